Source: an optimization exercise on an open RTL-to-GDS flow (aim: small area). Production flows keep margins and buffers that such runs may drop. At most, simulation tests tie the RTL to the original design; equivalence was not proved. The runs stand in the order in which they began. Some may have run side by side, so a run need not build on the results above it, and the first need not be the original design. Not every run is shown, and edits may drop behaviour that the tests do not exercise. Function not checked in run 1: the RTL went through the layout flow alone. The clock cells of runs 11 to 19 come from the design's own scripts or RTL, not from TritonCTS. The flow treats the clock pin as an ideal source. Dropping or thinning the clock tree relies on that and would not hold on a real chip. Power and IR drop assume default switching activity.

==> flow/constraint.sdc <==
create_clock -name core_clock -period 5.0 [get_ports {clk}]
set_input_delay 1.0000 -clock core_clock [delete_from_list [all_inputs] [get_ports {clk}]]
set_output_delay 1.0000 -clock core_clock [all_outputs]
set_load 0.01 [all_outputs]
==> flow/config.mk <==
export PLATFORM = sky130hd
export DESIGN_NAME = us_frontend_top
export DESIGN_NICKNAME = us_frontend_top
export VERILOG_FILES = /design/flow/design.v
export SDC_FILE = /design/flow/constraint.sdc
export NUM_CORES = 4
export LEC_CHECK = 0
export CAP_MARGIN = 20
export CORE_MARGIN = 2
export CORE_UTILIZATION = 40
export SLEW_MARGIN = 20
==> flow/design.v <==
`default_nettype none
package us_pkg;
	localparam int BF_DATA_WIDTH      = 70;   
	localparam int BF_BIT_COUNT_WIDTH = 8;    
	localparam int SCK_HALF_CYCLES    = 2;
	localparam int SCK_HALF_CNT_WIDTH =      
		(SCK_HALF_CYCLES > 1) ? $clog2(SCK_HALF_CYCLES) : 1;
	localparam int ACQ_CNT_WIDTH      = 20;   
	localparam int START_DELAY_CYCLES = 10;   
	localparam int START_DELAY_WIDTH  = 8;    
endpackage
`default_nettype wire
`timescale 1ns/1ps
`default_nettype none
module delayed_pulser #(
	parameter int DELAY = us_pkg::START_DELAY_CYCLES   
) (
	input  logic clk,
	input  logic rst_n,
	input  logic sig_in,    
	output logic pulse      
);
	logic                         sig_d;      
	logic                         sig_rise;   
	logic                         busy;       
	logic [us_pkg::START_DELAY_WIDTH-1:0] cnt;        
	assign sig_rise = sig_in & ~sig_d;
	always_ff @(posedge clk or negedge rst_n) begin
		if (!rst_n) begin
			sig_d <= 1'b0;
			busy  <= 1'b0;
			cnt   <= '0;
			pulse <= 1'b0;
		end else begin
			sig_d <= sig_in;
			pulse <= 1'b0;                                   
			if (busy) begin
				if (cnt == '0) begin
					pulse <= 1'b1;                           
					busy  <= 1'b0;
				end else begin
					cnt <= cnt - 1'b1;
				end
			end else if (sig_rise) begin
				busy <= 1'b1;                                
				cnt  <= us_pkg::START_DELAY_WIDTH'(DELAY - 1);
			end
		end
	end
endmodule
`default_nettype wire
`timescale 1ns/1ps
`default_nettype none
module bf_spi_master (
	input  logic                                 clk,
	input  logic                                 rst_n,
	input  logic                                 start,        
	input  logic [us_pkg::BF_DATA_WIDTH-1:0]      data_in,      
	input  logic [us_pkg::BF_BIT_COUNT_WIDTH-1:0] num_of_bit,   
	input  logic                                 spi_sdi,
	output logic                                 done,         
	output logic [us_pkg::BF_DATA_WIDTH-1:0]      rd_data,      
	output logic                                 spi_cs_n,
	output logic                                 spi_sck,
	output logic                                 spi_sdo
);
	typedef enum logic [1:0] {
		st_idle,
		st_shift,    
		st_trail,    
		st_done
	} state_t;
	state_t                        state;
	logic [us_pkg::SCK_HALF_CNT_WIDTH-1:0] half_cnt;     
	logic [us_pkg::BF_BIT_COUNT_WIDTH-1:0] bit_cnt;      
	logic [us_pkg::BF_DATA_WIDTH-1:0]      tx_sr;        
	logic [us_pkg::BF_DATA_WIDTH-1:0]      rx_sr;        
	logic [us_pkg::BF_DATA_WIDTH-1:0]      tx_aligned;   
	logic                          half_end;     
	assign tx_aligned = data_in << (us_pkg::BF_DATA_WIDTH - int'(num_of_bit));
	assign half_end   = (half_cnt == us_pkg::SCK_HALF_CNT_WIDTH'(us_pkg::SCK_HALF_CYCLES - 1));
	always_ff @(posedge clk or negedge rst_n) begin
		if (!rst_n) begin
			state    <= st_idle;
			half_cnt <= '0;
			bit_cnt  <= '0;
			spi_cs_n <= 1'b1;
			spi_sck  <= 1'b0;
			spi_sdo  <= 1'b0;
			done     <= 1'b0;
		end else begin
			done <= 1'b0;
			case (state)
				st_idle: begin
					if (start) begin
						state    <= st_shift;
						spi_cs_n <= 1'b0;                    
						spi_sck  <= 1'b0;
						spi_sdo  <= tx_aligned[us_pkg::BF_DATA_WIDTH-1];
						half_cnt <= '0;
						bit_cnt  <= num_of_bit - 1'b1;
					end
				end
				st_shift: begin
					half_cnt <= half_end ? '0 : half_cnt + 1'b1;
					if (half_end) begin
						if (!spi_sck) begin
							spi_sck <= 1'b1;                 
						end else begin
							spi_sck <= 1'b0;                 
							if (bit_cnt == '0) begin
								state <= st_trail;
							end else begin
								bit_cnt <= bit_cnt - 1'b1;
								spi_sdo <= tx_sr[us_pkg::BF_DATA_WIDTH-2];
							end
						end
					end
				end
				st_trail: begin
					half_cnt <= half_end ? '0 : half_cnt + 1'b1;
					if (half_end) begin
						state    <= st_done;
						spi_cs_n <= 1'b1;                    
						spi_sdo  <= 1'b0;
					end
				end
				default: begin                               
					state <= st_idle;
					done  <= 1'b1;
				end
			endcase
		end
	end
	always_ff @(posedge clk) begin
		if (state == st_idle && start) begin
			tx_sr <= tx_aligned;
			rx_sr <= '0;                                     
		end else if (state == st_shift && half_end) begin
			if (!spi_sck)
				rx_sr <= {rx_sr[us_pkg::BF_DATA_WIDTH-2:0], spi_sdi};   
			else
				tx_sr <= tx_sr << 1;
		end
		if (state == st_done)
			rd_data <= rx_sr;                                
	end
endmodule
`default_nettype wire
`timescale 1ns/1ps
`default_nettype none
module echo_acq_fsm (
	input  logic                            clk,
	input  logic                            rst_n,
	input  logic                            start,                  
	input  logic [us_pkg::ACQ_CNT_WIDTH-1:0] adc_start_length,       
	input  logic [us_pkg::ACQ_CNT_WIDTH-1:0] adc_init_delay,         
	input  logic [us_pkg::ACQ_CNT_WIDTH-1:0] adc_samples_per_echo,   
	output logic                            tx_en,                  
	output logic                            fifo_en,                
	output logic                            done                    
);
	typedef enum logic [1:0] {
		st_idle,
		st_fire,      
		st_wait,      
		st_window     
	} state_t;
	state_t                   state;
	logic [us_pkg::ACQ_CNT_WIDTH-1:0] cnt;        
	logic                     cnt_zero;   
	assign cnt_zero = (cnt == '0);
	always_ff @(posedge clk or negedge rst_n) begin
		if (!rst_n) begin
			state   <= st_idle;
			cnt     <= '0;
			tx_en   <= 1'b0;
			fifo_en <= 1'b0;
			done    <= 1'b0;
		end else begin
			done <= 1'b0;
			case (state)
				st_idle: begin
					if (start) begin
						state <= st_fire;
						tx_en <= 1'b1;                       
						cnt   <= adc_start_length - 1'b1;
					end
				end
				st_fire: begin
					if (cnt_zero) begin
						state <= st_wait;
						tx_en <= 1'b0;
						cnt   <= adc_init_delay - 1'b1;      
					end else begin
						cnt <= cnt - 1'b1;
					end
				end
				st_wait: begin
					if (cnt_zero) begin
						state   <= st_window;
						fifo_en <= 1'b1;                     
						cnt     <= adc_samples_per_echo - 1'b1;
					end else begin
						cnt <= cnt - 1'b1;
					end
				end
				default: begin                               
					if (cnt_zero) begin
						state   <= st_idle;
						fifo_en <= 1'b0;
						done    <= 1'b1;                     
					end else begin
						cnt <= cnt - 1'b1;
					end
				end
			endcase
		end
	end
endmodule
`default_nettype wire
`timescale 1ns/1ps
`default_nettype none
module us_frontend_top (
	input  logic                                 clk,
	input  logic                                 rst_n,
	input  logic                                 bf_spi_start,           
	input  logic                                 bf_tx_en,               
	input  logic [us_pkg::BF_DATA_WIDTH-1:0]      data_in,
	input  logic [us_pkg::BF_BIT_COUNT_WIDTH-1:0] num_of_bit,
	input  logic [us_pkg::ACQ_CNT_WIDTH-1:0]      adc_start_length,
	input  logic [us_pkg::ACQ_CNT_WIDTH-1:0]      adc_init_delay,
	input  logic [us_pkg::ACQ_CNT_WIDTH-1:0]      adc_samples_per_echo,
	input  logic                                 spi_sdi,
	output logic                                 spi_cs_n,
	output logic                                 spi_sck,
	output logic                                 spi_sdo,
	output logic                                 bf_spi_done,
	output logic [us_pkg::BF_DATA_WIDTH-1:0]      rd_data,
	output logic                                 bf_tx_en_pin,           
	output logic                                 fifo_en,                
	output logic                                 fsm_done
);
	logic spi_start_pulse;   
	logic tx_start_pulse;    
	delayed_pulser spi_start_pulser (
		.clk    (clk),
		.rst_n  (rst_n),
		.sig_in (bf_spi_start),
		.pulse  (spi_start_pulse)
	);
	bf_spi_master bf_spi_master_inst (
		.clk        (clk),
		.rst_n      (rst_n),
		.start      (spi_start_pulse),
		.data_in    (data_in),
		.num_of_bit (num_of_bit),
		.spi_sdi    (spi_sdi),
		.done       (bf_spi_done),
		.rd_data    (rd_data),
		.spi_cs_n   (spi_cs_n),
		.spi_sck    (spi_sck),
		.spi_sdo    (spi_sdo)
	);
	delayed_pulser tx_start_pulser (
		.clk    (clk),
		.rst_n  (rst_n),
		.sig_in (bf_tx_en),
		.pulse  (tx_start_pulse)
	);
	echo_acq_fsm echo_acq_fsm_inst (
		.clk                  (clk),
		.rst_n                (rst_n),
		.start                (tx_start_pulse),
		.adc_start_length     (adc_start_length),
		.adc_init_delay       (adc_init_delay),
		.adc_samples_per_echo (adc_samples_per_echo),
		.tx_en                (bf_tx_en_pin),
		.fifo_en              (fifo_en),
		.done                 (fsm_done)
	);
endmodule
`default_nettype wire
==> flow/run.sh <==
#!/bin/bash
# synth_recipe.tcl (not shown) runs the flow's synth.tcl, then flattens the netlist and writes it again
# the make line also repeats each setting of config.mk as NAME=value (left out here)
make -C /OpenROAD-flow-scripts/flow DESIGN_CONFIG=/design/flow/config.mk WORK_HOME=/design/flow/orfs CLKGATE_MAP_FILE= SYNTH_SCRIPT=/design/flow/synth_recipe.tcl finish
==> results of run 1 <==
## sequential cells by signal (all words and copies together), names as in the netlist, 8 cells and up
signal,count
bf_spi_master_inst.rx_sr,70
bf_spi_master_inst.tx_sr,69
bf_spi_master_inst.bit_cnt,8
tx_start_pulser.cnt,8
spi_start_pulser.cnt,8
bf_spi_master_inst.rd_data,70
echo_acq_fsm_inst.cnt,20
## layout make-up
| type | instances | area, µm² |
|---|---|---|
| tap | 539 | 674.4 |
| sequential | 271 | 7128 |
| inverter | 29 | 108.9 |
| multi-input combinational | 1338 | 9321 |
| timing repair buffer | 272 | 2645 |
| clock inverter | 16 | 156.4 |
| clock buffer | 37 | 787.0 |
| fill | 3822 | 21130 |
## stage by stage
step | hold WS, ns | cells
global placement | 0.4152 | 2449
finish | 0.4364 | 2502
detailed placement | 0.4254 | 2449
CTS | 0.4409 | 2502
floorplan | 0.4081 | 1757
global route | 0.4588 | 2502
## critical path, stage by stage
cell	delay [ns]
clkdlybuf4s50_1	0.66
xnor2_2	0.69
mux4_2	0.44
mux4_2	0.56
a2111oi_0	0.56
buf_4	0.21
o221ai_1	0.11
o211a_1	0.13
## routing by layer
layer	vias to the layer above	track usage, %	part of all wire, %
met3	69	5.229	9.2
li1	6936	-	-
met1	7106	35.31	46
met5	-	0	0
met4	0	4.378	1.7
met2	662	35.34	43
## cells in the final DEF, fill, tap and decap left out, types with 8 or more instances in the layout
master / count
mux2_2: 15
and2_1: 10
o21ai_0: 96
xor2_1: 37
o21a_1: 8
a21oi_1: 142
and3_1: 12
a211oi_1: 13
nand2b_1: 11
buf_4: 49
dfrtp_1: 61
nor2_1: 97
o211ai_1: 18
xnor2_1: 41
inv_1: 27
a22oi_1: 35
nor4_1: 20
a32oi_1: 11
a221oi_1: 8
nand2_1: 301
a22o_1: 13
nor3_1: 51
nand3_1: 52
o22ai_1: 21
mux4_2: 66
or3_1: 10
ha_1: 17
clkdlybuf4s50_1: 217
a221o_1: 8
dfxtp_1: 70
mux2i_1: 82
clkbuf_16: 30
a21o_1: 9
edfxtp_1: 139
## logic make-up after synthesis
group / synth area share, %
AO/OA/AOI/OAI: 17.02
flip-flops: 41.97
XOR/XNOR: 4.479
AND/OR/NAND/NOR: 16.82
buffers and inverters: 3.735
multiplexers: 14.58
adder cells (fa/ha/maj): 1.400
## worst paths after layout
check	depth (start not counted)	from	end	slack, ns
setup reg to reg	6	echo_acq_fsm_inst.cnt[2]	echo_acq_fsm_inst.cnt[7]	1.50
max in group asynchronous	2	rst_n	spi_start_pulser.cnt[7]	3.83
setup / recovery	8	num_of_bit[2]	bf_spi_master_inst.spi_sdo	1.07
hold reg to reg	0	bf_spi_master_inst.rx_sr[69]	bf_spi_master_inst.rd_data[69]	0.44
hold / removal	0	bf_spi_master_inst.rx_sr[69]	bf_spi_master_inst.rd_data[69]	0.44
min in group asynchronous	2	rst_n	echo_acq_fsm_inst.cnt[17]	0.63
## power breakdown
group	leakage [nW]	internal [W]	switching, W	total (W)
Combinational	4.39	0.00141	0.00206	0.00347
Clock	0.462	0.00122	0.000900	0.00212
Sequential	2.63	0.00299	0.000346	0.00334
Total	7.48	0.00563	0.00330	0.00893
==> results_dict.tcl, run 1 <==
set metrics [dict create \
    synthTopCellsByCount "302 x nand2_1, 142 x a21oi_1, 139 x edfxtp_1, 97 x nor2_1, 97 x o21ai_0" \
    yosysMostFrequentCell "nand2_1" \
    drive_above_1_share_pct 11.36 \
    startpoint_type "input port" \
    drv_slew 0 \
    htree_levels 1 \
    worst_ep_arrival_time_ns 4.37 \
    drt_wl_total_mm 53.13 \
    die_area_um2 44120 \
    first_iter_violations 1503 \
    yosys_warnings 3 \
    die_y_um 210.1 \
    syn_area_um2 16980 \
    ys_seq_area_share_pct 41.97 \
    via_per_inst 5.904 \
    post-cts-setup-buffers 0 \
    placed_area_um2 19880 \
    synth-seq-cells 271 \
    p_per_area_nw_per_um2 429.1 \
    syn_avg_cell_area_um2 9.666 \
    cts_sinks 271 \
    setup_viol 0 \
    diodes 0 \
    syn_nets 1919 \
    setup_tns_ns 0 \
    cts_max_path_buffers 3 \
    area_growth_pct 22.59 \
    utilization_pct 49.64 \
    die_w_um 210.1 \
    path_clk_slew_ns 0.06 \
    grt_first_pass_wirelength_mm 82.90 \
    p_total_w 0.008934 \
    yosysUniqueCellTypes 79 \
    worstSetupEndpointType "flop" \
    portBuffers 219 \
    yosys.area.top_type "edfxtp_1" \
    critPathMaxFanout 11 \
    pre_cts_slack_ns 0.5771 \
    vias 14773 \
    grt_max_degree 81 \
    gp_congestion 0.9918 \
    post-route-period-util_pct 78.55 \
    synthTopCellsByArea "edfxtp_1 25%, dfrtp_1 9.0%, mux4_2 8.8%, dfxtp_1 8.3%, nand2_1 6.7%" \
    p_leak_nw 7.478 \
    ant_nets 0 \
    skew_ns 0.01613 \
    drc 0 \
    async_flop_share_pct 22.88 \
    drt-pass1-iter-count 6 \
    synth_top_area_share_pct 24.58 \
    cts_tree "done" \
    synth_edf_count 139 \
    routedWlPerCell_um 21.23 \
    ctsHoldBuffers 0 \
    initial_core_util_pct 40.49 \
    rsz0062_at_grt "no" \
    grt.total_usage_pct 23.62 \
    hold_path_class "reg2reg" \
    insertion_delay_ns 0.56 \
    max-cap-violations 0 \
    antenna_found_initial 0 \
    stdcell_area_um2 20820 \
    core_area_um2 41950 \
    dpl.hpwl_mm 39.38 \
    tightest_slew_ns 0.9322 \
    fin_ws_ns 1.073 \
    rows 75 \
    overflow 0 \
    cts_made_buffers 29 \
    cts-root-buf "clkbuf_16" \
    grt_pass1_vias 14217 \
    boundaryPins 220 \
    hold_viol 0 \
    timing.fmax_mhz 254.6 \
    cts_resized 0 \
    peakVddDrop_v 0.0003310 \
    synth_cells 1757 \
    fin_nets 2103 \
    cp.required_ns 5.44 \
    synth-main-ff-cell "edfxtp_1" \
    fin_crit_ns 3.927 \
    status "complete, no violations" \
    crit_type "in2reg" \
    slew_headroom_pct 37.85 \
]
==> run 2: changes to the inputs <==
==> flow/design.v (replaced) <==
`default_nettype none
package us_pkg;
	localparam int BF_DATA_WIDTH      = 70;   
	localparam int BF_BIT_COUNT_WIDTH = 8;    
	localparam int ACQ_CNT_WIDTH      = 20;   
endpackage
`default_nettype wire
`timescale 1ns/1ps
`default_nettype none
module us_frontend_top (
	input  logic                                 clk,
	input  logic                                 rst_n,
	input  logic                                 bf_spi_start,           
	input  logic                                 bf_tx_en,               
	input  logic [us_pkg::BF_DATA_WIDTH-1:0]      data_in,
	input  logic [us_pkg::BF_BIT_COUNT_WIDTH-1:0] num_of_bit,
	input  logic [us_pkg::ACQ_CNT_WIDTH-1:0]      adc_start_length,
	input  logic [us_pkg::ACQ_CNT_WIDTH-1:0]      adc_init_delay,
	input  logic [us_pkg::ACQ_CNT_WIDTH-1:0]      adc_samples_per_echo,
	input  logic                                 spi_sdi,
	output logic                                 spi_cs_n,
	output logic                                 spi_sck,
	output logic                                 spi_sdo,
	output logic                                 bf_spi_done,
	output logic [us_pkg::BF_DATA_WIDTH-1:0]      rd_data,
	output logic                                 bf_tx_en_pin,           
	output logic                                 fifo_en,                
	output logic                                 fsm_done
);
	localparam int DW = us_pkg::BF_DATA_WIDTH;
	localparam int CW = us_pkg::ACQ_CNT_WIDTH;
	typedef enum logic [1:0] {
		sp_idle = 2'b00,
		sp_dly  = 2'b01,    
		sp_frm  = 2'b11,    
		sp_post = 2'b10     
	} sp_state_t;
	sp_state_t     sp_st;
	logic          sp_d;         
	logic [1:0]    q;            
	logic [6:0]    b;            
	logic [DW-1:0] rx_sr;        
	logic          sp_start;
	logic          wrap;
	logic          b_zero;
	logic          rx_shift;
	logic [DW:0]   tx_ext;       
	assign sp_start = bf_spi_start & ~sp_d & (sp_st == sp_idle);
	assign wrap     = (q == 2'd3);
	assign b_zero   = (b == '0);
	assign rx_shift = (sp_st == sp_frm) & (q == 2'd1) & ~b_zero;
	assign tx_ext   = {data_in, data_in[0]};
	always_ff @(posedge clk or negedge rst_n) begin
		if (!rst_n) begin
			sp_st <= sp_idle;
			sp_d  <= 1'b0;
		end else begin
			sp_d <= bf_spi_start;
			case (sp_st)
				sp_idle: if (sp_start)           sp_st <= sp_dly;
				sp_dly:  if (wrap && b_zero)     sp_st <= sp_frm;
				sp_frm:  if (q == 2'd1 && b_zero) sp_st <= sp_post;
				default: if (wrap)               sp_st <= sp_idle;
			endcase
		end
	end
	always_ff @(posedge clk) begin
		q <= sp_start ? 2'd1 : q + 2'd1;
		if (sp_start)
			b <= 7'd2;
		else if (wrap)
			b <= (sp_st == sp_dly && b_zero) ? num_of_bit[6:0] : b - 7'd1;
		if (sp_st == sp_dly)
			rx_sr <= '0;
		else if (rx_shift)
			rx_sr <= {rx_sr[DW-2:0], spi_sdi};
	end
	assign spi_cs_n    = ~(sp_st == sp_frm);
	assign spi_sck     = (sp_st == sp_frm) & q[1];
	assign spi_sdo     = (sp_st == sp_frm) & tx_ext[b];
	assign bf_spi_done = (sp_st == sp_post) & wrap;
	assign rd_data     = rx_sr;
	logic [2:0]    ac_st;
	logic          ac_d;         
	logic [CW-1:0] c;            
	logic [CW-1:0] c_load;
	logic          c_one;
	logic          ac_adv;
	logic          ac_idle;
	assign c_one   = (c == CW'(1));
	assign ac_idle = ~ac_st[2] & ~ac_st[0];
	always_comb begin
		if (ac_idle)
			ac_adv = bf_tx_en & ~ac_d;
		else if (ac_st[2] & ~ac_st[1])           
			ac_adv = 1'b1;
		else
			ac_adv = c_one;
		if (~ac_st[0])                           
			c_load = CW'(11);
		else if (~ac_st[1])                      
			c_load = adc_start_length;
		else if (~ac_st[2])                      
			c_load = adc_init_delay;
		else                                     
			c_load = adc_samples_per_echo;
	end
	always_ff @(posedge clk or negedge rst_n) begin
		if (!rst_n) begin
			ac_st <= 3'b000;
			ac_d  <= 1'b0;
		end else begin
			ac_d <= bf_tx_en;
			if (ac_adv)
				ac_st <= {ac_st[1:0], ~ac_st[2]};
		end
	end
	always_ff @(posedge clk) begin
		c <= ac_adv ? c_load : c - CW'(1);
	end
	assign bf_tx_en_pin = ac_st[1] & ~ac_st[2];
	assign fifo_en      = ac_st[1] & ~ac_st[0];
	assign fsm_done     = ac_st[2] & ~ac_st[1];
endmodule
`default_nettype wire
==> run 2 against run 1 <==
Fmax is 5.5% lower; sequential share of layout area is 6.9 points lower; critical endpoint is now spi_sdo; still clean on timing, DRC and antenna; critical path type is now reg2out; critical path depth is 2 lower; non-clock buffer count is 47 lower; sequential cell count is 165 lower.
==> results_dict.tcl, run 2 <==
set metrics [dict create \
    gp_congestion 0.8403 \
    fin_ws_ns 0.8449 \
    regMostFlops "rx_sr" \
    yosysMostFrequentCell "nand2_1" \
    p_comb_share_pct 24.9 \
    synth-seq-cells 106 \
    yosysUniqueCellTypes 51 \
    grt_max_degree 73 \
    synth_top_area_share_pct 37.13 \
    num-fill-cells 1174 \
    fin_nets 962 \
    dpl.hpwl_mm 10.69 \
    synth_xor_area_share_pct 2.789 \
    rows 42 \
    drv_slew 0 \
    syn_area_um2 5338 \
    insertion_delay_ns 0.34 \
    p_sw_w 0.0006737 \
    async_flop_share_pct 6.604 \
    slew_headroom_pct 33.86 \
    cts_sinks 106 \
    path_cells "mux4_2 -> nor2b_1 -> a211o_1 -> a21boi_1 -> o311ai_1 -> clkdlybuf4s50_1" \
    p_per_area_nw_per_um2 285.8 \
    fin_crit_ns 4.155 \
    syn_nets 773 \
    skew_ns 0.009896 \
    startpoint_type "flop" \
    grt_first_pass_wirelength_mm 22.80 \
    synth-main-ff-cell "dfxtp_1" \
    hold_path_class "reg2reg" \
    drive_above_1_share_pct 5.990 \
    synthTopCellsByCount "176 x nand2_1, 99 x dfxtp_1, 82 x a21oi_1, 48 x mux2i_1, 23 x buf_2" \
    area_growth_pct 47.98 \
    synthTopCellsByArea "dfxtp_1 37%, nand2_1 12%, mux2i_1 9.0%, a21oi_1 7.7%, mux4_2 6.8%" \
    cp.required_ns 4.00 \
    seq_area_um2 2157 \
    portBuffers 218 \
    synth_comb_area_leader "simple AND/OR/NAND/NOR gates" \
    setup_tns_ns 0 \
    hold_viol 0 \
    initial_core_util_pct 40.63 \
    power_frac_clock_pct 31.6 \
    post-route-period-util_pct 83.10 \
    antenna_found_initial 0 \
    synth_compound_area_share_pct 14.11 \
    diodes 0 \
    crit_type "reg2out" \
    cts_max_path_buffers 2 \
    yosys.area.top_type "dfxtp_1" \
    p_leak_nw 2.747 \
    rsz0062_at_grt "no" \
    htree_levels 3 \
    vias 5005 \
    drt-pass1-iter-count 4 \
    worst_ep_arrival_time_ns 3.16 \
    synth_cells 624 \
    worstHoldPathCells 1 \
    die_area_um2 14280 \
    drt_wl_total_mm 14.03 \
    multi_input_area_um2 2945 \
    reg_top3 "rx_sr: 70 flops, c: 20 flops, b: 7 flops" \
    critPathSlowestCell "dfxtp_1" \
    synth-simple-area-share_pct 20.28 \
    regToRegSetupSlack_ns 1.75 \
    p_int_w 0.001584 \
    r2r_end "rx_sr[26]" \
    switching_share_pct 29.84 \
    grt_pass1_vias 4786 \
    cts_made_buffers 9 \
    synth_edf_count 0 \
    pre_cts_slack_ns 0.9071 \
    overflow 0 \
    critPathMaxStageDelay_ns 0.98 \
    drc 0 \
    syn_avg_cell_area_um2 8.554 \
    layout_commonest_cell "clkdlybuf4s50_1" \
    core_area_um2 13140 \
    cts-root-buf "clkbuf_16" \
    synthMuxAreaShare_pct 16.17 \
    seqPwrFrac_pct 43.5 \
    utilization_pct 60.12 \
    post-cts-setup-buffers 0 \
    first_iter_violations 303 \
    critPathMaxFanout 19 \
    status "complete, no violations" \
    ys_seq_area_share_pct 40.41 \
    r2r_start "b[0]" \
    path_clk_slew_ns 0.07 \
    peakVddDrop_v 0.0001822 \
    cts_tree "done" \
    routedWlPerCell_um 14.11 \
    timing.fmax_mhz 240.7 \
    die_y_um 119.5 \
    reg2reg_depth 7 \
    largest_reg_flops 70 \
    yosys_warnings 1 \
    tightest_slew_ns 0.9908 \
    via_per_inst 5.035 \
    holdPathEnd "q[0]" \
    worstSetupEndpointType "output pin" \
    boundaryPins 220 \
    hold_start "q[0]" \
    grt.total_usage_pct 19.34 \
    die_w_um 119.5 \
    final_cell_mix "218 x clkdlybuf4s50_1, 176 x nand2_1, 99 x dfxtp_1, 82 x a21oi_1, 48 x mux2i_1" \
    ant_nets 0 \
    cts_resized 0 \
    max-cap-violations 0 \
    ctsHoldBuffers 0 \
    synthAdderAreaFrac_pct 1.406 \
    setup_viol 0 \
]
run 2: cell count changes in the layout (fill, tap and decap cells not counted), moves of 40 or more:
cell      delta
nor3_1      -40
dfrtp_1     -54
nand3_1     -46
nand2_1    -125
edfxtp_1   -139
nor2_1      -77
mux4_2      -50
buf_4       -42
o21ai_0     -94
a21oi_1     -60
run 2: cells by family after synthesis:
group | Yosys count
simple gates | 245
compound gates | 127
flops | 106
mux | 66
buf+inv | 57
xor+xnor | 17
fa+ha+maj | 6
run 2: how the worst max path moves through the flow:
stage                     cells after the start  endpoint  slack (ns)        start
after detailed placement                      7   spi_sdo        0.91  data_in[18]
after CTS                                     6   spi_sdo        0.80         b[0]
final                                         6   spi_sdo        0.84         b[0]
after floorplan                               5   spi_sdo        1.89  data_in[18]
after global placement                        7   spi_sdo        0.92  data_in[18]
after global routing                          6   spi_sdo        0.66         b[0]
run 2: power by group through the flow:
stage | clock (W) | combinational [W] | sequential, W
5_1_grt | 0.000770 | 0.000612 | 0.000994
4_1_cts | 0.000730 | 0.000569 | 0.000984
6_report | 0.000713 | 0.000562 | 0.000983
2_1_floorplan | 0 | 0.000431 | 0.000917
3_3_place_gp | 0 | 0.000557 | 0.000999
3_5_place_dp | 0 | 0.000567 | 0.00100
run 2: stage by stage:
stage               power, W  hold WS, ns  std cells  cell area [µm²]
global route        0.002377       0.4572        994             7899
floorplan           0.001348       0.3919        624             5338
CTS                 0.002284       0.4391        994             7899
global placement    0.001556       0.4013        978             7595
detailed placement  0.001570       0.4250        978             7595
finish              0.002258       0.4330        994             7899
run 2: critical path, delay by kind of cell, from the launching register on:
family / cells / cell delay, ns
DFF: 1 / 0.98
and+or+nand+nor: 1 / 0.15
muxes: 1 / 0.62
AOI/OAI and AO/OA: 3 / 0.56
buffers and inverters: 1 / 0.50
run 2: layout make-up:
type / count / share of cell area (%)
multi-input cells: 461 / 37.29
repair buffers: 225 / 28.29
flip-flops and latches: 106 / 27.31
clock buffers: 10 / 2.899
well taps: 176 / 2.788
clock inverters: 6 / 0.9504
inverters: 10 / 0.4752
run 2: routing by layer:
layer	wire (µm)	vias up	GRT usage, %	part of all wire (%)
met3	747	22	3.042	5.3
met2	6856	151	32.71	49
met4	238	0	6.029	1.7
met5	0	-	0	0
met1	6186	2295	25.43	44
li1	-	2537	-	-
==> run 3: changes to the inputs <==
==> flow/flow/run.sh (new file) <==
#!/bin/bash
# Standard layout, with the smallest buffer on every port.
set -euo pipefail
bash standard.sh BUFFER_PORTS_ARGS="-buffer_cell sky130_fd_sc_hd__buf_1" finish > standard.log 2>&1
==> flow/standard.sh (new file) <==
#!/bin/bash
# synth_recipe.tcl (not shown) runs the flow's synth.tcl, then flattens the netlist and writes it again
# the make line also repeats each setting of config.mk as NAME=value (left out here)
make -C /OpenROAD-flow-scripts/flow DESIGN_CONFIG=/design/flow/config.mk WORK_HOME=/design/flow/orfs CLKGATE_MAP_FILE= SYNTH_SCRIPT=/design/flow/synth_recipe.tcl "${@:-finish}"
--- a/flow/config.mk
+++ b/flow/config.mk
@@ -10,2 +10,3 @@
 export CORE_UTILIZATION = 40
+export CTS_BUF_LIST = sky130_fd_sc_hd__clkbuf_8
 export SLEW_MARGIN = 20
removed: flow/run.sh
==> run 3 against run 2 <==
Still clean; non-clock buffer count stayed put; first-iteration DRC count grew 9.9%; die area did not move; setup slack gained 0.43 ns; critical endpoint unchanged.
==> results_dict.tcl, run 3 <==
set metrics [dict create \
    fin_nets 962 \
    peakVddDrop_v 0.0001525 \
    dpl.hpwl_mm 9.584 \
    syn_area_um2 5338 \
    synthTopCellsByCount "176 x nand2_1, 99 x dfxtp_1, 82 x a21oi_1, 48 x mux2i_1, 23 x buf_2" \
    portBuffers 218 \
    cp.required_ns 4.00 \
    p_leak_nw 2.140 \
    grt_pass1_vias 4646 \
    hold_viol 0 \
    synthTopCellsByArea "dfxtp_1 37%, nand2_1 12%, mux2i_1 9.0%, a21oi_1 7.7%, mux4_2 6.8%" \
    startpoint_type "flop" \
    route.top_layer_used "met4" \
    layout_commonest_cell "buf_1" \
    rows 42 \
    regMostFlops "rx_sr" \
    die_w_um 119.5 \
    cts_max_path_buffers 2 \
    fin_crit_ns 3.726 \
    cts_resized 0 \
    setup_tns_ns 0 \
    yosys_warnings 1 \
    cts_tree "done" \
    boundaryPins 220 \
    drv_slew 0 \
    synth-seq-cells 106 \
    first_iter_violations 333 \
    path_clk_slew_ns 0.11 \
    diodes 0 \
    async_flop_share_pct 6.604 \
    dr_wl_met3_um 693 \
    synth_edf_count 0 \
    synth_cells 624 \
    cts_sinks 106 \
    worstSetupEndpointType "output pin" \
    yosysUniqueCellTypes 51 \
    stdcell_area_um2 6416 \
    placed_area_um2 6231 \
    wl_met1_mm 6.009 \
    post-cts-setup-buffers 0 \
    routedWlPerCell_um 13.15 \
    insertion_delay_ns 0.37 \
    cts-root-buf "clkbuf_8" \
    setup_viol 0 \
    final_cell_mix "218 x buf_1, 176 x nand2_1, 99 x dfxtp_1, 82 x a21oi_1, 48 x mux2i_1" \
    htree_levels 3 \
    p_total_w 0.001960 \
    vias 4988 \
    drc 0 \
    die_area_um2 14280 \
    grt_max_degree 74 \
    core_area_um2 13140 \
    ctsHoldBuffers 0 \
    reg_top3 "rx_sr: 70 flops, c: 20 flops, b: 7 flops" \
    largest_reg_flops 70 \
    skew_ns 0.009276 \
    cts_made_buffers 9 \
    drt_wl_total_mm 13.08 \
    drt-pass1-iter-count 5 \
    yosys.area.top_type "dfxtp_1" \
    synth_top_area_share_pct 37.13 \
    antenna_found_initial 0 \
    max-cap-violations 0 \
    synth-main-ff-cell "dfxtp_1" \
    critPathMaxFanout 11 \
    post-route-period-util_pct 74.51 \
    yosysMostFrequentCell "nand2_1" \
    p_per_area_nw_per_um2 305.5 \
    ant_nets 0 \
    crit_type "reg2out" \
    status "complete, no violations" \
    rsz0062_at_grt "no" \
    die_y_um 119.5 \
    tightest_slew_ns 0.9976 \
    overflow 0 \
    timing.fmax_mhz 268.4 \
    area_growth_pct 20.21 \
    gp_congestion 0.8779 \
    ys_seq_area_share_pct 40.41 \
    worst_ep_arrival_time_ns 2.73 \
    slew_headroom_pct 33.40 \
    grt.total_usage_pct 17.73 \
    initial_core_util_pct 40.63 \
    dr_wl_met2_mm 6.196 \
    hold_path_class "reg2reg" \
    grt_first_pass_wirelength_mm 21.27 \
    via_per_inst 5.018 \
    drive_above_1_share_pct 6.112 \
    syn_nets 773 \
    syn_avg_cell_area_um2 8.554 \
]
## run 3: final timing paths
kind | end | cells after the start | start | slack [ns]
max in group asynchronous | sp_st[1] | 1 | rst_n | 4.20
max | spi_sdo | 7 | b[0] | 1.27
min | q[0] | 1 | q[0] | 0.44
max reg2reg | rx_sr[30] | 7 | b[1] | 2.10
min in group asynchronous | ac_d | 1 | rst_n | 0.52
min reg2reg | q[0] | 1 | q[0] | 0.44
## run 3: per-layer routing
layer,vias to the layer above,global-route usage (%)
li1,2536,-
met1,2275,24.27
met2,161,28.93
met3,16,2.804
met4,0,5.368
met5,-,0
## run 3: cell families (layout without fill, tap and decap cells)
kind of cell / Yosys count / after routing / share of synthesized area [%]
simple gates: 245 / 245 / 20.28
compound gates: 127 / 127 / 14.11
flops: 106 / 106 / 40.41
mux: 66 / 66 / 16.17
buf+inv: 57 / 251 / 4.829
xor+xnor: 17 / 17 / 2.789
fa+ha+maj: 6 / 6 / 1.406
## run 3: area by class of cell
| cell class | instances | area [µm²] |
|---|---|---|
| sequential | 106 | 2157 |
| clock buffer | 9 | 123.9 |
| timing repair buffer | 225 | 870.8 |
| inverter | 10 | 37.54 |
| clock inverter | 7 | 61.31 |
| multi-input combinational | 461 | 2945 |
| tap | 176 | 220.2 |
| fill | 1303 | 6721 |
## run 3: critical path: stages, from the launching register on
cell and delay (ns):
dfxtp_1 0.67, buf_4 0.30, mux4_2 0.54, nor2b_1 0.15, a211o_1 0.29, a21boi_1 0.14, o311ai_1 0.12, buf_1 0.15
## run 3: power breakdown
part | internal, W | total, W | switching (W)
clock | 0.000191 | 0.000500 | 0.000309
sequential | 0.000877 | 0.000995 | 0.000118
combinational | 0.000230 | 0.000465 | 0.000235
total | 0.00130 | 0.00196 | 0.000663
## run 3: stage by stage
| step | hold slack [ns] | setup slack [ns] | instances | util, % |
|---|---|---|---|---|
| 2_1_floorplan | 0.3919 | 1.891 | 624 | - |
| 3_3_place_gp | 0.4003 | 1.613 | 978 | 47.43 |
| 3_5_place_dp | 0.4136 | 1.601 | 978 | 47.43 |
| 4_1_cts | 0.4396 | 1.224 | 994 | 48.84 |
| 5_1_grt | 0.4803 | 1.091 | 994 | 48.84 |
| 6_report | 0.4385 | 1.274 | 994 | 48.84 |
==> run 4: changes to the inputs <==
==> flow/design.v (replaced) <==
`default_nettype none
package us_pkg;
	localparam int BF_DATA_WIDTH      = 70;   
	localparam int BF_BIT_COUNT_WIDTH = 8;    
	localparam int ACQ_CNT_WIDTH      = 20;   
endpackage
`default_nettype wire
`timescale 1ns/1ps
`default_nettype none
module us_frontend_top (
	input  logic                                 clk,
	input  logic                                 rst_n,
	input  logic                                 bf_spi_start,           
	input  logic                                 bf_tx_en,               
	input  logic [us_pkg::BF_DATA_WIDTH-1:0]      data_in,
	input  logic [us_pkg::BF_BIT_COUNT_WIDTH-1:0] num_of_bit,
	input  logic [us_pkg::ACQ_CNT_WIDTH-1:0]      adc_start_length,
	input  logic [us_pkg::ACQ_CNT_WIDTH-1:0]      adc_init_delay,
	input  logic [us_pkg::ACQ_CNT_WIDTH-1:0]      adc_samples_per_echo,
	input  logic                                 spi_sdi,
	output logic                                 spi_cs_n,
	output logic                                 spi_sck,
	output logic                                 spi_sdo,
	output logic                                 bf_spi_done,
	output logic [us_pkg::BF_DATA_WIDTH-1:0]      rd_data,
	output logic                                 bf_tx_en_pin,           
	output logic                                 fifo_en,                
	output logic                                 fsm_done
);
	localparam int DW = us_pkg::BF_DATA_WIDTH;
	localparam int CW = us_pkg::ACQ_CNT_WIDTH;
	logic [1:0]    sp_st;
	logic          sp_d;         
	logic [8:0]    sc;
	logic [DW-1:0] rx_sr;        
	logic [6:0]    b;
	logic [1:0]    r;
	logic          sp_idle, sp_dly, sp_frm, sp_post;
	logic          sp_start, b_zero, r_two, r_zero, sp_step, sp_adv;
	logic          rx_shift, rx_hold;
	logic [DW:0]   tx_ext;       
	logic [71:0]   tx_pad;
	logic [7:0]    b_lo;         
	logic [8:0]    b_hi;         
	logic [8:0]    tx_grp;       
	assign b        = sc[8:2];
	assign r        = sc[1:0];
	assign sp_idle  = ~sp_st[1] & ~sp_st[0];
	assign sp_dly   = ~sp_st[1] &  sp_st[0];
	assign sp_frm   =  sp_st[1] &  sp_st[0];
	assign sp_post  =  sp_st[1] & ~sp_st[0];
	assign sp_start = sp_idle & bf_spi_start & ~sp_d;
	assign b_zero   = ~|b;
	assign r_two    = r[1] & ~r[0];
	assign r_zero   = ~r[1] & ~r[0];
	assign sp_step  = b_zero & r_two;
	assign sp_adv   = sp_start | (sp_st[0] & sp_step) | (sp_post & r_zero);
	assign rx_shift = sp_frm & r_two & ~b_zero;
	assign rx_hold  = ~rx_shift & ~sp_dly;
	assign tx_ext   = {data_in, data_in[0]};
	assign tx_pad   = {1'b0, tx_ext};
	for (genvar k = 0; k < 8; k++) begin : g_lo
		assign b_lo[k] = (b[2:0] == 3'(k));
	end
	for (genvar j = 0; j < 9; j++) begin : g_hi
		assign b_hi[j]   = sp_frm & (b[6:3] == 4'(j));
		assign tx_grp[j] = |(b_lo & tx_pad[8*j +: 8]);
	end
	always_ff @(posedge clk or negedge rst_n) begin
		if (!rst_n) begin
			sp_st <= 2'b00;
			sp_d  <= 1'b0;
		end else begin
			sp_d <= bf_spi_start;
			if (sp_adv)
				sp_st <= {sp_st[0], ~sp_st[1]};
		end
	end
	always_ff @(posedge clk) begin
		if (sp_start)
			sc <= {7'd3, 2'd0};
		else if (sp_dly && sp_step)
			sc <= {num_of_bit[6:0], 2'd3};
		else
			sc <= sc - 9'd1;
		rx_sr <= ({DW{rx_shift}} & {rx_sr[DW-2:0], spi_sdi}) | ({DW{rx_hold}} & rx_sr);
	end
	assign spi_cs_n    = ~sp_frm;
	assign spi_sck     = sp_frm & ~r[1];
	assign spi_sdo     = |(b_hi & tx_grp);
	assign bf_spi_done = sp_post & r_zero;
	assign rd_data     = rx_sr;
	logic [2:0]    ac_st;
	logic          ac_d;         
	logic [CW-1:0] c;            
	logic [CW:0]   c_low0;       
	logic [CW-1:0] c_dec;
	logic          c_one;
	logic          ac_adv, ld_k, ld_1, ld_2, ld_3, dec;
	assign c_low0[0] = 1'b1;
	for (genvar i = 0; i < CW; i++) begin : g_dec
		assign c_low0[i+1] = c_low0[i] & ~c[i];
		assign c_dec[i]    = c[i] ^ c_low0[i];
	end
	assign c_one = c[0] & ~|c[CW-1:1];
	assign ac_adv = (~ac_st[2] & ~ac_st[0] & bf_tx_en & ~ac_d)    
	              | (ac_st[2] & ~ac_st[1])                         
	              | ((ac_st[0] | ac_st[1]) & ~(ac_st[2] & ~ac_st[1]) & c_one);
	assign ld_k = ac_adv & ~ac_st[0];                 
	assign ld_1 = ac_adv &  ac_st[0] & ~ac_st[1];     
	assign ld_2 = ac_adv &  ac_st[1] & ~ac_st[2];     
	assign ld_3 = ac_adv &  ac_st[2] &  ac_st[0];     
	assign dec  = ~ac_adv;
	always_ff @(posedge clk or negedge rst_n) begin
		if (!rst_n) begin
			ac_st <= 3'b000;
			ac_d  <= 1'b0;
		end else begin
			ac_d <= bf_tx_en;
			if (ac_adv)
				ac_st <= {ac_st[1:0], ~ac_st[2]};
		end
	end
	always_ff @(posedge clk) begin
		c <= ({CW{ld_1}} & adc_start_length)
		   | ({CW{ld_2}} & adc_init_delay)
		   | ({CW{ld_3}} & adc_samples_per_echo)
		   | ({CW{ld_k}} & CW'(11))
		   | ({CW{dec}} & c_dec);
	end
	assign bf_tx_en_pin = ac_st[1] & ~ac_st[2];
	assign fifo_en      = ac_st[1] & ~ac_st[0];
	assign fsm_done     = ac_st[2] & ~ac_st[1];
endmodule
`default_nettype wire
==> run 4 against run 3 <==
Via count shrank 14%; first-iteration DRC count shrank 35%; cell count shrank 20%; critical path type is now reg2reg; critical endpoint is now c[19]; largest cell class unchanged; highest routed layer unchanged.
==> results_dict.tcl, run 4 <==
set metrics [dict create \
    synth-simple-area-share_pct 8.594 \
    first_iter_violations 216 \
    wl_met1_mm 5.430 \
    regMostFlops "rx_sr" \
    diodes 0 \
    die_w_um 113.9 \
    max-cap-violations 0 \
    yosys.area.top_type "dfxtp_1" \
    skew_ns 0.01505 \
    cp.required_ns 5.27 \
    via_per_inst 5.405 \
    hold_viol 0 \
    worstHoldPathCells 1 \
    ctsHoldBuffers 0 \
    syn_avg_cell_area_um2 10.79 \
    vias 4308 \
    synth_edf_count 0 \
    critPathMaxFanout 3 \
    p_per_area_nw_per_um2 453.9 \
    crit_type "reg2reg" \
    rows 40 \
    syn_area_um2 4833 \
    worstSetupEndpointType "flop" \
    cts_made_buffers 9 \
    grt_first_pass_wirelength_mm 19.09 \
    fin_crit_ns 4.273 \
    timing.fmax_mhz 234.0 \
    synth_comb_area_leader "compound AO/OA/AOI/OAI gates" \
    seq_area_um2 2157 \
    yosys_warnings 1 \
    portBuffers 218 \
    initial_core_util_pct 40.58 \
    core_area_um2 11910 \
    rsz0062_at_grt "no" \
    syn_nets 611 \
    overflow 0 \
    cts_tree "done" \
    boundaryPins 220 \
    route.top_layer_used "met4" \
    synthTopCellsByCount "99 x dfxtp_1, 87 x a22o_1, 36 x nor2_1, 27 x inv_1, 22 x clkbuf_1" \
    multi_input_area_um2 2391 \
    setup_tns_ns 0 \
    slew_headroom_pct 37.08 \
    routedWlPerCell_um 15.45 \
    hold_path_class "reg2reg" \
    area_growth_pct 21.20 \
    die_y_um 113.9 \
    gp_congestion 0.7829 \
    drt_wl_total_mm 12.32 \
    synth_cells 448 \
    ant_nets 0 \
    antenna_found_initial 0 \
    fin_nets 810 \
    yosysMostFrequentCell "dfxtp_1" \
    synth_compound_area_share_pct 24.44 \
    grt_max_degree 71 \
    reg2reg_depth 22 \
    synth-seq-cells 106 \
    placed_area_um2 5698 \
    ys_seq_area_share_pct 44.63 \
    synthMuxAreaShare_pct 9.526 \
    path_clk_slew_ns 0.10 \
    worst_ep_arrival_time_ns 4.54 \
    async_flop_share_pct 6.604 \
    tightest_slew_ns 0.9414 \
    layout_commonest_cell "buf_1" \
    hold_start "sc[0]" \
    setup_viol 0 \
    dr_wl_met3_um 881 \
    synth_xor_area_share_pct 1.450 \
    cts_resized 0 \
    dr_wl_met2_mm 5.831 \
    num-fill-cells 1139 \
    holdPathEnd "sc[0]" \
    synthTopCellsByArea "dfxtp_1 41%, a22o_1 16%, mux4_2 6.5%, ha_1 5.2%, a221o_1 3.9%" \
    cts_sinks 106 \
    synth-main-ff-cell "dfxtp_1" \
    status "complete, no violations" \
    largest_reg_flops 70 \
    synthAdderAreaFrac_pct 5.177 \
    cts-root-buf "clkbuf_8" \
    grt.total_usage_pct 18.39 \
    drc 0 \
    r2r_start "c[0]" \
    fin_hold_ws_ns 0.4773 \
    yosysUniqueCellTypes 48 \
    drt-pass1-iter-count 4 \
    grt_pass1_vias 4071 \
    peakVddDrop_v 0.0002518 \
    post-route-period-util_pct 85.46 \
    cts_max_path_buffers 2 \
    r2r_end "c[19]" \
    regToRegSetupSlack_ns 0.73 \
    drv_slew 0 \
    reg_top3 "rx_sr: 70 flops, c: 20 flops, sc: 9 flops" \
    final_cell_mix "218 x buf_1, 99 x dfxtp_1, 87 x a22o_1, 35 x nor2_1, 28 x inv_1" \
    insertion_delay_ns 0.38 \
    synth_top_area_share_pct 41.00 \
    p_leak_nw 2.273 \
    drive_above_1_share_pct 6.923 \
    stdcell_area_um2 5858 \
    die_area_um2 12980 \
    dpl.hpwl_mm 8.857 \
    post-cts-setup-buffers 0 \
    startpoint_type "flop" \
    htree_levels 3 \
]
==> run 4: stage by stage <==
step	instances	setup slack, ns	util (%)	power, W
finish	797	0.7272	49.18	0.002659
global route	797	0.4880	49.18	0.002867
CTS	797	0.6936	49.16	0.002692
detailed placement	783	0.7236	47.84	0.002218
global placement	783	0.8067	47.84	0.002187
floorplan	448	0.9988	-	0.002012
==> run 4: layout make-up <==
cell class                 instances  area share (%)
inverter                          28           1.794
clock inverter                     5          0.5767
timing repair buffer             224           14.74
multi-input combinational        278           40.82
tap                              147           3.140
sequential                       106           36.82
clock buffer                       9           2.114
==> run 4: kinds of logic after synthesis <==
| group | count (synthesis) |
|---|---|
| AO/OA/AOI/OAI | 136 |
| buffers and inverters | 64 |
| adder cells (fa/ha/maj) | 20 |
| flip-flops | 106 |
| XOR/XNOR | 8 |
| multiplexers | 28 |
| AND/OR/NAND/NOR | 86 |
==> run 4: layer usage <==
metal | GRT usage (%) | vias to the layer above
li1 | - | 2090
met1 | 23.16 | 2055
met2 | 30.08 | 150
met3 | 6.376 | 13
met4 | 5.041 | 0
met5 | 0 | -
==> run 4: worst max-delay path, cell delays in order (launching register included) <==
cell and delay (ns):
dfxtp_1 0.37, inv_1 0.06, ha_1 0.19, ha_1 0.19
ha_1 0.19, ha_1 0.18, ha_1 0.19, ha_1 0.18
ha_1 0.18, ha_1 0.17, ha_1 0.18, ha_1 0.18
ha_1 0.18, ha_1 0.18, ha_1 0.18, ha_1 0.18
ha_1 0.18, ha_1 0.18, ha_1 0.18, ha_1 0.19
xnor2_1 0.15, nor2_1 0.05, a221o_1 0.27
==> run 4: how the worst max path moves through the flow <==
| stage | depth (start not counted) | endpoint | startpoint |
|---|---|---|---|
| floorplan | 22 | c[19] | c[0] |
| global placement | 22 | c[19] | c[0] |
| detailed placement | 22 | c[19] | c[0] |
| CTS | 22 | c[19] | c[0] |
| global route | 22 | c[19] | c[0] |
| finish | 22 | c[19] | c[0] |
==> run 4: where the power goes <==
part           total [W]  switching (W)  internal [W]
clock           0.000464       0.000288      0.000176
sequential       0.00113       0.000151      0.000979
combinational    0.00106       0.000581      0.000484
==> run 5: changes to the inputs <==
==> flow/flow/run.sh (replaced) <==
#!/bin/bash
# Standard layout with two changes:
#  - synthesis maps the logic with flow/abc_area.script (area-oriented
#    ABC mapping) instead of ORFS's speed script; everything else in the
#    synthesis, including the register mapping and names, is the standard one
#  - the smallest buffer (buf_1) on every port
set -euo pipefail
W=$(pwd)
sed 's|^  log_cmd abc {\*}\$abc_args$|  set abc_args [lreplace $abc_args 1 1 '"$W"'/flow/abc_area.script]\n  log_cmd abc {*}$abc_args|' \
	"$FLOW_HOME/scripts/synth.tcl" > "$W/synth_area.tcl"
grep -q "flow/abc_area.script" "$W/synth_area.tcl"
sed 's|source \$::env(SCRIPTS_DIR)/synth.tcl|source '"$W"'/synth_area.tcl|' "$W/synth_recipe.tcl" > "$W/area_synth.tcl"
grep -q "synth_area.tcl" "$W/area_synth.tcl"
bash standard.sh SYNTH_SCRIPT="$W/area_synth.tcl" \
	BUFFER_PORTS_ARGS="-buffer_cell sky130_fd_sc_hd__buf_1" finish > standard.log 2>&1
==> flow/flow/abc_area.script (new file) <==
&get -n
&st
&dch
&nf -R 1000 -p -C 32
&put
==> run 5 against run 4 <==
Non-clock buffer count stayed put; synthesized cell count is 11% lower; first-iteration DRC count is 69% higher; worst hold slack better by 0.0023 ns; sequential cell count stayed put; count of clock-buffer cells in the layout stayed put; fmax is 3.5% higher; wire length is 4.4% lower; largest cell class is now flip-flops and latches; highest routed layer unchanged.
==> results_dict.tcl, run 5 <==
set metrics [dict create \
    cts_max_path_buffers 2 \
    placed_area_um2 5339 \
    diodes 0 \
    startpoint_type "flop" \
    vias 4247 \
    hold_path_class "reg2reg" \
    seq_area_um2 2157 \
    setup_tns_ns 0 \
    drive_above_1_share_pct 4.219 \
    core_area_um2 10370 \
    fin_crit_ns 4.128 \
    slew_headroom_pct 47.99 \
    peakVddDrop_v 0.0003077 \
    p_leak_nw 1.987 \
    gp_congestion 0.8746 \
    stdcell_area_um2 5534 \
    cts_tree "done" \
    synthTopCellsByCount "99 x dfxtp_1, 72 x a22o_1, 26 x a222oi_1, 25 x clkinv_1, 22 x o21ai_0" \
    overflow 0 \
    largest_reg_flops 70 \
    via_per_inst 5.473 \
    critPathMaxFanout 2 \
    dpl.hpwl_mm 8.906 \
    worstSetupEndpointType "flop" \
    cp.required_ns 5.29 \
    reg_top3 "rx_sr: 70 flops, c: 20 flops, sc: 9 flops" \
    setup_viol 0 \
    initial_core_util_pct 41.34 \
    drt-pass1-iter-count 6 \
    die_area_um2 11560 \
    rsz0062_at_grt "no" \
    fin_nets 798 \
    yosys.area.top_type "dfxtp_1" \
    cts_resized 0 \
    multi_input_area_um2 2067 \
    grt_pass1_vias 3955 \
    tightest_slew_ns 0.7793 \
    post-route-period-util_pct 82.56 \
    ys_seq_area_share_pct 50.32 \
    synth-seq-cells 106 \
    yosysMostFrequentCell "dfxtp_1" \
    crit_type "reg2reg" \
    portBuffers 218 \
    drv_slew 0 \
    grt.total_usage_pct 19.89 \
    yosys_warnings 1 \
    utilization_pct 53.37 \
    boundaryPins 220 \
    syn_nets 563 \
    routedWlPerCell_um 15.16 \
    yosysUniqueCellTypes 35 \
    fin_hold_ws_ns 0.4796 \
    synth_cells 400 \
    worstHoldPathCells 1 \
    final_cell_mix "218 x buf_1, 99 x dfxtp_1, 72 x a22o_1, 26 x a222oi_1, 25 x clkinv_1" \
    antenna_found_initial 0 \
    synth_edf_count 0 \
    regMostFlops "rx_sr" \
    synth_top_area_share_pct 46.23 \
    timing.fmax_mhz 242.2 \
    drc 0 \
    hold_viol 0 \
    htree_levels 3 \
    skew_ns 0.01042 \
    place_inst 760 \
    layout_commonest_cell "buf_1" \
    syn_avg_cell_area_um2 10.72 \
    grt_first_pass_wirelength_mm 18.34 \
    async_flop_share_pct 6.604 \
    max-cap-violations 0 \
    cts_made_buffers 9 \
    cts_sinks 106 \
    insertion_delay_ns 0.37 \
    area_growth_pct 29.10 \
    status "complete, no violations" \
    p_per_area_nw_per_um2 414.1 \
    die_y_um 107.5 \
    worst_ep_arrival_time_ns 4.41 \
    first_iter_violations 366 \
    drt_wl_total_mm 11.77 \
    reg2reg_depth 20 \
    rows 37 \
    stdcell_count 776 \
    post-cts-setup-buffers 0 \
    num-fill-cells 1011 \
    syn_area_um2 4287 \
    path_clk_slew_ns 0.10 \
    grt_max_degree 72 \
    die_w_um 107.5 \
    synthTopCellsByArea "dfxtp_1 46%, a22o_1 15%, a222oi_1 6.1%, ha_1 5.8%, dfrtp_1 4.1%" \
    cts-root-buf "clkbuf_8" \
    ant_nets 0 \
    synth-main-ff-cell "dfxtp_1" \
    ctsHoldBuffers 0 \
]
run 5: changes by cell type after synthesis, moves of 20 or more:
| cell | delta |
|---|---|
| clkinv_1 | +25 |
| inv_1 | -27 |
| a222oi_1 | +26 |
| o21ai_0 | +20 |
| clkbuf_1 | -22 |
| a22oi_1 | +20 |
run 5: path summary, 6_finish.rpt:
check / startpoint / end / slack, ns
setup reg to reg: c[0] / c[18] / 0.87
min in group asynchronous: rst_n / ac_d / 0.50
setup / recovery: c[0] / c[18] / 0.87
max in group asynchronous: rst_n / sp_d / 4.23
hold / removal: rx_sr[69] / rx_sr[69] / 0.48
hold reg to reg: rx_sr[69] / rx_sr[69] / 0.48
run 5: layout make-up:
cell class / instances / share of cell area [%]
inverter: 25 / 1.696
sequential: 106 / 38.98
tap: 136 / 3.075
clock inverter: 7 / 1.063
multi-input combinational: 269 / 37.35
timing repair buffer: 224 / 15.60
clock buffer: 9 / 2.238
run 5: per-layer routing:
metal	part of all wire [%]	GRT usage, %	vias up
met3	6.8	3.390	21
met5	0	0	-
met1	42	23.54	1955
li1	-	-	2090
met4	2.9	10.44	0
met2	49	34.32	181
run 5: power by group:
group	internal (W)	leakage (nW)	switching [W]
Clock	0.000190	0.0979	0.000303
Combinational	0.000267	1.00	0.000482
Sequential	0.000942	0.885	0.000107
Total	0.00140	1.99	0.000891
run 5: logic make-up (layout without fill, tap and decap cells):
group           Yosys count  after routing  synth area share [%]
buf+inv                  25            265                 2.189
xor+xnor                  6              6                 1.226
compound gates          166            166                 30.94
flops                   106            106                 50.32
fa+ha+maj                20             20                 5.838
mux                       1              1                0.2627
simple gates             76             76                 9.223
run 5: stage by stage:
stage	power [W]	worst slack [ns]
floorplan	0.001541	0.3207
global placement	0.001790	1.001
detailed placement	0.001809	0.8647
CTS	0.002312	0.8285
global route	0.002453	0.6227
finish	0.002291	0.8719
run 5: critical path, cell delays in order (launching register included):
cell      delay [ns]
dfxtp_1         0.35
clkinv_1        0.10
ha_1            0.21
ha_1            0.18
ha_1            0.18
ha_1            0.18
ha_1            0.18
ha_1            0.18
ha_1            0.18
ha_1            0.18
ha_1            0.19
ha_1            0.18
ha_1            0.19
ha_1            0.18
ha_1            0.19
ha_1            0.18
ha_1            0.19
ha_1            0.18
ha_1            0.18
ha_1            0.27
o21ai_0         0.19
==> run 6: changes to the inputs <==
--- a/flow/design.v
+++ b/flow/design.v
@@ -94,13 +94,13 @@
 	logic          ac_d;         
-	logic [CW-1:0] c;            
-	logic [CW:0]   c_low0;       
-	logic [CW-1:0] c_dec;
+	logic [CW-1:0] cn;           
+	logic [CW:0]   cn_ones;      
+	logic [CW-1:0] cn_inc;
 	logic          c_one;
-	logic          ac_adv, ld_k, ld_1, ld_2, ld_3, dec;
-	assign c_low0[0] = 1'b1;
-	for (genvar i = 0; i < CW; i++) begin : g_dec
-		assign c_low0[i+1] = c_low0[i] & ~c[i];
-		assign c_dec[i]    = c[i] ^ c_low0[i];
+	logic          ac_adv, ld_k, ld_1, ld_2, ld_3, cnt;
+	assign cn_ones[0] = 1'b1;
+	for (genvar i = 0; i < CW; i++) begin : g_inc
+		assign cn_ones[i+1] = cn_ones[i] & cn[i];
+		assign cn_inc[i]    = cn[i] ^ cn_ones[i];
 	end
-	assign c_one = c[0] & ~|c[CW-1:1];
+	assign c_one = ~cn[0] & &cn[CW-1:1];
 	assign ac_adv = (~ac_st[2] & ~ac_st[0] & bf_tx_en & ~ac_d)    
@@ -112,3 +112,3 @@
 	assign ld_3 = ac_adv &  ac_st[2] &  ac_st[0];     
-	assign dec  = ~ac_adv;
+	assign cnt  = ~ac_adv;
 	always_ff @(posedge clk or negedge rst_n) begin
@@ -124,7 +124,7 @@
 	always_ff @(posedge clk) begin
-		c <= ({CW{ld_1}} & adc_start_length)
-		   | ({CW{ld_2}} & adc_init_delay)
-		   | ({CW{ld_3}} & adc_samples_per_echo)
-		   | ({CW{ld_k}} & CW'(11))
-		   | ({CW{dec}} & c_dec);
+		cn <= ~(({CW{ld_1}} & adc_start_length)
+		      | ({CW{ld_2}} & adc_init_delay)
+		      | ({CW{ld_3}} & adc_samples_per_echo)
+		      | ({CW{ld_k}} & CW'(11))
+		      | ({CW{cnt}} & ~cn_inc));
 	end
--- a/flow/config.mk
+++ b/flow/config.mk
@@ -10,3 +10,5 @@
 export CORE_UTILIZATION = 40
-export CTS_BUF_LIST = sky130_fd_sc_hd__clkbuf_8
+export CTS_BUF_LIST = sky130_fd_sc_hd__clkbuf_16
+export CTS_CLUSTER_DIAMETER = 300
+export CTS_CLUSTER_SIZE = 60
 export SLEW_MARGIN = 20
==> run 6 against run 5 <==
Clock skew decreased by 0.0033 ns; non-clock buffer count unchanged; register-to-register slack about the same; global-route usage increased by 1.0 points; critical path type unchanged; largest power group unchanged; highest routed layer unchanged.
==> results_dict.tcl, run 6 <==
set metrics [dict create \
    status "complete, no violations" \
    grt_pass1_vias 4005 \
    cts_tree "done" \
    num-fill-cells 983 \
    antenna_found_initial 0 \
    overflow 0 \
    synth_top_area_share_pct 46.62 \
    fin_hold_ws_ns 0.4819 \
    path_clk_slew_ns 0.07 \
    p_int_w 0.001697 \
    layout_commonest_cell "buf_1" \
    path_common_cell "ha_1" \
    boundaryPins 220 \
    busiest_layer "met2" \
    synth-seq-cells 106 \
    cts_sinks 106 \
    rsz0062_at_grt "no" \
    hold_viol 0 \
    area_growth_pct 31.61 \
    timing.fmax_mhz 242.1 \
    syn_nets 557 \
    p_leak_nw 2.019 \
    p_sw_w 0.001003 \
    ctsHoldBuffers 0 \
    met1_usage_pct 24.54 \
    grt.total_usage_pct 20.91 \
    synthTopCellsByCount "99 x dfxtp_1, 71 x a22o_1, 27 x nand2_1, 26 x o21ai_0, 21 x a22oi_1" \
    synth_xor_area_share_pct 1.236 \
    cts_max_path_buffers 2 \
    ys_seq_area_share_pct 50.74 \
    syn_area_um2 4252 \
    die_y_um 107.1 \
    hold_path_class "reg2reg" \
    power_frac_clock_pct 24.4 \
    grt_max_degree 72 \
    dpl.hpwl_mm 9.152 \
    setup_viol 0 \
    synthAdderAreaFrac_pct 5.886 \
    stdcell_area_um2 5595 \
    p_per_area_nw_per_um2 482.5 \
    use_met3_pct 3.951 \
    fin_crit_ns 4.131 \
    slew_headroom_pct 36.42 \
    ant_nets 0 \
    utilization_pct 54.20 \
    rows 37 \
    path_buf_inv 0 \
    yosys.area.top_type "dfxtp_1" \
    synthTopCellsByArea "dfxtp_1 47%, a22o_1 15%, ha_1 5.9%, dfrtp_1 4.1%, a221oi_1 3.9%" \
    crit_type "reg2reg" \
    max-cap-violations 0 \
    cts_resized 0 \
    htree_levels 3 \
    grt_first_pass_wirelength_mm 19.17 \
    setup_tns_ns 0 \
    worst_ep_arrival_time_ns 4.38 \
    yosysMostFrequentCell "dfxtp_1" \
    vias 4297 \
    critPathSlowestCell "dfxtp_1" \
    synth_comb_area_leader "compound AO/OA/AOI/OAI gates" \
    drt-pass1-iter-count 5 \
    core_area_um2 10320 \
    drv_slew 0 \
    cp.required_ns 5.25 \
    async_flop_share_pct 6.604 \
    switching_share_pct 37.16 \
    post-route-period-util_pct 82.61 \
    diodes 0 \
    drive_above_1_share_pct 4.107 \
    synth_edf_count 0 \
    critPathTopFamily "adder cells" \
    critPathMaxFanout 3 \
    regMostFlops "rx_sr" \
    cts-root-buf "clkbuf_16" \
    p_comb_share_pct 33.8 \
    post-cts-setup-buffers 0 \
    peakVddDrop_v 0.0002043 \
    grtUsageMet2_pct 36.93 \
    initial_core_util_pct 41.18 \
    cts_made_buffers 9 \
    synthMuxAreaShare_pct 0.5297 \
    path_cells "ha_1 -> ha_1 -> ha_1 -> ha_1 -> ha_1 -> ha_1 -> ha_1 -> ha_1 -> ha_1 -> ha_1 -> ha_1 -> ha_1 -> ha_1 -> ha_1 -> ha_1 -> ha_1 -> ha_1 -> ha_1 -> xor2_1 -> o21ai_0 -> a221oi_1" \
    yosysUniqueCellTypes 33 \
    synth-main-ff-cell "dfxtp_1" \
    die_w_um 107.1 \
    reg_top3 "rx_sr: 70 flops, cn: 20 flops, sc: 9 flops" \
    worstSetupEndpointType "flop" \
    synth_cells 394 \
    final_cell_mix "218 x buf_1, 99 x dfxtp_1, 71 x a22o_1, 27 x nand2_1, 26 x o21ai_0" \
    yosys_warnings 1 \
    via_per_inst 5.588 \
    insertion_delay_ns 0.34 \
    placed_area_um2 5308 \
    seqPwrFrac_pct 41.8 \
    pre_cts_slack_ns 0.8599 \
    startpoint_type "flop" \
    syn_avg_cell_area_um2 10.79 \
    critPathMaxStageDelay_ns 0.33 \
    synth-simple-area-share_pct 10.89 \
    fin_ws_ns 0.8694 \
    drt_wl_total_mm 12.47 \
    drc 0 \
    tightest_slew_ns 0.9405 \
    routedWlPerCell_um 16.21 \
    die_area_um2 11470 \
    gp_congestion 0.8074 \
    portBuffers 218 \
    first_iter_violations 285 \
    largest_reg_flops 70 \
    synth_compound_area_share_pct 30.19 \
    fin_nets 792 \
    skew_ns 0.007134 \
]
-- run 6: changes by cell type after synthesis, moves of 15 or more --
cell | previous run | this run
clkinv_1 | 25 | 6
a221oi_1 | 2 | 19
a222oi_1 | 26 | 9
nand2_1 | 12 | 27
-- run 6: cell type report --
class                           count  area [µm²]  share of cell area, %
Inverter                            6       22.52                 0.4025
Clock buffer                        9       225.2                  4.025
Tap cell                          136       170.2                  3.041
Multi-Input combinational cell    282        2105                  37.61
Sequential cell                   106        2157                  38.55
Clock inverter                      6       52.55                 0.9392
Timing Repair Buffer              224       863.3                  15.43
-- run 6: power by group through the flow --
stage | sequential, W | clock [W] | combinational (W)
2_1_floorplan | 0.00111 | 0 | 0.000631
3_3_place_gp | 0.00114 | 0 | 0.000891
3_5_place_dp | 0.00114 | 0 | 0.000912
4_1_cts | 0.00113 | 0.000676 | 0.000916
5_1_grt | 0.00115 | 0.000714 | 0.00102
6_report | 0.00113 | 0.000659 | 0.000913
-- run 6: cells by family (layout without fill, tap and decap cells) --
| family | Yosys count | after routing |
|---|---|---|
| compound gates | 165 | 165 |
| flops | 106 | 106 |
| simple gates | 90 | 90 |
| fa+ha+maj | 20 | 20 |
| xor+xnor | 6 | 6 |
| buf+inv | 6 | 245 |
| mux | 1 | 1 |
-- run 6: path summary, 6_finish.rpt --
check	endpoint	start	cells past startpoint	slack [ns]
min in group asynchronous	ac_d	rst_n	1	0.55
min reg2reg	rx_sr[69]	rx_sr[69]	1	0.48
max in group asynchronous	sp_st[1]	rst_n	1	4.18
max reg2reg	cn[19]	cn[0]	21	0.87
min	rx_sr[69]	rx_sr[69]	1	0.48
max	cn[19]	cn[0]	21	0.87
-- run 6: through the flow --
| stage | power (W) | cells |
|---|---|---|
| after floorplan | 0.001739 | 394 |
| after global placement | 0.002030 | 754 |
| after detailed placement | 0.002055 | 754 |
| after CTS | 0.002718 | 769 |
| after global routing | 0.002891 | 769 |
| final | 0.002700 | 769 |
-- run 6: metal layers --
| layer | wire (µm) | vias up |
|---|---|---|
| met3 | 849 | 19 |
| met1 | 5019 | 2012 |
| li1 | - | 2082 |
| met4 | 298 | 0 |
| met2 | 6300 | 184 |
| met5 | 0 | - |
==> run 7: changes to the inputs <==
--- a/flow/config.mk
+++ b/flow/config.mk
@@ -10,5 +10,3 @@
 export CORE_UTILIZATION = 40
-export CTS_BUF_LIST = sky130_fd_sc_hd__clkbuf_16
-export CTS_CLUSTER_DIAMETER = 300
-export CTS_CLUSTER_SIZE = 60
+export CTS_BUF_LIST = sky130_fd_sc_hd__clkbuf_8
 export SLEW_MARGIN = 20
==> run 7 against run 6 <==
Highest routed layer unchanged; register-to-register slack is essentially flat; cell count is the same; largest cell class unchanged; worst hold slack gained 0.0074 ns.
==> results_dict.tcl, run 7 <==
set metrics [dict create \
    status "complete, no violations" \
    synthTopCellsByArea "dfxtp_1 47%, a22o_1 15%, ha_1 5.9%, dfrtp_1 4.1%, a221oi_1 3.9%" \
    fin_nets 792 \
    cts_made_buffers 9 \
    slew_headroom_pct 33.72 \
    rsz0062_at_grt "no" \
    p_int_w 0.001540 \
    initial_core_util_pct 41.18 \
    cp.required_ns 5.27 \
    ctsHoldBuffers 0 \
    syn_avg_cell_area_um2 10.79 \
    post-route-period-util_pct 82.61 \
    placed_area_um2 5308 \
    num-fill-cells 996 \
    overflow 0 \
    drive_above_1_share_pct 4.107 \
    htree_levels 3 \
    drc 0 \
    synth-main-ff-cell "dfxtp_1" \
    routedWlPerCell_um 16.20 \
    synth_cells 394 \
    die_area_um2 11470 \
    place_inst 754 \
    yosysMostFrequentCell "dfxtp_1" \
    die_y_um 107.1 \
    stdcell_count 769 \
    drt_wl_total_mm 12.45 \
    yosysUniqueCellTypes 33 \
    grt.total_usage_pct 20.84 \
    rows 37 \
    timing.fmax_mhz 242.1 \
    ant_nets 0 \
    yosys_warnings 1 \
    grt_first_pass_wirelength_mm 19.13 \
    setup_viol 0 \
    seq_area_um2 2157 \
    grt_max_degree 72 \
    vias 4318 \
    cts_resized 0 \
    synth_edf_count 0 \
    syn_nets 557 \
    cts_sinks 106 \
    p_per_area_nw_per_um2 458.3 \
    yosys.area.top_type "dfxtp_1" \
    critPathMaxFanout 3 \
    drv_slew 0 \
    drt-pass1-iter-count 8 \
    multi_input_area_um2 2105 \
    switching_share_pct 38.86 \
    post-cts-setup-buffers 0 \
    skew_ns 0.009812 \
    max-cap-violations 0 \
    largest_reg_flops 70 \
    regMostFlops "rx_sr" \
    grt_pass1_vias 4027 \
    seqPwrFrac_pct 44.8 \
    power_frac_clock_pct 19.0 \
    cts_tree "done" \
    setup_tns_ns 0 \
    p_leak_nw 1.973 \
    worst_ep_arrival_time_ns 4.40 \
    ys_seq_area_share_pct 50.74 \
    startpoint_type "flop" \
    insertion_delay_ns 0.36 \
    core_area_um2 10320 \
    cts_max_path_buffers 2 \
    p_sw_w 0.0009785 \
    dpl.hpwl_mm 9.152 \
    path_clk_slew_ns 0.10 \
    diodes 0 \
    syn_area_um2 4252 \
    gp_congestion 0.8074 \
    synth-seq-cells 106 \
    final_cell_mix "218 x buf_1, 99 x dfxtp_1, 71 x a22o_1, 27 x nand2_1, 26 x o21ai_0" \
    crit_type "reg2reg" \
    cts-root-buf "clkbuf_8" \
    hold_path_class "reg2reg" \
    reg_top3 "rx_sr: 70 flops, cn: 20 flops, sc: 9 flops" \
    via_per_inst 5.615 \
    area_growth_pct 29.22 \
    synth_top_area_share_pct 46.62 \
    pre_cts_slack_ns 0.8599 \
    fin_crit_ns 4.131 \
    synthTopCellsByCount "99 x dfxtp_1, 71 x a22o_1, 27 x nand2_1, 26 x o21ai_0, 21 x a22oi_1" \
    p_comb_share_pct 36.1 \
    tightest_slew_ns 0.9804 \
    stdcell_area_um2 5494 \
    layout_commonest_cell "buf_1" \
    die_w_um 107.1 \
    peakVddDrop_v 0.0002029 \
    worstSetupEndpointType "flop" \
    async_flop_share_pct 6.604 \
    boundaryPins 220 \
    hold_viol 0 \
    first_iter_violations 277 \
    fin_ws_ns 0.8694 \
    antenna_found_initial 0 \
    portBuffers 218 \
]
run 7: cell counts after synthesis:
No cell type changed its count.
run 7: power by group through the flow:
| stage | Clock, W | Combinational [W] | Sequential [W] |
|---|---|---|---|
| after floorplan | 0 | 0.000631 | 0.00111 |
| after global placement | 0 | 0.000891 | 0.00114 |
| after detailed placement | 0 | 0.000912 | 0.00114 |
| after CTS | 0.000498 | 0.000916 | 0.00113 |
| after global routing | 0.000533 | 0.00102 | 0.00115 |
| final | 0.000479 | 0.000910 | 0.00113 |
run 7: path summary, 6_finish.rpt:
check,startpoint,slack [ns],endpoint,cells past startpoint
min reg2reg,rx_sr[69],0.49,rx_sr[69],1
min in group asynchronous,rst_n,0.52,ac_d,1
max in group asynchronous,rst_n,4.21,sp_st[1],1
max reg2reg,cn[0],0.87,cn[19],21
max,cn[0],0.87,cn[19],21
min,rx_sr[69],0.49,rx_sr[69],1
run 7: area by class of cell:
cell class                      count  area share (%)
Clock inverter                      6          0.9565
Tap cell                          136           3.097
Inverter                            6          0.4099
Multi-Input combinational cell    282           38.31
Clock buffer                        9           2.255
Timing Repair Buffer              224           15.71
Sequential cell                   106           39.26
run 7: per-layer routing:
layer	wire, µm	global-route usage [%]
met1	5020	24.01
met2	6301	37.21
met3	890	4.681
met4	241	8.256
met5	0	0
run 7: logic make-up after synthesis:
kind of cell    Yosys count  share of synthesized area, %
compound gates          165                         30.19
flops                   106                         50.74
simple gates             90                         10.89
fa+ha+maj                20                         5.886
xor+xnor                  6                         1.236
buf+inv                   6                        0.5297
mux                       1                        0.5297
run 7: through the flow:
| step | power (W) | hold slack (ns) | util (%) |
|---|---|---|---|
| 3_5_place_dp | 0.002055 | 0.4643 | 51.41 |
| 4_1_cts | 0.002539 | 0.4936 | 53.12 |
| 3_3_place_gp | 0.002030 | 0.4562 | 51.41 |
| 2_1_floorplan | 0.001739 | 0.4381 | - |
| 6_report | 0.002518 | 0.4894 | 53.22 |
| 5_1_grt | 0.002709 | 0.5225 | 53.22 |
run 7: critical path: stages, from the launching register on:
cell and delay [ns]:
dfxtp_1 0.34, ha_1 0.20, ha_1 0.19, ha_1 0.19, ha_1 0.18, ha_1 0.18
ha_1 0.19, ha_1 0.18, ha_1 0.18, ha_1 0.18, ha_1 0.18, ha_1 0.18
ha_1 0.18, ha_1 0.18, ha_1 0.18, ha_1 0.18, ha_1 0.18, ha_1 0.18
ha_1 0.19, xor2_1 0.12, o21ai_0 0.08, a221oi_1 0.21
==> run 8: changes to the inputs <==
--- a/flow/flow/run.sh
+++ b/flow/flow/run.sh
@@ -14,2 +14,2 @@
 bash standard.sh SYNTH_SCRIPT="$W/area_synth.tcl" \
-	BUFFER_PORTS_ARGS="-buffer_cell sky130_fd_sc_hd__buf_1" finish > standard.log 2>&1
+	BUFFER_PORTS_ARGS="-buffer_cell sky130_fd_sc_hd__buf_1" CTS_ARGS="-buf_list sky130_fd_sc_hd__clkbuf_8 -root_buf sky130_fd_sc_hd__clkbuf_8 -sink_clustering_enable -sink_clustering_size 30 -sink_clustering_max_diameter 200 -repair_clock_nets" finish > standard.log 2>&1
==> run 8 against run 7 <==
Still clean; cell count unchanged; clock power about the same; die area unchanged; area after synthesis unchanged; register-to-register slack about the same; cell area unchanged; non-clock buffer count unchanged; critical endpoint unchanged; largest cell class unchanged; highest routed layer unchanged.
==> results_dict.tcl, run 8 <==
set metrics [dict create \
    status "complete, no violations" \
    rsz0062_at_grt "no" \
    critPathMaxFanout 3 \
    drv_slew 0 \
    drt_wl_total_mm 12.45 \
    grt_max_degree 72 \
    synth-seq-cells 106 \
    worst_ep_arrival_time_ns 4.40 \
    peakVddDrop_v 0.0002029 \
    via_per_inst 5.615 \
    path_clk_slew_ns 0.10 \
    vias 4318 \
    htree_levels 3 \
    placed_area_um2 5308 \
    critPathLaunch "cn[0]" \
    regToRegSetupSlack_ns 0.87 \
    portBuffers 218 \
    die_w_um 107.1 \
    grt_pass1_vias 4027 \
    synth_cells 394 \
    syn_nets 557 \
    place_inst 754 \
    syn_area_um2 4252 \
    synthTopCellsByArea "dfxtp_1 47%, a22o_1 15%, ha_1 5.9%, dfrtp_1 4.1%, a221oi_1 3.9%" \
    first_iter_violations 277 \
    startpoint_type "flop" \
    grt.total_usage_pct 20.84 \
    async_flop_share_pct 6.604 \
    diodes 0 \
    drt-pass1-iter-count 8 \
    fin_nets 792 \
    layout_commonest_cell "buf_1" \
    gp_congestion 0.8074 \
    tightest_slew_ns 0.9804 \
    dpl.hpwl_mm 9.152 \
    reg2reg_depth 21 \
    seqPwrFrac_pct 44.8 \
    max-cap-violations 0 \
    r2r_end "cn[19]" \
    synth_top_area_share_pct 46.62 \
    cts-root-buf "clkbuf_8" \
    skew_ns 0.009812 \
    worstHoldPathCells 1 \
    setup_viol 0 \
    switching_share_pct 38.86 \
    synth-main-ff-cell "dfxtp_1" \
    core_area_um2 10320 \
    p_int_w 0.001540 \
    crit_type "reg2reg" \
    die_area_um2 11470 \
    slew_headroom_pct 33.72 \
    hold_viol 0 \
    largest_reg_flops 70 \
    initial_core_util_pct 41.18 \
    p_sw_w 0.0009785 \
    yosysMostFrequentCell "dfxtp_1" \
    p_comb_share_pct 36.1 \
    timing.fmax_mhz 242.1 \
    stdcell_count 769 \
    p_leak_nw 1.973 \
    ys_seq_area_share_pct 50.74 \
    post-cts-setup-buffers 0 \
    ctsHoldBuffers 0 \
    yosys.area.top_type "dfxtp_1" \
    area_growth_pct 29.22 \
    worstSetupEndpointType "flop" \
    antenna_found_initial 0 \
    die_y_um 107.1 \
    post-route-period-util_pct 82.61 \
    insertion_delay_ns 0.36 \
    fin_hold_ws_ns 0.4894 \
    grt_first_pass_wirelength_mm 19.13 \
    cts_resized 0 \
    p_per_area_nw_per_um2 458.3 \
    synth_edf_count 0 \
    cts_tree "done" \
    stdcell_area_um2 5494 \
    setup_tns_ns 0 \
    rows 37 \
    holdPathEnd "rx_sr[69]" \
    ant_nets 0 \
    final_cell_mix "218 x buf_1, 99 x dfxtp_1, 71 x a22o_1, 27 x nand2_1, 26 x o21ai_0" \
    yosysUniqueCellTypes 33 \
    fin_crit_ns 4.131 \
    regMostFlops "rx_sr" \
    cts_made_buffers 9 \
    drc 0 \
    num-fill-cells 996 \
    drive_above_1_share_pct 4.107 \
    hold_path_class "reg2reg" \
    boundaryPins 220 \
    cts_max_path_buffers 2 \
    r2r_start "cn[0]" \
    power_frac_clock_pct 19.0 \
    overflow 0 \
    cts_sinks 106 \
    yosys_warnings 1 \
    hold_start "rx_sr[69]" \
    cp.required_ns 5.27 \
    routedWlPerCell_um 16.20 \
    reg_top3 "rx_sr: 70 flops, cn: 20 flops, sc: 9 flops" \
    synthTopCellsByCount "99 x dfxtp_1, 71 x a22o_1, 27 x nand2_1, 26 x o21ai_0, 21 x a22oi_1" \
    syn_avg_cell_area_um2 10.79 \
]
-- run 8: cell counts after synthesis --
Identical to the previous run, type by type.
-- run 8: how the worst max path moves through the flow --
| stage | endpoint | depth (start not counted) |
|---|---|---|
| 5_1_grt | cn[19] | 21 |
| 2_1_floorplan | rx_sr[0] | 5 |
| 4_1_cts | cn[19] | 21 |
| 6_report | cn[19] | 21 |
| 3_5_place_dp | cn[19] | 21 |
| 3_3_place_gp | cn[19] | 21 |
-- run 8: layer usage --
metal / share of wire [%] / routed length, µm / vias to the layer above / track usage (%)
met1: 40 / 5020 / 2047 / 24.01
met3: 7.1 / 890 / 13 / 4.681
met4: 1.9 / 241 / 0 / 8.256
li1: - / - / 2081 / -
met2: 51 / 6301 / 177 / 37.21
met5: 0 / 0 / - / 0
-- run 8: cell families after synthesis --
kind of cell    count (synthesis)  synth area share (%)
compound gates                165                 30.19
flops                         106                 50.74
simple gates                   90                 10.89
fa+ha+maj                      20                 5.886
xor+xnor                        6                 1.236
buf+inv                         6                0.5297
mux                             1                0.5297
-- run 8: final cells by class --
class | count | area, µm² | area share (%)
timing repair buffer | 224 | 863.3 | 15.71
multi-input combinational | 282 | 2105 | 38.31
clock inverter | 6 | 52.55 | 0.9565
sequential | 106 | 2157 | 39.26
inverter | 6 | 22.52 | 0.4099
clock buffer | 9 | 123.9 | 2.255
tap | 136 | 170.2 | 3.097
-- run 8: per-stage QoR --
| stage | setup slack (ns) | util (%) | total power, W |
|---|---|---|---|
| after global placement | 0.9133 | 51.41 | 0.002030 |
| after detailed placement | 0.8599 | 51.41 | 0.002055 |
| after CTS | 0.8372 | 53.12 | 0.002539 |
| after global routing | 0.5597 | 53.22 | 0.002709 |
| after floorplan | 0.3844 | - | 0.001739 |
| final | 0.8694 | 53.22 | 0.002518 |
-- run 8: power by group through the flow --
stage / Sequential, W / Clock, W / Combinational, W
3_5_place_dp: 0.00114 / 0 / 0.000912
5_1_grt: 0.00115 / 0.000533 / 0.00102
4_1_cts: 0.00113 / 0.000498 / 0.000916
2_1_floorplan: 0.00111 / 0 / 0.000631
6_report: 0.00113 / 0.000479 / 0.000910
3_3_place_gp: 0.00114 / 0 / 0.000891
-- run 8: critical path: stages (launching register included) --
cell and delay, ns:
dfxtp_1 0.34, ha_1 0.20, ha_1 0.19, ha_1 0.19, ha_1 0.18, ha_1 0.18
ha_1 0.19, ha_1 0.18, ha_1 0.18, ha_1 0.18, ha_1 0.18, ha_1 0.18
ha_1 0.18, ha_1 0.18, ha_1 0.18, ha_1 0.18, ha_1 0.18, ha_1 0.18
ha_1 0.19, xor2_1 0.12, o21ai_0 0.08, a221oi_1 0.21
==> run 9: changes to the inputs <==
--- a/flow/flow/run.sh
+++ b/flow/flow/run.sh
@@ -14,2 +14,2 @@
 bash standard.sh SYNTH_SCRIPT="$W/area_synth.tcl" \
-	BUFFER_PORTS_ARGS="-buffer_cell sky130_fd_sc_hd__buf_1" CTS_ARGS="-buf_list sky130_fd_sc_hd__clkbuf_8 -root_buf sky130_fd_sc_hd__clkbuf_8 -sink_clustering_enable -sink_clustering_size 30 -sink_clustering_max_diameter 200 -repair_clock_nets" finish > standard.log 2>&1
+	BUFFER_PORTS_ARGS="-buffer_cell sky130_fd_sc_hd__buf_1" CTS_ARGS="-buf_list sky130_fd_sc_hd__clkbuf_4 -root_buf sky130_fd_sc_hd__clkbuf_8 -sink_clustering_enable -sink_clustering_size 20 -sink_clustering_max_diameter 100 -repair_clock_nets" finish > standard.log 2>&1
==> run 9 against run 8 <==
Sequential power about the same; global-route usage unchanged; combinational power about the same; setup slack unchanged; sequential share of layout area stayed put; synthesized cell count is the same; largest power group unchanged; via count stayed put; utilization is the same; area after synthesis did not move; fmax unchanged; non-clock buffer count did not move; critical path depth stayed put.
==> results_dict.tcl, run 9 <==
set metrics [dict create \
    initial_core_util_pct 41.18 \
    worst_ep_arrival_time_ns 4.40 \
    first_iter_violations 277 \
    crit_type "reg2reg" \
    p_leak_nw 1.973 \
    ctsHoldBuffers 0 \
    place_inst 754 \
    timing.fmax_mhz 242.1 \
    grt.total_usage_pct 20.84 \
    ys_seq_area_share_pct 50.74 \
    rsz0062_at_grt "no" \
    synth-main-ff-cell "dfxtp_1" \
    cts-root-buf "clkbuf_8" \
    grt_max_degree 72 \
    syn_nets 557 \
    synthTopCellsByArea "dfxtp_1 47%, a22o_1 15%, ha_1 5.9%, dfrtp_1 4.1%, a221oi_1 3.9%" \
    vias 4318 \
    cts_sinks 106 \
    synth-seq-cells 106 \
    area_growth_pct 29.22 \
    insertion_delay_ns 0.36 \
    post-cts-setup-buffers 0 \
    slew_headroom_pct 33.72 \
    post-route-period-util_pct 82.61 \
    cts_max_path_buffers 2 \
    reg_top3 "rx_sr: 70 flops, cn: 20 flops, sc: 9 flops" \
    tightest_slew_ns 0.9804 \
    critPathMaxFanout 3 \
    diodes 0 \
    status "complete, no violations" \
    cts_tree "done" \
    syn_area_um2 4252 \
    antenna_found_initial 0 \
    path_clk_slew_ns 0.10 \
    synth_top_area_share_pct 46.62 \
    utilization_pct 53.22 \
    htree_levels 3 \
    ant_nets 0 \
    async_flop_share_pct 6.604 \
    setup_tns_ns 0 \
    rows 37 \
    fin_crit_ns 4.131 \
    layout_commonest_cell "buf_1" \
    die_area_um2 11470 \
    synthMuxAreaShare_pct 0.5297 \
    yosys.area.top_type "dfxtp_1" \
    synthTopCellsByCount "99 x dfxtp_1, 71 x a22o_1, 27 x nand2_1, 26 x o21ai_0, 21 x a22oi_1" \
    peakVddDrop_v 0.0002029 \
    boundaryPins 220 \
    hold_viol 0 \
    cts_resized 0 \
    yosys_warnings 1 \
    drc 0 \
    drv_slew 0 \
    yosysMostFrequentCell "dfxtp_1" \
    regMostFlops "rx_sr" \
    hold_path_class "reg2reg" \
    synth-simple-area-share_pct 10.89 \
    drt-pass1-iter-count 8 \
    die_y_um 107.1 \
    syn_avg_cell_area_um2 10.79 \
    final_cell_mix "218 x buf_1, 99 x dfxtp_1, 71 x a22o_1, 27 x nand2_1, 26 x o21ai_0" \
    via_per_inst 5.615 \
    grt_first_pass_wirelength_mm 19.13 \
    dpl.hpwl_mm 9.152 \
    setup_viol 0 \
    overflow 0 \
    fin_nets 792 \
    worstSetupEndpointType "flop" \
    drt_wl_total_mm 12.45 \
    cts_made_buffers 9 \
    synth_edf_count 0 \
    synth_cells 394 \
    routedWlPerCell_um 16.20 \
    p_per_area_nw_per_um2 458.3 \
    synth_comb_area_leader "compound AO/OA/AOI/OAI gates" \
    portBuffers 218 \
    startpoint_type "flop" \
    max-cap-violations 0 \
    fin_ws_ns 0.8694 \
    synth_xor_area_share_pct 1.236 \
    pre_cts_slack_ns 0.8599 \
    core_area_um2 10320 \
    drive_above_1_share_pct 4.107 \
    stdcell_count 769 \
    gp_congestion 0.8074 \
    die_w_um 107.1 \
    synth_compound_area_share_pct 30.19 \
    skew_ns 0.009812 \
    largest_reg_flops 70 \
    grt_pass1_vias 4027 \
    yosysUniqueCellTypes 33 \
    synthAdderAreaFrac_pct 5.886 \
    cp.required_ns 5.27 \
]
-- run 9: cell counts in the layout (fill, tap and decap cells not counted) --
No cell type changed its count.
-- run 9: path summary, 6_finish.rpt --
| path | startpoint | depth (start not counted) | slack (ns) | to |
|---|---|---|---|---|
| max | cn[0] | 21 | 0.87 | cn[19] |
| min | rx_sr[69] | 1 | 0.49 | rx_sr[69] |
| max reg2reg | cn[0] | 21 | 0.87 | cn[19] |
| min reg2reg | rx_sr[69] | 1 | 0.49 | rx_sr[69] |
| max in group asynchronous | rst_n | 1 | 4.21 | sp_st[1] |
| min in group asynchronous | rst_n | 1 | 0.52 | ac_d |
-- run 9: where the power goes --
part / internal (W) / leakage (nW) / switching [W]
logic: 0.000367 / 1.00 / 0.000544
clock network: 0.000185 / 0.0838 / 0.000294
registers: 0.000988 / 0.888 / 0.000141
total: 0.00154 / 1.97 / 0.000979
-- run 9: through the flow --
stage / power, W / area [µm²] / hold slack, ns
final: 0.002518 / 5494 / 0.4894
after CTS: 0.002539 / 5484 / 0.4936
after floorplan: 0.001739 / 4263 / 0.4381
after detailed placement: 0.002055 / 5308 / 0.4643
after global placement: 0.002030 / 5308 / 0.4562
after global routing: 0.002709 / 5494 / 0.5225
-- run 9: kinds of logic (layout without fill, tap and decap cells) --
family / Yosys count / after routing
adder cells (fa/ha/maj): 20 / 20
flip-flops: 106 / 106
multiplexers: 1 / 1
AO/OA/AOI/OAI: 165 / 165
buffers and inverters: 6 / 245
XOR/XNOR: 6 / 6
AND/OR/NAND/NOR: 90 / 90
-- run 9: layout make-up --
cell class                 count  area (µm²)
tap                          136       170.2
inverter                       6       22.52
fill                         996        4830
clock inverter                 6       52.55
clock buffer                   9       123.9
sequential                   106        2157
multi-input combinational    282        2105
timing repair buffer         224       863.3
-- run 9: routing by layer --
| metal | track usage, % | vias up | routed length [µm] |
|---|---|---|---|
| met3 | 4.681 | 13 | 890 |
| met2 | 37.21 | 177 | 6301 |
| met5 | 0 | - | 0 |
| li1 | - | 2081 | - |
| met1 | 24.01 | 2047 | 5020 |
| met4 | 8.256 | 0 | 241 |
-- run 9: worst max-delay path: stages, from the launching register on --
cell and delay (ns):
dfxtp_1 0.34, ha_1 0.20, ha_1 0.19, ha_1 0.19, ha_1 0.18, ha_1 0.18
ha_1 0.19, ha_1 0.18, ha_1 0.18, ha_1 0.18, ha_1 0.18, ha_1 0.18
ha_1 0.18, ha_1 0.18, ha_1 0.18, ha_1 0.18, ha_1 0.18, ha_1 0.18
ha_1 0.19, xor2_1 0.12, o21ai_0 0.08, a221oi_1 0.21
==> run 10: changes to the inputs <==
--- a/flow/flow/run.sh
+++ b/flow/flow/run.sh
@@ -14,2 +14,2 @@
 bash standard.sh SYNTH_SCRIPT="$W/area_synth.tcl" \
-	BUFFER_PORTS_ARGS="-buffer_cell sky130_fd_sc_hd__buf_1" CTS_ARGS="-buf_list sky130_fd_sc_hd__clkbuf_4 -root_buf sky130_fd_sc_hd__clkbuf_8 -sink_clustering_enable -sink_clustering_size 20 -sink_clustering_max_diameter 100 -repair_clock_nets" finish > standard.log 2>&1
+	BUFFER_PORTS_ARGS="-buffer_cell sky130_fd_sc_hd__buf_1" finish > standard.log 2>&1
--- a/flow/config.mk
+++ b/flow/config.mk
@@ -7,3 +7,3 @@
 export LEC_CHECK = 0
-export CAP_MARGIN = 20
+export CAP_MARGIN = 0
 export CORE_MARGIN = 2
@@ -11,2 +11,2 @@
 export CTS_BUF_LIST = sky130_fd_sc_hd__clkbuf_8
-export SLEW_MARGIN = 20
+export SLEW_MARGIN = 0
==> run 10 against run 9 <==
Still clean on timing, DRC and antenna; global-route usage unchanged; first-iteration DRC count decreased by 3.2%; synthesized cell count unchanged; register-to-register slack about the same; highest routed layer unchanged.
==> results_dict.tcl, run 10 <==
set metrics [dict create \
    drc 0 \
    first_iter_violations 268 \
    hold_viol 0 \
    critPathLaunch "cn[0]" \
    reg_top3 "rx_sr: 70 flops, cn: 20 flops, sc: 9 flops" \
    largest_reg_flops 70 \
    drt-pass1-iter-count 6 \
    die_w_um 107.1 \
    synthTopCellsByCount "99 x dfxtp_1, 71 x a22o_1, 27 x nand2_1, 26 x o21ai_0, 21 x a22oi_1" \
    core_area_um2 10320 \
    worstSetupEndpointType "flop" \
    grt.total_usage_pct 20.84 \
    fin_nets 792 \
    insertion_delay_ns 0.36 \
    busiest_layer "met2" \
    yosysUniqueCellTypes 33 \
    timing.fmax_mhz 241.9 \
    regMostFlops "rx_sr" \
    cts_resized 0 \
    htree_levels 3 \
    place_inst 754 \
    vias 4309 \
    syn_nets 557 \
    ant_nets 0 \
    worst_ep_arrival_time_ns 4.40 \
    fin_crit_ns 4.135 \
    rows 37 \
    setup_viol 0 \
    p_per_area_nw_per_um2 458.1 \
    slew_headroom_pct 15.51 \
    switching_share_pct 38.77 \
    p_comb_share_pct 36.2 \
    hold_path_class "reg2reg" \
    initial_core_util_pct 41.18 \
    die_area_um2 11470 \
    setup_tns_ns 0 \
    crit_type "reg2reg" \
    dpl.hpwl_mm 9.152 \
    p_leak_nw 1.970 \
    synth-main-ff-cell "dfxtp_1" \
    peakVddDrop_v 0.0002023 \
    r2r_start "cn[0]" \
    use_met3_pct 4.681 \
    syn_area_um2 4252 \
    gp_congestion 0.8074 \
    cts_made_buffers 9 \
    reg2reg_depth 21 \
    yosysMostFrequentCell "dfxtp_1" \
    num-fill-cells 995 \
    boundaryPins 220 \
    grtUsageMet2_pct 37.21 \
    overflow 0 \
    r2r_end "cn[19]" \
    fin_hold_ws_ns 0.4891 \
    area_growth_pct 28.99 \
    yosys_warnings 1 \
    die_y_um 107.1 \
    rsz0062_at_grt "no" \
    regToRegSetupSlack_ns 0.87 \
    layout_commonest_cell "buf_1" \
    diodes 0 \
    post-cts-setup-buffers 0 \
    async_flop_share_pct 6.604 \
    synth_cells 394 \
    max-cap-violations 0 \
    startpoint_type "flop" \
    stdcell_count 769 \
    fin_ws_ns 0.8653 \
    antenna_found_initial 0 \
    grt_max_degree 72 \
    cts_sinks 106 \
    p_sw_w 0.0009740 \
    drv_slew 0 \
    portBuffers 218 \
    cts-root-buf "clkbuf_8" \
    grt_first_pass_wirelength_mm 19.13 \
    ctsHoldBuffers 0 \
    pre_cts_slack_ns 0.8599 \
    synthTopCellsByArea "dfxtp_1 47%, a22o_1 15%, ha_1 5.9%, dfrtp_1 4.1%, a221oi_1 3.9%" \
    p_int_w 0.001538 \
    synth_edf_count 0 \
    syn_avg_cell_area_um2 10.79 \
    ys_seq_area_share_pct 50.74 \
    final_cell_mix "218 x buf_1, 99 x dfxtp_1, 71 x a22o_1, 27 x nand2_1, 26 x o21ai_0" \
    seqPwrFrac_pct 44.8 \
    tightest_slew_ns 1.265 \
    power_frac_clock_pct 19.0 \
    critPathMaxFanout 3 \
    synth_top_area_share_pct 46.62 \
    via_per_inst 5.603 \
    met1_usage_pct 24.01 \
    routedWlPerCell_um 16.15 \
    synth-seq-cells 106 \
    drt_wl_total_mm 12.42 \
    skew_ns 0.008891 \
    cp.required_ns 5.27 \
    cts_tree "done" \
    setup.worst_path.end "cn[19]" \
    cts_max_path_buffers 2 \
    grt_pass1_vias 4027 \
    p_total_w 0.002512 \
    drive_above_1_share_pct 3.791 \
    post-route-period-util_pct 82.69 \
    status "complete, no violations" \
    yosys.area.top_type "dfxtp_1" \
    path_clk_slew_ns 0.10 \
]
## run 10: worst max-delay path, cell delays in order (launching register included)
cell and delay [ns]:
dfxtp_1 0.34, ha_1 0.20, ha_1 0.19, ha_1 0.19, ha_1 0.18, ha_1 0.18, ha_1 0.19, ha_1 0.18
ha_1 0.18, ha_1 0.18, ha_1 0.18, ha_1 0.18, ha_1 0.18, ha_1 0.18, ha_1 0.18, ha_1 0.18
ha_1 0.18, ha_1 0.18, ha_1 0.19, xor2_1 0.12, o21ai_0 0.08, a221oi_1 0.22
## run 10: worst min-delay path by stage
stage               startpoint         to  depth (start not counted)
CTS                  rx_sr[69]  rx_sr[69]                          1
global placement     rx_sr[69]  rx_sr[69]                          1
finish               rx_sr[69]  rx_sr[69]                          1
floorplan                sc[0]      sc[0]                          1
global route         rx_sr[44]  rx_sr[44]                          1
detailed placement   rx_sr[69]  rx_sr[69]                          1
## run 10: logic make-up (layout without fill, tap and decap cells)
| logic type | count (synthesis) | in the layout | share of synthesized area, % |
|---|---|---|---|
| compound gates | 165 | 165 | 30.19 |
| flops | 106 | 106 | 50.74 |
| simple gates | 90 | 90 | 10.89 |
| fa+ha+maj | 20 | 20 | 5.886 |
| xor+xnor | 6 | 6 | 1.236 |
| buf+inv | 6 | 245 | 0.5297 |
| mux | 1 | 1 | 0.5297 |
## run 10: routing by layer
metal | wire length (µm) | vias up
li1 | - | 2081
met1 | 5102 | 2054
met2 | 6312 | 162
met3 | 770 | 12
met4 | 231 | 0
met5 | 0 | -
## run 10: area by class of cell
class                           instances  area, µm²  share of cell area (%)
Sequential cell                       106       2157                   39.33
Multi-Input combinational cell        282       2095                   38.19
Timing Repair Buffer                  224      863.3                   15.74
Tap cell                              136      170.2                   3.103
Clock buffer                            9      123.9                   2.259
Clock inverter                          6      52.55                  0.9582
Inverter                                6      22.52                  0.4107
## run 10: power groups by stage
stage          clock network (W)  registers, W  logic [W]
2_1_floorplan                  0       0.00111   0.000631
3_3_place_gp                   0       0.00114   0.000891
3_5_place_dp                   0       0.00114   0.000912
4_1_cts                 0.000498       0.00113   0.000916
5_1_grt                 0.000533       0.00115    0.00102
6_report                0.000477       0.00113   0.000910
## run 10: per-stage QoR
stage	utilization, %	cell area [µm²]
3_5_place_dp	51.41	5308
6_report	53.12	5484
3_3_place_gp	51.41	5308
4_1_cts	53.12	5484
5_1_grt	53.12	5484
2_1_floorplan	-	4263
==> run 11: changes to the inputs <==
--- a/flow/flow/run.sh
+++ b/flow/flow/run.sh
@@ -7,2 +7,3 @@
 set -euo pipefail
+export CTS_K=4 CTS_BUF=sky130_fd_sc_hd__clkbuf_16 CTS_NET=clk
 W=$(pwd)
@@ -14,2 +15,2 @@
 bash standard.sh SYNTH_SCRIPT="$W/area_synth.tcl" \
-	BUFFER_PORTS_ARGS="-buffer_cell sky130_fd_sc_hd__buf_1" finish > standard.log 2>&1
+	BUFFER_PORTS_ARGS="-buffer_cell sky130_fd_sc_hd__buf_1" PRE_CTS_TCL="$W/flow/manual_cts.tcl" finish > standard.log 2>&1
==> flow/flow/manual_cts.tcl (new file) <==
# Sourced before ORFS's CTS step (PRE_CTS_TCL).  Replaces clock_tree_synthesis
# with a one-level clock tree: the flip-flops are split into CTS_K groups by
# location (k-means), each group driven by one CTS_BUF placed at its centre,
# and every group buffer driven straight from the clock net.  All flip-flops
# sit behind exactly one buffer of the same type.
proc clock_tree_synthesis { args } {
  set db [ord::get_db]
  set block [ord::get_db_block]
  set k $::env(CTS_K)
  set master [$db findMaster $::env(CTS_BUF)]
  set clk_net [$block findNet $::env(CTS_NET)]
  set sinks {}
  set xs {}
  set ys {}
  foreach it [$clk_net getITerms] {
    set inst [$it getInst]
    set bb [$inst getBBox]
    lappend sinks $it
    lappend xs [expr {([$bb xMin] + [$bb xMax]) / 2.0}]
    lappend ys [expr {([$bb yMin] + [$bb yMax]) / 2.0}]
  }
  set n [llength $sinks]
  puts "manual CTS: $n sinks, $k groups of $::env(CTS_BUF)"
  # initial centres: spread along the sinks sorted by x+y
  set order [lsort -real -indices [lmap x $xs y $ys { expr {$x + $y} }]]
  set cx {}
  set cy {}
  for { set c 0 } { $c < $k } { incr c } {
    set i [lindex $order [expr {int(($c + 0.5) * $n / $k)}]]
    lappend cx [lindex $xs $i]
    lappend cy [lindex $ys $i]
  }
  set maxsz [expr {int(ceil(double($n) / $k)) + 2}]
  for { set iter 0 } { $iter < 50 } { incr iter } {
    # balanced assignment: nearest centre with room, farthest sinks first
    set cnt [lrepeat $k 0]
    set asg [lrepeat $n -1]
    set pairs {}
    for { set i 0 } { $i < $n } { incr i } {
      for { set c 0 } { $c < $k } { incr c } {
        set dx [expr {[lindex $xs $i] - [lindex $cx $c]}]
        set dy [expr {[lindex $ys $i] - [lindex $cy $c]}]
        lappend pairs [list [expr {abs($dx) + abs($dy)}] $i $c]
      }
    }
    foreach p [lsort -real -index 0 $pairs] {
      lassign $p d i c
      if { [lindex $asg $i] >= 0 || [lindex $cnt $c] >= $maxsz } { continue }
      lset asg $i $c
      lset cnt $c [expr {[lindex $cnt $c] + 1}]
    }
    set sx [lrepeat $k 0.0]
    set sy [lrepeat $k 0.0]
    for { set i 0 } { $i < $n } { incr i } {
      set c [lindex $asg $i]
      lset sx $c [expr {[lindex $sx $c] + [lindex $xs $i]}]
      lset sy $c [expr {[lindex $sy $c] + [lindex $ys $i]}]
    }
    for { set c 0 } { $c < $k } { incr c } {
      if { [lindex $cnt $c] > 0 } {
        lset cx $c [expr {[lindex $sx $c] / [lindex $cnt $c]}]
        lset cy $c [expr {[lindex $sy $c] / [lindex $cnt $c]}]
      }
    }
  }
  for { set c 0 } { $c < $k } { incr c } {
    set inst [odb::dbInst_create $block $master "clkbuf_manual_$c"]
    set net [odb::dbNet_create $block "clknet_manual_$c"]
    $net setSigType CLOCK
    $inst setLocation [expr {int([lindex $cx $c])}] [expr {int([lindex $cy $c])}]
    $inst setPlacementStatus PLACED
    [$inst findITerm A] connect $clk_net
    [$inst findITerm X] connect $net
    puts "manual CTS: group $c, [lindex $cnt $c] sinks, buffer at [lindex $cx $c] [lindex $cy $c]"
  }
  for { set i 0 } { $i < $n } { incr i } {
    set it [lindex $sinks $i]
    $it disconnect
    $it connect [$block findNet "clknet_manual_[lindex $asg $i]"]
  }
}
==> run 11 against run 10 <==
Clock power shrank 26%; sequential cell count unchanged; global-route usage down 1.3 points; via count shrank 0.42%; clock skew rose by 0.016 ns; wire length fell by 0.95%; still clean; cell area shrank 1.4%; utilization shrank 0.74 points; total power decreased by 5.0%; cell count down 1.4%; critical path type unchanged; combinational power is essentially flat; synthesized cell count is the same.
==> results_dict.tcl, run 11 <==
set metrics [dict create \
    path_buf_inv 0 \
    timing.fmax_mhz 241.9 \
    area_growth_pct 27.19 \
    yosysUniqueCellTypes 33 \
    setup_viol 0 \
    drc 0 \
    fin_crit_ns 4.134 \
    final_cell_mix "218 x buf_1, 99 x dfxtp_1, 71 x a22o_1, 27 x nand2_1, 26 x o21ai_0" \
    syn_nets 557 \
    layout_commonest_cell "buf_1" \
    cp.required_ns 5.06 \
    core_area_um2 10320 \
    insertion_delay_ns 0.17 \
    synth-seq-cells 106 \
    rows 37 \
    portBuffers 218 \
    drive_above_1_share_pct 2.090 \
    p_total_w 0.002387 \
    post-cts-setup-buffers 0 \
    stdcell_area_um2 5408 \
    crit_type "reg2reg" \
    critPathTopFamily "adder cells" \
    syn_area_um2 4252 \
    yosysMostFrequentCell "dfxtp_1" \
    syn_avg_cell_area_um2 10.79 \
    drt_wl_total_mm 12.30 \
    grt.total_usage_pct 19.58 \
    overflow 0 \
    worst_ep_arrival_time_ns 4.19 \
    die_area_um2 11470 \
    worstSetupEndpointType "flop" \
    critPathMaxFanout 3 \
    diodes 0 \
    path_common_cell "ha_1" \
    skew_ns 0.02463 \
    ys_seq_area_share_pct 50.74 \
    cts_resized 0 \
    dr_wl_met3_um 910 \
    drv_slew 0 \
    reg_top3 "rx_sr: 70 flops, cn: 20 flops, sc: 9 flops" \
    ctsHoldBuffers 0 \
    peakVddDrop_v 0.0002031 \
    grt_first_pass_wirelength_mm 18.92 \
    route.top_layer_used "met4" \
    p_leak_nw 1.935 \
    synth_cells 394 \
    placed_area_um2 5308 \
    critPathMaxStageDelay_ns 0.34 \
    post-route-period-util_pct 82.68 \
    path_clk_slew_ns 0.10 \
    synth_edf_count 0 \
    utilization_pct 52.38 \
    startpoint_type "flop" \
    dpl.hpwl_mm 9.152 \
    via_per_inst 5.661 \
    initial_core_util_pct 41.18 \
    ant_nets 0 \
    die_w_um 107.1 \
    boundaryPins 220 \
    routedWlPerCell_um 16.22 \
    wl_met1_mm 4.883 \
    hold_path_class "reg2reg" \
    drt-pass1-iter-count 6 \
    synthTopCellsByArea "dfxtp_1 47%, a22o_1 15%, ha_1 5.9%, dfrtp_1 4.1%, a221oi_1 3.9%" \
    slew_headroom_pct 16.96 \
    dr_wl_met2_mm 6.271 \
    rsz0062_at_grt "no" \
    synth_top_area_share_pct 46.62 \
    gp_congestion 0.8074 \
    first_iter_violations 301 \
    vias 4291 \
    max-cap-violations 0 \
    setup_tns_ns 0 \
    regMostFlops "rx_sr" \
    grt_pass1_vias 4005 \
    die_y_um 107.1 \
    yosys.area.top_type "dfxtp_1" \
    antenna_found_initial 0 \
    path_cells "ha_1 -> ha_1 -> ha_1 -> ha_1 -> ha_1 -> ha_1 -> ha_1 -> ha_1 -> ha_1 -> ha_1 -> ha_1 -> ha_1 -> ha_1 -> ha_1 -> ha_1 -> ha_1 -> ha_1 -> ha_1 -> xor2_1 -> o21ai_0 -> a221oi_1" \
    async_flop_share_pct 6.604 \
    synthTopCellsByCount "99 x dfxtp_1, 71 x a22o_1, 27 x nand2_1, 26 x o21ai_0, 21 x a22oi_1" \
    fin_nets 787 \
    yosys_warnings 1 \
    grt_max_degree 72 \
    tightest_slew_ns 1.243 \
    largest_reg_flops 70 \
    status "complete, no violations" \
    synth-main-ff-cell "dfxtp_1" \
    hold_viol 0 \
    p_per_area_nw_per_um2 441.4 \
    critPathSlowestCell "dfxtp_1" \
]
==> run 11: cell count changes in the layout (fill, tap and decap cells not counted), sizes merged <==
cell	before	now
clkbuf	9	4
clkinv	8	6
clkinvlp	2	0
inv	2	0
==> run 11: worst paths after layout <==
kind / from / to / slack (ns) / cells past startpoint
worst max-delay path: cn[0] / cn[19] / 0.87 / 21
worst min-delay path: rx_sr[69] / rx_sr[69] / 0.49 / 1
worst max register to register: cn[0] / cn[19] / 0.87 / 21
worst min register to register: rx_sr[69] / rx_sr[69] / 0.49 / 1
max in group asynchronous: rst_n / ac_st[0] / 3.99 / 1
min in group asynchronous: rst_n / sp_st[1] / 0.74 / 1
==> run 11: logic make-up (layout without fill, tap and decap cells) <==
kind of cell    Yosys count  count (layout)  synth area share, %
simple gates             90              90                10.89
flops                   106             106                50.74
xor+xnor                  6               6                1.236
buf+inv                   6             234               0.5297
mux                       1               1               0.5297
fa+ha+maj                20              20                5.886
compound gates          165             165                30.19
==> run 11: metal layers <==
metal	vias up	global-route usage [%]
met5	-	0
met4	0	3.247
met3	12	2.492
met2	172	37.39
met1	2043	23.56
li1	2064	-
==> run 11: final cells by class <==
class | instances | area (µm²)
plain buffers | 4 | 100.1
flip-flops and latches | 106 | 2157
fillers | 999 | 4916
inverters | 6 | 22.52
multi-input cells | 282 | 2095
repair buffers | 224 | 863.3
well taps | 136 | 170.2
==> run 11: report_power, final <==
part | leakage, nW | switching (W) | internal (W)
sequential | 0.888 | 0.000137 | 0.000988
combinational | 0.998 | 0.000545 | 0.000365
clock | 0.0493 | 0.000205 | 0.000147
total | 1.94 | 0.000887 | 0.00150
==> run 11: through the flow <==
step	std cells	worst slack (ns)	hold slack (ns)
floorplan	394	0.3844	0.4381
global placement	754	0.9133	0.4562
detailed placement	754	0.8599	0.4643
CTS	758	0.8584	0.4683
global route	758	0.5633	0.5219
finish	758	0.8660	0.4889
==> run 12: changes to the inputs <==
--- a/flow/flow/run.sh
+++ b/flow/flow/run.sh
@@ -7,3 +7,3 @@
 set -euo pipefail
-export CTS_K=4 CTS_BUF=sky130_fd_sc_hd__clkbuf_16 CTS_NET=clk
+export CTS_K=3 CTS_BUF=sky130_fd_sc_hd__clkbuf_16 CTS_NET=clk
 W=$(pwd)
--- a/flow/config.mk
+++ b/flow/config.mk
@@ -9,3 +9,3 @@
 export CORE_MARGIN = 2
-export CORE_UTILIZATION = 40
+export CORE_UTILIZATION = 60
 export CTS_BUF_LIST = sky130_fd_sc_hd__clkbuf_8
==> run 12 against run 11 <==
Utilization increased by 26 points; register-to-register slack got worse by 0.04 ns; sequential share of layout area increased by 0.56 points; clock power decreased by 12%; fmax decreased by 0.86%; die area decreased by 32%; combinational power about the same; highest routed layer unchanged.
==> results_dict.tcl, run 12 <==
set metrics [dict create \
    insertion_delay_ns 0.18 \
    via_per_inst 6.001 \
    regToRegSetupSlack_ns 0.83 \
    crit_type "reg2reg" \
    grt_pass1_vias 3614 \
    yosys_warnings 1 \
    overflow 0 \
    ys_seq_area_share_pct 50.74 \
    p_per_area_nw_per_um2 441.6 \
    die_area_um2 7776 \
    path_clk_slew_ns 0.12 \
    routedWlPerCell_um 16.15 \
    dr_wl_met2_mm 5.743 \
    max-cap-violations 0 \
    status "complete, no violations" \
    hold_path_class "reg2reg" \
    post-route-period-util_pct 83.39 \
    die_y_um 88.18 \
    drt-pass1-iter-count 6 \
    tightest_slew_ns 1.094 \
    syn_avg_cell_area_um2 10.79 \
    path_cells "ha_1 -> ha_1 -> ha_1 -> ha_1 -> ha_1 -> ha_1 -> ha_1 -> ha_1 -> ha_1 -> ha_1 -> ha_1 -> ha_1 -> ha_1 -> ha_1 -> ha_1 -> ha_1 -> ha_1 -> ha_1 -> xor2_1 -> o21ai_0 -> a221oi_1" \
    initial_core_util_pct 62.23 \
    p_leak_nw 1.923 \
    largest_reg_flops 70 \
    placed_area_um2 5258 \
    diodes 0 \
    peakVddDrop_v 0.0002850 \
    r2r_end "cn[19]" \
    rsz0062_at_grt "no" \
    gp_congestion 0.8960 \
    wl_met1_mm 4.645 \
    critPathLaunch "cn[0]" \
    synth_top_area_share_pct 46.62 \
    yosys.area.top_type "dfxtp_1" \
    rows 30 \
    syn_nets 557 \
    startpoint_type "flop" \
    stdcell_area_um2 5333 \
    antenna_found_initial 0 \
    grt_first_pass_wirelength_mm 16.75 \
    skew_ns 0.01314 \
    setup.worst_path.end "cn[19]" \
    grt.total_usage_pct 26.30 \
    fin_nets 786 \
    worstSetupEndpointType "flop" \
    path_buf_inv 0 \
    regMostFlops "rx_sr" \
    first_iter_violations 294 \
    slew_headroom_pct 26.89 \
    boundaryPins 220 \
    drc 0 \
    area_growth_pct 25.43 \
    syn_area_um2 4252 \
    core_area_um2 6832 \
    drv_slew 0 \
    fin_crit_ns 4.170 \
    portBuffers 218 \
    cts_resized 0 \
    drt_wl_total_mm 11.58 \
    setup_viol 0 \
    yosysUniqueCellTypes 33 \
    vias 4303 \
    async_flop_share_pct 6.604 \
    dr_wl_met3_um 945 \
    worst_ep_arrival_time_ns 4.26 \
    reg2reg_depth 21 \
    timing.fmax_mhz 239.8 \
    synthTopCellsByArea "dfxtp_1 47%, a22o_1 15%, ha_1 5.9%, dfrtp_1 4.1%, a221oi_1 3.9%" \
    critPathTopFamily "adder cells" \
    path_common_cell "ha_1" \
    drive_above_1_share_pct 1.932 \
    crit_cells 21 \
    synth_cells 394 \
    dpl.hpwl_mm 8.543 \
    ant_nets 0 \
    final_cell_mix "218 x buf_1, 99 x dfxtp_1, 71 x a22o_1, 27 x nand2_1, 26 x o21ai_0" \
    critPathMaxStageDelay_ns 0.35 \
    reg_top3 "rx_sr: 70 flops, cn: 20 flops, sc: 9 flops" \
    setup_tns_ns 0 \
    ctsHoldBuffers 0 \
    route.top_layer_used "met4" \
    cp.required_ns 5.09 \
    layout_commonest_cell "buf_1" \
    grt_max_degree 72 \
    synth-seq-cells 106 \
    critPathMaxFanout 3 \
    synth_edf_count 0 \
    die_w_um 88.18 \
    r2r_start "cn[0]" \
    synthTopCellsByCount "99 x dfxtp_1, 71 x a22o_1, 27 x nand2_1, 26 x o21ai_0, 21 x a22oi_1" \
    critPathSlowestCell "dfxtp_1" \
    post-cts-setup-buffers 0 \
    synth-main-ff-cell "dfxtp_1" \
    hold_viol 0 \
    yosysMostFrequentCell "dfxtp_1" \
]
-- run 12: cell counts after synthesis --
Identical to the previous run, type by type.
-- run 12: routing by layer --
metal  track usage, %  up-vias
li1                 -     2061
met4            4.408        0
met5                0        -
met1            34.57     1995
met3            3.393       21
met2            47.10      226
-- run 12: cell families after synthesis --
logic type | Yosys count | synth area share, %
buf+inv | 6 | 0.5297
flops | 106 | 50.74
compound gates | 165 | 30.19
simple gates | 90 | 10.89
xor+xnor | 6 | 1.236
mux | 1 | 0.5297
fa+ha+maj | 20 | 5.886
-- run 12: report_power, final --
group | switching [W] | total (W) | internal (W)
clock network | 0.000198 | 0.000311 | 0.000112
registers | 0.000145 | 0.00113 | 0.000988
logic | 0.000546 | 0.000911 | 0.000365
total | 0.000890 | 0.00235 | 0.00147
-- run 12: worst min path at each step --
stage,start,depth (start not counted),end
after global routing,rx_sr[69],1,rx_sr[69]
after detailed placement,rx_sr[69],1,rx_sr[69]
after CTS,rx_sr[69],1,rx_sr[69]
after global placement,rx_sr[69],1,rx_sr[69]
final,rx_sr[69],1,rx_sr[69]
after floorplan,sc[0],1,sc[0]
-- run 12: through the flow --
step / power (W) / util (%) / cells / hold WS [ns] / setup WS, ns
global route: 0.002510 / 78.06 / 717 / 0.5088 / 0.5642
CTS: 0.002296 / 78.06 / 717 / 0.4629 / 0.8255
global placement: 0.002004 / 76.96 / 714 / 0.4564 / 0.9692
floorplan: 0.001739 / - / 394 / 0.4381 / 0.3844
finish: 0.002355 / 78.06 / 717 / 0.4878 / 0.8303
detailed placement: 0.002049 / 76.96 / 714 / 0.4617 / 0.8325
-- run 12: final cells by class --
| type | instances | area, µm² |
|---|---|---|
| timing repair buffer | 224 | 863.3 |
| sequential | 106 | 2157 |
| inverter | 6 | 22.52 |
| buffer | 3 | 75.07 |
| fill | 529 | 1499 |
| multi-input combinational | 282 | 2095 |
| tap | 96 | 120.1 |
==> run 13: changes to the inputs <==
--- a/flow/config.mk
+++ b/flow/config.mk
@@ -9,3 +9,3 @@
 export CORE_MARGIN = 2
-export CORE_UTILIZATION = 60
+export CORE_UTILIZATION = 70
 export CTS_BUF_LIST = sky130_fd_sc_hd__clkbuf_8
==> run 13 against run 12 <==
Via count grew 3.0%; sequential power about the same; clock skew decreased by 0.0044 ns; combinational power increased by 3.3%; critical endpoint unchanged; highest routed layer unchanged.
==> results_dict.tcl, run 13 <==
set metrics [dict create \
    drt_wl_total_mm 12.67 \
    timing.fmax_mhz 242.1 \
    setup_viol 0 \
    tightest_slew_ns 1.149 \
    ctsHoldBuffers 0 \
    reg2reg_depth 21 \
    cts_resized 0 \
    critPathMaxStageDelay_ns 0.35 \
    synth_cells 394 \
    worst_ep_arrival_time_ns 4.22 \
    yosysMostFrequentCell "dfxtp_1" \
    hold_start "rx_sr[69]" \
    status "complete, no violations" \
    vias 4433 \
    max-cap-violations 0 \
    p_per_area_nw_per_um2 448.1 \
    setup_tns_ns 0 \
    routedWlPerCell_um 18.20 \
    p_sw_w 0.0009044 \
    pre_cts_slack_ns 0.8997 \
    yosysUniqueCellTypes 33 \
    power_frac_clock_pct 13.0 \
    layout_commonest_cell "buf_1" \
    gp_congestion 0.9436 \
    syn_nets 557 \
    drc 0 \
    synthTopCellsByCount "99 x dfxtp_1, 71 x a22o_1, 27 x nand2_1, 26 x o21ai_0, 21 x a22oi_1" \
    regToRegSetupSlack_ns 0.87 \
    path_clk_slew_ns 0.12 \
    ant_nets 0 \
    cp.required_ns 5.08 \
    syn_avg_cell_area_um2 10.79 \
    slew_headroom_pct 23.20 \
    drt-pass1-iter-count 8 \
    placed_area_um2 5244 \
    synth-seq-cells 106 \
    drive_above_1_share_pct 1.932 \
    critPathTopFamily "adder cells" \
    skew_ns 0.008762 \
    grt_max_degree 72 \
    path_common_cell "ha_1" \
    critPathSlowestCell "dfxtp_1" \
    post-cts-setup-buffers 0 \
    worstSetupEndpointType "flop" \
    place_inst 693 \
    overflow 0 \
    rsz0062_at_grt "no" \
    grt.total_usage_pct 35.46 \
    post-route-period-util_pct 82.62 \
    fin_crit_ns 4.131 \
    fin_nets 786 \
    first_iter_violations 453 \
    initial_core_util_pct 72.24 \
    peakVddDrop_v 0.0003445 \
    p_comb_share_pct 39.5 \
    synth_top_area_share_pct 46.62 \
    yosys.area.top_type "dfxtp_1" \
    hold_path_class "reg2reg" \
    critPathLaunch "cn[0]" \
    holdPathEnd "rx_sr[69]" \
    die_w_um 81.94 \
    regMostFlops "rx_sr" \
    reg_top3 "rx_sr: 70 flops, cn: 20 flops, sc: 9 flops" \
    largest_reg_flops 70 \
    dpl.hpwl_mm 9.176 \
    seqPwrFrac_pct 47.5 \
    ys_seq_area_share_pct 50.74 \
    switching_share_pct 37.94 \
    stdcell_area_um2 5319 \
    synth-main-ff-cell "dfxtp_1" \
    utilization_pct 90.37 \
    antenna_found_initial 0 \
    path_buf_inv 0 \
    p_int_w 0.001479 \
    syn_area_um2 4252 \
    crit_type "reg2reg" \
    core_area_um2 5886 \
    die_area_um2 6713 \
    yosys_warnings 1 \
    stdcell_count 696 \
    r2r_start "cn[0]" \
    rows 28 \
    final_cell_mix "218 x buf_1, 99 x dfxtp_1, 71 x a22o_1, 27 x nand2_1, 26 x o21ai_0" \
    via_per_inst 6.369 \
    area_growth_pct 25.10 \
    p_leak_nw 1.928 \
    die_y_um 81.94 \
    hold_viol 0 \
    synth_edf_count 0 \
    startpoint_type "flop" \
    boundaryPins 220 \
    r2r_end "cn[19]" \
    critPathMaxFanout 3 \
    diodes 0 \
    grt_first_pass_wirelength_mm 18.95 \
    path_cells "ha_1 -> ha_1 -> ha_1 -> ha_1 -> ha_1 -> ha_1 -> ha_1 -> ha_1 -> ha_1 -> ha_1 -> ha_1 -> ha_1 -> ha_1 -> ha_1 -> ha_1 -> ha_1 -> ha_1 -> ha_1 -> xor2_1 -> o21ai_0 -> a221oi_1" \
    synthTopCellsByArea "dfxtp_1 47%, a22o_1 15%, ha_1 5.9%, dfrtp_1 4.1%, a221oi_1 3.9%" \
    insertion_delay_ns 0.17 \
    async_flop_share_pct 6.604 \
    drv_slew 0 \
    fin_ws_ns 0.8690 \
    grt_pass1_vias 4002 \
    worstHoldPathCells 1 \
    portBuffers 218 \
]
-- run 13: cell counts after synthesis --
Identical to the previous run, type by type.
-- run 13: metal layers --
layer / global-route usage [%] / wire, µm / vias up
li1: - / - / 2059
met1: 44.16 / 4810 / 2082
met2: 60.65 / 6405 / 251
met3: 7.473 / 1090 / 41
met4: 12.67 / 361 / 0
met5: 0.8333 / 0 / -
-- run 13: stage by stage --
step | power, W | hold WS [ns]
finish | 0.002384 | 0.4910
global route | 0.002548 | 0.5021
CTS | 0.002313 | 0.4610
detailed placement | 0.002061 | 0.4566
global placement | 0.002004 | 0.4568
floorplan | 0.001739 | 0.4381
-- run 13: cell type report --
type                    instances  area [µm²]
plain buffers                   3       75.07
fillers                       263       566.8
inverters                       6       22.52
multi-input cells             282        2095
flip-flops and latches        106        2157
well taps                      75       93.84
repair buffers                224       875.8
-- run 13: worst register-to-register path, cell delays in order, from the launching register on --
cell      delay, ns
dfxtp_1        0.35
ha_1           0.20
ha_1           0.19
ha_1           0.18
ha_1           0.19
ha_1           0.18
ha_1           0.18
ha_1           0.18
ha_1           0.17
ha_1           0.18
ha_1           0.18
ha_1           0.18
ha_1           0.18
ha_1           0.19
ha_1           0.18
ha_1           0.18
ha_1           0.18
ha_1           0.19
ha_1           0.19
xor2_1         0.11
o21ai_0        0.08
a221oi_1       0.22
-- run 13: worst max-delay path by stage --
stage | endpoint | depth (start not counted)
floorplan | rx_sr[0] | 5
global placement | cn[19] | 21
detailed placement | cn[19] | 21
CTS | cn[19] | 21
global route | cn[19] | 21
finish | cn[19] | 21
-- run 13: cell families after synthesis --
family	share of synthesized area, %
AOI/OAI and AO/OA	30.19
DFF	50.74
and+or+nand+nor	10.89
adders and majority gates	5.886
xor gates and xnor gates	1.236
buffers and inverters	0.5297
muxes	0.5297
-- run 13: power groups by stage --
stage          Combinational [W]  Sequential (W)  Clock [W]
2_1_floorplan           0.000631         0.00111          0
3_3_place_gp            0.000872         0.00113          0
3_5_place_dp            0.000915         0.00115          0
4_1_cts                 0.000927         0.00115   0.000238
5_1_grt                  0.00105         0.00115   0.000340
6_report                0.000941         0.00113   0.000310
==> run 14: changes to the inputs <==
--- a/flow/flow/run.sh
+++ b/flow/flow/run.sh
@@ -6,2 +6,3 @@
 #  - the smallest buffer (buf_1) on every port
+#  - a one-level clock tree (flow/manual_cts.tcl) instead of TritonCTS
 set -euo pipefail
--- a/flow/config.mk
+++ b/flow/config.mk
@@ -9,3 +9,3 @@
 export CORE_MARGIN = 2
-export CORE_UTILIZATION = 70
+export CORE_UTILIZATION = 60
 export CTS_BUF_LIST = sky130_fd_sc_hd__clkbuf_8
==> run 14 against run 13 <==
Still clean; clock power about the same; cell area increased by 0.26%; total power shrank 1.2%; sequential cell count unchanged; sequential share of layout area fell by 0.10 points; worst hold slack worse by 0.0031 ns; critical path depth did not move; die area rose by 16%; combinational power fell by 3.2%.
==> results_dict.tcl, run 14 <==
set metrics [dict create \
    drt_wl_total_mm 11.58 \
    max-cap-violations 0 \
    path_clk_slew_ns 0.12 \
    hold_viol 0 \
    place_inst 714 \
    status "complete, no violations" \
    post-route-period-util_pct 83.39 \
    worst_ep_arrival_time_ns 4.26 \
    slew_headroom_pct 26.89 \
    tightest_slew_ns 1.094 \
    p_leak_nw 1.923 \
    synth_cells 394 \
    timing.fmax_mhz 239.8 \
    area_growth_pct 25.43 \
    ant_nets 0 \
    grt_first_pass_wirelength_mm 16.75 \
    reg_top3 "rx_sr: 70 flops, cn: 20 flops, sc: 9 flops" \
    grt_pass1_vias 3614 \
    critPathSlowestCell "dfxtp_1" \
    ctsHoldBuffers 0 \
    syn_nets 557 \
    critPathLaunch "cn[0]" \
    core_area_um2 6832 \
    utilization_pct 78.06 \
    p_total_w 0.002355 \
    peakVddDrop_v 0.0002850 \
    rsz0062_at_grt "no" \
    synth_top_area_share_pct 46.62 \
    async_flop_share_pct 6.604 \
    hold_path_class "reg2reg" \
    final_cell_mix "218 x buf_1, 99 x dfxtp_1, 71 x a22o_1, 27 x nand2_1, 26 x o21ai_0" \
    synth_comb_area_leader "compound AO/OA/AOI/OAI gates" \
    synth-simple-area-share_pct 10.89 \
    yosys.area.top_type "dfxtp_1" \
    boundaryPins 220 \
    synth_edf_count 0 \
    drt-pass1-iter-count 6 \
    largest_reg_flops 70 \
    yosysUniqueCellTypes 33 \
    die_y_um 88.18 \
    insertion_delay_ns 0.18 \
    yosysMostFrequentCell "dfxtp_1" \
    overflow 0 \
    num-fill-cells 529 \
    skew_ns 0.01314 \
    setup_viol 0 \
    cp.required_ns 5.09 \
    fin_crit_ns 4.170 \
    stdcell_count 717 \
    drv_slew 0 \
    gp_congestion 0.8960 \
    p_per_area_nw_per_um2 441.6 \
    setup_tns_ns 0 \
    synth_compound_area_share_pct 30.19 \
    ys_seq_area_share_pct 50.74 \
    layout_commonest_cell "buf_1" \
    path_common_cell "ha_1" \
    initial_core_util_pct 62.23 \
    syn_area_um2 4252 \
    rows 30 \
    r2r_start "cn[0]" \
    first_iter_violations 294 \
    fin_nets 786 \
    synthTopCellsByCount "99 x dfxtp_1, 71 x a22o_1, 27 x nand2_1, 26 x o21ai_0, 21 x a22oi_1" \
    worstSetupEndpointType "flop" \
    regMostFlops "rx_sr" \
    routedWlPerCell_um 16.15 \
    critPathTopFamily "adder cells" \
    syn_avg_cell_area_um2 10.79 \
    cts_resized 0 \
    synth_xor_area_share_pct 1.236 \
    vias 4303 \
    antenna_found_initial 0 \
    crit_type "reg2reg" \
    synthAdderAreaFrac_pct 5.886 \
    synth-main-ff-cell "dfxtp_1" \
    die_w_um 88.18 \
    path_cells "ha_1 -> ha_1 -> ha_1 -> ha_1 -> ha_1 -> ha_1 -> ha_1 -> ha_1 -> ha_1 -> ha_1 -> ha_1 -> ha_1 -> ha_1 -> ha_1 -> ha_1 -> ha_1 -> ha_1 -> ha_1 -> xor2_1 -> o21ai_0 -> a221oi_1" \
    grt_max_degree 72 \
    post-cts-setup-buffers 0 \
    die_area_um2 7776 \
    portBuffers 218 \
    hold_start "rx_sr[69]" \
    critPathMaxFanout 3 \
    drc 0 \
    synthMuxAreaShare_pct 0.5297 \
    drive_above_1_share_pct 1.932 \
    dpl.hpwl_mm 8.543 \
    synth-seq-cells 106 \
    startpoint_type "flop" \
    diodes 0 \
    path_buf_inv 0 \
    grt.total_usage_pct 26.30 \
    critPathMaxStageDelay_ns 0.35 \
    via_per_inst 6.001 \
    yosys_warnings 1 \
    synthTopCellsByArea "dfxtp_1 47%, a22o_1 15%, ha_1 5.9%, dfrtp_1 4.1%, a221oi_1 3.9%" \
]
run 14: cell types whose count changed in the layout (fill, tap and decap cells not counted):
cell / delta
buf_12: -1
buf_4: +1
run 14: final timing paths:
path / end / slack [ns] / cells past startpoint
setup / recovery: cn[19] / 0.83 / 21
hold reg to reg: rx_sr[69] / 0.49 / 1
max in group asynchronous: ac_d / 4.01 / 1
setup reg to reg: cn[19] / 0.83 / 21
min in group asynchronous: ac_st[0] / 0.71 / 1
hold / removal: rx_sr[69] / 0.49 / 1
run 14: per-stage QoR:
stage	worst slack, ns	hold WS [ns]	cell area (µm²)
2_1_floorplan	0.3844	0.4381	4263
3_3_place_gp	0.9692	0.4564	5258
3_5_place_dp	0.8325	0.4617	5258
4_1_cts	0.8255	0.4629	5333
5_1_grt	0.5642	0.5088	5333
6_report	0.8303	0.4878	5333
run 14: cell type report:
type	instances	area, µm²	area share [%]
Multi-Input combinational cell	282	2095	39.28
Buffer	3	75.07	1.408
Inverter	6	22.52	0.4223
Timing Repair Buffer	224	863.3	16.19
Tap cell	96	120.1	2.252
Sequential cell	106	2157	40.45
run 14: metal layers:
layer | up-vias | share of wire [%] | global-route usage, %
li1 | 2061 | - | -
met1 | 1995 | 40 | 34.57
met2 | 226 | 50 | 47.10
met3 | 21 | 8.2 | 3.393
met4 | 0 | 2.1 | 4.408
met5 | - | 0 | 0
run 14: where the power goes:
| group | switching, W | total [W] | leakage, nW | internal, W |
|---|---|---|---|---|
| logic | 0.000546 | 0.000911 | 0.998 | 0.000365 |
| clock network | 0.000198 | 0.000311 | 0.0370 | 0.000112 |
| registers | 0.000145 | 0.00113 | 0.888 | 0.000988 |
run 14: kinds of logic after synthesis:
logic type | count (synthesis)
AO/OA/AOI/OAI | 165
XOR/XNOR | 6
adder cells (fa/ha/maj) | 20
buffers and inverters | 6
flip-flops | 106
multiplexers | 1
AND/OR/NAND/NOR | 90
==> run 15: changes to the inputs <==
--- a/flow/config.mk
+++ b/flow/config.mk
@@ -11,2 +11,4 @@
 export CTS_BUF_LIST = sky130_fd_sc_hd__clkbuf_8
+export GPL_ROUTABILITY_DRIVEN = 0
+export GPL_TIMING_DRIVEN = 0
 export SLEW_MARGIN = 0
==> run 15 against run 14 <==
Critical endpoint is now cn[18]; cell count decreased by 0.14%; critical path type unchanged; die area did not move; sequential share of layout area shrank 0.21 points; critical path depth fell by 1; worst hold slack better by 0.0047 ns; still clean on timing, DRC and antenna; area after synthesis is the same; first-iteration DRC count is 11% lower; total power grew 0.44%; combinational power up 2%.
==> results_dict.tcl, run 15 <==
set metrics [dict create \
    post-route-period-util_pct 85.59 \
    stdcell_count 716 \
    portBuffers 218 \
    yosysMostFrequentCell "dfxtp_1" \
    fin_ws_ns 0.7205 \
    post-cts-setup-buffers 0 \
    first_iter_violations 263 \
    startpoint_type "flop" \
    synth_cells 394 \
    critPathMaxStageDelay_ns 0.36 \
    die_area_um2 7776 \
    ys_seq_area_share_pct 50.74 \
    yosys.area.top_type "dfxtp_1" \
    drv_slew 0 \
    syn_avg_cell_area_um2 10.79 \
    max-cap-violations 0 \
    reg_top3 "rx_sr: 70 flops, cn: 20 flops, sc: 9 flops" \
    core_area_um2 6832 \
    synthTopCellsByArea "dfxtp_1 47%, a22o_1 15%, ha_1 5.9%, dfrtp_1 4.1%, a221oi_1 3.9%" \
    synth-seq-cells 106 \
    synth_edf_count 0 \
    yosys_warnings 1 \
    syn_area_um2 4252 \
    async_flop_share_pct 6.604 \
    overflow 0 \
    grt.total_usage_pct 27.55 \
    status "complete, no violations" \
    p_total_w 0.002365 \
    via_per_inst 5.987 \
    critPathLaunch "cn[0]" \
    fin_crit_ns 4.280 \
    ant_nets 0 \
    synth_top_area_share_pct 46.62 \
    critPathMaxFanout 3 \
    grt_pass1_vias 3906 \
    path_clk_slew_ns 0.12 \
    routedWlPerCell_um 16.19 \
    final_cell_mix "218 x buf_1, 99 x dfxtp_1, 71 x a22o_1, 27 x nand2_1, 26 x o21ai_0" \
    hold_start "sc[0]" \
    utilization_pct 78.46 \
    cts_resized 0 \
    met1_usage_pct 35.84 \
    yosysUniqueCellTypes 33 \
    worst_ep_arrival_time_ns 4.34 \
    slew_headroom_pct 14.28 \
    insertion_delay_ns 0.18 \
    diodes 0 \
    hold_path_class "reg2reg" \
    grt_max_degree 44 \
    area_growth_pct 26.07 \
    p_leak_nw 1.927 \
    die_y_um 88.18 \
    peakVddDrop_v 0.0002603 \
    regMostFlops "rx_sr" \
    crit_type "reg2reg" \
    ctsHoldBuffers 0 \
    fin_nets 785 \
    syn_nets 557 \
    synth-main-ff-cell "dfxtp_1" \
    initial_core_util_pct 62.23 \
    p_per_area_nw_per_um2 441.3 \
    setup_tns_ns 0 \
    hold_viol 0 \
    antenna_found_initial 0 \
    path_cells "ha_1 -> ha_1 -> ha_1 -> ha_1 -> ha_1 -> ha_1 -> ha_1 -> ha_1 -> ha_1 -> ha_1 -> ha_1 -> ha_1 -> ha_1 -> ha_1 -> ha_1 -> ha_1 -> ha_1 -> ha_1 -> o21ai_0 -> a221oi_1" \
    skew_ns 0.01171 \
    rsz0062_at_grt "no" \
    layout_commonest_cell "buf_1" \
    worstSetupEndpointType "flop" \
    drive_above_1_share_pct 1.774 \
    grt_first_pass_wirelength_mm 17.75 \
    critPathSlowestCell "dfxtp_1" \
    use_met3_pct 4.713 \
    tightest_slew_ns 1.281 \
    grtUsageMet2_pct 47.85 \
    place_inst 712 \
    pre_cts_slack_ns 0.7934 \
    largest_reg_flops 70 \
    dpl.hpwl_mm 8.710 \
    busiest_layer "met2" \
    vias 4287 \
    r2r_start "cn[0]" \
    path_common_cell "ha_1" \
    drc 0 \
    boundaryPins 220 \
    rows 30 \
    die_w_um 88.18 \
    cp.required_ns 5.06 \
    setup_viol 0 \
    num-fill-cells 519 \
    synthTopCellsByCount "99 x dfxtp_1, 71 x a22o_1, 27 x nand2_1, 26 x o21ai_0, 21 x a22oi_1" \
    timing.fmax_mhz 233.7 \
    drt-pass1-iter-count 5 \
    drt_wl_total_mm 11.59 \
]
[run 15: cell counts after synthesis]
Identical to the previous run, type by type.
[run 15: cell families after synthesis]
logic type      synth area share (%)
compound gates                 30.19
flops                          50.74
simple gates                   10.89
fa+ha+maj                      5.886
xor+xnor                       1.236
buf+inv                       0.5297
mux                           0.5297
[run 15: worst paths after layout]
kind / to / slack, ns / depth (start not counted)
worst min register to register: sc[0] / 0.49 / 1
max in group asynchronous: ac_d / 4.04 / 1
worst max-delay path: cn[18] / 0.72 / 20
worst max register to register: cn[18] / 0.72 / 20
worst min-delay path: sc[0] / 0.49 / 1
min in group asynchronous: ac_st[2] / 0.69 / 1
[run 15: per-layer routing]
layer / up-vias / share of wire, %
met5: - / 0
met3: 26 / 8.3
li1: 2067 / -
met4: 0 / 2.4
met1: 1980 / 41
met2: 214 / 49
[run 15: final cells by class]
type,count,area [µm²],share of cell area [%]
plain buffers,3,75.07,1.401
inverters,6,22.52,0.4202
multi-input cells,282,2095,39.08
flip-flops and latches,106,2157,40.24
well taps,96,120.1,2.241
repair buffers,223,890.9,16.62
[run 15: where the power goes]
part	switching (W)	internal (W)	total, W
Combinational	0.000549	0.000378	0.000927
Clock	0.000197	0.000113	0.000309
Sequential	0.000141	0.000988	0.00113
Total	0.000887	0.00148	0.00237
[run 15: worst max-delay path, delay by kind of cell, from the launching register on]
kind | cells | cell delay (ns)
flops | 1 | 0.36
fa+ha+maj | 18 | 3.42
compound gates | 2 | 0.39
[run 15: metrics by stage]
stage | hold slack [ns] | area [µm²]
3_3_place_gp | 0.4565 | 5201
4_1_cts | 0.4717 | 5353
2_1_floorplan | 0.4381 | 4263
6_report | 0.4925 | 5360
5_1_grt | 0.5187 | 5360
3_5_place_dp | 0.4704 | 5278
==> run 16: changes to the inputs <==
--- a/flow/flow/run.sh
+++ b/flow/flow/run.sh
@@ -16,2 +16,2 @@
 bash standard.sh SYNTH_SCRIPT="$W/area_synth.tcl" \
-	BUFFER_PORTS_ARGS="-buffer_cell sky130_fd_sc_hd__buf_1" PRE_CTS_TCL="$W/flow/manual_cts.tcl" finish > standard.log 2>&1
+	BUFFER_PORTS_ARGS="-buffer_cell sky130_fd_sc_hd__buf_1" RECOVER_POWER=100 PRE_CTS_TCL="$W/flow/manual_cts.tcl" finish > standard.log 2>&1
--- a/flow/config.mk
+++ b/flow/config.mk
@@ -11,4 +11,2 @@
 export CTS_BUF_LIST = sky130_fd_sc_hd__clkbuf_8
-export GPL_ROUTABILITY_DRIVEN = 0
-export GPL_TIMING_DRIVEN = 0
 export SLEW_MARGIN = 0
==> run 16 against run 15 <==
Setup slack improved by 0.11 ns; sequential share of layout area rose by 0.30 points; wire length barely moved; sequential cell count did not move; via count fell by 0.30%; clock skew rose by 0.0017 ns; first-iteration DRC count rose by 22%; cell count rose by 0.14%.
==> results_dict.tcl, run 16 <==
set metrics [dict create \
    status "complete, no violations" \
    ant_nets 0 \
    syn_area_um2 4252 \
    async_flop_share_pct 6.604 \
    die_w_um 88.18 \
    syn_avg_cell_area_um2 10.79 \
    timing.fmax_mhz 239.6 \
    final_cell_mix "217 x buf_1, 99 x dfxtp_1, 71 x a22o_1, 27 x nand2_1, 26 x o21ai_0" \
    post-cts-setup-buffers 0 \
    p_per_area_nw_per_um2 441.2 \
    hold_path_class "reg2reg" \
    crit_type "reg2reg" \
    num-fill-cells 533 \
    critPathMaxStageDelay_ns 0.35 \
    synth_cells 394 \
    antenna_found_initial 0 \
    area_growth_pct 25.13 \
    drt-pass1-iter-count 5 \
    crit_cells 21 \
    grt.total_usage_pct 26.30 \
    post-route-period-util_pct 83.46 \
    critPathLaunch "cn[0]" \
    layout_commonest_cell "buf_1" \
    synth_edf_count 0 \
    boundaryPins 220 \
    reg2reg_depth 21 \
    yosys.area.top_type "dfxtp_1" \
    yosysUniqueCellTypes 33 \
    grt_first_pass_wirelength_mm 16.75 \
    r2r_end "cn[19]" \
    cts_resized 0 \
    vias 4274 \
    largest_reg_flops 70 \
    initial_core_util_pct 62.23 \
    routedWlPerCell_um 16.15 \
    drc 0 \
    die_area_um2 7776 \
    synthTopCellsByArea "dfxtp_1 47%, a22o_1 15%, ha_1 5.9%, dfrtp_1 4.1%, a221oi_1 3.9%" \
    ys_seq_area_share_pct 50.74 \
    synth-seq-cells 106 \
    syn_nets 557 \
    ctsHoldBuffers 0 \
    portBuffers 218 \
    critPathSlowestCell "dfxtp_1" \
    skew_ns 0.01343 \
    via_per_inst 5.961 \
    fin_nets 786 \
    placed_area_um2 5258 \
    cp.required_ns 5.09 \
    regToRegSetupSlack_ns 0.83 \
    slew_headroom_pct 9.195 \
    hold_viol 0 \
    dpl.hpwl_mm 8.543 \
    core_area_um2 6832 \
    synth-main-ff-cell "dfxtp_1" \
    tightest_slew_ns 1.362 \
    reg_top3 "rx_sr: 70 flops, cn: 20 flops, sc: 9 flops" \
    utilization_pct 77.88 \
    gp_congestion 0.8960 \
    first_iter_violations 322 \
    regMostFlops "rx_sr" \
    max-cap-violations 0 \
    rows 30 \
    drive_above_1_share_pct 1.610 \
    drv_slew 0 \
    setup_tns_ns 0 \
    synthTopCellsByCount "99 x dfxtp_1, 71 x a22o_1, 27 x nand2_1, 26 x o21ai_0, 21 x a22oi_1" \
    path_cells "ha_1 -> ha_1 -> ha_1 -> ha_1 -> ha_1 -> ha_1 -> ha_1 -> ha_1 -> ha_1 -> ha_1 -> ha_1 -> ha_1 -> ha_1 -> ha_1 -> ha_1 -> ha_1 -> ha_1 -> ha_1 -> xor2_1 -> o21ai_0 -> a221oi_1" \
    yosys_warnings 1 \
    critPathMaxFanout 3 \
    diodes 0 \
    path_common_cell "ha_1" \
    startpoint_type "flop" \
    path_clk_slew_ns 0.13 \
    worst_ep_arrival_time_ns 4.27 \
    r2r_start "cn[0]" \
    fin_crit_ns 4.173 \
    drt_wl_total_mm 11.58 \
    overflow 0 \
    setup_viol 0 \
    stdcell_area_um2 5320 \
    setup.worst_path.end "cn[19]" \
    insertion_delay_ns 0.18 \
    yosysMostFrequentCell "dfxtp_1" \
    grt_pass1_vias 3614 \
    peakVddDrop_v 0.0002849 \
    worstSetupEndpointType "flop" \
    die_y_um 88.18 \
    synth_top_area_share_pct 46.62 \
    p_leak_nw 1.913 \
    grt_max_degree 72 \
    path_buf_inv 0 \
    critPathTopFamily "adder cells" \
    rsz0062_at_grt "no" \
]
[run 16: cell counts after synthesis]
Identical to the previous run, type by type.
[run 16: power breakdown]
group / internal, W / leakage [nW] / switching, W
registers: 0.000988 / 0.888 / 0.000145
clock network: 0.000112 / 0.0370 / 0.000200
logic: 0.000357 / 0.988 / 0.000545
total: 0.00146 / 1.91 / 0.000890
[run 16: cell families (layout without fill, tap and decap cells)]
logic type / count (synthesis) / after routing / share of synthesized area (%)
and+or+nand+nor: 90 / 90 / 10.89
xor gates and xnor gates: 6 / 6 / 1.236
AOI/OAI and AO/OA: 165 / 165 / 30.19
adders and majority gates: 20 / 20 / 5.886
buffers and inverters: 6 / 233 / 0.5297
DFF: 106 / 106 / 50.74
muxes: 1 / 1 / 0.5297
[run 16: worst reg2reg max path, delay by kind of cell (launching register included)]
kind	cells	cell delay, ns
adder cells (fa/ha/maj)	18	3.32
flip-flops	1	0.35
AO/OA/AOI/OAI	2	0.29
XOR/XNOR	1	0.14
[run 16: metrics by stage]
| stage | total power (W) | hold slack [ns] | setup slack, ns | cells |
|---|---|---|---|---|
| after global placement | 0.002004 | 0.4564 | 0.9692 | 714 |
| after CTS | 0.002296 | 0.4629 | 0.8255 | 717 |
| after detailed placement | 0.002049 | 0.4617 | 0.8325 | 714 |
| final | 0.002347 | 0.4892 | 0.8271 | 717 |
| after floorplan | 0.001739 | 0.4381 | 0.3844 | 394 |
| after global routing | 0.002503 | 0.5088 | 0.5642 | 717 |
[run 16: area by class of cell]
cell class                      instances  area (µm²)  area share, %
Buffer                                  3       75.07          1.411
Inverter                                6       22.52         0.4233
Multi-Input combinational cell        282        2095          39.37
Sequential cell                       106        2157          40.55
Tap cell                               96       120.1          2.258
Timing Repair Buffer                  224       850.8          15.99
[run 16: how the worst min path moves through the flow]
stage,from,endpoint,slack [ns],cells after the start
finish,rx_sr[69],rx_sr[69],0.49,1
global route,rx_sr[69],rx_sr[69],0.51,1
CTS,rx_sr[69],rx_sr[69],0.46,1
detailed placement,rx_sr[69],rx_sr[69],0.46,1
global placement,rx_sr[69],rx_sr[69],0.46,1
floorplan,sc[0],sc[0],0.44,1
[run 16: routing by layer]
| layer | up-vias | global-route usage [%] | routed length (µm) | share of wire (%) |
|---|---|---|---|---|
| met2 | 210 | 47.10 | 5670 | 49 |
| li1 | 2062 | - | - | - |
| met4 | 0 | 4.408 | 252 | 2.2 |
| met5 | - | 0 | 0 | 0 |
| met1 | 1979 | 34.57 | 4743 | 41 |
| met3 | 23 | 3.393 | 916 | 7.9 |
==> run 17: changes to the inputs <==
--- a/flow/flow/manual_cts.tcl
+++ b/flow/flow/manual_cts.tcl
@@ -32,3 +32,3 @@
   }
-  set maxsz [expr {int(ceil(double($n) / $k)) + 2}]
+  set maxsz [expr {int(ceil(double($n) / $k))}]
   for { set iter 0 } { $iter < 50 } { incr iter } {
==> run 17 against run 16 <==
Still clean; via count grew 0.58%; sequential cell count is the same; critical path depth is the same; fmax is essentially flat; sequential power is essentially flat; area after synthesis is the same; total power shrank 0.21%; worst hold slack lost 0.0018 ns; clock skew shrank 0.0033 ns; global-route usage shrank 0.28 points; wire length shrank 1.1%; setup slack lost 0.0019 ns.
==> results_dict.tcl, run 17 <==
set metrics [dict create \
    reg2reg_depth 21 \
    seqPwrFrac_pct 48.3 \
    drive_above_1_share_pct 1.610 \
    crit_type "reg2reg" \
    die_area_um2 7776 \
    initial_core_util_pct 62.23 \
    setup_tns_ns 0 \
    ant_nets 0 \
    yosys_warnings 1 \
    drt-pass1-iter-count 5 \
    syn_nets 557 \
    p_leak_nw 1.913 \
    drv_slew 0 \
    synthTopCellsByArea "dfxtp_1 47%, a22o_1 15%, ha_1 5.9%, dfrtp_1 4.1%, a221oi_1 3.9%" \
    antenna_found_initial 0 \
    ys_seq_area_share_pct 50.74 \
    drc 0 \
    grt_pass1_vias 3593 \
    setup.worst_path.end "cn[19]" \
    portBuffers 218 \
    critPathLaunch "cn[0]" \
    vias 4299 \
    power_frac_clock_pct 13.3 \
    slew_headroom_pct 9.221 \
    syn_avg_cell_area_um2 10.79 \
    path_clk_slew_ns 0.12 \
    utilization_pct 77.88 \
    area_growth_pct 25.13 \
    setup_viol 0 \
    timing.fmax_mhz 239.5 \
    yosysUniqueCellTypes 33 \
    worstSetupEndpointType "flop" \
    async_flop_share_pct 6.604 \
    critPathMaxFanout 3 \
    p_per_area_nw_per_um2 440.3 \
    gp_congestion 0.8960 \
    drt_wl_total_mm 11.46 \
    syn_area_um2 4252 \
    via_per_inst 5.996 \
    cp.required_ns 5.10 \
    hold_path_class "reg2reg" \
    hold_viol 0 \
    synthTopCellsByCount "99 x dfxtp_1, 71 x a22o_1, 27 x nand2_1, 26 x o21ai_0, 21 x a22oi_1" \
    core_area_um2 6832 \
    dr_wl_met2_mm 5.620 \
    fin_nets 786 \
    cts_resized 0 \
    startpoint_type "flop" \
    yosysMostFrequentCell "dfxtp_1" \
    worst_ep_arrival_time_ns 4.28 \
    fin_crit_ns 4.175 \
    peakVddDrop_v 0.0002962 \
    grt_max_degree 72 \
    status "complete, no violations" \
    synth_cells 394 \
    first_iter_violations 340 \
    layout_commonest_cell "buf_1" \
    die_w_um 88.18 \
    place_inst 714 \
    post-cts-setup-buffers 0 \
    r2r_start "cn[0]" \
    dr_wl_met3_um 972 \
    dpl.hpwl_mm 8.543 \
    switching_share_pct 37.79 \
    tightest_slew_ns 1.362 \
    regMostFlops "rx_sr" \
    ctsHoldBuffers 0 \
    synth_top_area_share_pct 46.62 \
    grt.total_usage_pct 26.03 \
    reg_top3 "rx_sr: 70 flops, cn: 20 flops, sc: 9 flops" \
    post-route-period-util_pct 83.49 \
    wl_met1_mm 4.599 \
    insertion_delay_ns 0.18 \
    synth-seq-cells 106 \
    synth_edf_count 0 \
    final_cell_mix "217 x buf_1, 99 x dfxtp_1, 71 x a22o_1, 27 x nand2_1, 26 x o21ai_0" \
    rsz0062_at_grt "no" \
    stdcell_count 717 \
    regToRegSetupSlack_ns 0.83 \
    grt_first_pass_wirelength_mm 16.59 \
    max-cap-violations 0 \
    synth-main-ff-cell "dfxtp_1" \
    die_y_um 88.18 \
    p_sw_w 0.0008851 \
    yosys.area.top_type "dfxtp_1" \
    skew_ns 0.01013 \
    largest_reg_flops 70 \
    route.top_layer_used "met4" \
    r2r_end "cn[19]" \
    boundaryPins 220 \
    overflow 0 \
    p_int_w 0.001457 \
    p_comb_share_pct 38.4 \
    routedWlPerCell_um 15.98 \
    rows 30 \
    diodes 0 \
]
-- run 17: final cells by class --
cell class	count	area [µm²]
Sequential cell	106	2157
Tap cell	96	120.1
Inverter	6	22.52
Buffer	3	75.07
Fill cell	536	1511
Multi-Input combinational cell	282	2095
Timing Repair Buffer	224	850.8
-- run 17: worst min path at each step --
stage / startpoint / to / slack (ns) / cells after the start
floorplan: sc[0] / sc[0] / 0.44 / 1
global placement: rx_sr[69] / rx_sr[69] / 0.46 / 1
detailed placement: rx_sr[69] / rx_sr[69] / 0.46 / 1
CTS: rx_sr[69] / rx_sr[69] / 0.46 / 1
global route: rx_sr[69] / rx_sr[69] / 0.51 / 1
finish: rx_sr[69] / rx_sr[69] / 0.49 / 1
-- run 17: power groups by stage --
stage | Combinational, W | Clock (W) | Sequential, W
after floorplan | 0.000631 | 0 | 0.00111
after global placement | 0.000870 | 0 | 0.00113
after detailed placement | 0.000899 | 0 | 0.00115
after CTS | 0.000906 | 0.000238 | 0.00115
after global routing | 0.00100 | 0.000345 | 0.00115
final | 0.000900 | 0.000311 | 0.00113
-- run 17: per-stage QoR --
stage | setup WS [ns] | hold slack [ns] | total power, W | instance area (µm²)
after floorplan | 0.3844 | 0.4381 | 0.001739 | 4263
after global placement | 0.9692 | 0.4564 | 0.002004 | 5258
after detailed placement | 0.8325 | 0.4617 | 0.002049 | 5258
after CTS | 0.8255 | 0.4629 | 0.002295 | 5333
after global routing | 0.5633 | 0.5077 | 0.002498 | 5320
final | 0.8253 | 0.4874 | 0.002343 | 5320
-- run 17: logic make-up (layout without fill, tap and decap cells) --
| kind of cell | Yosys count | in the layout | share of synthesized area [%] |
|---|---|---|---|
| AO/OA/AOI/OAI | 165 | 165 | 30.19 |
| XOR/XNOR | 6 | 6 | 1.236 |
| adder cells (fa/ha/maj) | 20 | 20 | 5.886 |
| buffers and inverters | 6 | 233 | 0.5297 |
| flip-flops | 106 | 106 | 50.74 |
| multiplexers | 1 | 1 | 0.5297 |
| AND/OR/NAND/NOR | 90 | 90 | 10.89 |
-- run 17: metal layers --
layer | GRT usage, % | vias to the layer above
li1 | - | 2062
met5 | 0 | -
met2 | 46.48 | 219
met4 | 4.959 | 0
met1 | 34.09 | 1996
met3 | 3.299 | 22
-- run 17: critical path, cell delays in order, from the launching register on --
cell	delay, ns
dfxtp_1	0.35
ha_1	0.20
ha_1	0.18
ha_1	0.19
ha_1	0.19
ha_1	0.19
ha_1	0.18
ha_1	0.18
ha_1	0.18
ha_1	0.18
ha_1	0.18
ha_1	0.18
ha_1	0.18
ha_1	0.18
ha_1	0.18
ha_1	0.19
ha_1	0.19
ha_1	0.18
ha_1	0.19
xor2_1	0.13
o21ai_0	0.08
a221oi_1	0.21
==> run 18: changes to the inputs <==
--- a/flow/config.mk
+++ b/flow/config.mk
@@ -9,3 +9,3 @@
 export CORE_MARGIN = 2
-export CORE_UTILIZATION = 60
+export CORE_UTILIZATION = 70
 export CTS_BUF_LIST = sky130_fd_sc_hd__clkbuf_8
==> run 18 against run 17 <==
The layout now fails its checks (max-capacitance violations, max-slew violations); first-iteration DRC count up 34%; cell count is 2.9% lower; synthesized cell count unchanged; sequential share of layout area increased by 0.21 points; utilization rose by 12 points; combinational power grew 3.4%; area after synthesis is the same; global-route usage is 9.5 points higher; worst hold slack gained 0.0037 ns; clock skew fell by 0.0022 ns; via count rose by 3.8%; critical path type unchanged; sequential cell count stayed put.
==> results_dict.tcl, run 18 <==
set metrics [dict create \
    status "failed layout checks" \
    so.violations "max-capacitance violations, max-slew violations" \
    critPathMaxStageDelay_ns 1.88 \
    wl_met1_mm 4.708 \
    peakVddDrop_v 0.0003417 \
    p_sw_w 0.0009044 \
    startpoint_type "flop" \
    ctsHoldBuffers 0 \
    grt.total_usage_pct 35.55 \
    first_iter_violations 455 \
    synth-seq-cells 106 \
    r2r_end "rx_sr[40]" \
    setup_tns_ns 0 \
    seqPwrFrac_pct 47.5 \
    gp_congestion 0.9436 \
    fin_ws_ns 0.8671 \
    async_flop_share_pct 6.604 \
    grt_pass1_vias 4025 \
    synth_xor_area_share_pct 1.236 \
    worstHoldPathCells 1 \
    switching_share_pct 38.04 \
    r2r_start "sc[3]" \
    p_per_area_nw_per_um2 449.2 \
    synthAdderAreaFrac_pct 5.886 \
    fin_nets 786 \
    syn_area_um2 4252 \
    antenna_found_initial 0 \
    slew_headroom_pct -61.88 \
    area_growth_pct 24.49 \
    grt_max_degree 72 \
    yosys.area.top_type "dfxtp_1" \
    synthTopCellsByArea "dfxtp_1 47%, a22o_1 15%, ha_1 5.9%, dfrtp_1 4.1%, a221oi_1 3.9%" \
    critPathTopFamily "compound AO/OA/AOI/OAI gates" \
    tightest_slew_ns 2.428 \
    synthTopCellsByCount "99 x dfxtp_1, 71 x a22o_1, 27 x nand2_1, 26 x o21ai_0, 21 x a22oi_1" \
    hold_start "rx_sr[69]" \
    timing.fmax_mhz 242.0 \
    holdPathEnd "rx_sr[69]" \
    critPathMaxFanout 71 \
    path_cells "nor3_1 -> and3_1 -> nor3b_1 -> buf_4 -> a21oi_1 -> buf_12 -> a22o_1" \
    synth-main-ff-cell "dfxtp_1" \
    drive_above_1_share_pct 1.449 \
    max-cap-violations 1 \
    vias 4461 \
    via_per_inst 6.409 \
    p_leak_nw 1.920 \
    placed_area_um2 5244 \
    synth_compound_area_share_pct 30.19 \
    cp.required_ns 5.12 \
    ys_seq_area_share_pct 50.74 \
    drt-pass1-iter-count 7 \
    critPathSlowestCell "a21oi_1" \
    post-route-period-util_pct 82.66 \
    synth_cells 394 \
    p_int_w 0.001473 \
    die_area_um2 6713 \
    hold_path_class "reg2reg" \
    path_buf_inv 2 \
    pre_cts_slack_ns 0.8997 \
    syn_avg_cell_area_um2 10.79 \
    drc 0 \
    ant_nets 0 \
    drv_slew 33 \
    portBuffers 218 \
    grt_first_pass_wirelength_mm 19.00 \
    die_y_um 81.94 \
    skew_ns 0.007919 \
    stdcell_area_um2 5293 \
    final_cell_mix "217 x buf_1, 99 x dfxtp_1, 71 x a22o_1, 27 x nand2_1, 26 x o21ai_0" \
    synth_comb_area_leader "compound AO/OA/AOI/OAI gates" \
    synth_top_area_share_pct 46.62 \
    boundaryPins 220 \
    reg2reg_depth 7 \
    path_clk_slew_ns 0.12 \
    dpl.hpwl_mm 9.176 \
    yosys_warnings 1 \
    layout_commonest_cell "buf_1" \
    power_frac_clock_pct 13.3 \
    dr_wl_met2_mm 6.389 \
    num-fill-cells 268 \
    overflow 0 \
    die_w_um 81.94 \
    regMostFlops "rx_sr" \
    insertion_delay_ns 0.18 \
    synth-simple-area-share_pct 10.89 \
    core_area_um2 5886 \
    rows 28 \
    synthMuxAreaShare_pct 0.5297 \
    initial_core_util_pct 72.24 \
    regToRegSetupSlack_ns 0.87 \
    worst_ep_arrival_time_ns 4.26 \
    cts_resized 0 \
    fin_crit_ns 4.133 \
    setup_viol 0 \
    hold_viol 0 \
    largest_reg_flops 70 \
    worstSetupEndpointType "flop" \
    route.top_layer_used "met4" \
    post-cts-setup-buffers 0 \
    p_comb_share_pct 39.2 \
    reg_top3 "rx_sr: 70 flops, cn: 20 flops, sc: 9 flops" \
    syn_nets 557 \
    rsz0062_at_grt "no" \
    routedWlPerCell_um 18.17 \
    yosysMostFrequentCell "dfxtp_1" \
    synth_edf_count 0 \
    crit_type "reg2reg" \
    yosysUniqueCellTypes 33 \
    drt_wl_total_mm 12.64 \
    diodes 0 \
    dr_wl_met3_mm 1.135 \
]
==> run 18: cell counts after synthesis <==
Identical to the previous run, type by type.
==> run 18: final cells by class <==
cell class	instances	area [µm²]	share of cell area, %
repair buffers	224	872.1	16.48
well taps	75	93.84	1.773
inverters	6	22.52	0.4255
plain buffers	3	75.07	1.418
flip-flops and latches	106	2157	40.76
multi-input cells	282	2072	39.15
==> run 18: per-layer routing <==
metal | global-route usage [%] | up-vias
li1 | - | 2063
met1 | 44.23 | 2085
met2 | 60.24 | 266
met3 | 7.582 | 47
met4 | 13.83 | 0
met5 | 0.8333 | -
==> run 18: how the worst max path moves through the flow <==
stage	start	to	slack (ns)	cells after the start
after floorplan	sc[3]	rx_sr[0]	0.38	5
final	sc[3]	rx_sr[40]	0.87	7
after global routing	sc[3]	rx_sr[40]	0.53	7
after detailed placement	cn[0]	cn[19]	0.90	21
after global placement	cn[0]	cn[19]	0.98	21
after CTS	cn[0]	cn[19]	0.88	21
==> run 18: cell families (layout without fill, tap and decap cells) <==
group                    count (synthesis)  after routing
AO/OA/AOI/OAI                          165            165
XOR/XNOR                                 6              6
flip-flops                             106            106
multiplexers                             1              1
AND/OR/NAND/NOR                         90             90
buffers and inverters                    6            233
adder cells (fa/ha/maj)                 20             20
==> run 18: per-stage QoR <==
stage | power (W) | hold slack (ns) | std cells | utilization, %
after floorplan | 0.001739 | 0.4381 | 394 | -
after global placement | 0.002004 | 0.4568 | 693 | 89.09
after detailed placement | 0.002061 | 0.4566 | 693 | 89.09
after CTS | 0.002313 | 0.4610 | 696 | 90.37
after global routing | 0.002540 | 0.5011 | 696 | 89.92
final | 0.002377 | 0.4911 | 696 | 89.92
==> run 18: power groups by stage <==
stage	Clock, W	Sequential, W	Combinational, W
2_1_floorplan	0	0.00111	0.000631
3_3_place_gp	0	0.00113	0.000872
3_5_place_dp	0	0.00115	0.000915
4_1_cts	0.000238	0.00115	0.000927
5_1_grt	0.000345	0.00115	0.00104
6_report	0.000317	0.00113	0.000931
==> run 19: changes to the inputs <==
--- a/flow/flow/run.sh
+++ b/flow/flow/run.sh
@@ -7,2 +7,3 @@
 #  - a one-level clock tree (flow/manual_cts.tcl) instead of TritonCTS
+#  - RECOVER_POWER 100: the resizer downsizes cells with timing slack
 set -euo pipefail
--- a/flow/config.mk
+++ b/flow/config.mk
@@ -9,3 +9,3 @@
 export CORE_MARGIN = 2
-export CORE_UTILIZATION = 70
+export CORE_UTILIZATION = 60
 export CTS_BUF_LIST = sky130_fd_sc_hd__clkbuf_8
==> run 19 against run 18 <==
Now clean on timing, DRC and antenna; utilization decreased by 12 points; cell area grew 0.52%; cell count up 3.0%; die area grew 16%; critical endpoint is now cn[19]; sequential power barely moved; critical path type unchanged; synthesized cell count unchanged; fmax decreased by 1.0%; register-to-register slack worse by 0.04 ns; clock power is 2% lower; via count shrank 3.6%; sequential cell count did not move; clock skew increased by 0.0022 ns.
==> results_dict.tcl, run 19 <==
set metrics [dict create \
    synthTopCellsByArea "dfxtp_1 47%, a22o_1 15%, ha_1 5.9%, dfrtp_1 4.1%, a221oi_1 3.9%" \
    reg2reg_depth 21 \
    routedWlPerCell_um 15.98 \
    regToRegSetupSlack_ns 0.83 \
    final_cell_mix "217 x buf_1, 99 x dfxtp_1, 71 x a22o_1, 27 x nand2_1, 26 x o21ai_0" \
    worst_ep_arrival_time_ns 4.28 \
    layout_commonest_cell "buf_1" \
    syn_area_um2 4252 \
    overflow 0 \
    stdcell_count 717 \
    critPathMaxFanout 3 \
    drt-pass1-iter-count 5 \
    grt.total_usage_pct 26.03 \
    hold_start "rx_sr[69]" \
    hold_viol 0 \
    worstSetupEndpointType "flop" \
    cts_resized 0 \
    yosysMostFrequentCell "dfxtp_1" \
    drc 0 \
    setup_tns_ns 0 \
    dr_wl_met3_um 972 \
    grt_pass1_vias 3593 \
    crit_type "reg2reg" \
    ant_nets 0 \
    status "complete, no violations" \
    hold_path_class "reg2reg" \
    initial_core_util_pct 62.23 \
    ctsHoldBuffers 0 \
    die_w_um 88.18 \
    regMostFlops "rx_sr" \
    die_area_um2 7776 \
    portBuffers 218 \
    dpl.hpwl_mm 8.543 \
    reg_top3 "rx_sr: 70 flops, cn: 20 flops, sc: 9 flops" \
    wl_met1_mm 4.599 \
    dr_wl_met2_mm 5.620 \
    post-route-period-util_pct 83.49 \
    startpoint_type "flop" \
    first_iter_violations 340 \
    synth_edf_count 0 \
    gp_congestion 0.8960 \
    post-cts-setup-buffers 0 \
    fin_crit_ns 4.175 \
    holdPathEnd "rx_sr[69]" \
    diodes 0 \
    rsz0062_at_grt "no" \
    synthTopCellsByCount "99 x dfxtp_1, 71 x a22o_1, 27 x nand2_1, 26 x o21ai_0, 21 x a22oi_1" \
    synth_top_area_share_pct 46.62 \
    drv_slew 0 \
    cp.required_ns 5.10 \
    slew_headroom_pct 9.221 \
    fin_hold_ws_ns 0.4874 \
    max-cap-violations 0 \
    largest_reg_flops 70 \
    via_per_inst 5.996 \
    synth-seq-cells 106 \
    area_growth_pct 25.13 \
    vias 4299 \
    syn_nets 557 \
    p_per_area_nw_per_um2 440.3 \
    ys_seq_area_share_pct 50.74 \
    setup_viol 0 \
    yosys_warnings 1 \
    synth_cells 394 \
    skew_ns 0.01013 \
    syn_avg_cell_area_um2 10.79 \
    worstHoldPathCells 1 \
    r2r_end "cn[19]" \
    path_clk_slew_ns 0.12 \
    grt_max_degree 72 \
    tightest_slew_ns 1.362 \
    route.top_layer_used "met4" \
    yosysUniqueCellTypes 33 \
    rows 30 \
    place_inst 714 \
    boundaryPins 220 \
    p_leak_nw 1.913 \
    timing.fmax_mhz 239.5 \
    drive_above_1_share_pct 1.610 \
    yosys.area.top_type "dfxtp_1" \
    async_flop_share_pct 6.604 \
    core_area_um2 6832 \
    peakVddDrop_v 0.0002962 \
    synth-main-ff-cell "dfxtp_1" \
    fin_nets 786 \
    r2r_start "cn[0]" \
    antenna_found_initial 0 \
    insertion_delay_ns 0.18 \
    drt_wl_total_mm 11.46 \
    grt_first_pass_wirelength_mm 16.59 \
    die_y_um 88.18 \
]
## run 19: cell counts after synthesis
Identical to the previous run, type by type.
## run 19: through the flow
| step | utilization, % | power, W | area, µm² | setup WS, ns |
|---|---|---|---|---|
| 2_1_floorplan | - | 0.001739 | 4263 | 0.3844 |
| 3_3_place_gp | 76.96 | 0.002004 | 5258 | 0.9692 |
| 3_5_place_dp | 76.96 | 0.002049 | 5258 | 0.8325 |
| 4_1_cts | 78.06 | 0.002295 | 5333 | 0.8255 |
| 5_1_grt | 77.88 | 0.002498 | 5320 | 0.5633 |
| 6_report | 77.88 | 0.002343 | 5320 | 0.8253 |
## run 19: worst max-delay path by stage
| stage | from | endpoint | slack (ns) | cells past startpoint |
|---|---|---|---|---|
| 2_1_floorplan | sc[3] | rx_sr[0] | 0.38 | 5 |
| 3_3_place_gp | cn[0] | cn[19] | 0.97 | 21 |
| 3_5_place_dp | cn[0] | cn[19] | 0.83 | 21 |
| 4_1_cts | cn[0] | cn[19] | 0.83 | 21 |
| 5_1_grt | cn[0] | cn[19] | 0.56 | 21 |
| 6_report | cn[0] | cn[19] | 0.83 | 21 |
## run 19: cells by family after synthesis
| family | synth area share [%] |
|---|---|
| XOR/XNOR | 1.236 |
| AO/OA/AOI/OAI | 30.19 |
| AND/OR/NAND/NOR | 10.89 |
| buffers and inverters | 0.5297 |
| flip-flops | 50.74 |
| adder cells (fa/ha/maj) | 5.886 |
| multiplexers | 0.5297 |
## run 19: report_power, final
| part | internal [W] | total, W | switching (W) |
|---|---|---|---|
| clock | 0.000113 | 0.000311 | 0.000198 |
| combinational | 0.000357 | 0.000900 | 0.000543 |
| sequential | 0.000988 | 0.00113 | 0.000145 |
## run 19: worst max-delay path, stage by stage (launching register included)
cell	delay (ns)
dfxtp_1	0.35
ha_1	0.20
ha_1	0.18
ha_1	0.19
ha_1	0.19
ha_1	0.19
ha_1	0.18
ha_1	0.18
ha_1	0.18
ha_1	0.18
ha_1	0.18
ha_1	0.18
ha_1	0.18
ha_1	0.18
ha_1	0.18
ha_1	0.19
ha_1	0.19
ha_1	0.18
ha_1	0.19
xor2_1	0.13
o21ai_0	0.08
a221oi_1	0.21
## run 19: final cells by class
cell class	count	area [µm²]
plain buffers	3	75.07
fillers	536	1511
inverters	6	22.52
multi-input cells	282	2095
flip-flops and latches	106	2157
well taps	96	120.1
repair buffers	224	850.8
## run 19: metal layers
| layer | global-route usage [%] | vias to the layer above |
|---|---|---|
| li1 | - | 2062 |
| met1 | 34.09 | 1996 |
| met2 | 46.48 | 219 |
| met3 | 3.299 | 22 |
| met4 | 4.959 | 0 |
| met5 | 0 | - |

[afterwards: timing with drivers on the ports]
How much do the figures lean on ideal ports? The routed layouts below were timed once more, with nothing changed but the port constraints. Step 1 assumes that a clkbuf_16 drives the clock port and a buf_2 every other input. Step 2, shift: input delay + t, output delay - t, t = (earliest + latest rising clock arrival at the registers) / 2. This alone moves slack from input paths to output paths. Three values: no drivers, after step 1, after step 2; two values: the first two.
run | t (ns) | setup slack, ns | worst setup path at the end | worst slew at a driven data input, ns
run 1 | 0.611 | 1.073 / 1.098 / 0.487 | input to register | 0.12
run 2 | 0.372 | 0.845 / 0.810 / 0.870 | input to output | 0.05
run 3 | 0.395 | 1.274 / 1.243 / 1.571 | input to output | 0.05
run 4 | 0.404 | 0.727 / 0.727 / 0.727 | register to register | 0.05
run 5 | 0.394 | 0.872 / 0.872 / 0.872 | register to register | 0.05
run 6 | 0.374 | 0.869 / 0.869 / 0.869 | register to register | 0.05
run 7 | 0.386 | 0.869 / 0.869 / 0.869 | register to register | 0.06
run 8 | 0.386 | 0.869 / 0.869 / 0.869 | register to register | 0.06
run 9 | 0.386 | 0.869 / 0.869 / 0.869 | register to register | 0.06
run 10 | 0.385 | 0.865 / 0.865 / 0.865 | register to register | 0.06
run 11 | 0.237 | 0.866 / 0.866 / 0.866 | register to register | 0.05
run 12 | 0.236 | 0.830 / 0.830 / 0.830 | register to register | 0.05
run 13 | 0.233 | 0.869 / 0.869 / 0.869 | register to register | 0.07
run 14 | 0.236 | 0.830 / 0.830 / 0.830 | register to register | 0.05
run 15 | 0.231 | 0.720 / 0.720 / 0.720 | register to register | 0.06
run 16 | 0.237 | 0.827 / 0.827 / 0.827 | register to register | 0.05
run 17 | 0.236 | 0.825 / 0.825 / 0.825 | register to register | 0.05
run 18 | 0.236 | 0.867 / 0.867 / 0.867 | register to register | 0.07
run 19 | 0.236 | 0.825 / 0.825 / 0.825 | register to register | 0.05
For run 1, which loses most, drivers alone change the setup slack by +0.025 ns; drivers and shift together by -0.586 ns.
